Background: an optimization exercise with open tools, aiming at a short achievable clock period and few clock cycles. Do not read the settings as production practice.
RTL that was checked went through simulation tests only; none was proved equivalent to the original.
Runs are listed by start time; runs that overlapped did not see each other's results, and the first one shown may already differ from the original design.
The series may have gaps, and a smaller design here may also do less where the tests do not look.
The RTL of runs 2 to 4 and 7 to 10 was laid out without a check of its function.

**config.mk**
```make
export PLATFORM = sky130hd
export DESIGN_NAME = yrow_delta_integrator
export DESIGN_NICKNAME = yrow_delta_integrator
export VERILOG_FILES = /design/flow/design.v
export SDC_FILE = /design/flow/constraint.sdc
export NUM_CORES = 4
export LEC_CHECK = 0
export CAP_MARGIN = 20
export CORE_MARGIN = 2
export CORE_UTILIZATION = 40
export SLEW_MARGIN = 20
```
**constraint.sdc**
```tcl
create_clock -name core_clock -period 6.0 [get_ports {clk}]
set_input_delay 1.2000 -clock core_clock [delete_from_list [all_inputs] [get_ports {clk}]]
set_output_delay 1.2000 -clock core_clock [all_outputs]
set_load 0.01 [all_outputs]
```
**design.v**
```verilog
module yrow_delta_integrator #(
  parameter int DATA_W     = 24,
  parameter int ENTRIES    = 5,
  parameter int ADDR_W     = 16,
  parameter int FIFO_DEPTH = 4
) (
  input  logic                     clk,
  input  logic                     rst_n,
  input  logic                     chng_valid,
  output logic                     chng_ready,
  input  logic [ADDR_W-1:0]        chng_row,
  input  logic [ADDR_W-1:0]        chng_col,
  input  logic [DATA_W-1:0]        chng_real,
  input  logic [DATA_W-1:0]        chng_img,
  input  logic                     filt_EN,
  output logic                     op_rd_req,
  output logic [ADDR_W-1:0]        op_y_row,
  input  logic [ENTRIES*2*DATA_W-1:0] ymem_data,
  input  logic                     yMemDataReady,
  output logic                     op_wr_en,
  output logic [ENTRIES*2*DATA_W-1:0] op_wr_data,
  output logic [2*DATA_W-1:0]      op_yVal1,
  output logic [2*DATA_W-1:0]      op_yVal2,
  output logic                     op_EX_EN,
  input  logic                     exModDone,
  output logic                     op_Done,
  output logic                     op_colErr
);
  localparam int ENT_W  = 2 * DATA_W;
  localparam int ROW_W  = ENTRIES * ENT_W;
  localparam int PTR_W  = $clog2(FIFO_DEPTH);
  localparam int CNT_W  = PTR_W + 1;
  localparam int WORD_W = 2 * ADDR_W + 2 * DATA_W;
  typedef enum logic [2:0] {
    S_IDLE    = 3'd0,
    S_FETCH   = 3'd1,
    S_UPDATE  = 3'd2,
    S_WRITE   = 3'd3,
    S_NOTIFY  = 3'd4,
    S_WAIT_EX = 3'd5
  } state_e;
  function automatic logic [DATA_W-1:0] sat_add(input logic [DATA_W-1:0] a,
                                                input logic [DATA_W-1:0] b);
    logic [DATA_W:0]   sum;
    logic [DATA_W-1:0] res;
    sum = {a[DATA_W-1], a} + {b[DATA_W-1], b};
    if (sum[DATA_W] != sum[DATA_W-1]) begin
      res = sum[DATA_W] ? {1'b1, {(DATA_W-1){1'b0}}} : {1'b0, {(DATA_W-1){1'b1}}};
    end else begin
      res = sum[DATA_W-1:0];
    end
    sat_add = res;
  endfunction
  state_e state_q, state_d;
  logic [WORD_W-1:0] fifo_mem_q [FIFO_DEPTH];
  logic [WORD_W-1:0] fifo_mem_d [FIFO_DEPTH];
  logic [PTR_W-1:0]  wr_ptr_q, wr_ptr_d, rd_ptr_q, rd_ptr_d;
  logic [CNT_W-1:0]  count_q, count_d;
  logic [ADDR_W-1:0] chg_col_q, chg_col_d;
  logic [DATA_W-1:0] chg_real_q, chg_real_d, chg_img_q, chg_img_d;
  logic [ROW_W-1:0]  row_buf_q, row_buf_d;
  logic              ex_done_q, ex_done_d;
  logic              chng_ready_q, chng_ready_d;
  logic              op_rd_req_q, op_rd_req_d;
  logic [ADDR_W-1:0] op_y_row_q, op_y_row_d;
  logic              op_wr_en_q, op_wr_en_d;
  logic [ROW_W-1:0]  op_wr_data_q, op_wr_data_d;
  logic [ENT_W-1:0]  op_yval1_q, op_yval1_d, op_yval2_q, op_yval2_d;
  logic              op_ex_en_q, op_ex_en_d;
  logic              op_done_q, op_done_d;
  logic              op_col_err_q, op_col_err_d;
  logic              full_s, empty_s, push_s, pop_s, col_ok_s;
  logic [WORD_W-1:0] push_word_s, head_s;
  logic [ADDR_W-1:0] head_row_s, head_col_s;
  logic [DATA_W-1:0] head_real_s, head_img_s;
  logic [ENT_W-1:0]  old_ent_s, new_ent_s;
  logic [ROW_W-1:0]  new_row_s;
  assign full_s      = (count_q == CNT_W'(FIFO_DEPTH));
  assign empty_s     = (count_q == {CNT_W{1'b0}});
  assign push_s      = chng_valid & ~full_s;
  assign pop_s       = (state_q == S_IDLE) & filt_EN & ~empty_s;
  assign push_word_s = {chng_row, chng_col, chng_real, chng_img};
  assign head_s      = fifo_mem_q[rd_ptr_q];
  assign head_row_s  = head_s[2*DATA_W+ADDR_W +: ADDR_W];
  assign head_col_s  = head_s[2*DATA_W +: ADDR_W];
  assign head_real_s = head_s[DATA_W +: DATA_W];
  assign head_img_s  = head_s[0 +: DATA_W];
  assign col_ok_s    = (head_col_s < ADDR_W'(ENTRIES));
  always_comb begin
    for (int i = 0; i < FIFO_DEPTH; i++) begin
      fifo_mem_d[i] = fifo_mem_q[i];
    end
    wr_ptr_d   = wr_ptr_q;
    rd_ptr_d   = rd_ptr_q;
    count_d    = count_q;
    if (push_s) begin
      for (int i = 0; i < FIFO_DEPTH; i++) begin
        if (wr_ptr_q == PTR_W'(i)) fifo_mem_d[i] = push_word_s;
      end
      wr_ptr_d             = wr_ptr_q + PTR_W'(1);
    end else begin
      wr_ptr_d = wr_ptr_q;
    end
    if (pop_s) begin
      rd_ptr_d = rd_ptr_q + PTR_W'(1);
    end else begin
      rd_ptr_d = rd_ptr_q;
    end
    case ({push_s, pop_s})
      2'b10:   count_d = count_q + CNT_W'(1);
      2'b01:   count_d = count_q - CNT_W'(1);
      default: count_d = count_q;
    endcase
  end
  always_ff @(posedge clk or negedge rst_n) begin
    if (!rst_n) begin
      for (int i = 0; i < FIFO_DEPTH; i++) begin
        fifo_mem_q[i] <= {WORD_W{1'b0}};
      end
      wr_ptr_q <= {PTR_W{1'b0}};
      rd_ptr_q <= {PTR_W{1'b0}};
      count_q  <= {CNT_W{1'b0}};
    end else begin
      for (int i = 0; i < FIFO_DEPTH; i++) begin
        fifo_mem_q[i] <= fifo_mem_d[i];
      end
      wr_ptr_q   <= wr_ptr_d;
      rd_ptr_q   <= rd_ptr_d;
      count_q    <= count_d;
    end
  end
  always_ff @(posedge clk or negedge rst_n) begin
    if (!rst_n) begin
      state_q <= S_IDLE;
    end else begin
      state_q <= state_d;
    end
  end
  always_comb begin
    state_d = state_q;
    case (state_q)
      S_IDLE:    state_d = (pop_s && col_ok_s) ? S_FETCH : S_IDLE;
      S_FETCH:   state_d = yMemDataReady ? S_UPDATE : S_FETCH;
      S_UPDATE:  state_d = S_WRITE;
      S_WRITE:   state_d = S_NOTIFY;
      S_NOTIFY:  state_d = S_WAIT_EX;
      S_WAIT_EX: state_d = ex_done_q ? S_IDLE : S_WAIT_EX;
      default:   state_d = S_IDLE;
    endcase
  end
  always_comb begin
    old_ent_s = {ENT_W{1'b0}};
    for (int k = 0; k < ENTRIES; k++) begin
      old_ent_s = old_ent_s |
                  ((chg_col_q == ADDR_W'(k)) ? row_buf_q[k*ENT_W +: ENT_W] : {ENT_W{1'b0}});
    end
    new_ent_s = {sat_add(old_ent_s[DATA_W +: DATA_W], chg_real_q),
                 sat_add(old_ent_s[0 +: DATA_W], chg_img_q)};
    new_row_s = row_buf_q;
    for (int k = 0; k < ENTRIES; k++) begin
      new_row_s[k*ENT_W +: ENT_W] = (chg_col_q == ADDR_W'(k)) ? new_ent_s
                                                              : row_buf_q[k*ENT_W +: ENT_W];
    end
  end
  always_comb begin
    chg_col_d    = chg_col_q;
    chg_real_d   = chg_real_q;
    chg_img_d    = chg_img_q;
    op_y_row_d   = op_y_row_q;
    row_buf_d    = row_buf_q;
    op_wr_data_d = op_wr_data_q;
    op_yval1_d   = op_yval1_q;
    op_yval2_d   = op_yval2_q;
    if (pop_s && col_ok_s) begin
      chg_col_d  = head_col_s;
      chg_real_d = head_real_s;
      chg_img_d  = head_img_s;
      op_y_row_d = head_row_s;
    end else begin
      op_y_row_d = op_y_row_q;
    end
    if ((state_q == S_FETCH) && yMemDataReady) begin
      row_buf_d = ymem_data;
    end else begin
      row_buf_d = row_buf_q;
    end
    if (state_q == S_UPDATE) begin
      op_wr_data_d = new_row_s;
      op_yval1_d   = old_ent_s;
      op_yval2_d   = new_ent_s;
    end else begin
      op_wr_data_d = op_wr_data_q;
    end
    ex_done_d    = (state_q == S_WAIT_EX) & exModDone & ~ex_done_q;
    op_rd_req_d  = (state_d == S_FETCH);
    op_wr_en_d   = (state_d == S_WRITE);
    op_ex_en_d   = (state_d == S_NOTIFY);
    op_done_d    = (state_q == S_IDLE) & empty_s;
    chng_ready_d = (count_d != CNT_W'(FIFO_DEPTH));
    op_col_err_d = op_col_err_q | (pop_s & ~col_ok_s);
  end
  always_ff @(posedge clk or negedge rst_n) begin
    if (!rst_n) begin
      chg_col_q    <= {ADDR_W{1'b0}};
      chg_real_q   <= {DATA_W{1'b0}};
      chg_img_q    <= {DATA_W{1'b0}};
      row_buf_q    <= {ROW_W{1'b0}};
      ex_done_q    <= 1'b0;
      chng_ready_q <= 1'b1;
      op_rd_req_q  <= 1'b0;
      op_y_row_q   <= {ADDR_W{1'b0}};
      op_wr_en_q   <= 1'b0;
      op_wr_data_q <= {ROW_W{1'b0}};
      op_yval1_q   <= {ENT_W{1'b0}};
      op_yval2_q   <= {ENT_W{1'b0}};
      op_ex_en_q   <= 1'b0;
      op_done_q    <= 1'b1;
      op_col_err_q <= 1'b0;
    end else begin
      chg_col_q    <= chg_col_d;
      chg_real_q   <= chg_real_d;
      chg_img_q    <= chg_img_d;
      row_buf_q    <= row_buf_d;
      ex_done_q    <= ex_done_d;
      chng_ready_q <= chng_ready_d;
      op_rd_req_q  <= op_rd_req_d;
      op_y_row_q   <= op_y_row_d;
      op_wr_en_q   <= op_wr_en_d;
      op_wr_data_q <= op_wr_data_d;
      op_yval1_q   <= op_yval1_d;
      op_yval2_q   <= op_yval2_d;
      op_ex_en_q   <= op_ex_en_d;
      op_done_q    <= op_done_d;
      op_col_err_q <= op_col_err_d;
    end
  end
  assign chng_ready = chng_ready_q;
  assign op_rd_req  = op_rd_req_q;
  assign op_y_row   = op_y_row_q;
  assign op_wr_en   = op_wr_en_q;
  assign op_wr_data = op_wr_data_q;
  assign op_yVal1   = op_yval1_q;
  assign op_yVal2   = op_yval2_q;
  assign op_EX_EN   = op_ex_en_q;
  assign op_Done    = op_done_q;
  assign op_colErr  = op_col_err_q;
endmodule
```
**run.sh**
```bash
#!/bin/bash
# synth_recipe.tcl (not shown) runs the flow's synth.tcl, then flattens the netlist and writes it again
# the make line also repeats each setting of config.mk as NAME=value (left out here)
make -C /OpenROAD-flow-scripts/flow DESIGN_CONFIG=/design/flow/config.mk WORK_HOME=/design/flow/orfs CLKGATE_MAP_FILE= SYNTH_SCRIPT=/design/flow/synth_recipe.tcl finish
```
==> results of run 1 <==
-- worst paths after layout --
| path | cells past startpoint | slack [ns] | to | startpoint |
|---|---|---|---|---|
| min in group asynchronous | 1 | 0.53 | row_buf_q[151]$_DFFE_PN0P_ | rst_n |
| max | 16 | 0.39 | op_wr_data_q[114]$_DFFE_PN0P_ | chg_col_q[11]$_DFFE_PN0N_ |
| max in group asynchronous | 2 | 4.10 | fifo_mem_q[0][16]$_DFFE_PN0P_ | rst_n |
| max reg2reg | 16 | 0.39 | op_wr_data_q[114]$_DFFE_PN0P_ | chg_col_q[11]$_DFFE_PN0N_ |
| min | 2 | 0.48 | op_yval2_q[23]$_DFFE_PN0P_ | op_yval2_q[23]$_DFFE_PN0P_ |
| min reg2reg | 2 | 0.48 | op_yval2_q[23]$_DFFE_PN0P_ | op_yval2_q[23]$_DFFE_PN0P_ |
-- flip-flops by register name, summed over array words and instances, names as in the netlist --
name,count
chg_col_q,16
chg_img_q,24
chg_real_q,24
chng_ready_q,1
count_q,3
ex_done_q,1
fifo_mem_q,320
op_col_err_q,1
op_done_q,1
op_ex_en_q,1
op_rd_req_q,1
op_wr_data_q,240
op_wr_en_q,1
op_y_row_q,16
op_yval1_q,48
op_yval2_q,48
rd_ptr_q,2
row_buf_q,240
state_q,3
wr_ptr_q,2
-- logic make-up (layout without fill, tap and decap cells) --
group | count (synthesis) | after routing | synth area share (%)
flops | 993 | 993 | 57.7
compound gates | 943 | 943 | 14.8
mux | 683 | 683 | 17.8
simple gates | 409 | 409 | 4.22
buf+inv | 280 | 981 | 2.74
fa+ha+maj | 62 | 62 | 1.84
xor+xnor | 46 | 46 | 0.935
other cells | 0 | 26 | 0
-- Yosys cell counts (all sizes together), types with 4 or more instances --
library cell and n:
a211oi 27, o21ai 114, nor4 4, ha 57, mux2i 7, a21oi 310
a222oi 116, o41ai 4, a221oi 4, dfrtp 991, o22ai 231, nor2b 6
clkbuf 178, nand3 15, nand4 16, nand2b 4, nand2 189, mux2 676
nor3 21, or2 6, a21o 21, and2 16, a22oi 52, o211ai 9
o31ai 5, xor2 18, and3 4, o21bai 6, a31oi 16, xnor2 28
nor2 116, a211o 4, buf 73, inv 29
-- per-stage QoR --
step                      instances  setup slack, ns
final                          5546            0.390
after global routing           5542           0.0451
after CTS                      5520            0.429
after detailed placement       5316            0.468
after global placement         5314            0.531
after floorplan                3416             1.94
-- critical path: stages, from the launching register on --
cell	delay (ns)
dfrtp_1	0.38
nor4_1	0.30
nand2_1	0.14
nor3_2	0.37
and3b_4	0.60
buf_4	0.33
a222oi_1	0.12
nand2_1	0.22
ha_1	0.26
nand2_1	0.09
nor3_1	0.22
o211ai_1	0.23
a211oi_2	0.37
nor3_1	0.12
a31oi_4	0.80
nand3_1	0.65
a21oi_1	0.29
-- routing by layer --
metal,wire (µm),share of wire [%],vias to the layer above,GRT usage (%)
met4,5100,3.3,50,9.94
met5,325,0.21,-,0
li1,-,-,14100,-
met1,65200,42,16800,37.1
met3,14400,9.3,281,8.80
met2,69500,45,1380,41.3
-- area by class of cell --
class / instances / area share, %
Sequential cell: 993 / 44.9
Multi-Input combinational cell: 2143 / 31.2
Timing Repair Buffer: 748 / 13.8
Clock buffer: 171 / 5.97
Tap cell: 1403 / 3.17
Clock inverter: 33 / 0.577
Inverter: 29 / 0.210
Antenna cell: 26 / 0.118
==> metrics.yaml, run 1 <==
min_path:
  hp-class: "reg2reg"
place:
  io_buffers: 683
  place_hpwl_um: 109000
  place_area_um2: 51600
  gp_congestion: 0.883
flow_run:
  drv_cap: 0
timing:
  skew_ns: 0.0346
  worst_pin_slew_ns: 1.04
  fin_crit_ns: 5.61
  rsz0062_at_grt: "no"
  slew_headroom_pct: 30.4
  setup_viol: 0
  setup_tns_ns: 0
  period_share_pct: 93.5
  slew_viol_final: 0
  hold_violations: 0
  fmaxAchievable_mhz: 178
  whs_ns: 0.475
clock_tree:
  clkLatencyLatePin_ns: 0.71
  cts_tree: "built"
  root_buffer: "clkbuf_16"
  postCtsHoldBufs: 0
  post-cts-setup-buffers: 0
  htreeDepth: 3
  clockBufferDepth: 3
  ctsResizeCount: 0
  cts.clk_slew.worst_paths_ns: 0.06
  cts.sinks: 993
  numCtsBuffers: 108
routing:
  drt_iter0_markers: 3118
  routedWlPerCell_um: 27.9
  final_antenna_net_count: 0
  drc: 0
  firstDrtPassIters: 9
  via_per_inst: 5.87
  vias: 32600
  wl_um: 155000
synth:
  yosysTopAreaCellShare_pct: 57.5
  synth_seq_cells: 993
  yosysUniqueCellTypes: 82
  synth_area_um2: 43100
  synthCells: 3416
  ys.flop_type: "dfrtp_1"
  yosysSeqAreaShare_pct: 57.7
  synth_largest_area_cell: "dfrtp_1"
  yosys-top-cells-area: "dfrtp_1 (58%), mux2_2 (17%), o22ai_1 (3.4%), a21oi_1 (3.1%), a222oi_1 (2.7%)"
  synth_nets: 3802
  avgSynthCellArea_um2: 12.6
  yosys_warnings: 3
  synth_edf_count: 0
  synthArstFlopShare_pct: 100
worst_setup_path:
  worst_setup_path_start_kind: "flip-flop"
  endpoint_kind: "flip-flop"
  cp_data_arrival_time_ns: 6.23
  worstPathRequired_ns: 6.62
  critical_path.max_fanout: 24
  path_class: "reg2reg"
cells_and_area:
  seqCellArea_um2: 24900
  area_delta_synth_final_pct: 28.3
  postLayoutCellArea_um2: 55300
  fillers: 9371
  post-route-util_pct: 51.7
  drive_above_1_share_pct: 24.2
  mostFrequentLayoutCells: "dfrtp_1 (991), clkdlybuf4s50_1 (682), mux2_2 (650)"
  layout_commonest_cell: "dfrtp_1"
  fin_nets: 4409
  multi_input_area_um2: 17300
floorplan:
  core_um2: 107000
  die_h_um: 332
  start_util_pct: 40.3
  dieArea_um2: 110000
  die_x_um: 332
  ios: 684
  rows: 120
global_route:
  antenna_found_initial: 59
  grt_pass1_vias: 31600
  grt-ovfl-total: 0
  grt_usage_pct: 27.5
  grt_max_degree: 173
  grt_first_pass_wirelength_um: 226000
status:
  status: "timing/DRC/antenna clean"
Testbench counts, summed over its fixed seeds: cycles 31,425.
Power of run 1 is not shown: the default activity estimate is doubtful for this run.
==> run 2: changes to the inputs <==
==> design.v (replaced) <==
module yrow_delta_integrator #(
  parameter int DATA_W     = 24,
  parameter int ENTRIES    = 5,
  parameter int ADDR_W     = 16
) (
  input  logic                     clk,
  input  logic                     rst_n,
  input  logic                     chng_valid,
  output logic                     chng_ready,
  input  logic [ADDR_W-1:0]        chng_row,
  input  logic [ADDR_W-1:0]        chng_col,
  input  logic [DATA_W-1:0]        chng_real,
  input  logic [DATA_W-1:0]        chng_img,
  input  logic                     filt_EN,
  output logic                     op_rd_req,
  output logic [ADDR_W-1:0]        op_y_row,
  input  logic [ENTRIES*2*DATA_W-1:0] ymem_data,
  input  logic                     yMemDataReady,
  output logic                     op_wr_en,
  output logic [ENTRIES*2*DATA_W-1:0] op_wr_data,
  output logic [2*DATA_W-1:0]      op_yVal1,
  output logic [2*DATA_W-1:0]      op_yVal2,
  output logic                     op_EX_EN,
  input  logic                     exModDone,
  output logic                     op_Done,
  output logic                     op_colErr
);
  localparam int ENT_W = 2 * DATA_W;
  localparam int ROW_W = ENTRIES * ENT_W;
  function automatic logic [DATA_W-1:0] sat_add(input logic [DATA_W-1:0] a,
                                                input logic [DATA_W-1:0] b);
    logic [DATA_W-1:0] g, p, cg, cp, c, s;
    logic              ovf_pos, ovf_neg;
    g  = a & b;
    p  = a | b;
    cg = g;
    cp = p;
    for (int d = 1; d < DATA_W; d = d * 2) begin
      for (int i = DATA_W - 1; i >= d; i--) begin
        cg[i] = cg[i] | (cp[i] & cg[i-d]);
        cp[i] = cp[i] & cp[i-d];
      end
    end
    c = {cg[DATA_W-2:0], 1'b0};
    s = a ^ (b ^ c);
    ovf_pos = ~b[DATA_W-1] & ~a[DATA_W-1] & c[DATA_W-1];
    ovf_neg = b[DATA_W-1] & a[DATA_W-1] & ~c[DATA_W-1];
    if (ovf_pos)
      sat_add = {1'b0, {(DATA_W-1){1'b1}}};
    else if (ovf_neg)
      sat_add = {1'b1, {(DATA_W-1){1'b0}}};
    else
      sat_add = s;
  endfunction
  logic               held_q, chng_ready_q, op_rd_req_q, op_ex_en_q, ex_wait_q;
  logic               op_done_q, op_col_err_q;
  logic [ADDR_W-1:0]  op_y_row_q;
  logic [ENTRIES-1:0] cur_sel_q;
  logic [DATA_W-1:0]  cur_re_q, cur_im_q;
  logic [ENTRIES-1:0] in_sel_s;
  logic               in_good_s, take_s, push_s, free_s, start_s, held_d, rd_d;
  always_comb begin
    for (int k = 0; k < ENTRIES; k++) in_sel_s[k] = (chng_col == ADDR_W'(k));
  end
  assign in_good_s = |in_sel_s;
  assign take_s    = chng_valid & chng_ready_q;
  assign push_s    = take_s & in_good_s;
  assign free_s    = ~(op_rd_req_q | op_ex_en_q | ex_wait_q) | (ex_wait_q & exModDone);
  assign start_s   = free_s & filt_EN & held_q;
  assign held_d    = (held_q & ~start_s) | push_s;
  assign rd_d      = start_s | (op_rd_req_q & ~yMemDataReady);
  always_ff @(posedge clk or negedge rst_n) begin
    if (!rst_n) begin
      held_q       <= 1'b0;
      chng_ready_q <= 1'b1;
      op_rd_req_q  <= 1'b0;
      op_ex_en_q   <= 1'b0;
      ex_wait_q    <= 1'b0;
      op_done_q    <= 1'b1;
      op_col_err_q <= 1'b0;
    end else begin
      held_q       <= held_d;
      chng_ready_q <= ~held_d & ~rd_d;
      op_rd_req_q  <= rd_d;
      op_ex_en_q   <= op_rd_req_q & yMemDataReady;
      ex_wait_q    <= op_ex_en_q | (ex_wait_q & ~exModDone);
      op_done_q    <= ~held_q & ~op_rd_req_q & ~op_ex_en_q & ~(ex_wait_q & ~exModDone);
      op_col_err_q <= op_col_err_q | (take_s & ~in_good_s);
    end
  end
  always_ff @(posedge clk) begin
    if (chng_ready_q) begin
      op_y_row_q <= chng_row;
      cur_sel_q  <= in_sel_s;
      cur_re_q   <= chng_real;
      cur_im_q   <= chng_img;
    end
  end
  logic [ROW_W-1:0] new_row_s;
  logic [ENT_W-1:0] old_ent_s, new_ent_s;
  logic [ROW_W-1:0] op_wr_data_q;
  logic [ENT_W-1:0] op_yval1_q, op_yval2_q;
  always_comb begin
    old_ent_s = '0;
    new_ent_s = '0;
    for (int k = 0; k < ENTRIES; k++) begin
      logic [ENT_W-1:0] ent, upd;
      ent = ymem_data[k*ENT_W +: ENT_W];
      upd = {sat_add(ent[DATA_W +: DATA_W], cur_re_q), sat_add(ent[0 +: DATA_W], cur_im_q)};
      new_row_s[k*ENT_W +: ENT_W] = cur_sel_q[k] ? upd : ent;
      old_ent_s = old_ent_s | (cur_sel_q[k] ? ent : '0);
      new_ent_s = new_ent_s | (cur_sel_q[k] ? upd : '0);
    end
  end
  always_ff @(posedge clk) begin
    op_wr_data_q <= new_row_s;
    op_yval1_q   <= old_ent_s;
    op_yval2_q   <= new_ent_s;
  end
  assign chng_ready = chng_ready_q;
  assign op_rd_req  = op_rd_req_q;
  assign op_y_row   = op_y_row_q;
  assign op_wr_en   = op_ex_en_q;
  assign op_wr_data = op_wr_data_q;
  assign op_yVal1   = op_yval1_q;
  assign op_yVal2   = op_yval2_q;
  assign op_EX_EN   = op_ex_en_q;
  assign op_Done    = op_done_q;
  assign op_colErr  = op_col_err_q;
endmodule
--- a/config.mk
+++ b/config.mk
@@ -8,4 +8,5 @@
 export CAP_MARGIN = 20
 export CORE_MARGIN = 2
 export CORE_UTILIZATION = 40
+export SETUP_SLACK_MARGIN = 3.5
 export SLEW_MARGIN = 20
==> metrics.yaml, run 2 <==
status:
  status: "timing/DRC/antenna clean"
synth:
  synth_area_um2: 31500
  yosysTopAreaCellShare_pct: 21.4
  synth.most_common_cell: "o21ai_0"
  avgSynthCellArea_um2: 7.61
  ys.flop_type: "dfxtp_1"
  synth_largest_area_cell: "dfxtp_1"
  yosys_warnings: 1
  yosysUniqueCellTypes: 107
  yosys.area_share.simple_pct: 15.7
  synth_mux_area_share_pct: 0.453
  synth_commonest_cells: "o21ai_0 (471), nand2_1 (396), nor2_1 (337)"
  synth_xor_area_share_pct: 10.8
  synth_nets: 4494
  synthCells: 4138
  synth_seq_cells: 412
  synth-adder-area-share_pct: 5.88
  synthArstFlopShare_pct: 1.70
  synth_edf_count: 69
  synth_comb_area_leader: "compound AO/OA/AOI/OAI gates"
  yosysSeqAreaShare_pct: 28.5
  yosys-top-cells-area: "dfxtp_1 (21%), o21ai_0 (7.5%), xnor2_1 (7.4%), edfxtp_1 (6.6%), nand2_1 (4.7%)"
  synth_compound_area_share_pct: 31.1
min_path:
  hp-start: "held_q$_DFF_PN0_"
  hp-class: "reg2reg"
place:
  gp_congestion: 0.986
  place_hpwl_um: 112000
  io_buffers: 683
  detailedPlace.worstSlack_ns: 0.586
timing:
  worst_slack_ns: 1.83
  period_share_pct: 69.5
  slew_viol_final: 0
  hold_violations: 0
  slew_headroom_pct: 5.71
  setup_tns_ns: 0
  fin_crit_ns: 4.17
  worst_pin_slew_ns: 1.41
  skew_ns: 0.0270
  rsz0062_at_grt: "yes"
  fmaxAchievable_mhz: 240
  setup_viol: 0
floorplan:
  rows: 102
  die_h_um: 285
  dieArea_um2: 81000
  ios: 684
  start_util_pct: 40.5
  die_x_um: 285
  core_um2: 77700
cells_and_area:
  regMostFlops: "op_wr_data_q"
  largestRegisters: "op_wr_data_q x240, op_yval1_q x48, op_yval2_q x48"
  mostFrequentLayoutCells: "dlygate4sd2_1 (358), nand2_1 (337), dfxtp_1 (326)"
  multi_input_area_um2: 25300
  seqCellArea_um2: 8990
  fillers: 6644
  area_delta_synth_final_pct: 59.7
  drive_above_1_share_pct: 34.3
  fin_nets: 5394
  layout_commonest_cell: "dlygate4sd2_1"
  largest_register_ffs: 240
global_route:
  groute.layer.met2.usage_pct: 60.7
  grt_max_degree: 141
  grt_usage_pct: 40.0
  met1_usage_pct: 51.4
  grt_pass1_vias: 35500
  use_met3_pct: 12.0
  busiest_layer: "met2"
  antenna_found_initial: 24
  grt-ovfl-total: 0
  grt_first_pass_wirelength_um: 243000
clock_tree:
  root_buffer: "clkbuf_16"
  cts.sinks: 412
  clkLatencyLatePin_ns: 0.62
  htreeDepth: 2
  clockBufferDepth: 3
  cts_tree: "built"
  numCtsBuffers: 50
  cts.clk_slew.worst_paths_ns: 0.06
  postCtsHoldBufs: 0
worst_setup_path:
  worstPathRequired_ns: 6.50
  r2r_start: "cur_re_q[0]$_DFFE_PP_"
  endpoint_kind: "flip-flop"
  path_class: "in2reg"
  cp_data_arrival_time_ns: 4.66
  critPathLaunch: "ymem_data[72]"
  critical_path.max_fanout: 4
  worst_setup_path_start_kind: "input pin"
routing:
  vias: 38300
  final_antenna_net_count: 0
  drc: 0
  drt_iter0_markers: 5183
  routedWlPerCell_um: 28.1
  firstDrtPassIters: 10
  via_per_inst: 6.24
  wl_um: 173000
flow_run:
  drv_cap: 0
run 2: cell types whose count changed in the layout (fill, tap and decap cells not counted), sizes merged, moves of 358 or more:
cell / change
dlygate4sd2: +358
clkdlybuf4s50: -564
dfrtp: -986
buf: +547
mux2: -666
o21ai: +370
run 2: area by class of cell:
type,instances,area share (%)
Tap cell,1040,2.59
Timing Repair Buffer,1241,24.1
Antenna cell,18,0.0896
Clock inverter,14,0.306
Sequential cell,412,17.9
Multi-Input combinational cell,3136,50.4
Clock buffer,79,3.15
Inverter,197,1.54
run 2: kinds of logic after synthesis:
group / Yosys count
AOI/OAI and AO/OA: 1468
xor gates and xnor gates: 386
adders and majority gates: 160
buffers and inverters: 608
DFF: 412
muxes: 13
and+or+nand+nor: 1091
run 2: routing by layer:
layer | vias to the layer above | part of all wire, % | wire length (µm)
met5 | - | 0.057 | 98
met4 | 14 | 5.9 | 10200
met1 | 18400 | 38 | 66300
met2 | 2594 | 43 | 74300
li1 | 16800 | - | -
met3 | 534 | 13 | 21700
run 2: worst paths after layout:
| path | endpoint | slack (ns) | cells past startpoint |
|---|---|---|---|
| min in group asynchronous | op_ex_en_q$_DFF_PN0_ | 0.84 | 1 |
| max in group asynchronous | op_done_q$_DFF_PN1_ | 4.87 | 1 |
| setup reg to reg | op_wr_data_q[94]$_DFF_P_ | 2.00 | 15 |
| hold reg to reg | op_done_q$_DFF_PN1_ | 0.43 | 1 |
| setup / recovery | op_wr_data_q[94]$_DFF_P_ | 1.83 | 15 |
| hold / removal | op_done_q$_DFF_PN1_ | 0.43 | 1 |
run 2: metrics by stage:
| stage | hold slack [ns] | utilization (%) | cell area, µm² | std cells |
|---|---|---|---|---|
| 2_1_floorplan | 0.394 | - | 33700 | 4138 |
| 3_3_place_gp | 0.429 | 51.7 | 40200 | 5560 |
| 3_5_place_dp | 0.419 | 51.7 | 40200 | 5560 |
| 4_1_cts | 0.430 | 61.6 | 47900 | 6004 |
| 5_1_grt | 0.470 | 64.7 | 50300 | 6133 |
| 6_report | 0.426 | 64.7 | 50300 | 6137 |
run 2: worst max-delay path, cell delays in order:
cell       delay (ns)
buf_8            0.10
ha_4             0.16
fa_2             0.36
maj3_2           0.34
a221o_1          0.37
o311ai_4         0.10
o211a_1          0.28
a221o_1          0.22
nand3_4          0.12
a2111oi_4        0.27
nor2_4           0.11
a221o_1          0.32
maj3_2           0.32
mux2i_1          0.15
a211o_1          0.24
run 2: repair_timing:
item | CTS | global route
pin swaps | 366 | 330
setup buffers | 313 | 111
endpoints found under the setup margin | 646 | 310
hold endpoints to repair | 0 | 0
resized for setup | 1695 | 492
gates cloned | 38 | 3
Power of run 2 is not shown: the default activity estimate is doubtful for this run.
==> run 3: changes to the inputs <==
--- a/design.v
+++ b/design.v
@@ -27,36 +27,50 @@
 );
   localparam int ENT_W = 2 * DATA_W;
   localparam int ROW_W = ENTRIES * ENT_W;
+  localparam int NGRP = DATA_W / 2;
   function automatic logic [DATA_W-1:0] sat_add(input logic [DATA_W-1:0] a,
-                                                input logic [DATA_W-1:0] b);
-    logic [DATA_W-1:0] g, p, cg, cp, c, s;
-    logic              ovf_pos, ovf_neg;
-    g  = a & b;
-    p  = a | b;
-    cg = g;
-    cp = p;
-    for (int d = 1; d < DATA_W; d = d * 2) begin
-      for (int i = DATA_W - 1; i >= d; i--) begin
+                                                input logic [DATA_W-1:0] b,
+                                                input logic [4*NGRP-1:0] bb);
+    logic [NGRP-1:0]   gg, gt, cg, cp, gc;
+    logic [DATA_W-1:0] c, s;
+    logic              a0, a1, b0, ovf;
+    for (int k = 0; k < NGRP; k++) begin
+      a0 = a[2*k];
+      a1 = a[2*k+1];
+      gg[k] = (bb[4*k+3] & (a1 | a0)) | (bb[4*k+2] & a1) | (bb[4*k+1] & a1 & a0);
+      gt[k] = bb[4*k+3] | (bb[4*k+2] & (a1 | a0)) | (bb[4*k+1] & a1) | (bb[4*k] & a1 & a0);
+    end
+    cg = gg;
+    cp = gt;
+    for (int d = 1; d < NGRP; d = d * 2) begin
+      for (int i = NGRP - 1; i >= d; i--) begin
         cg[i] = cg[i] | (cp[i] & cg[i-d]);
         cp[i] = cp[i] & cp[i-d];
       end
     end
-    c = {cg[DATA_W-2:0], 1'b0};
+    gc = {cg[NGRP-2:0], 1'b0};
+    for (int k = 0; k < NGRP; k++) begin
+      a0 = a[2*k];
+      b0 = bb[4*k+1] | bb[4*k+3];
+      c[2*k]   = gc[k];
+      c[2*k+1] = (a0 & b0) | ((a0 | b0) & gc[k]);
+    end
     s = a ^ (b ^ c);
-    ovf_pos = ~b[DATA_W-1] & ~a[DATA_W-1] & c[DATA_W-1];
-    ovf_neg = b[DATA_W-1] & a[DATA_W-1] & ~c[DATA_W-1];
-    if (ovf_pos)
-      sat_add = {1'b0, {(DATA_W-1){1'b1}}};
-    else if (ovf_neg)
-      sat_add = {1'b1, {(DATA_W-1){1'b0}}};
-    else
-      sat_add = s;
+    ovf = b[DATA_W-1] ? (a[DATA_W-1] & ~c[DATA_W-1]) : (~a[DATA_W-1] & c[DATA_W-1]);
+    for (int i = 0; i < DATA_W - 1; i++) sat_add[i] = ovf ? ~b[DATA_W-1] : s[i];
+    sat_add[DATA_W-1] = b[DATA_W-1] ? (a[DATA_W-1] | ~c[DATA_W-1]) : (a[DATA_W-1] & ~c[DATA_W-1]);
+  endfunction
+  function automatic logic [4*NGRP-1:0] digits(input logic [DATA_W-1:0] v);
+    for (int k = 0; k < NGRP; k++) begin
+      for (int j = 0; j < 4; j++) digits[4*k+j] = (v[2*k +: 2] == 2'(j));
+    end
   endfunction
   logic               held_q, chng_ready_q, op_rd_req_q, op_ex_en_q, ex_wait_q;
   logic               op_done_q, op_col_err_q;
   logic [ADDR_W-1:0]  op_y_row_q;
   logic [ENTRIES-1:0] cur_sel_q;
   logic [DATA_W-1:0]  cur_re_q, cur_im_q;
+  logic [4*NGRP-1:0]  cur_re_bb_q, cur_im_bb_q;
   logic [ENTRIES-1:0] in_sel_s;
   logic               in_good_s, take_s, push_s, free_s, start_s, held_d, rd_d;
   always_comb begin
@@ -94,6 +108,8 @@
       cur_sel_q  <= in_sel_s;
       cur_re_q   <= chng_real;
       cur_im_q   <= chng_img;
+      cur_re_bb_q <= digits(chng_real);
+      cur_im_bb_q <= digits(chng_img);
     end
   end
   logic [ROW_W-1:0] new_row_s;
@@ -106,7 +122,8 @@
     for (int k = 0; k < ENTRIES; k++) begin
       logic [ENT_W-1:0] ent, upd;
       ent = ymem_data[k*ENT_W +: ENT_W];
-      upd = {sat_add(ent[DATA_W +: DATA_W], cur_re_q), sat_add(ent[0 +: DATA_W], cur_im_q)};
+      upd = {sat_add(ent[DATA_W +: DATA_W], cur_re_q, cur_re_bb_q),
+             sat_add(ent[0 +: DATA_W], cur_im_q, cur_im_bb_q)};
       new_row_s[k*ENT_W +: ENT_W] = cur_sel_q[k] ? upd : ent;
       old_ent_s = old_ent_s | (cur_sel_q[k] ? ent : '0);
       new_ent_s = new_ent_s | (cur_sel_q[k] ? upd : '0);
==> metrics.yaml, run 3 <==
status:
  status: "timing/DRC/antenna clean"
floorplan:
  core_um2: 75900
  dieArea_um2: 79000
  start_util_pct: 40.5
  ios: 684
  rows: 101
  die_x_um: 281
  die_h_um: 281
cells_and_area:
  fin_nets: 4744
  fillers: 6235
  mostFrequentLayoutCells: "xnor2_1 (346), dlygate4sd2_1 (302), dfxtp_1 (292)"
  largestRegisters: "op_wr_data_q x240, op_yval1_q x48, op_yval2_q x48"
  largest_register_ffs: 240
  seqCellArea_um2: 11700
  drive_above_1_share_pct: 33.6
  layoutNonFillerInstCount: 5518
  regMostFlops: "op_wr_data_q"
  layout_commonest_cell: "xnor2_1"
  multi_input_area_um2: 22100
  area_delta_synth_final_pct: 59.8
timing:
  fin_crit_ns: 4.07
  whs_ns: 0.459
  skew_ns: 0.0176
  hold_violations: 0
  worst_slack_ns: 1.93
  worst_pin_slew_ns: 1.17
  slew_headroom_pct: 22.1
  fmaxAchievable_mhz: 246
  rsz0062_at_grt: "yes"
  setup_viol: 0
  period_share_pct: 67.8
  setup_tns_ns: 0
  slew_viol_final: 0
synth:
  synth_commonest_cells: "o21ai_0 (424), xnor2_1 (357), dfxtp_1 (336)"
  synthArstFlopShare_pct: 1.39
  synth_seq_cells: 502
  yosysTopAreaCellShare_pct: 21.9
  synth.most_common_cell: "o21ai_0"
  synth_edf_count: 159
  synth_area_um2: 30700
  avgSynthCellArea_um2: 8.79
  yosys-top-cells-area: "dfxtp_1 (22%), edfxtp_1 (16%), xnor2_1 (10%), o21ai_0 (6.9%), a21oi_1 (3.9%)"
  yosys_warnings: 1
  yosysUniqueCellTypes: 106
  ys.flop_type: "dfxtp_1"
  yosysSeqAreaShare_pct: 38.0
  synthCells: 3496
  synth_largest_area_cell: "dfxtp_1"
  synth_nets: 3822
worst_setup_path:
  critical_path.top_delay_family: "compound AO/OA/AOI/OAI gates"
  path_buf_inv: 2
  cpPeakStageDelay_ns: 0.77
  cp_data_arrival_time_ns: 4.58
  endpoint_kind: "flip-flop"
  worstPathRequired_ns: 6.51
  cp_cell_sequence: "buf_2 > or2_4 > a22oi_2 > o211ai_1 > a222oi_1 > o211ai_1 > maj3_2 > buf_6 > mux2_4 > nand4_1 > a31oi_1 > nand4_1"
  worst_setup_path_start_kind: "input pin"
  critPathSlowestCell: "a222oi_1"
  critical_path.max_fanout: 7
  path_class: "in2reg"
global_route:
  antenna_found_initial: 27
  grt-ovfl-total: 0
  grt_pass1_vias: 31700
  met1_usage_pct: 49.7
  grt_first_pass_wirelength_um: 218000
  use_met3_pct: 9.20
  grt_usage_pct: 37.3
  busiest_layer: "met2"
  groute.layer.met2.usage_pct: 55.7
  grt_max_degree: 70
clock_tree:
  clkLatencyLatePin_ns: 0.64
  cts.clk_slew.worst_paths_ns: 0.06
  cts_tree: "built"
  root_buffer: "clkbuf_16"
  numCtsBuffers: 58
  clockBufferDepth: 3
  cts.sinks: 502
  htreeDepth: 2
place:
  detailedPlace.worstSlack_ns: 0.661
  placed_cells: 4977
  place_hpwl_um: 106000
  gp_congestion: 1.01
  io_buffers: 683
routing:
  vias: 33500
  firstDrtPassIters: 7
  via_per_inst: 6.07
  drt_iter0_markers: 3852
  wl_um: 156000
  drc: 0
  final_antenna_net_count: 0
  routedWlPerCell_um: 28.3
flow_run:
  drv_cap: 0
min_path:
  hp-class: "reg2reg"
## run 3: repair_timing
action	4_1_cts	5_1_grt
gates cloned	20	0
pin swaps	296	189
setup endpoints to repair	709	318
setup buffers	277	114
resized for setup	1990	287
hold buffers	0	0
## run 3: final timing paths
check	start	endpoint	slack (ns)	depth (start not counted)
min reg2reg	held_q$_DFF_PN0_	op_done_q$_DFF_PN1_	0.46	1
max in group asynchronous	rst_n	op_done_q$_DFF_PN1_	4.89	1
min	held_q$_DFF_PN0_	op_done_q$_DFF_PN1_	0.46	1
max reg2reg	cur_im_bb_q[30]$_DFFE_PP_	op_yval2_q[19]$_DFF_P_	1.96	11
max	ymem_data[62]	op_yval2_q[19]$_DFF_P_	1.93	12
min in group asynchronous	rst_n	ex_wait_q$_DFF_PN0_	0.82	1
## run 3: kinds of logic (layout without fill, tap and decap cells)
| kind of cell | Yosys count | after routing | synth area share [%] |
|---|---|---|---|
| AOI/OAI and AO/OA | 1368 | 1369 | 29.9 |
| and+or+nand+nor | 577 | 579 | 9.53 |
| DFF | 502 | 502 | 38.0 |
| buffers and inverters | 502 | 1465 | 6.37 |
| xor gates and xnor gates | 442 | 442 | 12.7 |
| adders and majority gates | 95 | 96 | 3.11 |
| muxes | 10 | 12 | 0.371 |
| other | 0 | 23 | 0 |
## run 3: routing by layer
layer	vias to the layer above	part of all wire (%)
met5	-	0.035
met4	10	5.7
met3	489	11
met2	2184	44
met1	16300	39
li1	14600	-
## run 3: stage by stage
| stage | util (%) | cell area [µm²] |
|---|---|---|
| after CTS | 62.2 | 47200 |
| after global placement | 51.8 | 39400 |
| after floorplan | - | 32300 |
| after global routing | 64.6 | 49100 |
| final | 64.6 | 49100 |
| after detailed placement | 51.8 | 39400 |
## run 3: final cells by class
type	count	share of cell area, %
Multi-Input combinational cell	2498	45.0
Clock buffer	82	3.52
Timing Repair Buffer	1138	22.6
Inverter	220	1.69
Sequential cell	502	23.9
Antenna cell	23	0.117
Clock inverter	25	0.482
Tap cell	1030	2.63
Power of run 3 is not shown: the default activity estimate is doubtful for this run.
==> run 4: changes to the inputs <==
==> design.v (replaced) <==
module yrow_delta_integrator #(
  parameter int DATA_W     = 24,
  parameter int ENTRIES    = 5,
  parameter int ADDR_W     = 16
) (
  input  logic                     clk,
  input  logic                     rst_n,
  input  logic                     chng_valid,
  output logic                     chng_ready,
  input  logic [ADDR_W-1:0]        chng_row,
  input  logic [ADDR_W-1:0]        chng_col,
  input  logic [DATA_W-1:0]        chng_real,
  input  logic [DATA_W-1:0]        chng_img,
  input  logic                     filt_EN,
  output logic                     op_rd_req,
  output logic [ADDR_W-1:0]        op_y_row,
  input  logic [ENTRIES*2*DATA_W-1:0] ymem_data,
  input  logic                     yMemDataReady,
  output logic                     op_wr_en,
  output logic [ENTRIES*2*DATA_W-1:0] op_wr_data,
  output logic [2*DATA_W-1:0]      op_yVal1,
  output logic [2*DATA_W-1:0]      op_yVal2,
  output logic                     op_EX_EN,
  input  logic                     exModDone,
  output logic                     op_Done,
  output logic                     op_colErr
);
  localparam int ENT_W = 2 * DATA_W;
  localparam int ROW_W = ENTRIES * ENT_W;
  logic               held_q, chng_ready_q, op_rd_req_q, op_ex_en_q, ex_wait_q;
  logic               op_done_q, op_col_err_q;
  logic [ADDR_W-1:0]  op_y_row_q;
  logic [ENTRIES-1:0] cur_sel_q;
  logic [DATA_W-1:0]  cur_re_q, cur_im_q;
  logic [ENTRIES-1:0] in_sel_s;
  logic               in_good_s, take_s, push_s, free_s, start_s, held_d, rd_d;
  always_comb begin
    for (int k = 0; k < ENTRIES; k++) in_sel_s[k] = (chng_col == ADDR_W'(k));
  end
  assign in_good_s = |in_sel_s;
  assign take_s    = chng_valid & chng_ready_q;
  assign push_s    = take_s & in_good_s;
  assign free_s    = ~(op_rd_req_q | op_ex_en_q | ex_wait_q) | (ex_wait_q & exModDone);
  assign start_s   = free_s & filt_EN & held_q;
  assign held_d    = (held_q & ~start_s) | push_s;
  assign rd_d      = start_s | (op_rd_req_q & ~yMemDataReady);
  always_ff @(posedge clk or negedge rst_n) begin
    if (!rst_n) begin
      held_q       <= 1'b0;
      chng_ready_q <= 1'b0;
      op_rd_req_q  <= 1'b0;
      op_ex_en_q   <= 1'b0;
      ex_wait_q    <= 1'b0;
      op_done_q    <= 1'b0;
      op_col_err_q <= 1'b0;
    end else begin
      held_q       <= held_d;
      chng_ready_q <= ~held_d & ~rd_d;
      op_rd_req_q  <= rd_d;
      op_ex_en_q   <= op_rd_req_q & yMemDataReady;
      ex_wait_q    <= op_ex_en_q | (ex_wait_q & ~exModDone);
      op_done_q    <= ~held_q & ~op_rd_req_q & ~op_ex_en_q & ~(ex_wait_q & ~exModDone);
      op_col_err_q <= op_col_err_q | (take_s & ~in_good_s);
    end
  end
  always_ff @(posedge clk) begin
    if (chng_ready_q) begin
      op_y_row_q <= chng_row;
      cur_sel_q  <= in_sel_s;
      cur_re_q   <= chng_real;
      cur_im_q   <= chng_img;
    end
  end
  logic [ROW_W-1:0] upd_s, new_row_s;
  logic [ENT_W-1:0] old_ent_s, new_ent_s;
  logic [ROW_W-1:0] op_wr_data_q;
  logic [ENT_W-1:0] op_yval1_q, op_yval2_q;
  for (genvar k = 0; k < ENTRIES; k++) begin : g_ent
    yrow_sat_add #(.W(DATA_W)) u_re (
      .a(ymem_data[k*ENT_W + DATA_W +: DATA_W]), .b(cur_re_q),
      .y(upd_s[k*ENT_W + DATA_W +: DATA_W]));
    yrow_sat_add #(.W(DATA_W)) u_im (
      .a(ymem_data[k*ENT_W +: DATA_W]), .b(cur_im_q),
      .y(upd_s[k*ENT_W +: DATA_W]));
    for (genvar i = 0; i < ENT_W; i++) begin : g_bit
      yrow_mux2 u_wr (.s(cur_sel_q[k]), .a0(ymem_data[k*ENT_W + i]), .a1(upd_s[k*ENT_W + i]),
                      .y(new_row_s[k*ENT_W + i]));
    end
  end
  for (genvar i = 0; i < ENT_W; i++) begin : g_sel
    logic [ENTRIES-1:0] old_v, new_v;
    for (genvar k = 0; k < ENTRIES; k++) begin : g_k
      assign old_v[k] = ymem_data[k*ENT_W + i];
      assign new_v[k] = upd_s[k*ENT_W + i];
    end
    yrow_andor #(.N(ENTRIES)) u_old (.s(cur_sel_q), .v(old_v), .y(old_ent_s[i]));
    yrow_andor #(.N(ENTRIES)) u_new (.s(cur_sel_q), .v(new_v), .y(new_ent_s[i]));
  end
  always_ff @(posedge clk) begin
    op_wr_data_q <= new_row_s;
    op_yval1_q   <= old_ent_s;
    op_yval2_q   <= new_ent_s;
  end
  assign chng_ready = chng_ready_q;
  assign op_rd_req  = op_rd_req_q;
  assign op_y_row   = op_y_row_q;
  assign op_wr_en   = op_ex_en_q;
  assign op_wr_data = op_wr_data_q;
  assign op_yVal1   = op_yval1_q;
  assign op_yVal2   = op_yval2_q;
  assign op_EX_EN   = op_ex_en_q;
  assign op_Done    = op_done_q;
  assign op_colErr  = op_col_err_q;
endmodule
module yrow_sat_add #(
  parameter int W = 24
) (
  input  logic [W-1:0] a,
  input  logic [W-1:0] b,
  output logic [W-1:0] y
);
  localparam int LV = $clog2(W - 1);
  logic [W-1:0] gp [LV+1];
  logic [W-1:0] tp [LV+1];
  logic [W-1:0] x, c, s;
  logic         top_hi, top_lo;
  for (genvar i = 0; i < W; i++) begin : g_l0
    yrow_nand2 u_g (.a(a[i]), .b(b[i]), .y(gp[0][i]));
    yrow_nor2  u_t (.a(a[i]), .b(b[i]), .y(tp[0][i]));
    yrow_xor2  u_x (.a(a[i]), .b(b[i]), .y(x[i]));
  end
  for (genvar l = 1; l <= LV; l++) begin : g_lv
    localparam int D = 1 << (l - 1);
    for (genvar i = 0; i < W; i++) begin : g_b
      if (i < D) begin : g_pass
        yrow_inv u_g (.a(gp[l-1][i]), .y(gp[l][i]));
        assign tp[l][i] = 1'b0;
      end else if ((l % 2) == 1) begin : g_odd
        yrow_oai21 u_g (.a1(tp[l-1][i]), .a2(gp[l-1][i-D]), .b1(gp[l-1][i]), .y(gp[l][i]));
        if (i >= 2 * D) begin : g_t
          yrow_nor2 u_t (.a(tp[l-1][i]), .b(tp[l-1][i-D]), .y(tp[l][i]));
        end else begin : g_nt
          assign tp[l][i] = 1'b0;
        end
      end else begin : g_even
        yrow_aoi21 u_g (.a1(tp[l-1][i]), .a2(gp[l-1][i-D]), .b1(gp[l-1][i]), .y(gp[l][i]));
        if (i >= 2 * D) begin : g_t
          yrow_nand2 u_t (.a(tp[l-1][i]), .b(tp[l-1][i-D]), .y(tp[l][i]));
        end else begin : g_nt
          assign tp[l][i] = 1'b1;
        end
      end
    end
  end
  assign c[0] = 1'b0;
  for (genvar i = 1; i < W; i++) begin : g_c
    if ((LV % 2) == 1) begin : g_t
      assign c[i] = gp[LV][i-1];
    end else begin : g_n
      yrow_inv u_c (.a(gp[LV][i-1]), .y(c[i]));
    end
  end
  assign s[0] = x[0];
  for (genvar i = 1; i < W; i++) begin : g_s
    yrow_xor2 u_s (.a(x[i]), .b(c[i]), .y(s[i]));
  end
  yrow_nor2 u_hi (.a(a[W-1]), .b(b[W-1]), .y(top_hi));
  yrow_and2 u_lo (.a(a[W-1]), .b(b[W-1]), .y(top_lo));
  for (genvar i = 0; i < W - 1; i++) begin : g_y
    yrow_satbit u_y (.s(s[i]), .c(c[W-1]), .hi(top_hi), .lo(top_lo), .y(y[i]));
  end
  yrow_satsign u_sign (.a(a[W-1]), .b(b[W-1]), .c(c[W-1]), .y(y[W-1]));
endmodule
module yrow_inv   (input logic a, output logic y);            assign y = ~a;        endmodule
module yrow_nand2 (input logic a, b, output logic y);         assign y = ~(a & b);  endmodule
module yrow_nor2  (input logic a, b, output logic y);         assign y = ~(a | b);  endmodule
module yrow_and2  (input logic a, b, output logic y);         assign y = a & b;     endmodule
module yrow_xor2  (input logic a, b, output logic y);         assign y = a ^ b;     endmodule
module yrow_oai21 (input logic a1, a2, b1, output logic y);   assign y = ~((a1 | a2) & b1); endmodule
module yrow_aoi21 (input logic a1, a2, b1, output logic y);   assign y = ~((a1 & a2) | b1); endmodule
module yrow_mux2  (input logic s, a0, a1, output logic y);    assign y = s ? a1 : a0; endmodule
module yrow_satbit (input logic s, c, hi, lo, output logic y);
  assign y = c ? (s | hi) : (s & ~lo);
endmodule
module yrow_satsign (input logic a, b, c, output logic y);
  assign y = b ? (a | ~c) : (a & ~c);
endmodule
module yrow_andor #(parameter int N = 5) (input logic [N-1:0] s, v, output logic y);
  assign y = |(s & v);
endmodule
--- a/config.mk
+++ b/config.mk
@@ -7,6 +7,8 @@
 export LEC_CHECK = 0
 export CAP_MARGIN = 20
 export CORE_MARGIN = 2
-export CORE_UTILIZATION = 40
+export CORE_UTILIZATION = 60
 export SETUP_SLACK_MARGIN = 3.5
 export SLEW_MARGIN = 20
+export SYNTH_HIERARCHICAL = 1
+export SYNTH_MINIMUM_KEEP_SIZE = 0
==> metrics.yaml, run 4 <==
floorplan:
  die_x_um: 238
  start_util_pct: 60.9
  die_h_um: 238
  rows: 85
  ios: 684
clock_tree:
  root_buffer: "clkbuf_16"
  htreeDepth: 2
  numCtsBuffers: 44
  clockBufferDepth: 3
  postCtsHoldBufs: 0
  cts.sinks: 412
synth:
  synthArstFlopShare_pct: 1.70
  yosysUniqueCellTypes: 29
  synth_commonest_cells: "nor2_1 (591), nand2_1 (588), inv_1 (554)"
  synthCells: 4370
  synth_edf_count: 69
  ys.flop_type: "dfxtp_1"
  synth.most_common_cell: "nor2_1"
  synth_largest_area_cell: "dfxtp_1"
  yosysSeqAreaShare_pct: 27.3
  synth_seq_cells: 412
  synth_area_um2: 32900
  yosys-top-cells-area: "dfxtp_1 (20%), xor2_1 (12%), mux2_4 (11%), a21oi_2 (9.6%), o21ai_1 (7.3%)"
  yosys_warnings: 11
  avgSynthCellArea_um2: 7.53
  synth_nets: 4696
  yosysTopAreaCellShare_pct: 20.4
place:
  io_buffers: 683
  gp_congestion: 1.10
  place_hpwl_um: 121000
global_route:
  grt_max_degree: 145
  grt_usage_pct: 86.5
  grt_pass1_vias: 53600
  grt-ovfl-total: 432
  grt_first_pass_wirelength_um: 372000
status:
  status: "aborted with a tool error"
  failing_step: "global routing"
  firstError: "[ERROR GRT-0116] Global routing finished with congestion. Check the congestion regions in the DRC Viewer."
-- run 4: cell types whose count changed after synthesis, moves of 92 or more --
cell,delta
nor2_1,+457
o21ai_1,+456
nand2_1,+451
o21ai_0,-422
xor2_1,+368
a21oi_2,+359
xnor2_1,-357
inv_1,+336
mux2_4,+239
a21oi_1,+222
clkbuf_1,-183
a21o_1,-152
maj3_1,-92
-- run 4: per-stage QoR --
stage	instances	hold WS, ns	setup slack (ns)	area (µm²)	util [%]
3_3_place_gp	5809	0.488	1.32	41200	76.2
4_1_cts	6237	0.573	2.92	50000	92.6
2_1_floorplan	4370	0.454	2.10	33000	-
3_5_place_dp	5810	0.495	1.27	41200	76.2
-- run 4: repair_timing --
| action | CTS |
|---|---|
| setup buffers | 322 |
| endpoints found under the setup margin | 656 |
| resized for setup | 2976 |
| hold endpoints to repair | 0 |
| pin swaps | 329 |
| gates cloned | 24 |
-- run 4: cells by family after synthesis --
group	count (synthesis)	share of synthesized area (%)
compound gates	1500	29.1
simple gates	1203	14.0
buf+inv	555	6.34
xor+xnor	450	12.0
flops	412	27.3
mux	240	10.9
fa+ha+maj	10	0.342
-- run 4: Yosys stat by module, one instance, submodules excluded, excerpt --
module | flip-flops and latches | cells inside
yrow_satsign | 0 | 2
yrow_nand2 | 0 | 1
yrow_inv | 0 | 1
yrow_aoi21 | 0 | 1
yrow_and2 | 0 | 1
yrow_xor2 | 0 | 1
yrow_nor2 | 0 | 1
yrow_satbit | 0 | 3
yrow_delta_integrator | 412 | 442
yrow_mux2 | 0 | 1
-- run 4: how the worst max path moves through the flow --
stage	cells after the start	start	endpoint	slack, ns
after CTS	5	ymem_data[215]	op_yval2_q[15]$_DFF_P_	2.92
after detailed placement	12	ymem_data[9]	op_yval2_q[23]$_DFF_P_	1.27
after global placement	12	ymem_data[9]	op_yval2_q[23]$_DFF_P_	1.32
after floorplan	1	cur_sel_q[4]$_DFFE_PP_	op_wr_data_q[192]$_DFF_P_	2.10
-- run 4: layer usage --
| layer | overflow | track usage, % |
|---|---|---|
| met4 | 202 | 82.4 |
| met2 | 199 | 97.3 |
| met3 | 12 | 79.5 |
| met1 | 18 | 85.7 |
| met5 | 1 | 59.7 |
==> run 5: changes to the inputs <==
--- a/design.v
+++ b/design.v
@@ -75,7 +75,9 @@
   logic [ENT_W-1:0] old_ent_s, new_ent_s;
   logic [ROW_W-1:0] op_wr_data_q;
   logic [ENT_W-1:0] op_yval1_q, op_yval2_q;
+  logic [ENTRIES-1:0] cur_nsel_s;
   for (genvar k = 0; k < ENTRIES; k++) begin : g_ent
+    yrow_inv u_nsel (.a(cur_sel_q[k]), .y(cur_nsel_s[k]));
     yrow_sat_add #(.W(DATA_W)) u_re (
       .a(ymem_data[k*ENT_W + DATA_W +: DATA_W]), .b(cur_re_q),
       .y(upd_s[k*ENT_W + DATA_W +: DATA_W]));
@@ -83,8 +85,10 @@
       .a(ymem_data[k*ENT_W +: DATA_W]), .b(cur_im_q),
       .y(upd_s[k*ENT_W +: DATA_W]));
     for (genvar i = 0; i < ENT_W; i++) begin : g_bit
-      yrow_mux2 u_wr (.s(cur_sel_q[k]), .a0(ymem_data[k*ENT_W + i]), .a1(upd_s[k*ENT_W + i]),
-                      .y(new_row_s[k*ENT_W + i]));
+      logic keep_n, upd_n;
+      yrow_nand2 u_keep (.a(cur_nsel_s[k]), .b(ymem_data[k*ENT_W + i]), .y(keep_n));
+      yrow_nand2 u_upd  (.a(cur_sel_q[k]), .b(upd_s[k*ENT_W + i]), .y(upd_n));
+      yrow_nand2 u_wr   (.a(keep_n), .b(upd_n), .y(new_row_s[k*ENT_W + i]));
     end
   end
   for (genvar i = 0; i < ENT_W; i++) begin : g_sel
@@ -93,8 +97,8 @@
       assign old_v[k] = ymem_data[k*ENT_W + i];
       assign new_v[k] = upd_s[k*ENT_W + i];
     end
-    yrow_andor #(.N(ENTRIES)) u_old (.s(cur_sel_q), .v(old_v), .y(old_ent_s[i]));
-    yrow_andor #(.N(ENTRIES)) u_new (.s(cur_sel_q), .v(new_v), .y(new_ent_s[i]));
+    yrow_sel #(.N(ENTRIES)) u_old (.s(cur_sel_q), .v(old_v), .y(old_ent_s[i]));
+    yrow_sel #(.N(ENTRIES)) u_new (.s(cur_sel_q), .v(new_v), .y(new_ent_s[i]));
   end
   always_ff @(posedge clk) begin
     op_wr_data_q <= new_row_s;
@@ -123,7 +127,7 @@
   logic [W-1:0] gp [LV+1];
   logic [W-1:0] tp [LV+1];
   logic [W-1:0] x, c, s;
-  logic         top_hi, top_lo;
+  logic         top_hi, top_lo_n;
   for (genvar i = 0; i < W; i++) begin : g_l0
     yrow_nand2 u_g (.a(a[i]), .b(b[i]), .y(gp[0][i]));
     yrow_nor2  u_t (.a(a[i]), .b(b[i]), .y(tp[0][i]));
@@ -164,12 +168,15 @@
   for (genvar i = 1; i < W; i++) begin : g_s
     yrow_xor2 u_s (.a(x[i]), .b(c[i]), .y(s[i]));
   end
-  yrow_nor2 u_hi (.a(a[W-1]), .b(b[W-1]), .y(top_hi));
-  yrow_and2 u_lo (.a(a[W-1]), .b(b[W-1]), .y(top_lo));
+  yrow_nor2  u_hi (.a(a[W-1]), .b(b[W-1]), .y(top_hi));
+  yrow_nand2 u_lo (.a(a[W-1]), .b(b[W-1]), .y(top_lo_n));
   for (genvar i = 0; i < W - 1; i++) begin : g_y
-    yrow_satbit u_y (.s(s[i]), .c(c[W-1]), .hi(top_hi), .lo(top_lo), .y(y[i]));
-  end
-  yrow_satsign u_sign (.a(a[W-1]), .b(b[W-1]), .c(c[W-1]), .y(y[W-1]));
+    logic c1_n, c0_n;
+    yrow_nor2  u_c1 (.a(s[i]), .b(top_hi), .y(c1_n));
+    yrow_nand2 u_c0 (.a(s[i]), .b(top_lo_n), .y(c0_n));
+    yrow_mux2i u_y  (.s(c[W-1]), .a1(c1_n), .a0(c0_n), .y(y[i]));
+  end
+  yrow_mux2i u_sign (.s(c[W-1]), .a1(top_lo_n), .a0(top_hi), .y(y[W-1]));
 endmodule
 module yrow_inv   (input logic a, output logic y);            assign y = ~a;        endmodule
 module yrow_nand2 (input logic a, b, output logic y);         assign y = ~(a & b);  endmodule
@@ -178,13 +185,17 @@
 module yrow_xor2  (input logic a, b, output logic y);         assign y = a ^ b;     endmodule
 module yrow_oai21 (input logic a1, a2, b1, output logic y);   assign y = ~((a1 | a2) & b1); endmodule
 module yrow_aoi21 (input logic a1, a2, b1, output logic y);   assign y = ~((a1 & a2) | b1); endmodule
-module yrow_mux2  (input logic s, a0, a1, output logic y);    assign y = s ? a1 : a0; endmodule
-module yrow_satbit (input logic s, c, hi, lo, output logic y);
-  assign y = c ? (s | hi) : (s & ~lo);
+module yrow_nand3 (input logic a, b, c, output logic y);      assign y = ~(a & b & c); endmodule
+module yrow_aoi22 (input logic a1, a2, b1, b2, output logic y); assign y = ~((a1 & a2) | (b1 & b2)); endmodule
+module yrow_mux2i (input logic s, a0, a1, output logic y);    assign y = ~(s ? a1 : a0); endmodule
+module yrow_sel #(parameter int N = 5) (input logic [N-1:0] s, v, output logic y);
+  if (N == 5) begin : g_5
+    logic p01_n, p23_n, p4_n;
+    yrow_aoi22 u_p01 (.a1(s[0]), .a2(v[0]), .b1(s[1]), .b2(v[1]), .y(p01_n));
+    yrow_aoi22 u_p23 (.a1(s[2]), .a2(v[2]), .b1(s[3]), .b2(v[3]), .y(p23_n));
+    yrow_nand2 u_p4  (.a(s[4]), .b(v[4]), .y(p4_n));
+    yrow_nand3 u_y   (.a(p01_n), .b(p23_n), .c(p4_n), .y(y));
+  end else begin : g_n
+    assign y = |(s & v);
+  end
 endmodule
-module yrow_satsign (input logic a, b, c, output logic y);
-  assign y = b ? (a | ~c) : (a & ~c);
-endmodule
-module yrow_andor #(parameter int N = 5) (input logic [N-1:0] s, v, output logic y);
-  assign y = |(s & v);
-endmodule
==> metrics.yaml, run 5 <==
status:
  status: "aborted with a tool error"
  failing_step: "global routing"
  firstError: "[ERROR GRT-0116] Global routing finished with congestion. Check the congestion regions in the DRC Viewer."
synth:
  synth_area_um2: 34000
  synthCells: 4941
  synth_largest_area_cell: "dfxtp_1"
  synthArstFlopShare_pct: 1.70
  yosys_warnings: 12
  avgSynthCellArea_um2: 6.89
  ys.flop_type: "dfxtp_1"
  yosysTopAreaCellShare_pct: 19.8
  synth_edf_count: 69
  synth_nets: 5267
  yosysSeqAreaShare_pct: 26.4
  yosys-top-cells-area: "dfxtp_1 (20%), nand2_1 (17%), xor2_1 (12%), a21oi_2 (9.3%), nor2_1 (9.1%)"
  synth.most_common_cell: "nand2_1"
  yosysUniqueCellTypes: 27
  synth_seq_cells: 412
  synth_commonest_cells: "nand2_1 (1,548), nor2_1 (821), o21ai_1 (480)"
place:
  place_hpwl_um: 124000
  gp_congestion: 1.11
  place_area_um2: 42400
  io_buffers: 683
floorplan:
  start_util_pct: 60.5
  die_x_um: 242
  rows: 87
  ios: 684
  die_h_um: 242
global_route:
  grt-ovfl-total: 187
  grt_first_pass_wirelength_um: 357000
  grt_pass1_vias: 53600
  grt_usage_pct: 81.4
  grt_max_degree: 146
clock_tree:
  numCtsBuffers: 45
  root_buffer: "clkbuf_16"
  htreeDepth: 2
  cts.sinks: 412
  clockBufferDepth: 3
[run 5: cell count changes after synthesis, moves of 192 or more]
| cell | delta |
|---|---|
| a21oi_1 | -460 |
| a22oi_2 | +192 |
| inv_1 | -235 |
| mux2_4 | -240 |
| mux2i_1 | +240 |
| nand2_1 | +960 |
| nor2_1 | +230 |
[run 5: metal layers]
layer / GRT usage [%] / GRT overflow
met5: 49.4 / 0
met4: 77.8 / 91
met3: 71.1 / 3
met2: 95.2 / 87
met1: 80.6 / 6
[run 5: per-stage QoR]
stage          utilization, %  instances  worst slack (ns)
2_1_floorplan               -       4941           -0.0951
3_3_place_gp             75.3       6445              1.45
3_5_place_dp             75.3       6445              1.41
4_1_cts                  88.9       6745              3.36
[run 5: how the worst max path moves through the flow]
stage | startpoint | to | cells past startpoint
after CTS | ymem_data[75] | op_yval2_q[28]$_DFF_P_ | 12
after detailed placement | ymem_data[77] | op_yval2_q[47]$_DFF_P_ | 11
after global placement | ymem_data[78] | op_yval2_q[47]$_DFF_P_ | 11
after floorplan | cur_sel_q[3]$_DFFE_PP_ | op_wr_data_q[144]$_DFF_P_ | 3
[run 5: timing repair]
| item | CTS |
|---|---|
| setup buffers | 207 |
| pin swaps | 332 |
| endpoints found under the setup margin | 647 |
| hold buffers | 0 |
| gates cloned | 11 |
| resized for setup | 2883 |
[run 5: cells by family after synthesis]
| logic type | share of synthesized area [%] |
|---|---|
| buffers and inverters | 3.54 |
| AND/OR/NAND/NOR | 27.9 |
| multiplexers | 7.06 |
| XOR/XNOR | 11.6 |
| flip-flops | 26.4 |
| AO/OA/AOI/OAI | 23.6 |
[run 5: modules after synthesis (local to each module, per instance), a selection]
module | flip-flops and latches | cells inside | times used
yrow_aoi21 | 0 | 1 | 360
yrow_aoi22 | 0 | 1 | 192
yrow_delta_integrator | 412 | 442 | 1
yrow_mux2i | 0 | 1 | 240
yrow_nor2 | 0 | 1 | 820
yrow_oai21 | 0 | 1 | 480
yrow_xor2 | 0 | 1 | 450
Testbench counts for the RTL of run 5, summed over its fixed seeds: cycles 18,625.
==> run 6: changes to the inputs <==
--- a/config.mk
+++ b/config.mk
@@ -7,7 +7,7 @@
 export LEC_CHECK = 0
 export CAP_MARGIN = 20
 export CORE_MARGIN = 2
-export CORE_UTILIZATION = 60
+export CORE_UTILIZATION = 40
 export SETUP_SLACK_MARGIN = 3.5
 export SLEW_MARGIN = 20
 export SYNTH_HIERARCHICAL = 1
==> metrics.yaml, run 6 <==
status:
  status: "timing/DRC/antenna clean"
timing:
  fmaxAchievable_mhz: 358
  fin_crit_ns: 2.80
  hold_violations: 0
  worst_pin_slew_ns: 1.27
  skew_ns: 0.0251
  rsz0062_at_grt: "yes"
  period_share_pct: 46.6
  slew_viol_final: 0
  setup_viol: 0
  worst_slack_ns: 3.20
  slew_headroom_pct: 15.4
synth:
  synth_commonest_cells: "nand2_1 (1,548), nor2_1 (821), o21ai_1 (480)"
  synth_nets: 5267
  yosysTopAreaCellShare_pct: 19.8
  synth.most_common_cell: "nand2_1"
  ys.flop_type: "dfxtp_1"
  yosys_warnings: 12
  yosysUniqueCellTypes: 27
  synthArstFlopShare_pct: 1.70
  yosysSeqAreaShare_pct: 26.4
  synth_largest_area_cell: "dfxtp_1"
  yosys-top-cells-area: "dfxtp_1 (20%), nand2_1 (17%), xor2_1 (12%), a21oi_2 (9.3%), nor2_1 (9.1%)"
  synth_edf_count: 69
  avgSynthCellArea_um2: 6.89
  synth_seq_cells: 412
  synth_area_um2: 34000
  synthCells: 4941
routing:
  route.met2.wl_um: 81100
  highest_layer: "met5"
  final_antenna_net_count: 0
  dr_wl_met3_um: 20400
  vias: 41600
  firstDrtPassIters: 7
  met1Wirelength_um: 75100
  routedWlPerCell_um: 25.1
  wl_um: 184000
  via_per_inst: 5.67
  drc: 0
  drt_iter0_markers: 3884
floorplan:
  start_util_pct: 40.5
  rows: 106
  die_x_um: 296
  dieArea_um2: 87400
  die_h_um: 296
  ios: 684
  core_um2: 84000
worst_setup_path:
  critPathSlowestCell: "a22oi_2"
  rr_endpoint: "op_yval2_q[21]$_DFF_P_"
  worstSetupPathDepth: 12
  worst_setup_path_start_kind: "input pin"
  cp_data_arrival_time_ns: 3.28
  path_buf_inv: 4
  r2r_slack_ns: 3.23
  r2r_cells: 13
  endpoint_kind: "flip-flop"
  path_class: "in2reg"
  cp_cell_sequence: "clkbuf_4 > nor2_4 > nor2_2 > a21oi_2 > o21ai_2 > inv_1 > o21ai_4 > buf_6 > buf_12 > mux2i_2 > a22oi_2 > nand3_1"
  cpPeakStageDelay_ns: 0.53
  worstPathRequired_ns: 6.49
  r2r_start: "cur_im_q[14]$_DFFE_PP_"
  critical_path.max_fanout: 6
  critical_path.top_delay_family: "compound AO/OA/AOI/OAI gates"
  critPathLaunch: "ymem_data[5]"
min_path:
  min_to: "op_done_q$_DFF_PN0_"
  hp-class: "reg2reg"
  hp-start: "held_q$_DFF_PN0_"
  holdPathStages: 1
cells_and_area:
  regMostFlops: "op_wr_data_q"
  layout_commonest_cell: "nand2_1"
  drive_above_1_share_pct: 43.4
  largestRegisters: "op_wr_data_q x240, op_yval1_q x48, op_yval2_q x48"
  mostFrequentLayoutCells: "nand2_1 (1,374), xor2_1 (397), buf_4 (350)"
  layoutNonFillerInstCount: 7333
  largest_register_ffs: 240
  post-route-util_pct: 66.5
  fin_nets: 6474
  area_delta_synth_final_pct: 64.0
  postLayoutCellArea_um2: 55800
global_route:
  grt_first_pass_wirelength_um: 252000
  grt_max_degree: 146
  grt_usage_pct: 38.9
  grt_pass1_vias: 38400
  antenna_found_initial: 19
  grt-ovfl-total: 0
clock_tree:
  cts.clk_slew.worst_paths_ns: 0.06
  clkLatencyLatePin_ns: 0.64
  cts.sinks: 412
  cts_tree: "built"
  postCtsHoldBufs: 0
  root_buffer: "clkbuf_16"
  clockBufferDepth: 3
  numCtsBuffers: 51
  htreeDepth: 2
place:
  gp_congestion: 0.992
  place_hpwl_um: 133000
  place_area_um2: 42800
  io_buffers: 683
  detailedPlace.worstSlack_ns: 1.36
  placed_cells: 6809
flow_run:
  drv_cap: 0
[run 6: timing repair]
| action | 4_1_cts | 5_1_grt |
|---|---|---|
| setup buffers | 266 | 137 |
| cloned | 12 | 5 |
| gates resized for setup | 2755 | 1075 |
| endpoints found under the setup margin | 646 | 294 |
| pin swaps | 310 | 440 |
[run 6: per-stage QoR]
step | hold WS (ns) | setup TNS, ns
global route | 0.527 | 0
global placement | 0.490 | 0
CTS | 0.499 | 0
detailed placement | 0.480 | 0
finish | 0.502 | 0
floorplan | 0.454 | -9.13
[run 6: kinds of logic after synthesis]
logic type	Yosys count	synth area share, %
xor+xnor	450	11.6
simple gates	2479	27.9
flops	412	26.4
compound gates	1040	23.6
buf+inv	320	3.54
mux	240	7.06
[run 6: per-module statistics from Yosys, one instance, submodules excluded, excerpt]
| module | area, µm² | cells |
|---|---|---|
| yrow_nand3 | 5.00 | 1 |
| yrow_nor2 | 3.75 | 1 |
| yrow_delta_integrator | 9180 | 442 |
| yrow_oai21 | 5.00 | 1 |
| yrow_xor2 | 8.76 | 1 |
| yrow_aoi22 | 12.5 | 1 |
[run 6: layout make-up]
cell class / instances / area [µm²]
repair buffers: 1154 / 11000
fillers: 7214 / 28100
clock inverters: 25 / 263
flip-flops and latches: 412 / 9010
inverters: 319 / 1210
clock buffers: 69 / 1420
well taps: 1134 / 1420
multi-input cells: 4210 / 31400
diodes: 10 / 25.0
[run 6: worst register-to-register path, delay by kind of cell, from the launching register on]
family          cells  cell delay [ns]
flops               1             0.42
simple gates        3             0.40
compound gates      5             1.05
buf+inv             4             0.56
mux                 1             0.17
[run 6: layer usage]
layer | track usage (%) | up-vias
met5 | 0 | -
met4 | 11.9 | 10
met3 | 9.44 | 446
met2 | 60.6 | 2260
met1 | 53.1 | 20000
li1 | - | 18800
[run 6: worst max path at each step]
stage | end | slack (ns)
global route | op_yval2_q[19]$_DFF_P_ | 3.19
CTS | op_yval2_q[20]$_DFF_P_ | 3.39
global placement | op_yval2_q[37]$_DFF_P_ | 1.35
floorplan | op_wr_data_q[144]$_DFF_P_ | -0.1
detailed placement | op_yval2_q[37]$_DFF_P_ | 1.36
finish | op_yval2_q[21]$_DFF_P_ | 3.20
Power of run 6 is not shown: the default activity estimate is doubtful for this run.
==> run 7: changes to the inputs <==
--- a/design.v
+++ b/design.v
@@ -41,8 +41,8 @@
   assign take_s    = chng_valid & chng_ready_q;
   assign push_s    = take_s & in_good_s;
   assign free_s    = ~(op_rd_req_q | op_ex_en_q | ex_wait_q) | (ex_wait_q & exModDone);
-  assign start_s   = free_s & filt_EN & held_q;
-  assign held_d    = (held_q & ~start_s) | push_s;
+  assign start_s   = free_s & filt_EN & (held_q | push_s);
+  assign held_d    = (held_q | push_s) & ~start_s;
   assign rd_d      = start_s | (op_rd_req_q & ~yMemDataReady);
   always_ff @(posedge clk or negedge rst_n) begin
     if (!rst_n) begin
@@ -76,30 +76,33 @@
   logic [ROW_W-1:0] op_wr_data_q;
   logic [ENT_W-1:0] op_yval1_q, op_yval2_q;
   logic [ENTRIES-1:0] cur_nsel_s;
+  logic [ROW_W-1:0]   upd_n_s;
   for (genvar k = 0; k < ENTRIES; k++) begin : g_ent
     yrow_inv u_nsel (.a(cur_sel_q[k]), .y(cur_nsel_s[k]));
     yrow_sat_add #(.W(DATA_W)) u_re (
       .a(ymem_data[k*ENT_W + DATA_W +: DATA_W]), .b(cur_re_q),
-      .y(upd_s[k*ENT_W + DATA_W +: DATA_W]));
+      .y(upd_s[k*ENT_W + DATA_W +: DATA_W]), .y_n(upd_n_s[k*ENT_W + DATA_W +: DATA_W]));
     yrow_sat_add #(.W(DATA_W)) u_im (
       .a(ymem_data[k*ENT_W +: DATA_W]), .b(cur_im_q),
-      .y(upd_s[k*ENT_W +: DATA_W]));
+      .y(upd_s[k*ENT_W +: DATA_W]), .y_n(upd_n_s[k*ENT_W +: DATA_W]));
     for (genvar i = 0; i < ENT_W; i++) begin : g_bit
-      logic keep_n, upd_n;
+      logic keep_n;
       yrow_nand2 u_keep (.a(cur_nsel_s[k]), .b(ymem_data[k*ENT_W + i]), .y(keep_n));
-      yrow_nand2 u_upd  (.a(cur_sel_q[k]), .b(upd_s[k*ENT_W + i]), .y(upd_n));
-      yrow_nand2 u_wr   (.a(keep_n), .b(upd_n), .y(new_row_s[k*ENT_W + i]));
+      yrow_oai21 u_wr   (.a1(cur_nsel_s[k]), .a2(upd_n_s[k*ENT_W + i]), .b1(keep_n),
+                         .y(new_row_s[k*ENT_W + i]));
     end
   end
   for (genvar i = 0; i < ENT_W; i++) begin : g_sel
-    logic [ENTRIES-1:0] old_v, new_v;
+    logic [ENTRIES-1:0] old_v;
     for (genvar k = 0; k < ENTRIES; k++) begin : g_k
       assign old_v[k] = ymem_data[k*ENT_W + i];
-      assign new_v[k] = upd_s[k*ENT_W + i];
     end
     yrow_sel #(.N(ENTRIES)) u_old (.s(cur_sel_q), .v(old_v), .y(old_ent_s[i]));
-    yrow_sel #(.N(ENTRIES)) u_new (.s(cur_sel_q), .v(new_v), .y(new_ent_s[i]));
-  end
+  end
+  yrow_sat_add #(.W(DATA_W)) u_new_re (
+    .a(old_ent_s[DATA_W +: DATA_W]), .b(cur_re_q), .y(new_ent_s[DATA_W +: DATA_W]), .y_n());
+  yrow_sat_add #(.W(DATA_W)) u_new_im (
+    .a(old_ent_s[0 +: DATA_W]), .b(cur_im_q), .y(new_ent_s[0 +: DATA_W]), .y_n());
   always_ff @(posedge clk) begin
     op_wr_data_q <= new_row_s;
     op_yval1_q   <= old_ent_s;
@@ -117,17 +120,19 @@
   assign op_colErr  = op_col_err_q;
 endmodule
 module yrow_sat_add #(
-  parameter int W = 24
+  parameter int W  = 24,
+  parameter int NC = 4
 ) (
   input  logic [W-1:0] a,
   input  logic [W-1:0] b,
-  output logic [W-1:0] y
+  output logic [W-1:0] y,
+  output logic [W-1:0] y_n
 );
   localparam int LV = $clog2(W - 1);
   logic [W-1:0] gp [LV+1];
   logic [W-1:0] tp [LV+1];
   logic [W-1:0] x, c, s;
-  logic         top_hi, top_lo_n;
+  logic         top_hi, top_lo_n, top_hi_n, top_lo;
   for (genvar i = 0; i < W; i++) begin : g_l0
     yrow_nand2 u_g (.a(a[i]), .b(b[i]), .y(gp[0][i]));
     yrow_nor2  u_t (.a(a[i]), .b(b[i]), .y(tp[0][i]));
@@ -168,15 +173,32 @@
   for (genvar i = 1; i < W; i++) begin : g_s
     yrow_xor2 u_s (.a(x[i]), .b(c[i]), .y(s[i]));
   end
-  yrow_nor2  u_hi (.a(a[W-1]), .b(b[W-1]), .y(top_hi));
-  yrow_nand2 u_lo (.a(a[W-1]), .b(b[W-1]), .y(top_lo_n));
+  localparam int DL = 1 << (LV - 1);
+  logic [NC-1:0] cs;
+  for (genvar j = 0; j < NC; j++) begin : g_cs
+    if ((LV % 2) == 1) begin : g_odd
+      yrow_oai21 u_g (.a1(tp[LV-1][W-2]), .a2(gp[LV-1][W-2-DL]), .b1(gp[LV-1][W-2]), .y(cs[j]));
+    end else begin : g_even
+      logic cs_n;
+      yrow_aoi21 u_g (.a1(tp[LV-1][W-2]), .a2(gp[LV-1][W-2-DL]), .b1(gp[LV-1][W-2]), .y(cs_n));
+      yrow_inv   u_i (.a(cs_n), .y(cs[j]));
+    end
+  end
+  yrow_nor2  u_hi  (.a(a[W-1]), .b(b[W-1]), .y(top_hi));
+  yrow_nand2 u_lo  (.a(a[W-1]), .b(b[W-1]), .y(top_lo_n));
+  yrow_inv   u_hip (.a(top_hi), .y(top_hi_n));
+  yrow_inv   u_lop (.a(top_lo_n), .y(top_lo));
   for (genvar i = 0; i < W - 1; i++) begin : g_y
-    logic c1_n, c0_n;
-    yrow_nor2  u_c1 (.a(s[i]), .b(top_hi), .y(c1_n));
-    yrow_nand2 u_c0 (.a(s[i]), .b(top_lo_n), .y(c0_n));
-    yrow_mux2i u_y  (.s(c[W-1]), .a1(c1_n), .a0(c0_n), .y(y[i]));
-  end
-  yrow_mux2i u_sign (.s(c[W-1]), .a1(top_lo_n), .a0(top_hi), .y(y[W-1]));
+    logic c1_n, c0_n, c1, c0;
+    yrow_nor2  u_c1  (.a(s[i]), .b(top_hi), .y(c1_n));
+    yrow_nand2 u_c0  (.a(s[i]), .b(top_lo_n), .y(c0_n));
+    yrow_inv   u_c1p (.a(c1_n), .y(c1));
+    yrow_inv   u_c0p (.a(c0_n), .y(c0));
+    yrow_mux2i u_y   (.s(cs[i * NC / (W - 1)]), .a1(c1_n), .a0(c0_n), .y(y[i]));
+    yrow_mux2i u_yn  (.s(cs[i * NC / (W - 1)]), .a1(c1), .a0(c0), .y(y_n[i]));
+  end
+  yrow_mux2i u_sign   (.s(cs[NC-1]), .a1(top_lo_n), .a0(top_hi), .y(y[W-1]));
+  yrow_mux2i u_sign_n (.s(cs[NC-1]), .a1(top_lo), .a0(top_hi_n), .y(y_n[W-1]));
 endmodule
 module yrow_inv   (input logic a, output logic y);            assign y = ~a;        endmodule
 module yrow_nand2 (input logic a, b, output logic y);         assign y = ~(a & b);  endmodule
--- a/config.mk
+++ b/config.mk
@@ -8,7 +8,7 @@
 export CAP_MARGIN = 20
 export CORE_MARGIN = 2
 export CORE_UTILIZATION = 40
-export SETUP_SLACK_MARGIN = 3.5
+export SETUP_SLACK_MARGIN = 4.0
 export SLEW_MARGIN = 20
 export SYNTH_HIERARCHICAL = 1
 export SYNTH_MINIMUM_KEEP_SIZE = 0
==> metrics.yaml, run 7 <==
cells_and_area:
  regMostFlops: "op_wr_data_q"
  layout_commonest_cell: "nand2_1"
  largestRegisters: "op_wr_data_q x240, op_yval1_q x48, op_yval2_q x48"
  mostFrequentLayoutCells: "nand2_1 (964), inv_1 (773), xor2_1 (483)"
  seqCellArea_um2: 9360
  drive_above_1_share_pct: 48.8
  postLayoutCellArea_um2: 61500
  fin_nets: 7232
  largest_register_ffs: 240
  multi_input_area_um2: 34100
  area_delta_synth_final_pct: 63.5
  fillers: 8155
clock_tree:
  cts.clk_slew.worst_paths_ns: 0.06
  cts_tree: "built"
  numCtsBuffers: 50
  cts.sinks: 412
  htreeDepth: 2
  clockBufferDepth: 3
  root_buffer: "clkbuf_16"
  clkLatencyLatePin_ns: 0.68
timing:
  whs_ns: 0.459
  hold_violations: 0
  fmaxAchievable_mhz: 355
  period_share_pct: 47.0
  rsz0062_at_grt: "yes"
  slew_viol_final: 0
  setup_tns_ns: 0
  setup_viol: 0
  slew_headroom_pct: 44.3
  worst_pin_slew_ns: 0.835
  fin_crit_ns: 2.82
  skew_ns: 0.0345
  worst_slack_ns: 3.18
place:
  gp_congestion: 1.00
  place_hpwl_um: 143000
  io_buffers: 683
  detailedPlace.worstSlack_ns: 1.81
  place_area_um2: 47800
routing:
  drc: 0
  drt_iter0_markers: 4105
  vias: 45000
  final_antenna_net_count: 0
  routedWlPerCell_um: 24.0
  via_per_inst: 5.48
  firstDrtPassIters: 7
  wl_um: 197000
worst_setup_path:
  path_class: "reg2reg"
  critical_path.max_fanout: 16
  critPathLaunch: "cur_sel_q[1]$_DFFE_PP_"
  worst_setup_path_start_kind: "flip-flop"
  cp_data_arrival_time_ns: 3.34
  r2r_start: "cur_sel_q[1]$_DFFE_PP_"
  endpoint_kind: "flip-flop"
  worstPathRequired_ns: 6.53
  r2r_cells: 13
synth:
  avgSynthCellArea_um2: 6.59
  yosys_warnings: 12
  synth_nets: 6031
  synth_area_um2: 37600
  synthCells: 5705
floorplan:
  die_h_um: 311
  core_um2: 93200
  dieArea_um2: 96500
  ios: 684
  die_x_um: 311
  start_util_pct: 40.3
  rows: 112
min_path:
  hp-start: "held_q$_DFF_PN0_"
  hp-class: "reg2reg"
  holdPathStages: 1
global_route:
  grt_usage_pct: 38.3
  antenna_found_initial: 19
  grt_pass1_vias: 42800
  grt_max_degree: 50
  grt_first_pass_wirelength_um: 278000
  grt-ovfl-total: 0
status:
  status: "timing/DRC/antenna clean"
flow_run:
  drv_cap: 0
run 7: what timing repair did:
item / in CTS / in global routing
gates resized for setup: 4710 / 776
setup endpoints to repair: 678 / 652
pin swaps: 695 / 474
hold buffers: 0 / 0
setup buffers: 293 / 92
cloned: 5 / 2
run 7: worst paths after layout:
path | endpoint | slack (ns)
setup / recovery | op_yval2_q[33]$_DFF_P_ | 3.18
hold / removal | op_done_q$_DFF_PN0_ | 0.46
setup reg to reg | op_yval2_q[33]$_DFF_P_ | 3.18
hold reg to reg | op_done_q$_DFF_PN0_ | 0.46
max in group asynchronous | chng_ready_q$_DFF_PN0_ | 4.91
min in group asynchronous | op_col_err_q$_DFF_PN0_ | 0.80
run 7: layer usage:
layer	share of wire (%)	GRT usage (%)	vias to the layer above
met1	41	50.1	21400
met3	9.3	7.65	518
met5	0.029	0	-
met2	45	60.6	2216
li1	-	-	20900
met4	5.1	17.5	8
run 7: worst max-delay path, cell delays in order (launching register included):
cell and delay [ns]:
edfxtp_1 0.40, buf_6 0.16, buf_8 0.17, a22oi_2 0.44
nand3_4 0.21, nor2_4 0.26, o21ai_4 0.09, a21oi_2 0.21
o21ai_2 0.11, a21oi_2 0.17, inv_2 0.06, xor2_2 0.19
nor2_1 0.12, mux2i_1 0.08
run 7: per-stage QoR:
| step | utilization, % | instances |
|---|---|---|
| 2_1_floorplan | - | 5705 |
| 3_3_place_gp | 51.3 | 7716 |
| 3_5_place_dp | 51.3 | 7716 |
| 4_1_cts | 61.7 | 8108 |
| 5_1_grt | 66.0 | 8213 |
| 6_report | 66.0 | 8215 |
run 7: layout make-up:
type,count,share of cell area (%)
multi-input combinational,4433,55.5
timing repair buffer,1150,18.5
sequential,412,15.2
inverter,859,5.36
tap,1254,2.55
clock buffer,69,2.25
clock inverter,25,0.566
antenna,13,0.0529
Power of run 7 is not shown: the default activity estimate is doubtful for this run.
==> run 8: changes to the inputs <==
--- a/design.v
+++ b/design.v
@@ -71,27 +71,12 @@
       cur_im_q   <= chng_img;
     end
   end
-  logic [ROW_W-1:0] upd_s, new_row_s;
+  logic [ROW_W-1:0] new_row_s;
   logic [ENT_W-1:0] old_ent_s, new_ent_s;
   logic [ROW_W-1:0] op_wr_data_q;
   logic [ENT_W-1:0] op_yval1_q, op_yval2_q;
   logic [ENTRIES-1:0] cur_nsel_s;
-  logic [ROW_W-1:0]   upd_n_s;
-  for (genvar k = 0; k < ENTRIES; k++) begin : g_ent
-    yrow_inv u_nsel (.a(cur_sel_q[k]), .y(cur_nsel_s[k]));
-    yrow_sat_add #(.W(DATA_W)) u_re (
-      .a(ymem_data[k*ENT_W + DATA_W +: DATA_W]), .b(cur_re_q),
-      .y(upd_s[k*ENT_W + DATA_W +: DATA_W]), .y_n(upd_n_s[k*ENT_W + DATA_W +: DATA_W]));
-    yrow_sat_add #(.W(DATA_W)) u_im (
-      .a(ymem_data[k*ENT_W +: DATA_W]), .b(cur_im_q),
-      .y(upd_s[k*ENT_W +: DATA_W]), .y_n(upd_n_s[k*ENT_W +: DATA_W]));
-    for (genvar i = 0; i < ENT_W; i++) begin : g_bit
-      logic keep_n;
-      yrow_nand2 u_keep (.a(cur_nsel_s[k]), .b(ymem_data[k*ENT_W + i]), .y(keep_n));
-      yrow_oai21 u_wr   (.a1(cur_nsel_s[k]), .a2(upd_n_s[k*ENT_W + i]), .b1(keep_n),
-                         .y(new_row_s[k*ENT_W + i]));
-    end
-  end
+  logic [ENT_W-1:0]   new_ent_n_s;
   for (genvar i = 0; i < ENT_W; i++) begin : g_sel
     logic [ENTRIES-1:0] old_v;
     for (genvar k = 0; k < ENTRIES; k++) begin : g_k
@@ -100,9 +85,20 @@
     yrow_sel #(.N(ENTRIES)) u_old (.s(cur_sel_q), .v(old_v), .y(old_ent_s[i]));
   end
   yrow_sat_add #(.W(DATA_W)) u_new_re (
-    .a(old_ent_s[DATA_W +: DATA_W]), .b(cur_re_q), .y(new_ent_s[DATA_W +: DATA_W]), .y_n());
+    .a(old_ent_s[DATA_W +: DATA_W]), .b(cur_re_q),
+    .y(new_ent_s[DATA_W +: DATA_W]), .y_n(new_ent_n_s[DATA_W +: DATA_W]));
   yrow_sat_add #(.W(DATA_W)) u_new_im (
-    .a(old_ent_s[0 +: DATA_W]), .b(cur_im_q), .y(new_ent_s[0 +: DATA_W]), .y_n());
+    .a(old_ent_s[0 +: DATA_W]), .b(cur_im_q),
+    .y(new_ent_s[0 +: DATA_W]), .y_n(new_ent_n_s[0 +: DATA_W]));
+  for (genvar k = 0; k < ENTRIES; k++) begin : g_ent
+    yrow_inv u_nsel (.a(cur_sel_q[k]), .y(cur_nsel_s[k]));
+    for (genvar i = 0; i < ENT_W; i++) begin : g_bit
+      logic keep_n;
+      yrow_nand2 u_keep (.a(cur_nsel_s[k]), .b(ymem_data[k*ENT_W + i]), .y(keep_n));
+      yrow_oai21 u_wr   (.a1(cur_nsel_s[k]), .a2(new_ent_n_s[i]), .b1(keep_n),
+                         .y(new_row_s[k*ENT_W + i]));
+    end
+  end
   always_ff @(posedge clk) begin
     op_wr_data_q <= new_row_s;
     op_yval1_q   <= old_ent_s;
==> metrics.yaml, run 8 <==
synth:
  synth_commonest_cells: "nand2_1 (435), o21ai_1 (342), dfxtp_1 (336)"
  yosysUniqueCellTypes: 32
  yosysSeqAreaShare_pct: 51.0
  synth_seq_cells: 412
  synth_area_um2: 17600
  synthCells: 1949
  synth_edf_count: 69
  yosysTopAreaCellShare_pct: 38.2
  synth_nets: 2275
  yosys-top-cells-area: "dfxtp_1 (38%), edfxtp_1 (12%), o21ai_1 (9.7%), nand2_1 (9.3%), a22oi_2 (6.8%)"
  synth.most_common_cell: "nand2_1"
  synthArstFlopShare_pct: 1.70
  avgSynthCellArea_um2: 9.03
  ys.flop_type: "dfxtp_1"
  synth_largest_area_cell: "dfxtp_1"
  yosys_warnings: 12
floorplan:
  start_util_pct: 40.7
  rows: 76
  dieArea_um2: 45700
  ios: 684
  die_x_um: 214
  core_um2: 43300
  die_h_um: 214
cells_and_area:
  drive_above_1_share_pct: 54.1
  layout_commonest_cell: "nand2_1"
  fin_nets: 3205
  largest_register_ffs: 240
  largestRegisters: "op_wr_data_q x240, op_yval1_q x48, op_yval2_q x48"
  mostFrequentLayoutCells: "nand2_1 (345), buf_6 (298), dfxtp_2 (227)"
  area_delta_synth_final_pct: 81.0
  regMostFlops: "op_wr_data_q"
  fillers: 3222
worst_setup_path:
  cp_cell_sequence: "buf_6 > a22oi_2 > nand3_4 > nor2_4 > o21ai_4 > a21oi_4 > o21ai_4 > a21oi_4 > buf_12 > o21ai_4 > buf_12 > mux2i_4 > o21ai_1"
  endpoint_kind: "flip-flop"
  path_class: "in2reg"
  critical_path.max_fanout: 6
  r2r_slack_ns: 2.99
  critical_path.top_delay_family: "compound AO/OA/AOI/OAI gates"
  worst_setup_path_start_kind: "input pin"
  path_buf_inv: 3
  r2r_start: "cur_sel_q[2]$_DFFE_PP_"
  r2r_cells: 13
  critPathSlowestCell: "a22oi_2"
  cp_data_arrival_time_ns: 3.45
  cpPeakStageDelay_ns: 0.30
  rr_endpoint: "op_wr_data_q[191]$_DFF_P_"
  worstPathRequired_ns: 6.41
  cpMostUsedCell: "o21ai_4"
timing:
  slew_headroom_pct: 38.2
  period_share_pct: 50.5
  rsz0062_at_grt: "yes"
  skew_ns: 0.0202
  worst_pin_slew_ns: 0.927
  setup_tns_ns: 0
  setup_viol: 0
  hold_violations: 0
  fmaxAchievable_mhz: 330
  slew_viol_final: 0
  fin_crit_ns: 3.03
min_path:
  holdPathStages: 1
  min_to: "op_done_q$_DFF_PN0_"
  hp-start: "held_q$_DFF_PN0_"
  hp-class: "reg2reg"
clock_tree:
  clkLatencyLatePin_ns: 0.59
  cts.sinks: 412
  root_buffer: "clkbuf_16"
  numCtsBuffers: 46
  htreeDepth: 2
  clockBufferDepth: 3
  cts.clk_slew.worst_paths_ns: 0.06
  cts_tree: "built"
status:
  status: "timing/DRC/antenna clean"
global_route:
  grt-ovfl-total: 0
  grt_first_pass_wirelength_um: 113000
  antenna_found_initial: 39
  grt_pass1_vias: 18100
  grt_max_degree: 97
  grt_usage_pct: 33.4
place:
  io_buffers: 683
  place_hpwl_um: 56200
  gp_congestion: 0.927
routing:
  wl_um: 81700
  final_antenna_net_count: 0
  routedWlPerCell_um: 23.1
  firstDrtPassIters: 7
  drc: 0
  drt_iter0_markers: 1215
  vias: 18300
  via_per_inst: 5.18
flow_run:
  drv_cap: 0
-- run 8: cell families (layout without fill, tap and decap cells) --
family / count (synthesis) / after routing / share of synthesized area [%]
AO/OA/AOI/OAI: 520 / 522 / 20.6
XOR/XNOR: 90 / 90 / 4.48
buffers and inverters: 166 / 1129 / 3.56
flip-flops: 412 / 412 / 51.0
multiplexers: 96 / 96 / 5.46
other: 0 / 37 / 0
AND/OR/NAND/NOR: 665 / 666 / 15.0
-- run 8: Yosys stat by module (local to each module, per instance), a selection --
| module | flops+latches | cells |
|---|---|---|
| yrow_aoi21 | 0 | 1 |
| yrow_aoi22 | 0 | 1 |
| yrow_delta_integrator | 412 | 444 |
| yrow_inv | 0 | 1 |
| yrow_mux2i | 0 | 1 |
| yrow_nand2 | 0 | 1 |
| yrow_nand3 | 0 | 1 |
| yrow_nor2 | 0 | 1 |
| yrow_oai21 | 0 | 1 |
| yrow_xor2 | 0 | 1 |
-- run 8: per-stage QoR --
stage | hold WS [ns] | setup slack, ns | cells | util, % | instance area, µm²
final | 0.434 | 2.97 | 3537 | 73.6 | 31900
after global routing | 0.459 | 2.88 | 3533 | 73.6 | 31900
after CTS | 0.431 | 3.08 | 3439 | 69.8 | 30200
after detailed placement | 0.424 | 1.87 | 3229 | 60.7 | 26300
after global placement | 0.430 | 1.93 | 3228 | 60.6 | 26200
after floorplan | 0.409 | 2.29 | 1949 | - | 18600
-- run 8: per-layer routing --
metal	global-route usage [%]	vias to the layer above	part of all wire, %
li1	-	8563	-
met1	38.9	8796	38
met2	55.3	788	49
met3	9.74	168	9.0
met4	18.3	4	4.1
met5	0	-	0.033
-- run 8: worst max path at each step --
stage,start,endpoint,slack (ns),depth (start not counted)
after detailed placement,ymem_data[129],op_wr_data_q[81]$_DFF_P_,1.87,11
final,ymem_data[128],op_wr_data_q[191]$_DFF_P_,2.97,13
after CTS,cur_sel_q[2]$_DFFE_PP_,op_wr_data_q[33]$_DFF_P_,3.08,13
after global routing,cur_sel_q[0]$_DFFE_PP_,op_wr_data_q[208]$_DFF_P_,2.88,16
after global placement,ymem_data[129],op_wr_data_q[86]$_DFF_P_,1.93,14
after floorplan,cur_sel_q[3]$_DFFE_PP_,op_wr_data_q[144]$_DFF_P_,2.29,3
-- run 8: layout make-up --
cell class	instances	area [µm²]	share of cell area [%]
multi-input cells	1374	11400	35.8
flip-flops and latches	412	9280	29.1
repair buffers	880	8170	25.6
clock buffers	74	1450	4.56
well taps	585	732	2.30
inverters	165	649	2.04
diodes	37	92.6	0.291
clock inverters	10	83.8	0.263
-- run 8: what timing repair did --
action | in CTS | in global routing
gates cloned | 4 | 4
pin swaps | 358 | 231
setup endpoints to repair | 651 | 653
setup buffers | 122 | 57
hold buffers | 0 | 0
resized for setup | 2742 | 332
-- run 8: worst reg2reg max path, delay by kind of cell, from the launching register on --
family	cells	cell delay, ns
buffers and inverters	3	0.52
multiplexers	1	0.29
AO/OA/AOI/OAI	7	1.13
flip-flops	1	0.47
AND/OR/NAND/NOR	2	0.42
Power of run 8 is not shown: the default activity estimate is doubtful for this run.
==> run 9: changes to the inputs <==
--- a/config.mk
+++ b/config.mk
@@ -7,7 +7,7 @@
 export LEC_CHECK = 0
 export CAP_MARGIN = 20
 export CORE_MARGIN = 2
-export CORE_UTILIZATION = 40
+export CORE_UTILIZATION = 55
 export SETUP_SLACK_MARGIN = 4.0
 export SLEW_MARGIN = 20
 export SYNTH_HIERARCHICAL = 1
==> metrics.yaml, run 9 <==
synth:
  synth_edf_count: 69
  synthArstFlopShare_pct: 1.70
  yosysSeqAreaShare_pct: 51.0
  synth_area_um2: 17600
  yosys_warnings: 12
  yosys-top-cells-area: "dfxtp_1 (38%), edfxtp_1 (12%), o21ai_1 (9.7%), nand2_1 (9.3%), a22oi_2 (6.8%)"
  synthCells: 1949
  synth_commonest_cells: "nand2_1 (435), o21ai_1 (342), dfxtp_1 (336)"
  avgSynthCellArea_um2: 9.03
  yosysUniqueCellTypes: 32
  synth.most_common_cell: "nand2_1"
  synth_nets: 2275
  synth_seq_cells: 412
  yosysTopAreaCellShare_pct: 38.2
  synth_largest_area_cell: "dfxtp_1"
  ys.flop_type: "dfxtp_1"
status:
  status: "aborted with a tool error"
  failing_step: "I/O pin placement"
  firstError: "[ERROR PPL-0024] Number of IO pins (684) exceeds maximum number of available positions (656). Increase the die perimeter from 731.66um to 930.24um."
floorplan:
  die_x_um: 183
  die_h_um: 183
  start_util_pct: 55.8
  rows: 65
==> run 9: cell counts after synthesis <==
Identical to the previous run, type by type.
==> run 9: cells by family after synthesis <==
| kind of cell | Yosys count | share of synthesized area, % |
|---|---|---|
| AOI/OAI and AO/OA | 520 | 20.6 |
| xor gates and xnor gates | 90 | 4.48 |
| buffers and inverters | 166 | 3.56 |
| DFF | 412 | 51.0 |
| muxes | 96 | 5.46 |
| and+or+nand+nor | 665 | 15.0 |
==> run 9: Yosys stat by module, one instance, submodules excluded, a selection <==
module                 area, µm²  times used  flops+latches
yrow_delta_integrator       9220           1            412
yrow_aoi22                  12.5          96              0
yrow_mux2i                  10.0          96              0
yrow_aoi21                  8.76          72              0
yrow_xor2                   8.76          90              0
yrow_nand3                  5.00          48              0
yrow_oai21                  5.00         342              0
yrow_inv                    3.75         163              0
yrow_nand2                  3.75         434              0
yrow_nor2                   3.75         164              0
==> run 10: changes to the inputs <==
--- a/design.v
+++ b/design.v
@@ -30,7 +30,7 @@
   logic               held_q, chng_ready_q, op_rd_req_q, op_ex_en_q, ex_wait_q;
   logic               op_done_q, op_col_err_q;
   logic [ADDR_W-1:0]  op_y_row_q;
-  logic [ENTRIES-1:0] cur_sel_q;
+  logic [ENTRIES-1:0] cur_sel_q, cur_nsel_q;
   logic [DATA_W-1:0]  cur_re_q, cur_im_q;
   logic [ENTRIES-1:0] in_sel_s;
   logic               in_good_s, take_s, push_s, free_s, start_s, held_d, rd_d;
@@ -63,42 +63,57 @@
       op_col_err_q <= op_col_err_q | (take_s & ~in_good_s);
     end
   end
+  logic load_q;
   always_ff @(posedge clk) begin
-    if (chng_ready_q) begin
+    load_q <= ~held_d & ~rd_d;
+    if (load_q) begin
       op_y_row_q <= chng_row;
       cur_sel_q  <= in_sel_s;
+      cur_nsel_q <= ~in_sel_s;
       cur_re_q   <= chng_real;
       cur_im_q   <= chng_img;
     end
   end
-  logic [ROW_W-1:0] new_row_s;
+  logic [ROW_W-1:0] upd_s, new_row_s;
   logic [ENT_W-1:0] old_ent_s, new_ent_s;
   logic [ROW_W-1:0] op_wr_data_q;
   logic [ENT_W-1:0] op_yval1_q, op_yval2_q;
-  logic [ENTRIES-1:0] cur_nsel_s;
-  logic [ENT_W-1:0]   new_ent_n_s;
-  for (genvar i = 0; i < ENT_W; i++) begin : g_sel
-    logic [ENTRIES-1:0] old_v;
-    for (genvar k = 0; k < ENTRIES; k++) begin : g_k
-      assign old_v[k] = ymem_data[k*ENT_W + i];
-    end
-    yrow_sel #(.N(ENTRIES)) u_old (.s(cur_sel_q), .v(old_v), .y(old_ent_s[i]));
-  end
-  yrow_sat_add #(.W(DATA_W)) u_new_re (
-    .a(old_ent_s[DATA_W +: DATA_W]), .b(cur_re_q),
-    .y(new_ent_s[DATA_W +: DATA_W]), .y_n(new_ent_n_s[DATA_W +: DATA_W]));
-  yrow_sat_add #(.W(DATA_W)) u_new_im (
-    .a(old_ent_s[0 +: DATA_W]), .b(cur_im_q),
-    .y(new_ent_s[0 +: DATA_W]), .y_n(new_ent_n_s[0 +: DATA_W]));
+  logic [ROW_W-1:0]   upd_n_s;
   for (genvar k = 0; k < ENTRIES; k++) begin : g_ent
-    yrow_inv u_nsel (.a(cur_sel_q[k]), .y(cur_nsel_s[k]));
+    yrow_sat_add #(.W(DATA_W)) u_re (
+      .a(ymem_data[k*ENT_W + DATA_W +: DATA_W]), .b(cur_re_q),
+      .y(upd_s[k*ENT_W + DATA_W +: DATA_W]), .y_n(upd_n_s[k*ENT_W + DATA_W +: DATA_W]));
+    yrow_sat_add #(.W(DATA_W)) u_im (
+      .a(ymem_data[k*ENT_W +: DATA_W]), .b(cur_im_q),
+      .y(upd_s[k*ENT_W +: DATA_W]), .y_n(upd_n_s[k*ENT_W +: DATA_W]));
     for (genvar i = 0; i < ENT_W; i++) begin : g_bit
       logic keep_n;
-      yrow_nand2 u_keep (.a(cur_nsel_s[k]), .b(ymem_data[k*ENT_W + i]), .y(keep_n));
-      yrow_oai21 u_wr   (.a1(cur_nsel_s[k]), .a2(new_ent_n_s[i]), .b1(keep_n),
+      yrow_nand2 u_keep (.a(cur_nsel_q[k]), .b(ymem_data[k*ENT_W + i]), .y(keep_n));
+      yrow_oai21 u_wr   (.a1(cur_nsel_q[k]), .a2(upd_n_s[k*ENT_W + i]), .b1(keep_n),
                          .y(new_row_s[k*ENT_W + i]));
     end
   end
+  logic [ENT_W-1:0] old_ent_n_s;
+  for (genvar i = 0; i < ENT_W; i++) begin : g_sel
+    logic [ENTRIES-1:0] m_n;
+    logic               p_lo, p_hi;
+    for (genvar k = 0; k < ENTRIES; k++) begin : g_k
+      yrow_nand2 u_m (.a(cur_sel_q[k]), .b(ymem_data[k*ENT_W + i]), .y(m_n[k]));
+    end
+    if (ENTRIES == 5) begin : g_5
+      yrow_nand3 u_lo (.a(m_n[0]), .b(m_n[1]), .c(m_n[2]), .y(p_lo));
+      yrow_nand2 u_hi (.a(m_n[3]), .b(m_n[4]), .y(p_hi));
+    end else begin : g_g
+      assign p_lo = ~&m_n;
+      assign p_hi = 1'b0;
+    end
+    yrow_nor2 u_old_n (.a(p_lo), .b(p_hi), .y(old_ent_n_s[i]));
+    yrow_inv  u_old   (.a(old_ent_n_s[i]), .y(old_ent_s[i]));
+  end
+  yrow_sat_add #(.W(DATA_W), .AINV(1)) u_new_re (
+    .a(old_ent_n_s[DATA_W +: DATA_W]), .b(cur_re_q), .y(new_ent_s[DATA_W +: DATA_W]), .y_n());
+  yrow_sat_add #(.W(DATA_W), .AINV(1)) u_new_im (
+    .a(old_ent_n_s[0 +: DATA_W]), .b(cur_im_q), .y(new_ent_s[0 +: DATA_W]), .y_n());
   always_ff @(posedge clk) begin
     op_wr_data_q <= new_row_s;
     op_yval1_q   <= old_ent_s;
@@ -116,8 +131,9 @@
   assign op_colErr  = op_col_err_q;
 endmodule
 module yrow_sat_add #(
-  parameter int W  = 24,
-  parameter int NC = 4
+  parameter int W    = 24,
+  parameter int NC   = 4,
+  parameter int AINV = 0
 ) (
   input  logic [W-1:0] a,
   input  logic [W-1:0] b,
@@ -125,14 +141,27 @@
   output logic [W-1:0] y_n
 );
   localparam int LV = $clog2(W - 1);
+  localparam bit CPOS = ((LV + AINV) % 2) == 1;
   logic [W-1:0] gp [LV+1];
   logic [W-1:0] tp [LV+1];
   logic [W-1:0] x, c, s;
-  logic         top_hi, top_lo_n, top_hi_n, top_lo;
-  for (genvar i = 0; i < W; i++) begin : g_l0
-    yrow_nand2 u_g (.a(a[i]), .b(b[i]), .y(gp[0][i]));
-    yrow_nor2  u_t (.a(a[i]), .b(b[i]), .y(tp[0][i]));
-    yrow_xor2  u_x (.a(a[i]), .b(b[i]), .y(x[i]));
+  logic         top_hi, top_lo_n, top_hi_n, top_lo, a_top;
+  if (AINV == 0) begin : g_l0p
+    for (genvar i = 0; i < W; i++) begin : g_l0
+      yrow_nand2 u_g (.a(a[i]), .b(b[i]), .y(gp[0][i]));
+      yrow_nor2  u_t (.a(a[i]), .b(b[i]), .y(tp[0][i]));
+      yrow_xor2  u_x (.a(a[i]), .b(b[i]), .y(x[i]));
+    end
+    assign a_top = a[W-1];
+  end else begin : g_l0n
+    for (genvar i = 0; i < W; i++) begin : g_l0
+      logic b_n;
+      yrow_inv   u_b (.a(b[i]), .y(b_n));
+      yrow_nor2  u_g (.a(a[i]), .b(b_n), .y(gp[0][i]));
+      yrow_nand2 u_t (.a(a[i]), .b(b_n), .y(tp[0][i]));
+      yrow_xor2  u_x (.a(a[i]), .b(b_n), .y(x[i]));
+    end
+    yrow_inv u_at (.a(a[W-1]), .y(a_top));
   end
   for (genvar l = 1; l <= LV; l++) begin : g_lv
     localparam int D = 1 << (l - 1);
@@ -140,7 +169,7 @@
       if (i < D) begin : g_pass
         yrow_inv u_g (.a(gp[l-1][i]), .y(gp[l][i]));
         assign tp[l][i] = 1'b0;
-      end else if ((l % 2) == 1) begin : g_odd
+      end else if (((l + AINV) % 2) == 1) begin : g_odd
         yrow_oai21 u_g (.a1(tp[l-1][i]), .a2(gp[l-1][i-D]), .b1(gp[l-1][i]), .y(gp[l][i]));
         if (i >= 2 * D) begin : g_t
           yrow_nor2 u_t (.a(tp[l-1][i]), .b(tp[l-1][i-D]), .y(tp[l][i]));
@@ -157,31 +186,29 @@
       end
     end
   end
-  assign c[0] = 1'b0;
+  assign c[0] = CPOS ? 1'b0 : 1'b1;
   for (genvar i = 1; i < W; i++) begin : g_c
-    if ((LV % 2) == 1) begin : g_t
-      assign c[i] = gp[LV][i-1];
-    end else begin : g_n
-      yrow_inv u_c (.a(gp[LV][i-1]), .y(c[i]));
-    end
+    assign c[i] = gp[LV][i-1];
   end
   assign s[0] = x[0];
   for (genvar i = 1; i < W; i++) begin : g_s
-    yrow_xor2 u_s (.a(x[i]), .b(c[i]), .y(s[i]));
+    if (CPOS) begin : g_p
+      yrow_xor2  u_s (.a(x[i]), .b(c[i]), .y(s[i]));
+    end else begin : g_n
+      yrow_xnor2 u_s (.a(x[i]), .b(c[i]), .y(s[i]));
+    end
   end
   localparam int DL = 1 << (LV - 1);
   logic [NC-1:0] cs;
   for (genvar j = 0; j < NC; j++) begin : g_cs
-    if ((LV % 2) == 1) begin : g_odd
+    if (CPOS) begin : g_odd
       yrow_oai21 u_g (.a1(tp[LV-1][W-2]), .a2(gp[LV-1][W-2-DL]), .b1(gp[LV-1][W-2]), .y(cs[j]));
     end else begin : g_even
-      logic cs_n;
-      yrow_aoi21 u_g (.a1(tp[LV-1][W-2]), .a2(gp[LV-1][W-2-DL]), .b1(gp[LV-1][W-2]), .y(cs_n));
-      yrow_inv   u_i (.a(cs_n), .y(cs[j]));
-    end
-  end
-  yrow_nor2  u_hi  (.a(a[W-1]), .b(b[W-1]), .y(top_hi));
-  yrow_nand2 u_lo  (.a(a[W-1]), .b(b[W-1]), .y(top_lo_n));
+      yrow_aoi21 u_g (.a1(tp[LV-1][W-2]), .a2(gp[LV-1][W-2-DL]), .b1(gp[LV-1][W-2]), .y(cs[j]));
+    end
+  end
+  yrow_nor2  u_hi  (.a(a_top), .b(b[W-1]), .y(top_hi));
+  yrow_nand2 u_lo  (.a(a_top), .b(b[W-1]), .y(top_lo_n));
   yrow_inv   u_hip (.a(top_hi), .y(top_hi_n));
   yrow_inv   u_lop (.a(top_lo_n), .y(top_lo));
   for (genvar i = 0; i < W - 1; i++) begin : g_y
@@ -190,17 +217,28 @@
     yrow_nand2 u_c0  (.a(s[i]), .b(top_lo_n), .y(c0_n));
     yrow_inv   u_c1p (.a(c1_n), .y(c1));
     yrow_inv   u_c0p (.a(c0_n), .y(c0));
-    yrow_mux2i u_y   (.s(cs[i * NC / (W - 1)]), .a1(c1_n), .a0(c0_n), .y(y[i]));
-    yrow_mux2i u_yn  (.s(cs[i * NC / (W - 1)]), .a1(c1), .a0(c0), .y(y_n[i]));
-  end
-  yrow_mux2i u_sign   (.s(cs[NC-1]), .a1(top_lo_n), .a0(top_hi), .y(y[W-1]));
-  yrow_mux2i u_sign_n (.s(cs[NC-1]), .a1(top_lo), .a0(top_hi_n), .y(y_n[W-1]));
+    if (CPOS) begin : g_p
+      yrow_mux2i u_y   (.s(cs[i * NC / (W - 1)]), .a1(c1_n), .a0(c0_n), .y(y[i]));
+      yrow_mux2i u_yn  (.s(cs[i * NC / (W - 1)]), .a1(c1), .a0(c0), .y(y_n[i]));
+    end else begin : g_n
+      yrow_mux2i u_y   (.s(cs[i * NC / (W - 1)]), .a1(c0_n), .a0(c1_n), .y(y[i]));
+      yrow_mux2i u_yn  (.s(cs[i * NC / (W - 1)]), .a1(c0), .a0(c1), .y(y_n[i]));
+    end
+  end
+  if (CPOS) begin : g_sp
+    yrow_mux2i u_sign   (.s(cs[NC-1]), .a1(top_lo_n), .a0(top_hi), .y(y[W-1]));
+    yrow_mux2i u_sign_n (.s(cs[NC-1]), .a1(top_lo), .a0(top_hi_n), .y(y_n[W-1]));
+  end else begin : g_sn
+    yrow_mux2i u_sign   (.s(cs[NC-1]), .a1(top_hi), .a0(top_lo_n), .y(y[W-1]));
+    yrow_mux2i u_sign_n (.s(cs[NC-1]), .a1(top_hi_n), .a0(top_lo), .y(y_n[W-1]));
+  end
 endmodule
 module yrow_inv   (input logic a, output logic y);            assign y = ~a;        endmodule
 module yrow_nand2 (input logic a, b, output logic y);         assign y = ~(a & b);  endmodule
 module yrow_nor2  (input logic a, b, output logic y);         assign y = ~(a | b);  endmodule
 module yrow_and2  (input logic a, b, output logic y);         assign y = a & b;     endmodule
 module yrow_xor2  (input logic a, b, output logic y);         assign y = a ^ b;     endmodule
+module yrow_xnor2 (input logic a, b, output logic y);         assign y = ~(a ^ b);  endmodule
 module yrow_oai21 (input logic a1, a2, b1, output logic y);   assign y = ~((a1 | a2) & b1); endmodule
 module yrow_aoi21 (input logic a1, a2, b1, output logic y);   assign y = ~((a1 & a2) | b1); endmodule
 module yrow_nand3 (input logic a, b, c, output logic y);      assign y = ~(a & b & c); endmodule
--- a/config.mk
+++ b/config.mk
@@ -7,7 +7,8 @@
 export LEC_CHECK = 0
 export CAP_MARGIN = 20
 export CORE_MARGIN = 2
-export CORE_UTILIZATION = 55
+export CORE_UTILIZATION = 40
+export PLACE_DENSITY = 0.75
 export SETUP_SLACK_MARGIN = 4.0
 export SLEW_MARGIN = 20
 export SYNTH_HIERARCHICAL = 1
==> metrics.yaml, run 10 <==
synth:
  avgSynthCellArea_um2: 6.36
  synthCells: 6003
  yosys_warnings: 17
  synth_nets: 6329
  synth_area_um2: 38200
floorplan:
  rows: 113
  die_x_um: 313
  die_h_um: 313
  core_um2: 94700
  dieArea_um2: 97900
  ios: 684
  start_util_pct: 40.3
global_route:
  antenna_found_initial: 15
  grt_usage_pct: 37.9
  grt_pass1_vias: 44100
  grt-ovfl-total: 0
  grt_first_pass_wirelength_um: 279000
  grt_max_degree: 97
cells_and_area:
  largest_register_ffs: 240
  drive_above_1_share_pct: 47.0
  mostFrequentLayoutCells: "nand2_1 (1,102), inv_1 (884), xor2_1 (470)"
  layoutNonFillerInstCount: 8514
  largestRegisters: "op_wr_data_q x240, op_yval1_q x48, op_yval2_q x48"
  layout_commonest_cell: "nand2_1"
  regMostFlops: "op_wr_data_q"
  post-route-util_pct: 66.0
  fin_nets: 7526
  area_delta_synth_final_pct: 63.9
status:
  status: "timing/DRC/antenna clean"
timing:
  fin_crit_ns: 2.66
  skew_ns: 0.0286
  fmaxAchievable_mhz: 376
  setup_viol: 0
  setup_tns_ns: 0
  slew_viol_final: 0
  slew_headroom_pct: 28.7
  worst_pin_slew_ns: 1.07
  worst_slack_ns: 3.34
  period_share_pct: 44.4
  hold_violations: 0
  rsz0062_at_grt: "yes"
place:
  placed_cells: 8017
  gp_congestion: 1.04
  place_hpwl_um: 147000
  io_buffers: 683
  detailedPlace.worstSlack_ns: 1.81
worst_setup_path:
  endpoint_kind: "flip-flop"
  rr_endpoint: "op_yval2_q[22]$_DFF_P_"
  r2r_start: "cur_sel_q[1]$_DFFE_PP_"
  cp_data_arrival_time_ns: 3.23
  path_class: "reg2reg"
  r2r_cells: 12
  critical_path.max_fanout: 12
  worst_setup_path_start_kind: "flip-flop"
  worstPathRequired_ns: 6.56
  r2r_slack_ns: 3.34
routing:
  via_per_inst: 5.46
  firstDrtPassIters: 9
  wl_um: 199000
  drc: 0
  routedWlPerCell_um: 23.4
  vias: 46500
  drt_iter0_markers: 4345
  final_antenna_net_count: 0
clock_tree:
  root_buffer: "clkbuf_16"
  cts_tree: "built"
  clkLatencyLatePin_ns: 0.67
  cts.sinks: 418
  cts.clk_slew.worst_paths_ns: 0.06
  postCtsHoldBufs: 0
  numCtsBuffers: 51
  clockBufferDepth: 3
  htreeDepth: 2
min_path:
  min_to: "op_done_q$_DFF_PN0_"
  hp-start: "held_q$_DFF_PN0_"
  hp-class: "reg2reg"
  holdPathStages: 1
flow_run:
  drv_cap: 0
-- run 10: layout make-up --
class | count | area, µm²
diodes | 11 | 27.5
clock buffers | 69 | 1470
clock inverters | 22 | 208
fillers | 7991 | 32200
inverters | 951 | 3640
multi-input cells | 4633 | 34700
flip-flops and latches | 418 | 9520
well taps | 1265 | 1580
repair buffers | 1145 | 11400
-- run 10: per-stage QoR --
step / hold slack, ns / area (µm²)
finish: 0.463 / 62600
global placement: 0.433 / 49600
global route: 0.487 / 62500
CTS: 0.464 / 59100
floorplan: 0.409 / 40700
detailed placement: 0.443 / 49600
-- run 10: per-layer routing --
metal	vias to the layer above	routed length, µm	share of wire, %	global-route usage, %
li1	21500	-	-	-
met1	21800	77800	39	48.2
met2	2453	88300	44	59.5
met3	702	19500	9.8	8.01
met4	10	13700	6.9	21.4
met5	-	68	0.034	0
-- run 10: repair_timing --
item                                     CTS  global route
setup buffers                            306            79
gates resized for setup                 4681           605
endpoints found under the setup margin   709           648
gates cloned                               4             4
pin swaps                                629           325
-- run 10: how the worst max path moves through the flow --
stage / start / endpoint / slack (ns)
floorplan: cur_sel_q[1]$_DFFE_PP_ / op_yval2_q[47]$_DFF_P_ / 3.32
global placement: ymem_data[48] / op_yval2_q[4]$_DFF_P_ / 1.84
detailed placement: ymem_data[48] / op_yval2_q[4]$_DFF_P_ / 1.81
CTS: cur_sel_q[1]$_DFFE_PP_ / op_yval2_q[12]$_DFF_P_ / 3.44
global route: cur_sel_q[1]$_DFFE_PP_ / op_yval2_q[22]$_DFF_P_ / 3.22
finish: cur_sel_q[1]$_DFFE_PP_ / op_yval2_q[22]$_DFF_P_ / 3.34
-- run 10: worst max-delay path, cell delays in order (launching register included) --
cell and delay (ns):
edfxtp_1 0.44, buf_4 0.17, buf_12 0.17, nand2_2 0.14
nand3_1 0.12, nor2_4 0.19, nand2_1 0.15, a21oi_2 0.20
o21ai_1 0.11, a21oi_2 0.17, o21ai_4 0.14, a21oi_4 0.27
mux2i_1 0.25
Power of run 10 is not shown: the default activity estimate is doubtful for this run.
==> run 11: changes to the inputs <==
--- a/design.v
+++ b/design.v
@@ -30,7 +30,7 @@
   logic               held_q, chng_ready_q, op_rd_req_q, op_ex_en_q, ex_wait_q;
   logic               op_done_q, op_col_err_q;
   logic [ADDR_W-1:0]  op_y_row_q;
-  logic [ENTRIES-1:0] cur_sel_q, cur_nsel_q;
+  logic [ENTRIES-1:0] cur_sel_q;
   logic [DATA_W-1:0]  cur_re_q, cur_im_q;
   logic [ENTRIES-1:0] in_sel_s;
   logic               in_good_s, take_s, push_s, free_s, start_s, held_d, rd_d;
@@ -69,7 +69,6 @@
     if (load_q) begin
       op_y_row_q <= chng_row;
       cur_sel_q  <= in_sel_s;
-      cur_nsel_q <= ~in_sel_s;
       cur_re_q   <= chng_real;
       cur_im_q   <= chng_img;
     end
@@ -78,8 +77,10 @@
   logic [ENT_W-1:0] old_ent_s, new_ent_s;
   logic [ROW_W-1:0] op_wr_data_q;
   logic [ENT_W-1:0] op_yval1_q, op_yval2_q;
+  logic [ENTRIES-1:0] cur_nsel_s;
   logic [ROW_W-1:0]   upd_n_s;
   for (genvar k = 0; k < ENTRIES; k++) begin : g_ent
+    yrow_inv u_nsel (.a(cur_sel_q[k]), .y(cur_nsel_s[k]));
     yrow_sat_add #(.W(DATA_W)) u_re (
       .a(ymem_data[k*ENT_W + DATA_W +: DATA_W]), .b(cur_re_q),
       .y(upd_s[k*ENT_W + DATA_W +: DATA_W]), .y_n(upd_n_s[k*ENT_W + DATA_W +: DATA_W]));
@@ -88,8 +89,8 @@
       .y(upd_s[k*ENT_W +: DATA_W]), .y_n(upd_n_s[k*ENT_W +: DATA_W]));
     for (genvar i = 0; i < ENT_W; i++) begin : g_bit
       logic keep_n;
-      yrow_nand2 u_keep (.a(cur_nsel_q[k]), .b(ymem_data[k*ENT_W + i]), .y(keep_n));
-      yrow_oai21 u_wr   (.a1(cur_nsel_q[k]), .a2(upd_n_s[k*ENT_W + i]), .b1(keep_n),
+      yrow_nand2 u_keep (.a(cur_nsel_s[k]), .b(ymem_data[k*ENT_W + i]), .y(keep_n));
+      yrow_oai21 u_wr   (.a1(cur_nsel_s[k]), .a2(upd_n_s[k*ENT_W + i]), .b1(keep_n),
                          .y(new_row_s[k*ENT_W + i]));
     end
   end
==> metrics.yaml, run 11 <==
status:
  status: "timing/DRC/antenna clean"
clock_tree:
  numCtsBuffers: 52
  clkLatencyLatePin_ns: 0.67
  postCtsHoldBufs: 0
  htreeDepth: 2
  cts.clk_slew.worst_paths_ns: 0.06
  cts.sinks: 413
  root_buffer: "clkbuf_16"
  clockBufferDepth: 3
  cts_tree: "built"
worst_setup_path:
  critical_path.top_delay_family: "compound AO/OA/AOI/OAI gates"
  critPathLaunch: "cur_sel_q[2]$_DFFE_PP_"
  r2r_start: "cur_sel_q[2]$_DFFE_PP_"
  critical_path.max_fanout: 12
  worstPathRequired_ns: 6.57
  critPathSlowestCell: "edfxtp_1"
  cpPeakStageDelay_ns: 0.45
  endpoint_kind: "flip-flop"
  path_buf_inv: 3
  cp_data_arrival_time_ns: 3.22
  cp_cell_sequence: "buf_12 > buf_12 > nand2_1 > nand3_2 > nor2_4 > nand2_4 > a21oi_4 > o21ai_2 > a21oi_2 > inv_4 > a21oi_4 > mux2i_1"
  path_class: "reg2reg"
  worst_setup_path_start_kind: "flip-flop"
floorplan:
  rows: 113
  die_h_um: 312
  start_util_pct: 40.1
  die_x_um: 312
  ios: 684
  core_um2: 94600
  dieArea_um2: 97400
timing:
  fin_crit_ns: 2.65
  worst_pin_slew_ns: 1.04
  period_share_pct: 44.1
  slew_headroom_pct: 30.7
  skew_ns: 0.0277
  slew_viol_final: 0
  setup_viol: 0
  setup_tns_ns: 0
  rsz0062_at_grt: "yes"
  fmaxAchievable_mhz: 378
  hold_violations: 0
cells_and_area:
  layout_commonest_cell: "nand2_1"
  largestRegisters: "op_wr_data_q x240, op_yval1_q x48, op_yval2_q x48"
  largest_register_ffs: 240
  fin_nets: 7547
  mostFrequentLayoutCells: "nand2_1 (1,096), inv_1 (883), xor2_1 (465)"
  drive_above_1_share_pct: 47.7
  area_delta_synth_final_pct: 66.0
  postLayoutCellArea_um2: 63000
  regMostFlops: "op_wr_data_q"
synth:
  yosys_warnings: 17
  synth_area_um2: 38000
  avgSynthCellArea_um2: 6.33
  synthCells: 5994
  synth_nets: 6320
place:
  place_area_um2: 47300
  io_buffers: 683
  gp_congestion: 1.05
  place_hpwl_um: 143000
global_route:
  grt_usage_pct: 37.4
  grt-ovfl-total: 0
  grt_pass1_vias: 44000
  grt_max_degree: 97
  grt_first_pass_wirelength_um: 275000
  antenna_found_initial: 15
routing:
  routedWlPerCell_um: 23.7
  drt_iter0_markers: 5197
  wl_um: 202000
  vias: 47000
  final_antenna_net_count: 0
  via_per_inst: 5.51
  firstDrtPassIters: 7
  drc: 0
min_path:
  hp-class: "reg2reg"
  hp-start: "held_q$_DFF_PN0_"
flow_run:
  drv_cap: 0
==> run 11: repair_timing <==
action / in CTS / in global routing
gates cloned: 6 / 14
pin swaps: 685 / 513
setup buffers: 265 / 143
setup endpoints to repair: 685 / 650
gates resized for setup: 5146 / 784
==> run 11: cell type report <==
class,instances,area (µm²)
fillers,7852,31600
clock inverters,26,329
multi-input cells,4627,34600
clock buffers,65,1460
diodes,11,27.5
repair buffers,1172,12000
inverters,955,3650
well taps,1265,1580
flip-flops and latches,413,9370
==> run 11: path summary, 6_finish.rpt <==
kind                                           to  slack (ns)  cells after the start
setup / recovery           op_yval2_q[11]$_DFF_P_        3.35                     12
hold / removal                op_done_q$_DFF_PN0_        0.44                      1
setup reg to reg           op_yval2_q[11]$_DFF_P_        3.35                     12
hold reg to reg               op_done_q$_DFF_PN0_        0.44                      1
max in group asynchronous  op_col_err_q$_DFF_PN0_        4.96                      1
min in group asynchronous   op_rd_req_q$_DFF_PN0_        0.80                      1
==> run 11: per-stage QoR <==
step / cells / util (%) / worst slack (ns) / hold slack [ns]
6_report: 8534 / 66.6 / 3.35 / 0.442
5_1_grt: 8528 / 66.6 / 3.29 / 0.467
4_1_cts: 8366 / 61.3 / 3.43 / 0.445
3_5_place_dp: 8004 / 50.0 / 1.75 / 0.437
3_3_place_gp: 8004 / 50.0 / 1.74 / 0.438
2_1_floorplan: 5994 / - / 3.29 / 0.409
==> run 11: layer usage <==
metal  global-route usage, %  wire length, µm  vias to the layer above
met1                    47.9            78400                    22100
li1                        -                -                    21500
met4                    19.8            14500                       10
met5                       0               54                        -
met3                    9.36            22600                      782
met2                    57.8            86700                     2645
Testbench counts for the RTL of run 11, summed over its fixed seeds: cycles 18,617.
Power of run 11 is not shown: the default activity estimate is doubtful for this run.
==> run 12: changes to the inputs <==
--- a/design.v
+++ b/design.v
@@ -30,7 +30,7 @@
   logic               held_q, chng_ready_q, op_rd_req_q, op_ex_en_q, ex_wait_q;
   logic               op_done_q, op_col_err_q;
   logic [ADDR_W-1:0]  op_y_row_q;
-  logic [ENTRIES-1:0] cur_sel_q;
+  logic [ENTRIES-1:0] cur_sel_q, cur_nsel_q, cur_sel_im_q;
   logic [DATA_W-1:0]  cur_re_q, cur_im_q;
   logic [ENTRIES-1:0] in_sel_s;
   logic               in_good_s, take_s, push_s, free_s, start_s, held_d, rd_d;
@@ -63,12 +63,16 @@
       op_col_err_q <= op_col_err_q | (take_s & ~in_good_s);
     end
   end
+  always_ff @(posedge clk) begin
+    if (chng_ready_q) cur_sel_im_q <= in_sel_s;
+  end
   logic load_q;
   always_ff @(posedge clk) begin
     load_q <= ~held_d & ~rd_d;
     if (load_q) begin
       op_y_row_q <= chng_row;
       cur_sel_q  <= in_sel_s;
+      cur_nsel_q <= ~in_sel_s;
       cur_re_q   <= chng_real;
       cur_im_q   <= chng_img;
     end
@@ -77,10 +81,8 @@
   logic [ENT_W-1:0] old_ent_s, new_ent_s;
   logic [ROW_W-1:0] op_wr_data_q;
   logic [ENT_W-1:0] op_yval1_q, op_yval2_q;
-  logic [ENTRIES-1:0] cur_nsel_s;
   logic [ROW_W-1:0]   upd_n_s;
   for (genvar k = 0; k < ENTRIES; k++) begin : g_ent
-    yrow_inv u_nsel (.a(cur_sel_q[k]), .y(cur_nsel_s[k]));
     yrow_sat_add #(.W(DATA_W)) u_re (
       .a(ymem_data[k*ENT_W + DATA_W +: DATA_W]), .b(cur_re_q),
       .y(upd_s[k*ENT_W + DATA_W +: DATA_W]), .y_n(upd_n_s[k*ENT_W + DATA_W +: DATA_W]));
@@ -89,8 +91,8 @@
       .y(upd_s[k*ENT_W +: DATA_W]), .y_n(upd_n_s[k*ENT_W +: DATA_W]));
     for (genvar i = 0; i < ENT_W; i++) begin : g_bit
       logic keep_n;
-      yrow_nand2 u_keep (.a(cur_nsel_s[k]), .b(ymem_data[k*ENT_W + i]), .y(keep_n));
-      yrow_oai21 u_wr   (.a1(cur_nsel_s[k]), .a2(upd_n_s[k*ENT_W + i]), .b1(keep_n),
+      yrow_nand2 u_keep (.a(cur_nsel_q[k]), .b(ymem_data[k*ENT_W + i]), .y(keep_n));
+      yrow_oai21 u_wr   (.a1(cur_nsel_q[k]), .a2(upd_n_s[k*ENT_W + i]), .b1(keep_n),
                          .y(new_row_s[k*ENT_W + i]));
     end
   end
@@ -99,7 +101,8 @@
     logic [ENTRIES-1:0] m_n;
     logic               p_lo, p_hi;
     for (genvar k = 0; k < ENTRIES; k++) begin : g_k
-      yrow_nand2 u_m (.a(cur_sel_q[k]), .b(ymem_data[k*ENT_W + i]), .y(m_n[k]));
+      yrow_nand2 u_m (.a(i < DATA_W ? cur_sel_im_q[k] : cur_sel_q[k]), .b(ymem_data[k*ENT_W + i]),
+                      .y(m_n[k]));
     end
     if (ENTRIES == 5) begin : g_5
       yrow_nand3 u_lo (.a(m_n[0]), .b(m_n[1]), .c(m_n[2]), .y(p_lo));
--- a/config.mk
+++ b/config.mk
@@ -9,7 +9,7 @@
 export CORE_MARGIN = 2
 export CORE_UTILIZATION = 40
 export PLACE_DENSITY = 0.75
-export SETUP_SLACK_MARGIN = 4.0
+export SETUP_SLACK_MARGIN = 4.5
 export SLEW_MARGIN = 20
 export SYNTH_HIERARCHICAL = 1
 export SYNTH_MINIMUM_KEEP_SIZE = 0
==> metrics.yaml, run 12 <==
timing:
  setup_tns_ns: 0
  setup_viol: 0
  worst_slack_ns: 3.39
  whs_ns: 0.465
  rsz0062_at_grt: "yes"
  slew_headroom_pct: 27.6
  worst_pin_slew_ns: 1.09
  fin_crit_ns: 2.61
  skew_ns: 0.0452
  slew_viol_final: 0
  fmaxAchievable_mhz: 383
  hold_violations: 0
  period_share_pct: 43.5
clock_tree:
  postCtsHoldBufs: 0
  cts.sinks: 423
  numCtsBuffers: 51
  root_buffer: "clkbuf_16"
  clockBufferDepth: 3
  cts_tree: "built"
  clkLatencyLatePin_ns: 0.69
  cts.clk_slew.worst_paths_ns: 0.07
  htreeDepth: 2
routing:
  wl_um: 200000
  routedWlPerCell_um: 23.5
  vias: 47000
  via_per_inst: 5.50
  drc: 0
  firstDrtPassIters: 6
  final_antenna_net_count: 0
  drt_iter0_markers: 4589
cells_and_area:
  fin_nets: 7546
  largest_register_ffs: 240
  layoutNonFillerInstCount: 8533
  drive_above_1_share_pct: 49.8
  multi_input_area_um2: 35200
  largestRegisters: "op_wr_data_q x240, op_yval1_q x48, op_yval2_q x48"
  area_delta_synth_final_pct: 67.1
  regMostFlops: "op_wr_data_q"
  seqCellArea_um2: 9790
  layout_commonest_cell: "nand2_1"
  mostFrequentLayoutCells: "nand2_1 (1,024), inv_1 (886), xor2_1 (474), buf_6 (474), nor2_1 (418)"
  fillers: 7872
synth:
  synthCells: 6008
  synth_nets: 6334
  synth_area_um2: 38300
  yosys_warnings: 17
  avgSynthCellArea_um2: 6.38
worst_setup_path:
  path_class: "in2reg"
  worstPathRequired_ns: 6.60
  worst_setup_path_start_kind: "input pin"
  critical_path.max_fanout: 6
  cp_data_arrival_time_ns: 3.21
  endpoint_kind: "flip-flop"
floorplan:
  dieArea_um2: 98300
  ios: 684
  start_util_pct: 40.3
  die_h_um: 314
  core_um2: 95000
  rows: 113
  die_x_um: 314
place:
  detailedPlace.worstSlack_ns: 1.86
  place_hpwl_um: 146000
  placed_cells: 8026
  io_buffers: 683
  gp_congestion: 1.07
min_path:
  hp-class: "reg2reg"
global_route:
  grt_usage_pct: 38.1
  grt_pass1_vias: 44600
  antenna_found_initial: 8
  grt-ovfl-total: 0
  grt_max_degree: 97
  grt_first_pass_wirelength_um: 282000
status:
  status: "timing/DRC/antenna clean"
flow_run:
  drv_cap: 0
## run 12: layout make-up
class	instances	area share, %
Antenna cell	5	0.0195
Clock buffer	65	2.30
Clock inverter	31	0.440
Inverter	951	5.64
Multi-Input combinational cell	4632	55.0
Sequential cell	423	15.3
Tap cell	1265	2.47
Timing Repair Buffer	1161	18.9
## run 12: metrics by stage
step | area [µm²] | util [%]
after floorplan | 41800 | -
after global placement | 50700 | 53.4
after detailed placement | 50700 | 53.4
after CTS | 60900 | 64.0
after global routing | 64000 | 67.4
final | 64000 | 67.4
## run 12: layer usage
| layer | GRT usage [%] | part of all wire [%] | routed length [µm] |
|---|---|---|---|
| met1 | 48.5 | 40 | 79700 |
| met2 | 59.7 | 44 | 88100 |
| met3 | 8.06 | 9.1 | 18300 |
| met4 | 22.1 | 7.2 | 14300 |
| met5 | 0 | 0.011 | 22 |
## run 12: critical path: stages
cell	delay [ns]
buf_4	0.16
nand2_4	0.09
nand3_2	0.13
nor2_4	0.28
nand2_4	0.11
a21oi_4	0.19
o21ai_2	0.08
a21oi_2	0.18
o21ai_4	0.13
a21oi_4	0.29
buf_4	0.18
mux2i_1	0.19
## run 12: timing repair
action                                  in CTS  in global routing
pin swaps                                  626                334
setup buffers                              304                 90
endpoints found under the setup margin     762                697
gates resized for setup                   4644                516
gates cloned                                 4                  7
## run 12: path summary, 6_finish.rpt
path                                            from  slack, ns  depth (start not counted)                      to
max                                   ymem_data[108]       3.39                         12  op_yval2_q[17]$_DFF_P_
min                                 held_q$_DFF_PN0_       0.46                          1     op_done_q$_DFF_PN0_
max reg2reg                cur_sel_im_q[2]$_DFFE_PP_       3.42                         12  op_yval2_q[17]$_DFF_P_
min reg2reg                         held_q$_DFF_PN0_       0.46                          1     op_done_q$_DFF_PN0_
max in group asynchronous                      rst_n       4.92                          1  chng_ready_q$_DFF_PN0_
min in group asynchronous                      rst_n       0.81                          1     ex_wait_q$_DFF_PN0_
Testbench counts for the RTL of run 12, summed over its fixed seeds: cycles 18,617.
Power of run 12 is not shown: the default activity estimate is doubtful for this run.
==> run 13: changes to the inputs <==
--- a/config.mk
+++ b/config.mk
@@ -9,7 +9,7 @@
 export CORE_MARGIN = 2
 export CORE_UTILIZATION = 40
 export PLACE_DENSITY = 0.75
-export SETUP_SLACK_MARGIN = 4.5
+export SETUP_SLACK_MARGIN = 4.0
 export SLEW_MARGIN = 20
 export SYNTH_HIERARCHICAL = 1
 export SYNTH_MINIMUM_KEEP_SIZE = 0
==> metrics.yaml, run 13 <==
worst_setup_path:
  r2r_start: "cur_im_q[10]$_DFFE_PP_"
  cp_data_arrival_time_ns: 3.12
  worst_setup_path_start_kind: "input pin"
  rr_endpoint: "op_wr_data_q[21]$_DFF_P_"
  endpoint_kind: "flip-flop"
  r2r_slack_ns: 3.47
  critPathLaunch: "ymem_data[23]"
  r2r_cells: 14
  critical_path.max_fanout: 24
  worstPathRequired_ns: 6.56
  path_class: "in2reg"
global_route:
  grt_max_degree: 97
  met1_usage_pct: 46.2
  groute.layer.met2.usage_pct: 61.0
  grt_usage_pct: 37.9
  busiest_layer: "met2"
  grt_pass1_vias: 44700
  antenna_found_initial: 12
  grt-ovfl-total: 0
  use_met3_pct: 8.23
  grt_first_pass_wirelength_um: 279000
clock_tree:
  cts.clk_slew.worst_paths_ns: 0.06
  root_buffer: "clkbuf_16"
  htreeDepth: 2
  clockBufferDepth: 3
  clkLatencyLatePin_ns: 0.67
  postCtsHoldBufs: 0
  cts.sinks: 423
  numCtsBuffers: 53
  cts_tree: "built"
cells_and_area:
  regMostFlops: "op_wr_data_q"
  largest_register_ffs: 240
  fin_nets: 7537
  largestRegisters: "op_wr_data_q x240, op_yval1_q x48, op_yval2_q x48"
  layout_commonest_cell: "nand2_1"
  mostFrequentLayoutCells: "nand2_1 (1,075), inv_1 (883), xor2_1 (472)"
  drive_above_1_share_pct: 46.8
  area_delta_synth_final_pct: 63.4
floorplan:
  die_x_um: 314
  rows: 113
  core_um2: 95000
  ios: 684
  die_h_um: 314
  start_util_pct: 40.3
  dieArea_um2: 98300
routing:
  drt_iter0_markers: 3999
  wl_um: 201000
  final_antenna_net_count: 0
  drc: 0
  firstDrtPassIters: 9
  routedWlPerCell_um: 23.6
  via_per_inst: 5.53
  vias: 47200
synth:
  synth_area_um2: 38300
  synth_nets: 6334
  avgSynthCellArea_um2: 6.38
  synthCells: 6008
  yosys_warnings: 17
timing:
  worst_pin_slew_ns: 1.08
  rsz0062_at_grt: "yes"
  hold_violations: 0
  setup_viol: 0
  period_share_pct: 42.7
  skew_ns: 0.0310
  setup_tns_ns: 0
  slew_viol_final: 0
  slew_headroom_pct: 27.9
  fmaxAchievable_mhz: 390
  fin_crit_ns: 2.56
place:
  io_buffers: 683
  place_hpwl_um: 145000
  gp_congestion: 1.07
status:
  status: "timing/DRC/antenna clean"
min_path:
  hp-class: "reg2reg"
  hp-start: "held_q$_DFF_PN0_"
  holdPathStages: 1
  min_to: "op_done_q$_DFF_PN0_"
flow_run:
  drv_cap: 0
-- run 13: cell count changes in the layout (fill, tap and decap cells not counted), moves of 23 or more --
cell / delta
buf_6: -76
buf_2: +79
dfxtp_2: -80
nand2_2: -23
nor2_1: +24
dfxtp_1: +75
o21ai_2: -47
nor2_4: -26
o21ai_1: +49
nand2_1: +51
nand2_4: -32
-- run 13: critical path, cell delays in order --
cell,delay [ns]
clkdlybuf4s50_1,0.55
nand2_1,0.12
nand3_1,0.24
nor2_1,0.22
inv_1,0.11
nor2_1,0.13
buf_6,0.23
nor2_1,0.09
mux2i_2,0.21
-- run 13: worst max path at each step --
stage | endpoint | slack [ns] | cells after the start
after floorplan | op_wr_data_q[198]$_DFF_P_ | 3.33 | 8
after global placement | op_yval2_q[10]$_DFF_P_ | 2.04 | 11
after detailed placement | op_yval2_q[7]$_DFF_P_ | 2.06 | 11
after CTS | op_EX_EN | 3.55 | 1
after global routing | op_wr_data_q[21]$_DFF_P_ | 3.36 | 14
final | op_yval2_q[7]$_DFF_P_ | 3.44 | 9
-- run 13: cell type report --
type,count,area [µm²]
Antenna cell,8,20.0
Timing Repair Buffer,1150,11500
Clock buffer,70,1470
Fill cell,7966,32400
Inverter,951,3620
Tap cell,1265,1580
Clock inverter,27,308
Multi-Input combinational cell,4632,34500
Sequential cell,423,9710
-- run 13: stage by stage --
step	instances	utilization [%]	setup WS, ns	instance area (µm²)	hold slack [ns]
2_1_floorplan	6008	-	3.33	40800	0.409
3_3_place_gp	8023	52.4	2.04	49800	0.436
3_5_place_dp	8023	52.4	2.06	49800	0.428
4_1_cts	8407	61.2	3.55	58100	0.436
5_1_grt	8523	65.9	3.36	62600	0.453
6_report	8526	65.9	3.44	62600	0.431
-- run 13: what timing repair did --
| action | in CTS | in global routing |
|---|---|---|
| pin swaps | 477 | 437 |
| gates resized for setup | 4468 | 825 |
| cloned | 6 | 5 |
| setup buffers | 281 | 105 |
| endpoints found under the setup margin | 665 | 648 |
-- run 13: metal layers --
layer  routed length [µm]  vias to the layer above
met5                   34                        -
met4                15200                        6
met3                20500                      805
met2                89900                     2695
met1                75700                    22200
li1                     -                    21500
Power of run 13 is not shown: the default activity estimate is doubtful for this run.
==> run 14: changes to the inputs <==
--- a/config.mk
+++ b/config.mk
@@ -7,7 +7,7 @@
 export LEC_CHECK = 0
 export CAP_MARGIN = 20
 export CORE_MARGIN = 2
-export CORE_UTILIZATION = 40
+export CORE_UTILIZATION = 45
 export PLACE_DENSITY = 0.75
 export SETUP_SLACK_MARGIN = 4.0
 export SLEW_MARGIN = 20
==> metrics.yaml, run 14 <==
routing:
  routedWlPerCell_um: 23.3
  final_antenna_net_count: 0
  drc: 0
  drt_iter0_markers: 3959
  firstDrtPassIters: 6
  vias: 47100
  via_per_inst: 5.59
  wl_um: 196000
floorplan:
  core_um2: 84700
  die_x_um: 296
  ios: 684
  rows: 107
  start_util_pct: 45.2
  die_h_um: 296
  dieArea_um2: 87500
worst_setup_path:
  cp_cell_sequence: "clkdlybuf4s50_1 > nand2_1 > nand3_2 > nor2_4 > inv_1 > nor2_4 > buf_6 > nor2_1 > mux2i_2"
  cpPeakStageDelay_ns: 0.52
  worst_setup_path_start_kind: "input pin"
  endpoint_kind: "flip-flop"
  critPathLaunch: "ymem_data[23]"
  cpMostUsedCell: "nor2_4"
  worstPathRequired_ns: 6.55
  path_class: "in2reg"
  cp_data_arrival_time_ns: 3.07
  r2r_slack_ns: 3.50
  worstSetupPathDepth: 9
  critPathSlowestCell: "clkdlybuf4s50_1"
  critical_path.top_delay_family: "simple AND/OR/NAND/NOR gates"
  critical_path.max_fanout: 11
  r2r_start: "cur_re_q[6]$_DFFE_PP_"
  path_buf_inv: 3
  r2r_cells: 13
clock_tree:
  numCtsBuffers: 51
  postCtsHoldBufs: 0
  cts.sinks: 423
  root_buffer: "clkbuf_16"
  clkLatencyLatePin_ns: 0.67
  clockBufferDepth: 3
  cts_tree: "built"
  htreeDepth: 2
  cts.clk_slew.worst_paths_ns: 0.06
timing:
  skew_ns: 0.0193
  slew_headroom_pct: 26.7
  fin_crit_ns: 2.52
  setup_tns_ns: 0
  worst_pin_slew_ns: 1.10
  hold_violations: 0
  fmaxAchievable_mhz: 396
  period_share_pct: 42.0
  rsz0062_at_grt: "yes"
  slew_viol_final: 0
  setup_viol: 0
synth:
  avgSynthCellArea_um2: 6.38
  yosys_warnings: 17
  synthCells: 6008
  synth_area_um2: 38300
  synth_nets: 6334
place:
  io_buffers: 683
  place_hpwl_um: 142000
  gp_congestion: 1.08
cells_and_area:
  multi_input_area_um2: 34900
  area_delta_synth_final_pct: 63.6
  largestRegisters: "op_wr_data_q x240, op_yval1_q x48, op_yval2_q x48"
  regMostFlops: "op_wr_data_q"
  drive_above_1_share_pct: 47.5
  seqCellArea_um2: 9630
  layout_commonest_cell: "nand2_1"
  fin_nets: 7552
  mostFrequentLayoutCells: "nand2_1 (1,074), inv_1 (867), xor2_1 (458)"
  largest_register_ffs: 240
  fillers: 6615
global_route:
  grt_usage_pct: 42.1
  grt_max_degree: 97
  grt_pass1_vias: 44700
  grt-ovfl-total: 0
  antenna_found_initial: 11
  grt_first_pass_wirelength_um: 276000
min_path:
  hp-start: "held_q$_DFF_PN0_"
  hp-class: "reg2reg"
  holdPathStages: 1
flow_run:
  drv_cap: 0
status:
  status: "timing/DRC/antenna clean"
-- run 14: changes by cell type in the layout (fill, tap and decap cells not counted), moves of 21 or more --
cell,change
nor2_4,+54
nor2_2,-36
o21ai_1,-33
dfxtp_1,+31
buf_2,+24
o21ai_2,+24
nand2_4,-21
-- run 14: stage by stage --
stage | cell area (µm²) | hold WS, ns | utilization, % | worst slack [ns] | std cells
2_1_floorplan | 40800 | 0.409 | - | 3.33 | 6008
3_3_place_gp | 49600 | 0.431 | 58.5 | 1.87 | 7894
3_5_place_dp | 49600 | 0.441 | 58.5 | 1.90 | 7894
4_1_cts | 58700 | 0.467 | 69.3 | 3.53 | 8316
5_1_grt | 62700 | 0.487 | 74.0 | 3.41 | 8419
6_report | 62700 | 0.468 | 74.0 | 3.48 | 8420
-- run 14: worst paths after layout --
kind | end
worst min-delay path | op_done_q$_DFF_PN0_
min in group asynchronous | op_done_q$_DFF_PN0_
worst max register to register | op_wr_data_q[135]$_DFF_P_
worst min register to register | op_done_q$_DFF_PN0_
worst max-delay path | op_yval2_q[11]$_DFF_P_
max in group asynchronous | op_rd_req_q$_DFF_PN0_
-- run 14: timing repair --
item                                     CTS  global route
resized for setup                       4554           737
pin swaps                                586           391
gates cloned                               6             0
endpoints found under the setup margin   669           655
endpoints found under the hold margin      0             0
setup buffers                            321            96
-- run 14: area by class of cell --
class / instances / area share [%]
inverters: 951 / 5.80
diodes: 8 / 0.0319
well taps: 1144 / 2.28
multi-input cells: 4632 / 55.6
repair buffers: 1167 / 18.2
clock buffers: 66 / 2.29
clock inverters: 29 / 0.461
flip-flops and latches: 423 / 15.4
-- run 14: per-layer routing --
metal | track usage (%) | up-vias | share of wire (%)
met4 | 26.9 | 2 | 7.7
met1 | 51.2 | 22200 | 38
met2 | 67.1 | 2561 | 45
met5 | 0 | - | 0.0071
met3 | 9.44 | 815 | 9.8
li1 | - | 21500 | -
-- run 14: worst register-to-register path: cells and delay by family, from the launching register on --
family | cells | cell delay [ns]
AO/OA/AOI/OAI | 5 | 0.89
buffers and inverters | 4 | 0.51
flip-flops | 1 | 0.44
AND/OR/NAND/NOR | 2 | 0.25
XOR/XNOR | 1 | 0.20
multiplexers | 1 | 0.07
Power of run 14 is not shown: the default activity estimate is doubtful for this run.
==> run 15: changes to the inputs <==
--- a/config.mk
+++ b/config.mk
@@ -7,7 +7,7 @@
 export LEC_CHECK = 0
 export CAP_MARGIN = 20
 export CORE_MARGIN = 2
-export CORE_UTILIZATION = 45
+export CORE_UTILIZATION = 50
 export PLACE_DENSITY = 0.75
 export SETUP_SLACK_MARGIN = 4.0
 export SLEW_MARGIN = 20
==> metrics.yaml, run 15 <==
clock_tree:
  cts.clk_slew.worst_paths_ns: 0.07
  numCtsBuffers: 49
  cts_tree: "built"
  root_buffer: "clkbuf_16"
  cts.sinks: 423
  htreeDepth: 2
  clockBufferDepth: 3
  clkLatencyLatePin_ns: 0.65
worst_setup_path:
  cp_data_arrival_time_ns: 3.32
  path_class: "reg2reg"
  endpoint_kind: "flip-flop"
  worstPathRequired_ns: 6.50
  critPathSlowestCell: "xor2_1"
  cpPeakStageDelay_ns: 0.56
  cpMostUsedCell: "buf_4"
  worst_setup_path_start_kind: "flip-flop"
  cp_cell_sequence: "buf_6 > buf_12 > nand2_4 > nand3_4 > nor2_4 > buf_4 > buf_4 > buf_4 > buf_4 > xor2_1 > xnor2_1 > nor2_1 > mux2i_1"
  critical_path.max_fanout: 6
timing:
  rsz0062_at_grt: "yes"
  setup_tns_ns: 0
  worst_slack_ns: 3.18
  whs_ns: 0.471
  slew_headroom_pct: 22.1
  slew_viol_final: 0
  hold_violations: 0
  skew_ns: 0.0437
  period_share_pct: 47.0
  fmaxAchievable_mhz: 355
  fin_crit_ns: 2.82
  setup_viol: 0
  worst_pin_slew_ns: 1.17
routing:
  vias: 51300
  firstDrtPassIters: 14
  via_per_inst: 6.15
  drt_iter0_markers: 6474
  drc: 0
  final_antenna_net_count: 0
  routedWlPerCell_um: 26.2
  wl_um: 219000
synth:
  yosys_warnings: 17
  synthCells: 6008
  synth_area_um2: 38300
  avgSynthCellArea_um2: 6.38
  synth_nets: 6334
floorplan:
  die_x_um: 281
  dieArea_um2: 78900
  rows: 101
  die_h_um: 281
  core_um2: 75900
  start_util_pct: 50.5
  ios: 684
flow_run:
  drv_cap: 0
place:
  io_buffers: 683
  place_hpwl_um: 135000
  gp_congestion: 1.10
  detailedPlace.worstSlack_ns: 2.07
global_route:
  use_met3_pct: 12.8
  grt_max_degree: 97
  grt_pass1_vias: 46200
  groute.layer.met2.usage_pct: 72.4
  grt_usage_pct: 46.4
  met1_usage_pct: 54.7
  antenna_found_initial: 13
  grt-ovfl-total: 0
  busiest_layer: "met2"
  grt_first_pass_wirelength_um: 277000
cells_and_area:
  fillers: 4117
  seqCellArea_um2: 9700
  layout_commonest_cell: "nand2_1"
  mostFrequentLayoutCells: "nand2_1 (975), inv_1 (873), xor2_1 (472)"
  multi_input_area_um2: 36200
  largestRegisters: "op_wr_data_q x240, op_yval1_q x48, op_yval2_q x48"
  drive_above_1_share_pct: 49.9
  post-route-util_pct: 86.0
  area_delta_synth_final_pct: 70.3
  fin_nets: 7595
  largest_register_ffs: 240
  regMostFlops: "op_wr_data_q"
min_path:
  hp-class: "reg2reg"
status:
  status: "timing/DRC/antenna clean"
-- run 15: cell count changes in the layout (fill, tap and decap cells not counted), sizes merged --
cell,before,now
clkinvlp,2,6
dlymetal6s2s,4,2
dlygate4sd2,6,7
bufbuf,0,1
clkdlybuf4s50,75,76
buf,1070,1110
bufinv,4,6
clkdlybuf4s15,5,3
inv,952,950
clkinv,22,16
diode,8,14
-- run 15: layout make-up --
| cell class | instances | area share [%] |
|---|---|---|
| Clock buffer | 60 | 2.07 |
| Sequential cell | 423 | 14.9 |
| Clock inverter | 27 | 0.506 |
| Timing Repair Buffer | 1212 | 19.5 |
| Tap cell | 1030 | 1.97 |
| Inverter | 951 | 5.57 |
| Multi-Input combinational cell | 4632 | 55.5 |
| Antenna cell | 14 | 0.0537 |
-- run 15: worst paths after layout --
path	startpoint	to	slack [ns]	cells after the start
hold / removal	held_q$_DFF_PN0_	op_done_q$_DFF_PN0_	0.47	1
setup reg to reg	cur_sel_q[0]$_DFFE_PP_	op_yval2_q[29]$_DFF_P_	3.18	13
max in group asynchronous	rst_n	chng_ready_q$_DFF_PN0_	4.83	1
min in group asynchronous	rst_n	op_ex_en_q$_DFF_PN0_	0.86	1
hold reg to reg	held_q$_DFF_PN0_	op_done_q$_DFF_PN0_	0.47	1
setup / recovery	cur_sel_q[0]$_DFFE_PP_	op_yval2_q[29]$_DFF_P_	3.18	13
-- run 15: critical path, delay by kind of cell (launching register included) --
family,cells,cell delay (ns)
XOR/XNOR,2,0.80
multiplexers,1,0.11
AND/OR/NAND/NOR,4,0.60
flip-flops,1,0.39
buffers and inverters,6,0.78
-- run 15: layer usage --
metal,wire length [µm],vias to the layer above,part of all wire (%)
met1,72300,23800,33
met3,31700,1682,14
met4,22700,8,10
li1,-,21600,-
met2,92100,4253,42
met5,69,-,0.032
-- run 15: what timing repair did --
action,in CTS,in global routing
hold buffers,0,0
setup buffers,323,129
cloned,6,7
gates resized for setup,4938,912
pin swaps,655,522
endpoints found under the setup margin,680,658
-- run 15: through the flow --
step           cell area (µm²)  std cells
5_1_grt                  65300       8345
4_1_cts                  60100       8199
6_report                 65300       8349
3_3_place_gp             49400       7783
3_5_place_dp             49400       7783
2_1_floorplan            40800       6008
Power of run 15 is not shown: the default activity estimate is doubtful for this run.
==> run 16: changes to the inputs <==
--- a/design.v
+++ b/design.v
@@ -32,6 +32,8 @@
   logic [ADDR_W-1:0]  op_y_row_q;
   logic [ENTRIES-1:0] cur_sel_q, cur_nsel_q, cur_sel_im_q;
   logic [DATA_W-1:0]  cur_re_q, cur_im_q;
+  logic [DATA_W-1:0]  ent_re_q [ENTRIES];
+  logic [DATA_W-1:0]  ent_im_q [ENTRIES];
   logic [ENTRIES-1:0] in_sel_s;
   logic               in_good_s, take_s, push_s, free_s, start_s, held_d, rd_d;
   always_comb begin
@@ -75,6 +77,10 @@
       cur_nsel_q <= ~in_sel_s;
       cur_re_q   <= chng_real;
       cur_im_q   <= chng_img;
+      for (int k = 0; k < ENTRIES; k++) begin
+        ent_re_q[k] <= in_sel_s[k] ? chng_real : '0;
+        ent_im_q[k] <= in_sel_s[k] ? chng_img : '0;
+      end
     end
   end
   logic [ROW_W-1:0] upd_s, new_row_s;
@@ -84,10 +90,10 @@
   logic [ROW_W-1:0]   upd_n_s;
   for (genvar k = 0; k < ENTRIES; k++) begin : g_ent
     yrow_sat_add #(.W(DATA_W)) u_re (
-      .a(ymem_data[k*ENT_W + DATA_W +: DATA_W]), .b(cur_re_q),
+      .a(ymem_data[k*ENT_W + DATA_W +: DATA_W]), .b(ent_re_q[k]),
       .y(upd_s[k*ENT_W + DATA_W +: DATA_W]), .y_n(upd_n_s[k*ENT_W + DATA_W +: DATA_W]));
     yrow_sat_add #(.W(DATA_W)) u_im (
-      .a(ymem_data[k*ENT_W +: DATA_W]), .b(cur_im_q),
+      .a(ymem_data[k*ENT_W +: DATA_W]), .b(ent_im_q[k]),
       .y(upd_s[k*ENT_W +: DATA_W]), .y_n(upd_n_s[k*ENT_W +: DATA_W]));
     for (genvar i = 0; i < ENT_W; i++) begin : g_bit
       logic keep_n;
--- a/config.mk
+++ b/config.mk
@@ -7,7 +7,7 @@
 export LEC_CHECK = 0
 export CAP_MARGIN = 20
 export CORE_MARGIN = 2
-export CORE_UTILIZATION = 50
+export CORE_UTILIZATION = 45
 export PLACE_DENSITY = 0.75
 export SETUP_SLACK_MARGIN = 4.0
 export SLEW_MARGIN = 20
==> metrics.yaml, run 16 <==
cells_and_area:
  fillers: 7251
  regMostFlops: "op_wr_data_q"
  multi_input_area_um2: 38900
  area_delta_synth_final_pct: 63.0
  fin_nets: 8055
  largest_register_ffs: 240
  drive_above_1_share_pct: 49.4
  mostFrequentLayoutCells: "nand2_1 (981), inv_1 (854), nor2_4 (474)"
  layout_commonest_cell: "nand2_1"
  largestRegisters: "op_wr_data_q x240, ent_im_q x120, ent_re_q x120"
  seqCellArea_um2: 16900
place:
  place_hpwl_um: 152000
  io_buffers: 683
  gp_congestion: 1.02
clock_tree:
  root_buffer: "clkbuf_16"
  numCtsBuffers: 79
  cts.sinks: 663
  htreeDepth: 3
  cts_tree: "built"
  clockBufferDepth: 3
  clkLatencyLatePin_ns: 0.68
  cts.clk_slew.worst_paths_ns: 0.06
status:
  status: "timing/DRC/antenna clean"
routing:
  via_per_inst: 5.68
  drc: 0
  vias: 52300
  firstDrtPassIters: 6
  drt_iter0_markers: 5357
  final_antenna_net_count: 0
  wl_um: 229000
  routedWlPerCell_um: 24.9
floorplan:
  die_h_um: 328
  die_x_um: 328
  ios: 684
  dieArea_um2: 107000
  start_util_pct: 45.5
  core_um2: 104000
  rows: 118
worst_setup_path:
  cp_data_arrival_time_ns: 3.22
  critPathLaunch: "chng_col[10]"
  critical_path.max_fanout: 7
  path_class: "in2reg"
  endpoint_kind: "flip-flop"
  worst_setup_path_start_kind: "input pin"
  worstPathRequired_ns: 6.53
  r2r_start: "cur_sel_q[0]$_DFFE_PP_"
global_route:
  grt_max_degree: 109
  grt_usage_pct: 39.4
  grt-ovfl-total: 0
  grt_first_pass_wirelength_um: 314000
  grt_pass1_vias: 49400
  antenna_found_initial: 37
timing:
  fin_crit_ns: 2.69
  period_share_pct: 44.8
  skew_ns: 0.0342
  rsz0062_at_grt: "yes"
  slew_viol_final: 0
  setup_viol: 0
  setup_tns_ns: 0
  worst_pin_slew_ns: 1.12
  slew_headroom_pct: 25.4
  fmaxAchievable_mhz: 372
  whs_ns: 0.483
  hold_violations: 0
synth:
  yosys_warnings: 21
  synth_nets: 6830
  synth_area_um2: 47100
  synthCells: 6504
  avgSynthCellArea_um2: 7.24
min_path:
  hp-class: "reg2reg"
  hp-start: "held_q$_DFF_PN0_"
flow_run:
  drv_cap: 0
==> run 16: cell count changes in the layout (fill, tap and decap cells not counted), sizes merged, moves of 2 or more <==
cell,delta
buf,-40
clkinvlp,-4
and2,+239
clkdlybuf4s50,-2
or4b,-2
inv,+5
and4bb,+6
clkdlybuf4s15,+5
clkbuf,+47
edfxtp,+240
diode,+11
bufinv,-3
clkinv,+11
==> run 16: worst paths after layout <==
| kind | to | slack (ns) | cells after the start |
|---|---|---|---|
| hold reg to reg | op_done_q$_DFF_PN0_ | 0.48 | 1 |
| min in group asynchronous | op_done_q$_DFF_PN0_ | 0.81 | 1 |
| setup / recovery | ent_im_q[2][15]$_SDFFCE_PN0P_ | 3.31 | 12 |
| max in group asynchronous | chng_ready_q$_DFF_PN0_ | 4.90 | 1 |
| setup reg to reg | op_yval2_q[31]$_DFF_P_ | 3.40 | 12 |
| hold / removal | op_done_q$_DFF_PN0_ | 0.48 | 1 |
==> run 16: repair_timing <==
| item | 4_1_cts | 5_1_grt |
|---|---|---|
| gates resized for setup | 5330 | 1126 |
| setup endpoints to repair | 1018 | 906 |
| hold buffers | 0 | 0 |
| pin swaps | 903 | 699 |
| setup buffers | 302 | 107 |
| gates cloned | 42 | 0 |
==> run 16: cell type report <==
class | count | share of cell area [%]
flip-flops and latches | 663 | 22.0
diodes | 25 | 0.0814
multi-input cells | 4866 | 50.6
inverters | 955 | 4.73
repair buffers | 1164 | 16.8
clock inverters | 32 | 0.370
clock buffers | 115 | 3.16
well taps | 1380 | 2.25
==> run 16: worst max-delay path, stage by stage <==
cell,delay [ns]
buf_6,0.10
nor4_4,0.37
nand4_4,0.13
buf_12,0.17
buf_12,0.12
buf_6,0.11
nor4b_4,0.26
buf_6,0.17
buf_12,0.12
buf_8,0.14
buf_12,0.16
and2_4,0.15
==> run 16: metal layers <==
layer | vias to the layer above | global-route usage (%) | routed length [µm]
met4 | 14 | 27.2 | 20500
met3 | 1061 | 9.41 | 23900
met1 | 24800 | 47.1 | 81100
met2 | 3097 | 62.5 | 104000
li1 | 23300 | - | -
met5 | - | 0 | 109
==> run 16: through the flow <==
step           instances  worst slack [ns]  util [%]  cell area, µm²
2_1_floorplan       6504              3.17         -           48500
3_3_place_gp        8577              1.80      55.2           57200
3_5_place_dp        8577              1.84      55.2           57200
4_1_cts             9068              3.33      68.6           71100
5_1_grt             9179              3.33      74.1           76800
6_report            9200              3.31      74.1           76800
Testbench counts for the RTL of run 16, summed over its fixed seeds: cycles 18,617.
Power of run 16 is not shown: the default activity estimate is doubtful for this run.
==> run 17: changes to the inputs <==
--- a/design.v
+++ b/design.v
@@ -32,8 +32,6 @@
   logic [ADDR_W-1:0]  op_y_row_q;
   logic [ENTRIES-1:0] cur_sel_q, cur_nsel_q, cur_sel_im_q;
   logic [DATA_W-1:0]  cur_re_q, cur_im_q;
-  logic [DATA_W-1:0]  ent_re_q [ENTRIES];
-  logic [DATA_W-1:0]  ent_im_q [ENTRIES];
   logic [ENTRIES-1:0] in_sel_s;
   logic               in_good_s, take_s, push_s, free_s, start_s, held_d, rd_d;
   always_comb begin
@@ -77,10 +75,6 @@
       cur_nsel_q <= ~in_sel_s;
       cur_re_q   <= chng_real;
       cur_im_q   <= chng_img;
-      for (int k = 0; k < ENTRIES; k++) begin
-        ent_re_q[k] <= in_sel_s[k] ? chng_real : '0;
-        ent_im_q[k] <= in_sel_s[k] ? chng_img : '0;
-      end
     end
   end
   logic [ROW_W-1:0] upd_s, new_row_s;
@@ -90,10 +84,10 @@
   logic [ROW_W-1:0]   upd_n_s;
   for (genvar k = 0; k < ENTRIES; k++) begin : g_ent
     yrow_sat_add #(.W(DATA_W)) u_re (
-      .a(ymem_data[k*ENT_W + DATA_W +: DATA_W]), .b(ent_re_q[k]),
+      .a(ymem_data[k*ENT_W + DATA_W +: DATA_W]), .b(cur_re_q),
       .y(upd_s[k*ENT_W + DATA_W +: DATA_W]), .y_n(upd_n_s[k*ENT_W + DATA_W +: DATA_W]));
     yrow_sat_add #(.W(DATA_W)) u_im (
-      .a(ymem_data[k*ENT_W +: DATA_W]), .b(ent_im_q[k]),
+      .a(ymem_data[k*ENT_W +: DATA_W]), .b(cur_im_q),
       .y(upd_s[k*ENT_W +: DATA_W]), .y_n(upd_n_s[k*ENT_W +: DATA_W]));
     for (genvar i = 0; i < ENT_W; i++) begin : g_bit
       logic keep_n;
--- a/config.mk
+++ b/config.mk
@@ -8,7 +8,7 @@
 export CAP_MARGIN = 20
 export CORE_MARGIN = 2
 export CORE_UTILIZATION = 45
-export PLACE_DENSITY = 0.75
+export PLACE_DENSITY = 0.85
 export SETUP_SLACK_MARGIN = 4.0
 export SLEW_MARGIN = 20
 export SYNTH_HIERARCHICAL = 1
==> metrics.yaml, run 17 <==
timing:
  period_share_pct: 43.4
  worst_pin_slew_ns: 1.19
  rsz0062_at_grt: "yes"
  fmaxAchievable_mhz: 384
  skew_ns: 0.0346
  slew_viol_final: 0
  setup_tns_ns: 0
  slew_headroom_pct: 20.7
  fin_crit_ns: 2.61
  setup_viol: 0
  hold_violations: 0
global_route:
  grt_first_pass_wirelength_um: 289000
  grt_max_degree: 97
  grt_pass1_vias: 46600
  grt_usage_pct: 44.1
  antenna_found_initial: 15
  grt-ovfl-total: 0
routing:
  drc: 0
  firstDrtPassIters: 6
  wl_um: 212000
  vias: 48800
  routedWlPerCell_um: 25.0
  drt_iter0_markers: 4888
  via_per_inst: 5.77
  final_antenna_net_count: 0
floorplan:
  start_util_pct: 45.2
  dieArea_um2: 87500
  die_x_um: 296
  die_h_um: 296
  rows: 107
  ios: 684
  core_um2: 84700
clock_tree:
  cts.sinks: 423
  numCtsBuffers: 49
  cts.clk_slew.worst_paths_ns: 0.07
  root_buffer: "clkbuf_16"
  htreeDepth: 2
  clockBufferDepth: 3
  clkLatencyLatePin_ns: 0.67
  cts_tree: "built"
worst_setup_path:
  worst_setup_path_start_kind: "flip-flop"
  endpoint_kind: "flip-flop"
  cp_data_arrival_time_ns: 3.10
  critPathLaunch: "cur_im_q[11]$_DFFE_PP_"
  critical_path.max_fanout: 4
  r2r_start: "cur_im_q[11]$_DFFE_PP_"
  worstPathRequired_ns: 6.49
  path_class: "reg2reg"
cells_and_area:
  multi_input_area_um2: 35900
  layout_commonest_cell: "nand2_1"
  mostFrequentLayoutCells: "nand2_1 (1,014), inv_1 (899), buf_6 (471)"
  fillers: 5899
  fin_nets: 7594
  drive_above_1_share_pct: 49.6
  largestRegisters: "op_wr_data_q x240, op_yval1_q x48, op_yval2_q x48"
  largest_register_ffs: 240
  area_delta_synth_final_pct: 70.0
  seqCellArea_um2: 9660
  regMostFlops: "op_wr_data_q"
synth:
  avgSynthCellArea_um2: 6.38
  synth_area_um2: 38300
  yosys_warnings: 17
  synthCells: 6008
  synth_nets: 6334
place:
  io_buffers: 683
  gp_congestion: 1.03
  place_hpwl_um: 145000
flow_run:
  drv_cap: 0
min_path:
  hp-class: "reg2reg"
  hp-start: "held_q$_DFF_PN0_"
status:
  status: "timing/DRC/antenna clean"
-- run 17: final cells by class --
class,instances,share of cell area (%)
Tap cell,1144,2.20
Antenna cell,9,0.0346
Clock buffer,56,1.97
Sequential cell,423,14.8
Inverter,951,5.55
Clock inverter,35,0.708
Timing Repair Buffer,1211,19.6
Multi-Input combinational cell,4632,55.1
-- run 17: worst max-delay path, stage by stage (launching register included) --
cell      delay [ns]
edfxtp_1        0.51
buf_6           0.19
buf_16          0.13
nor2_4          0.16
nor2_2          0.07
a21oi_2         0.18
o21ai_2         0.10
a21oi_2         0.14
o21ai_2         0.08
xor2_1          0.18
nor2_1          0.10
inv_1           0.06
mux2i_2         0.39
o21ai_2         0.14
-- run 17: worst paths after layout --
check | to | slack (ns) | depth (start not counted)
worst min register to register | op_done_q$_DFF_PN0_ | 0.45 | 1
min in group asynchronous | ex_wait_q$_DFF_PN0_ | 0.83 | 1
max in group asynchronous | chng_ready_q$_DFF_PN0_ | 4.89 | 1
worst max register to register | op_wr_data_q[20]$_DFF_P_ | 3.39 | 13
worst min-delay path | op_done_q$_DFF_PN0_ | 0.45 | 1
worst max-delay path | op_wr_data_q[20]$_DFF_P_ | 3.39 | 13
-- run 17: repair_timing --
item / in CTS / in global routing
setup buffers: 313 / 132
gates cloned: 9 / 6
hold buffers: 0 / 0
setup endpoints to repair: 678 / 653
pin swaps: 732 / 371
resized for setup: 5168 / 634
-- run 17: metal layers --
| metal | up-vias | part of all wire (%) | GRT usage [%] | routed length (µm) |
|---|---|---|---|---|
| met1 | 22900 | 36 | 52.7 | 76300 |
| met4 | 14 | 8.9 | 30.8 | 18900 |
| met5 | - | 0.045 | 0 | 95 |
| met3 | 1088 | 12 | 11.1 | 24800 |
| li1 | 21600 | - | - | - |
| met2 | 3159 | 43 | 69.3 | 91900 |
-- run 17: through the flow --
step	cells	hold slack, ns	utilization, %	worst slack (ns)	instance area [µm²]
floorplan	6008	0.409	-	3.33	40800
global placement	7900	0.428	58.5	1.95	49600
detailed placement	7901	0.432	58.6	1.96	49600
CTS	8314	0.440	72.0	3.57	61000
global route	8456	0.477	76.9	3.31	65200
finish	8461	0.447	76.9	3.39	65200
Testbench counts for the RTL of run 17, summed over its fixed seeds: cycles 18,617.
Power of run 17 is not shown: the default activity estimate is doubtful for this run.

==> port drivers added, routing unchanged <==
In the flow no input, the clock included, has a driving cell. The finished layouts below were timed again as built, in two steps. Step 1 assumes that a clkbuf_16 drives the clock port and a buf_2 every other input. Step 2 also shifts input and output timing later by t, the mid clock arrival at the registers, as if the neighbouring blocks saw the same clock. Three values: ideal, step 1, step 2; two values: the first two.
run	t (ns)	setup slack, ns	hold slack, ns	worst setup path after step 2	worst register clock-pin slew, ns
run 1	0.764	0.390 / 0.390 / 0.390	0.475 / 0.475 / 0.475	register to register	0.07 / 0.07
run 2	0.677	1.832 / 1.862 / 1.185	0.426 / 0.426 / 0.426	input to register	0.07 / 0.07
run 3	0.702	1.931 / 1.958 / 1.256	0.459 / 0.459 / 0.459	input to register	0.07 / 0.07
run 6	0.699	3.203 / 3.178 / 2.480	0.502 / 0.502 / 0.502	input to register	0.08 / 0.08
run 7	0.736	3.182 / 3.182 / 2.506	0.459 / 0.459 / 0.459	input to register	0.07 / 0.07
run 8	0.635	2.969 / 2.988 / 2.353	0.434 / 0.434 / 0.434	input to register	0.06 / 0.06
run 10	0.716	3.337 / 3.337 / 2.683	0.463 / 0.463 / 0.463	input to register	0.07 / 0.07
run 11	0.725	3.353 / 3.353 / 2.735	0.442 / 0.442 / 0.442	input to register	0.07 / 0.07
run 12	0.730	3.390 / 3.418 / 2.687	0.465 / 0.465 / 0.465	input to register	0.07 / 0.07
run 13	0.728	3.439 / 3.470 / 2.743	0.431 / 0.431 / 0.431	input to register	0.07 / 0.07
run 14	0.734	3.477 / 3.500 / 2.780	0.468 / 0.468 / 0.468	input to register	0.07 / 0.07
run 15	0.700	3.180 / 3.180 / 2.541	0.471 / 0.471 / 0.471	input to register	0.08 / 0.08
run 16	0.739	3.315 / 3.288 / 2.616	0.483 / 0.483 / 0.483	input to register	0.07 / 0.07
run 17	0.719	3.393 / 3.393 / 2.695	0.447 / 0.447 / 0.447	input to register	0.08 / 0.08
After both steps every run listed still meets setup and hold. The setup slack of run 6, which loses most, moves by -0.025 ns with the drivers and by -0.723 ns with both steps.
